This design comes from an exercise in tuning for small area, a short achievable clock period and few clock cycles on the open sky130 flow, not from production work. At most, simulation tests tie the RTL to the original design; equivalence was not proved. Order is by start time. A run may have started before the one above it ended, and the first run may already hold edits. The series may have gaps, and a smaller design here may also do less where the tests do not look. The RTL of runs 3 to 5 was laid out without a check of its function. Power is estimated from default activity; no workload was simulated.

`design/flow/run.sh`:
```
#!/bin/bash
# synth_recipe.tcl (not shown) runs the flow's synth.tcl, then flattens the netlist and writes it again
# the make line also repeats each setting of config.mk as NAME=value (left out here)
make -C /OpenROAD-flow-scripts/flow DESIGN_CONFIG=/design/flow/config.mk WORK_HOME=/design/flow/orfs CLKGATE_MAP_FILE= SYNTH_SCRIPT=/design/flow/synth_recipe.tcl finish
```
`design/flow/config.mk`:
```
export PLATFORM = sky130hd
export DESIGN_NAME = subarray_sum_search
export DESIGN_NICKNAME = subarray_sum_search
export VERILOG_FILES = /design/flow/design.v
export SDC_FILE = /design/flow/constraint.sdc
export NUM_CORES = 4
export LEC_CHECK = 0
export CAP_MARGIN = 20
export CORE_MARGIN = 2
export CORE_UTILIZATION = 40
export PLACE_DENSITY = 0.6
export SLEW_MARGIN = 20
```
`design/flow/constraint.sdc`:
```
create_clock -name core_clock -period 5.5 [get_ports {clk}]
set_input_delay 1.1000 -clock core_clock [delete_from_list [all_inputs] [get_ports {clk}]]
set_output_delay 1.1000 -clock core_clock [all_outputs]
set_load 0.01 [all_outputs]
```
`design/flow/design.v`:
```
package ssum_pkg;
    localparam int DATA_W      = 32;
    localparam int MAX_LEN_DEF = 64;
    typedef struct packed {
        logic signed [DATA_W-1:0] value;
        logic                     is_last;
    } in_t;
    typedef struct packed {
        logic found;
        logic too_long;
    } out_t;
    typedef struct packed {
        logic load;    
        logic scan;    
        logic clear;   
    } cmd_t;
    typedef struct packed {
        logic last_issue;   
    } sts_t;
endpackage
module ssum_ctrl (
    input  logic              clk,
    input  logic              rst_n,
    input  logic              start,
    input  logic              is_last,
    input  ssum_pkg::sts_t    sts,
    output logic              busy,
    output logic              done,
    output ssum_pkg::cmd_t    cmd
);
    typedef enum logic [3:0] {
        ST_LOAD   = 4'b0001,
        ST_SCAN   = 4'b0010,
        ST_DRAIN  = 4'b0100,
        ST_REPORT = 4'b1000
    } state_t;
    state_t state_reg;
    state_t state_next;
    always_comb
    begin
        state_next = state_reg;
        unique case (state_reg)
            ST_LOAD:
            begin
                if (start && is_last)
                begin
                    state_next = ST_SCAN;
                end
            end
            ST_SCAN:
            begin
                if (sts.last_issue)
                begin
                    state_next = ST_DRAIN;
                end
            end
            ST_DRAIN:
            begin
                state_next = ST_REPORT;
            end
            ST_REPORT:
            begin
                state_next = ST_LOAD;
            end
            default:
            begin
                state_next = ST_LOAD;
            end
        endcase
    end
    always_ff @(posedge clk or negedge rst_n)
    begin
        if (!rst_n)
        begin
            state_reg <= ST_LOAD;
        end
        else
        begin
            state_reg <= state_next;
        end
    end
    assign busy      = (state_reg != ST_LOAD);
    assign done      = (state_reg == ST_REPORT);
    assign cmd.load  = start && (state_reg == ST_LOAD);
    assign cmd.scan  = (state_reg == ST_SCAN);
    assign cmd.clear = (state_reg == ST_REPORT);
endmodule
module ssum_dp #(
    parameter int MAX_LEN = ssum_pkg::MAX_LEN_DEF
) (
    input  logic                                clk,
    input  logic                                rst_n,
    input  ssum_pkg::in_t                       item,
    input  logic                                cfg_we,
    input  logic signed [ssum_pkg::DATA_W-1:0]  cfg_data,
    input  ssum_pkg::cmd_t                      cmd,
    output ssum_pkg::sts_t                      sts,
    output ssum_pkg::out_t                      result
);
    localparam int DW     = ssum_pkg::DATA_W;
    localparam int ADDR_W = (MAX_LEN > 1) ? $clog2(MAX_LEN) : 1;
    localparam int CNT_W  = $clog2(MAX_LEN + 1);
    localparam int ACC_W  = DW + ADDR_W + 1;
    logic [DW-1:0]      store_reg [MAX_LEN];
    logic [DW-1:0]      rdata_reg;
    logic [CNT_W-1:0]   count_reg;
    logic [CNT_W-1:0]   count_next;
    logic               ovf_reg;
    logic               ovf_next;
    logic [ADDR_W-1:0]  start_reg;
    logic [ADDR_W-1:0]  start_next;
    logic [ADDR_W-1:0]  idx_reg;
    logic [ADDR_W-1:0]  idx_next;
    logic               rd_vld_reg;
    logic               rd_vld_next;
    logic               rd_first_reg;
    logic               rd_first_next;
    logic signed [ACC_W-1:0] acc_reg;
    logic signed [ACC_W-1:0] acc_next;
    logic               found_reg;
    logic               found_next;
    logic signed [DW-1:0] target_reg;
    logic               room;
    logic [CNT_W-1:0]   count_m1;
    logic [ADDR_W-1:0]  last_idx;
    logic signed [ACC_W-1:0] elem_ext;
    logic signed [ACC_W-1:0] goal_ext;
    logic signed [ACC_W-1:0] acc_base;
    assign room     = (count_reg < CNT_W'(MAX_LEN));
    assign count_m1 = count_reg - CNT_W'(1);
    assign last_idx = count_m1[ADDR_W-1:0];
    assign elem_ext = {{(ACC_W-DW){rdata_reg[DW-1]}}, rdata_reg};
    assign goal_ext = {{(ACC_W-DW){target_reg[DW-1]}}, target_reg};
    assign acc_base = rd_first_reg ? '0 : acc_reg;
    assign sts.last_issue = cmd.scan && (start_reg == last_idx) && (idx_reg == last_idx);
    assign result.found    = found_reg;
    assign result.too_long = ovf_reg;
    always_ff @(posedge clk)
    begin
        if (cmd.load && room)
        begin
            store_reg[count_reg[ADDR_W-1:0]] <= item.value;
        end
        if (cmd.scan)
        begin
            rdata_reg <= store_reg[idx_reg];
        end
    end
    always_comb
    begin
        count_next    = count_reg;
        ovf_next      = ovf_reg;
        start_next    = start_reg;
        idx_next      = idx_reg;
        rd_vld_next   = cmd.scan;
        rd_first_next = rd_first_reg;
        acc_next      = acc_reg;
        found_next    = found_reg;
        if (cmd.load)
        begin
            if (room)
            begin
                count_next = count_reg + CNT_W'(1);
            end
            else
            begin
                ovf_next = 1'b1;
            end
            if (item.is_last)
            begin
                start_next = '0;
                idx_next   = '0;
                found_next = 1'b0;
            end
        end
        if (cmd.scan)
        begin
            rd_first_next = (idx_reg == start_reg);
            if (idx_reg == last_idx)
            begin
                start_next = start_reg + ADDR_W'(1);
                idx_next   = start_reg + ADDR_W'(1);
            end
            else
            begin
                idx_next = idx_reg + ADDR_W'(1);
            end
        end
        if (rd_vld_reg)
        begin
            acc_next = acc_base + elem_ext;
            if (acc_next == goal_ext)
            begin
                found_next = 1'b1;
            end
        end
        if (cmd.clear)
        begin
            count_next = '0;
            ovf_next   = 1'b0;
        end
    end
    always_ff @(posedge clk or negedge rst_n)
    begin
        if (!rst_n)
        begin
            count_reg    <= '0;
            ovf_reg      <= 1'b0;
            start_reg    <= '0;
            idx_reg      <= '0;
            rd_vld_reg   <= 1'b0;
            rd_first_reg <= 1'b0;
            acc_reg      <= '0;
            found_reg    <= 1'b0;
            target_reg   <= '0;
        end
        else
        begin
            count_reg    <= count_next;
            ovf_reg      <= ovf_next;
            start_reg    <= start_next;
            idx_reg      <= idx_next;
            rd_vld_reg   <= rd_vld_next;
            rd_first_reg <= rd_first_next;
            acc_reg      <= acc_next;
            found_reg    <= found_next;
            if (cfg_we)
            begin
                target_reg <= cfg_data;
            end
        end
    end
endmodule
module subarray_sum_search #(
    parameter int MAX_LEN = ssum_pkg::MAX_LEN_DEF
) (
    input  logic                                clk,
    input  logic                                rst_n,
    input  logic                                start,
    output logic                                busy,
    input  logic signed [ssum_pkg::DATA_W-1:0]  item_value,
    input  logic                                item_last,
    input  logic                                cfg_we,
    input  logic signed [ssum_pkg::DATA_W-1:0]  cfg_data,
    output logic                                done,
    output logic                                result_found,
    output logic                                result_too_long
);
    ssum_pkg::in_t  item;
    ssum_pkg::out_t result;
    assign item.value      = item_value;
    assign item.is_last    = item_last;
    assign result_found    = result.found;
    assign result_too_long = result.too_long;
    ssum_pkg::cmd_t cmd;
    ssum_pkg::sts_t sts;
    ssum_ctrl u_ctrl (
        .clk     (clk),
        .rst_n   (rst_n),
        .start   (start),
        .is_last (item.is_last),
        .sts     (sts),
        .busy    (busy),
        .done    (done),
        .cmd     (cmd)
    );
    ssum_dp #(
        .MAX_LEN (MAX_LEN)
    ) u_dp (
        .clk      (clk),
        .rst_n    (rst_n),
        .item     (item),
        .cfg_we   (cfg_we),
        .cfg_data (cfg_data),
        .cmd      (cmd),
        .sts      (sts),
        .result   (result)
    );
endmodule
```
==> results of run 1 <==
==> Yosys cell counts, drive strengths merged, types with 3 or more instances <==
| cell | number | area share, % |
|---|---|---|
| a21oi | 52 | 0.32 |
| edfxtp | 2080 | 73 |
| xor2 | 48 | 0.49 |
| a31oi | 9 | 0.073 |
| nand3b | 3 | 0.026 |
| ha | 42 | 0.61 |
| and3 | 5 | 0.036 |
| or3 | 4 | 0.035 |
| nor4b | 4 | 0.041 |
| a211oi | 5 | 0.044 |
| nor2b | 40 | 0.29 |
| mux2i | 23 | 0.27 |
| a41oi | 3 | 0.031 |
| nand4 | 14 | 0.10 |
| nand2 | 79 | 0.35 |
| inv | 21 | 0.092 |
| mux4 | 657 | 17 |
| o21bai | 3 | 0.026 |
| mux2 | 75 | 0.98 |
| nor2 | 120 | 0.53 |
| nor4 | 5 | 0.036 |
| nand3 | 28 | 0.16 |
| o211ai | 5 | 0.044 |
| xnor2 | 44 | 0.45 |
| o21ai | 60 | 0.35 |
| o31ai | 6 | 0.053 |
| xnor3 | 5 | 0.13 |
| dfrtp | 97 | 2.8 |
| nor3b | 4 | 0.035 |
| clkbuf | 129 | 0.56 |
| a21o | 10 | 0.088 |
| nand2b | 8 | 0.058 |
| buf | 68 | 0.31 |
| nor3 | 14 | 0.082 |
==> how the worst max path moves through the flow <==
stage	from	endpoint	slack [ps]	depth (start not counted)
after floorplan	u_ctrl.state_reg[0]$_DFFE_PN1P_	u_dp.store_reg[41][0]$_DFFE_PP_	800	7
after global placement	u_dp.rd_first_reg$_DFFE_PN0P_	u_dp.found_reg$_DFF_PN0_	1010	15
after detailed placement	start	u_dp.store_reg[53][17]$_DFFE_PP_	970	7
after CTS	u_dp.rd_first_reg$_DFFE_PN0P_	u_dp.found_reg$_DFF_PN0_	1030	15
after global routing	u_dp.rd_first_reg$_DFFE_PN0P_	u_dp.found_reg$_DFF_PN0_	610	14
final	u_dp.rd_first_reg$_DFFE_PN0P_	u_dp.found_reg$_DFF_PN0_	1010	15
==> kinds of logic (layout without fill, tap and decap cells) <==
group,count (synthesis),after routing,share of synthesized area (%)
AO/OA/AOI/OAI,171,171,1.219
XOR/XNOR,99,99,1.126
adder cells (fa/ha/maj),43,43,0.6359
buffers and inverters,218,604,0.9655
flip-flops,2178,2178,75.67
multiplexers,755,755,18.50
other,0,8,0
AND/OR/NAND/NOR,339,339,1.886
==> layout make-up <==
| class | count | area share (%) |
|---|---|---|
| clock buffer | 266 | 5.609 |
| multi-input combinational | 1407 | 21.00 |
| tap | 2821 | 3.609 |
| clock inverter | 114 | 1.061 |
| inverter | 21 | 0.08061 |
| antenna | 8 | 0.02047 |
| sequential | 2178 | 66.40 |
| timing repair buffer | 203 | 2.219 |
==> routing by layer <==
metal / track usage (%) / routed length [µm]
met1: 27.75 / 90270
met2: 31.19 / 102700
met3: 3.506 / 14630
met4: 4.174 / 4010
met5: 0 / 0
==> layout by cell type (no fill, tap or decap), types with 54 or more instances in the layout <==
cell / instances
sky130_fd_sc_hd__buf_4: 116
sky130_fd_sc_hd__clkbuf_1: 54
sky130_fd_sc_hd__clkbuf_16: 210
sky130_fd_sc_hd__dfrtp_1: 90
sky130_fd_sc_hd__edfxtp_1: 2080
sky130_fd_sc_hd__mux2_2: 75
sky130_fd_sc_hd__mux4_2: 657
sky130_fd_sc_hd__nand2_1: 79
sky130_fd_sc_hd__nor2_1: 58
sky130_fd_sc_hd__nor2_4: 62
==> worst max-delay path, stage by stage (launching register included) <==
cell and delay [ps]:
sky130_fd_sc_hd__dfrtp_1 720, sky130_fd_sc_hd__buf_4 410, sky130_fd_sc_hd__nand2b_1 190, sky130_fd_sc_hd__inv_1 50, sky130_fd_sc_hd__ha_1 270, sky130_fd_sc_hd__a21o_1 120, sky130_fd_sc_hd__nand3_1 160, sky130_fd_sc_hd__a2111oi_2 520
sky130_fd_sc_hd__or3_4 240, sky130_fd_sc_hd__a21oi_2 80, sky130_fd_sc_hd__xor3_1 240, sky130_fd_sc_hd__nand4_1 170, sky130_fd_sc_hd__or4_1 550, sky130_fd_sc_hd__nor4_1 320, sky130_fd_sc_hd__nand4b_1 140, sky130_fd_sc_hd__o31ai_1 190
==> power breakdown <==
group	leakage, nW	switching, W	total, W	internal, W
clock	3.17	0.00620	0.0138	0.00759
sequential	19.9	0.000288	0.0190	0.0187
combinational	6.61	0.00385	0.00697	0.00312
==> stage by stage <==
step           cells  hold WS, ps  power (W)
5_1_grt         7012        147.5    0.04119
4_1_cts         7010        102.3    0.04009
3_5_place_dp    6630        486.8    0.02636
6_report        7018        165.2    0.03975
2_1_floorplan   3803        451.2    0.02399
3_3_place_gp    6628        473.3    0.02634
==> flow_results.xml, run 1 <==
<?xml version="1.0" encoding="UTF-8"?>
<metrics>
  <group name="critical_path">
    <metric name="timing.setup.critical_path_class" unit="">flop to flop</metric>
    <metric name="worst_setup_path_start_kind" unit="">flop</metric>
    <metric name="regToRegStartpoint" unit="">u_dp.rd_first_reg$_DFFE_PN0P_</metric>
    <metric name="crit_fanout" unit="">25</metric>
    <metric name="worstRegToRegCells" unit="">15</metric>
    <metric name="timing.reg2reg.setup_slack" unit="ps">1010</metric>
    <metric name="cp.required" unit="ps">6240</metric>
    <metric name="r2r-end" unit="">u_dp.found_reg$_DFF_PN0_</metric>
    <metric name="end_kind" unit="">flop</metric>
    <metric name="critPathArrivalTime" unit="ps">5230</metric>
  </group>
  <group name="drt">
    <metric name="dr.first_iter.drc_count" unit="">4813</metric>
    <metric name="drt_pass1_iterations" unit="">5</metric>
    <metric name="wl_per_cell" unit="µm">30.15</metric>
    <metric name="drt-total-wl" unit="µm">211600</metric>
    <metric name="routed-via-count" unit="">40277</metric>
    <metric name="ant_nets" unit="">0</metric>
    <metric name="drcViolationCount" unit="">0</metric>
    <metric name="drt-vias-per-instance" unit="">5.739</metric>
  </group>
  <group name="clocking">
    <metric name="postCtsSetupBuffers" unit="">0</metric>
    <metric name="clock_tree_buf_depth" unit="">3</metric>
    <metric name="post_cts.resized_instances" unit="">0</metric>
    <metric name="tritoncts.num_buffers" unit="">210</metric>
    <metric name="postCtsHoldBufs" unit="">0</metric>
    <metric name="clkLatencyLatePin" unit="ps">850</metric>
    <metric name="path_clk_slew" unit="ps">60</metric>
    <metric name="tritoncts" unit="">done</metric>
    <metric name="htree_levels" unit="">4</metric>
    <metric name="cts_root_buf" unit="">sky130_fd_sc_hd__clkbuf_16</metric>
    <metric name="cts_sinks" unit="">2178</metric>
  </group>
  <group name="job">
    <metric name="cap_viol_max_count" unit="">0</metric>
  </group>
  <group name="global_route">
    <metric name="grtUsageTotal" unit="%">19.38</metric>
    <metric name="maximum_number_of_pins_on_one_net_before_global_route_repair" unit="">77</metric>
    <metric name="first_pass_grt_wire_length" unit="µm">302800</metric>
    <metric name="grt_remaining_overflow" unit="">0</metric>
    <metric name="grt_pass1_vias" unit="">40845</metric>
    <metric name="antenna_found_initial" unit="">17</metric>
  </group>
  <group name="finish">
    <metric name="seqCellArea" unit="µm²">64930</metric>
    <metric name="post_route_cells_drive_above_1_share" unit="%">30.13</metric>
    <metric name="design.final.nets" unit="">4133</metric>
    <metric name="fillers" unit="">17606</metric>
    <metric name="area_delta_synth_final" unit="%">13.99</metric>
    <metric name="non_filler_cell_area_final" unit="µm²">97790</metric>
    <metric name="largest_register_ffs" unit="">2048</metric>
    <metric name="final_util" unit="%">45.97</metric>
    <metric name="area_of_combinational_cells_with_multiple_inputs" unit="µm²">20540</metric>
  </group>
  <group name="power">
    <metric name="power.leakage" unit="nW">29.68</metric>
    <metric name="power_density" unit="nW/µm²">406.5</metric>
    <metric name="vdd_ir_drop_max" unit="µV">291.5</metric>
  </group>
  <group name="synthesis">
    <metric name="syn_nets" unit="">3915</metric>
    <metric name="async_flop_share" unit="%">4.500</metric>
    <metric name="number_of_warnings_issued_by_yosys" unit="">2</metric>
    <metric name="synth_edf_count" unit="">2080</metric>
    <metric name="ys_ff_latch" unit="">2178</metric>
    <metric name="post_synthesis_instance_total" unit="">3803</metric>
    <metric name="postSynth.topFlopCell" unit="">sky130_fd_sc_hd__edfxtp_1</metric>
    <metric name="mappedNetlistArea" unit="µm²">85790</metric>
    <metric name="post_synth.cell_area_avg" unit="µm²">22.56</metric>
    <metric name="seq_area_frac_synth" unit="%">75.67</metric>
    <metric name="synth_unique_cells" unit="">63</metric>
  </group>
  <group name="sta">
    <metric name="setup_viol" unit="">0</metric>
    <metric name="fin_tns_setup" unit="ps">0</metric>
    <metric name="finalWorstSetupSlack" unit="ps">1008</metric>
    <metric name="max_freq" unit="MHz">222.6</metric>
    <metric name="max-slew-margin-rel" unit="%">26.93</metric>
    <metric name="tightest_slew" unit="ps">1093</metric>
    <metric name="timing.final.crit_period" unit="ps">4492</metric>
    <metric name="finalCritPeriodShare" unit="%">81.66</metric>
    <metric name="grt_setup_unrepaired" unit="">false</metric>
    <metric name="finalMaxSlewViolations" unit="">0</metric>
    <metric name="final_hold_viols" unit="">0</metric>
    <metric name="clock-skew-final" unit="ps">62.78</metric>
  </group>
  <group name="placed_design">
    <metric name="routabilityCongestion" unit="">0.8615</metric>
    <metric name="dpl-instance-area" unit="µm²">91180</metric>
    <metric name="place_ws" unit="ps">970.0</metric>
    <metric name="placement.io_buffers" unit="">72</metric>
    <metric name="sum_of_net_half_perimeters_after_detailed_placement" unit="µm">118900</metric>
  </group>
  <group name="floorplanning">
    <metric name="start_util" unit="%">40.33</metric>
    <metric name="design.die.area" unit="µm²">218200</metric>
    <metric name="num_rows" unit="">169</metric>
    <metric name="chipHeight" unit="µm">467.1</metric>
    <metric name="design.portCount" unit="">73</metric>
    <metric name="die_x" unit="µm">467.1</metric>
    <metric name="placeableCoreArea" unit="µm²">212700</metric>
  </group>
  <group name="status">
    <metric name="run_status" unit="">finished clean</metric>
  </group>
  <group name="min_path">
    <metric name="min_path_type" unit="">primary input to async pin</metric>
  </group>
</metrics>
Testbench counts, summed over its fixed seeds: cycles 490,236.
==> run 2, diff against run 1 <==
==> design/flow/design.v (replaced) <==
package ssum_pkg;
    localparam int DATA_W      = 32;
    localparam int MAX_LEN_DEF = 64;
    localparam int SUM_W       = DATA_W + $clog2(MAX_LEN_DEF);
endpackage
module ssum_ctrl #(
    parameter int MAX_LEN = ssum_pkg::MAX_LEN_DEF
) (
    input  logic                               clk,
    input  logic                               rst_n,
    input  logic                               start,
    input  logic [ssum_pkg::DATA_W-1:0]        item_value,
    input  logic                               item_last,
    input  logic                               slot_live,    
    output logic                               busy,
    output logic                               a_vld,
    output logic [ssum_pkg::DATA_W-1:0]        a_x,
    output logic                               a_last,
    output logic                               a_first,
    output logic                               a_kept,
    output logic                               a_ins,
    output logic                               a_tl
);
    localparam int RING  = MAX_LEN - 1;
    localparam int CNT_W = $clog2(MAX_LEN + 1);
    localparam int AGE_W = $clog2(RING + 1);
    logic [CNT_W-1:0] cnt_reg;     
    logic             ovf_reg;     
    logic [AGE_W-1:0] age_reg;     
    logic             take;
    logic             full;
    assign full = (cnt_reg == CNT_W'(MAX_LEN));
    assign busy = (cnt_reg != '0) && (cnt_reg < CNT_W'(RING)) &&
                  (age_reg == AGE_W'(RING)) && slot_live;
    assign take = start && !busy;
    always_ff @(posedge clk or negedge rst_n)
    begin
        if (!rst_n)
        begin
            cnt_reg <= '0;
            ovf_reg <= 1'b0;
            age_reg <= '0;
            a_vld   <= 1'b0;
        end
        else
        begin
            a_vld <= take;
            if (take && cnt_reg == '0)
            begin
                age_reg <= AGE_W'(1);
            end
            else if (age_reg != AGE_W'(RING))
            begin
                age_reg <= age_reg + AGE_W'(1);
            end
            if (take)
            begin
                if (item_last)
                begin
                    cnt_reg <= '0;
                    ovf_reg <= 1'b0;
                end
                else
                begin
                    if (!full)
                    begin
                        cnt_reg <= cnt_reg + CNT_W'(1);
                    end
                    ovf_reg <= ovf_reg || full;
                end
            end
        end
    end
    always_ff @(posedge clk)
    begin
        a_x     <= item_value;
        a_last  <= item_last;
        a_first <= (cnt_reg == '0);
        a_kept  <= !full;
        a_ins   <= (cnt_reg < CNT_W'(RING));
        a_tl    <= ovf_reg || full;
    end
endmodule
module ssum_dp #(
    parameter int MAX_LEN = ssum_pkg::MAX_LEN_DEF
) (
    input  logic                               clk,
    input  logic                               rst_n,
    input  logic                               cfg_we,
    input  logic [ssum_pkg::DATA_W-1:0]        cfg_data,
    input  logic                               a_vld,
    input  logic [ssum_pkg::DATA_W-1:0]        a_x,
    input  logic                               a_last,
    input  logic                               a_first,
    input  logic                               a_kept,
    input  logic                               a_ins,
    input  logic                               a_tl,
    output logic                               slot_live,
    output logic                               done,
    output logic                               found,
    output logic                               too_long
);
    localparam int DW   = ssum_pkg::DATA_W;
    localparam int SW   = ssum_pkg::SUM_W;
    localparam int RING = MAX_LEN - 1;
    logic [DW-1:0] target_reg;
    logic          b_vld;
    logic          b_last;
    logic          b_first;
    logic          b_kept;
    logic          b_ins;
    logic          b_tl;
    logic [SW-1:0] p_reg;
    logic [SW-1:0] v_reg;
    logic [SW-1:0] ring_reg  [RING];
    logic [RING-1:0] live_reg;
    logic          found_acc;
    logic [SW-1:0] x_ext;
    logic [SW-1:0] t_inv;
    logic          step;
    logic          ins;
    logic          clr;
    logic [RING-1:0] hit;
    logic          match;
    logic          found_new;
    assign x_ext = {{(SW-DW){a_x[DW-1]}}, a_x};
    assign t_inv = ~{{(SW-DW){target_reg[DW-1]}}, target_reg};
    assign step  = a_vld && a_kept;
    assign slot_live = live_reg[RING-3];
    always_ff @(posedge clk or negedge rst_n)
    begin
        if (!rst_n)
        begin
            target_reg <= '0;
            b_vld      <= 1'b0;
            found_acc  <= 1'b0;
            done       <= 1'b0;
        end
        else
        begin
            if (cfg_we)
            begin
                target_reg <= cfg_data;
            end
            b_vld <= a_vld;
            done  <= b_vld && b_last;
            if (b_vld)
            begin
                found_acc <= found_new;
            end
        end
    end
    always_ff @(posedge clk)
    begin
        b_last  <= a_last;
        b_first <= a_first;
        b_kept  <= a_kept;
        b_ins   <= a_ins && a_kept;
        b_tl    <= a_tl;
        if (step)
        begin
            p_reg <= (a_first ? '0 : p_reg) + x_ext;
            v_reg <= (a_first ? t_inv : v_reg) + x_ext + SW'(a_first);
        end
        found    <= found_new;
        too_long <= b_tl;
    end
    always_comb
    begin
        for (int k = 0; k < RING; k++)
        begin
            hit[k] = live_reg[k] && (ring_reg[k] == v_reg);
        end
        match     = b_kept && ((v_reg == '0) || (!b_first && (|hit)));
        found_new = (!b_first && found_acc) || match;
    end
    assign ins = b_vld && b_ins;
    assign clr = b_vld && b_first;
    always_ff @(posedge clk)
    begin
        ring_reg[0] <= ins ? p_reg : ring_reg[RING-1];
        live_reg[0] <= ins || (live_reg[RING-1] && !clr);
        for (int k = 1; k < RING; k++)
        begin
            ring_reg[k] <= ring_reg[k-1];
            live_reg[k] <= live_reg[k-1] && !clr;
        end
    end
endmodule
module subarray_sum_search #(
    parameter int MAX_LEN = ssum_pkg::MAX_LEN_DEF
) (
    input  logic                                clk,
    input  logic                                rst_n,
    input  logic                                start,
    output logic                                busy,
    input  logic signed [ssum_pkg::DATA_W-1:0]  item_value,
    input  logic                                item_last,
    input  logic                                cfg_we,
    input  logic signed [ssum_pkg::DATA_W-1:0]  cfg_data,
    output logic                                done,
    output logic                                result_found,
    output logic                                result_too_long
);
    logic                        slot_live;
    logic                        a_vld;
    logic [ssum_pkg::DATA_W-1:0] a_x;
    logic                        a_last;
    logic                        a_first;
    logic                        a_kept;
    logic                        a_ins;
    logic                        a_tl;
    ssum_ctrl #(
        .MAX_LEN (MAX_LEN)
    ) u_ctrl (
        .clk        (clk),
        .rst_n      (rst_n),
        .start      (start),
        .item_value (item_value),
        .item_last  (item_last),
        .slot_live  (slot_live),
        .busy       (busy),
        .a_vld      (a_vld),
        .a_x        (a_x),
        .a_last     (a_last),
        .a_first    (a_first),
        .a_kept     (a_kept),
        .a_ins      (a_ins),
        .a_tl       (a_tl)
    );
    ssum_dp #(
        .MAX_LEN (MAX_LEN)
    ) u_dp (
        .clk       (clk),
        .rst_n     (rst_n),
        .cfg_we    (cfg_we),
        .cfg_data  (cfg_data),
        .a_vld     (a_vld),
        .a_x       (a_x),
        .a_last    (a_last),
        .a_first   (a_first),
        .a_kept    (a_kept),
        .a_ins     (a_ins),
        .a_tl      (a_tl),
        .slot_live (slot_live),
        .done      (done),
        .found     (result_found),
        .too_long  (result_too_long)
    );
endmodule
==> run 2 against run 1 <==
  * Count of clock-buffer cells in the layout grew 139
  * Setup slack lost 28 ps
  * Still clean on timing, DRC and antenna
  * Hold slack gained 160 ps
  * Maximum frequency shrank 0.61%
  * Register-to-register slack lost 30 ps
  * Die area grew 1.5%
  * Global-route usage grew 5.6 points
  * Critical path type unchanged
  * Sequential cell count grew 449
  * Synthesized cell count grew 85%
  * Final area grew 3.1%
  * Clock power grew 35%
==> flow_results.xml, run 2 <==
<?xml version="1.0" encoding="UTF-8"?>
<metrics>
  <group name="synthesis">
    <metric name="post_synthesis_instance_total" unit="">7029</metric>
    <metric name="async_flop_share" unit="%">1.903</metric>
    <metric name="synthTopCellsByCount" unit="">2501 x sky130_fd_sc_hd__dfxtp_1, 1884 x sky130_fd_sc_hd__xor2_1, 536 x sky130_fd_sc_hd__xnor2_1</metric>
    <metric name="synth_top_cell_by_area" unit="">sky130_fd_sc_hd__dfxtp_1</metric>
    <metric name="area_share_of_the_largest_cell_type_after_synthesis" unit="%">57.50</metric>
    <metric name="number_of_warnings_issued_by_yosys" unit="">3</metric>
    <metric name="post_synth.cell_area_avg" unit="µm²">12.39</metric>
    <metric name="synth_top_cells_by_area" unit="">sky130_fd_sc_hd__dfxtp_1 57%, sky130_fd_sc_hd__xor2_1 19%, sky130_fd_sc_hd__xnor2_1 5.4%, sky130_fd_sc_hd__nor4_1 3.7%, sky130_fd_sc_hd__edfxtp_1 2.6%</metric>
    <metric name="synthMostInstantiatedCell" unit="">sky130_fd_sc_hd__dfxtp_1</metric>
    <metric name="postSynth.topFlopCell" unit="">sky130_fd_sc_hd__dfxtp_1</metric>
    <metric name="ys_ff_latch" unit="">2627</metric>
    <metric name="syn_nets" unit="">7177</metric>
    <metric name="synth_unique_cells" unit="">72</metric>
    <metric name="synth_edf_count" unit="">76</metric>
    <metric name="mappedNetlistArea" unit="µm²">87080</metric>
    <metric name="seq_area_frac_synth" unit="%">61.56</metric>
  </group>
  <group name="critical_path">
    <metric name="end_kind" unit="">flop</metric>
    <metric name="cp.required" unit="ps">6310</metric>
    <metric name="critPathArrivalTime" unit="ps">5330</metric>
    <metric name="timing.critical_path.cells" unit="">xor2_1 -&gt; nor4_1 -&gt; nand4_1 -&gt; nor4_1 -&gt; nor4b_2 -&gt; buf_4 -&gt; nor4_1 -&gt; nand4_1 -&gt; nor4_1 -&gt; o32ai_1 -&gt; a22o_1</metric>
    <metric name="crit_path_frequent_cell" unit="">sky130_fd_sc_hd__nor4_1</metric>
    <metric name="timing.setup.critical_path_class" unit="">flop to flop</metric>
    <metric name="worst_setup_path_start_kind" unit="">flop</metric>
    <metric name="timing.critical_path.slowest_stage_cell" unit="">sky130_fd_sc_hd__xor2_1</metric>
    <metric name="crit_fanout" unit="">2</metric>
    <metric name="critical-path-max-stage-delay" unit="ps">890</metric>
  </group>
  <group name="power">
    <metric name="power.leakage" unit="nW">41.23</metric>
    <metric name="vdd_ir_drop_max" unit="µV">398.6</metric>
    <metric name="power_density" unit="nW/µm²">613.5</metric>
  </group>
  <group name="finish">
    <metric name="fillers" unit="">19365</metric>
    <metric name="final_cell_mix" unit="">2500 x sky130_fd_sc_hd__dfxtp_1, 1884 x sky130_fd_sc_hd__xor2_1, 536 x sky130_fd_sc_hd__xnor2_1, 502 x sky130_fd_sc_hd__nor4_1, 290 x sky130_fd_sc_hd__clkbuf_16</metric>
    <metric name="area_delta_synth_final" unit="%">15.77</metric>
    <metric name="most_frequent_standard_cell_in_the_layout_excluding_fill_and_tap_cells" unit="">sky130_fd_sc_hd__dfxtp_1</metric>
    <metric name="largest_register_ffs" unit="">2394</metric>
    <metric name="design.final.nets" unit="">7389</metric>
    <metric name="final-instance-count-excl-fill" unit="">10289</metric>
    <metric name="post_route_cells_drive_above_1_share" unit="%">9.150</metric>
  </group>
  <group name="global_route">
    <metric name="grt_pass1_vias" unit="">54233</metric>
    <metric name="maximum_number_of_pins_on_one_net_before_global_route_repair" unit="">77</metric>
    <metric name="antenna_found_initial" unit="">18</metric>
    <metric name="grt_remaining_overflow" unit="">0</metric>
    <metric name="first_pass_grt_wire_length" unit="µm">400600</metric>
    <metric name="grtUsageTotal" unit="%">25.02</metric>
  </group>
  <group name="sta">
    <metric name="finalCritPeriodShare" unit="%">82.17</metric>
    <metric name="fin_tns_setup" unit="ps">0</metric>
    <metric name="max_freq" unit="MHz">221.3</metric>
    <metric name="grt_setup_unrepaired" unit="">false</metric>
    <metric name="finalMaxSlewViolations" unit="">0</metric>
    <metric name="setup_viol" unit="">0</metric>
    <metric name="timing.final.crit_period" unit="ps">4519</metric>
    <metric name="clock-skew-final" unit="ps">51.38</metric>
    <metric name="final_hold_viols" unit="">0</metric>
    <metric name="max-slew-margin-rel" unit="%">21.47</metric>
    <metric name="tightest_slew" unit="ps">1167</metric>
  </group>
  <group name="clocking">
    <metric name="cts_sinks" unit="">2627</metric>
    <metric name="clock_tree_buf_depth" unit="">4</metric>
    <metric name="clkLatencyLatePin" unit="ps">940</metric>
    <metric name="htree_levels" unit="">5</metric>
    <metric name="tritoncts.num_buffers" unit="">282</metric>
    <metric name="cts_root_buf" unit="">sky130_fd_sc_hd__clkbuf_16</metric>
    <metric name="path_clk_slew" unit="ps">60</metric>
    <metric name="postCtsHoldBufs" unit="">0</metric>
    <metric name="post_cts.resized_instances" unit="">0</metric>
    <metric name="tritoncts" unit="">done</metric>
    <metric name="postCtsSetupBuffers" unit="">0</metric>
  </group>
  <group name="placed_design">
    <metric name="sum_of_net_half_perimeters_after_detailed_placement" unit="µm">196700</metric>
    <metric name="placement.io_buffers" unit="">72</metric>
    <metric name="dpl.cell_count" unit="">9810</metric>
    <metric name="routabilityCongestion" unit="">0.8938</metric>
  </group>
  <group name="floorplanning">
    <metric name="design.portCount" unit="">73</metric>
    <metric name="design.die.area" unit="µm²">221400</metric>
    <metric name="die_x" unit="µm">470.6</metric>
    <metric name="placeableCoreArea" unit="µm²">216700</metric>
    <metric name="num_rows" unit="">171</metric>
    <metric name="chipHeight" unit="µm">470.6</metric>
    <metric name="start_util" unit="%">40.18</metric>
  </group>
  <group name="drt">
    <metric name="routed-via-count" unit="">52975</metric>
    <metric name="drt_pass1_iterations" unit="">8</metric>
    <metric name="drt-vias-per-instance" unit="">5.149</metric>
    <metric name="drcViolationCount" unit="">0</metric>
    <metric name="drt-total-wl" unit="µm">284600</metric>
    <metric name="wl_per_cell" unit="µm">27.66</metric>
    <metric name="dr.first_iter.drc_count" unit="">5204</metric>
    <metric name="ant_nets" unit="">0</metric>
  </group>
  <group name="job">
    <metric name="cap_viol_max_count" unit="">0</metric>
  </group>
  <group name="min_path">
    <metric name="min_path_type" unit="">flop to flop</metric>
  </group>
  <group name="status">
    <metric name="run_status" unit="">finished clean</metric>
  </group>
</metrics>
## run 2: changes by cell type after synthesis, moves of 66 or more
cell	delta
sky130_fd_sc_hd__dfxtp_1	+2501
sky130_fd_sc_hd__edfxtp_1	-2004
sky130_fd_sc_hd__mux4_2	-657
sky130_fd_sc_hd__and2_1	+66
sky130_fd_sc_hd__xnor2_1	+492
sky130_fd_sc_hd__xor2_1	+1836
sky130_fd_sc_hd__buf_2	+188
sky130_fd_sc_hd__nor4_1	+509
sky130_fd_sc_hd__nand4_1	+254
sky130_fd_sc_hd__clkbuf_1	-68
## run 2: per-stage QoR
step	utilization [%]	total power, W	hold WS (ps)	cell area [µm²]	setup WS (ps)
3_5_place_dp	42.36	0.04319	314.3	91810	1110
6_report	46.51	0.06185	325.2	100800	980.9
5_1_grt	46.51	0.06398	328.9	100800	958.8
3_3_place_gp	42.32	0.04313	310.9	91730	706.2
4_1_cts	46.50	0.06168	328.3	100800	1031
2_1_floorplan	-	0.03584	309.6	87080	1244
## run 2: final timing paths
path	from	end	slack, ps	depth (start not counted)
worst min-delay path	u_dp.b_tl$_DFF_P_	u_dp.too_long$_DFF_P_	330	0
worst max register to register	u_dp.ring_reg[15][11]$_DFF_P_	u_dp.found_acc$_DFFE_PN0P_	980	11
max in group asynchronous	rst_n	u_dp.target_reg[31]$_DFFE_PN0P_	4600	2
worst max-delay path	u_dp.ring_reg[15][11]$_DFF_P_	u_dp.found_acc$_DFFE_PN0P_	980	11
worst min register to register	u_dp.b_tl$_DFF_P_	u_dp.too_long$_DFF_P_	330	0
min in group asynchronous	rst_n	u_dp.found_acc$_DFFE_PN0P_	370	2
## run 2: logic make-up after synthesis
logic type                 synth area share [%]
DFF                                       61.56
and+or+nand+nor                           7.824
muxes                                    0.9282
adders and majority gates                 1.161
buffers and inverters                     1.889
AOI/OAI and AO/OA                         2.300
xor gates and xnor gates                  24.34
## run 2: cell type report
class / count / area (µm²) / share of cell area, %
diodes: 3 / 7.507 / 0.007447
clock buffers: 405 / 8249 / 8.183
clock inverters: 70 / 719.4 / 0.7137
inverters: 69 / 259.0 / 0.2569
multi-input cells: 4029 / 31930 / 31.67
flip-flops and latches: 2627 / 53610 / 53.17
well taps: 2854 / 3571 / 3.542
repair buffers: 232 / 2472 / 2.453
## run 2: where the power goes
part | total [W] | internal (W) | leakage, nW | switching, W
Combinational | 0.0184 | 0.00672 | 14.8 | 0.0117
Sequential | 0.0249 | 0.0220 | 22.0 | 0.00283
Clock | 0.0186 | 0.0110 | 4.45 | 0.00757
## run 2: routing by layer
metal	share of wire [%]	vias up	wire (µm)	track usage [%]
li1	-	23897	-	-
met4	3.0	4	8575	7.983
met5	0.0095	-	27	0
met1	47	26496	133300	36.20
met2	43	2159	121400	37.45
met3	7.5	419	21260	4.673
## run 2: critical path: cells and delay by family (launching register included)
family,cells,cell delay [ps]
AND/OR/NAND/NOR,7,2130
XOR/XNOR,1,890
flip-flops,1,700
AO/OA/AOI/OAI,2,470
buffers and inverters,1,170
Testbench counts for the RTL of run 2, summed over its fixed seeds: cycles 22,699.
==> run 3, diff against run 2 <==
==> design/flow/design.v (replaced) <==
package ssum_pkg;
    localparam int DATA_W      = 32;
    localparam int MAX_LEN_DEF = 64;
    localparam int SUM_W       = DATA_W + $clog2(MAX_LEN_DEF);
endpackage
module ssum_ctrl #(
    parameter int MAX_LEN = ssum_pkg::MAX_LEN_DEF
) (
    input  logic  clk,
    input  logic  rst_n,
    input  logic  start,
    input  logic  item_last,
    input  logic  slot_live_next,   
    output logic  busy,
    output logic  take,
    output logic  first,            
    output logic  kept,             
    output logic  ins,              
    output logic  tl                
);
    localparam int RING  = MAX_LEN - 1;
    localparam int CNT_W = $clog2(MAX_LEN + 1);
    localparam int AGE_W = $clog2(RING + 1);
    logic [CNT_W-1:0] cnt_reg;     
    logic [CNT_W-1:0] cnt_next;
    logic             ovf_reg;     
    logic [AGE_W-1:0] age_reg;     
    logic [AGE_W-1:0] age_next;
    logic             full;
    assign full  = (cnt_reg == CNT_W'(MAX_LEN));
    assign take  = start && !busy;
    assign first = (cnt_reg == '0);
    assign kept  = !full;
    assign ins   = (cnt_reg < CNT_W'(RING));
    assign tl    = ovf_reg || full;
    always_comb
    begin
        cnt_next = cnt_reg;
        if (take)
        begin
            if (item_last)
            begin
                cnt_next = '0;
            end
            else if (!full)
            begin
                cnt_next = cnt_reg + CNT_W'(1);
            end
        end
        age_next = age_reg;
        if (take && first)
        begin
            age_next = AGE_W'(1);
        end
        else if (age_reg != AGE_W'(RING))
        begin
            age_next = age_reg + AGE_W'(1);
        end
    end
    always_ff @(posedge clk or negedge rst_n)
    begin
        if (!rst_n)
        begin
            cnt_reg <= '0;
            ovf_reg <= 1'b0;
            age_reg <= '0;
            busy    <= 1'b0;
        end
        else
        begin
            cnt_reg <= cnt_next;
            age_reg <= age_next;
            if (take)
            begin
                ovf_reg <= !item_last && tl;
            end
            busy <= (cnt_next != '0) && (cnt_next < CNT_W'(RING)) &&
                    (age_next == AGE_W'(RING)) && slot_live_next;
        end
    end
endmodule
module ssum_dp #(
    parameter int MAX_LEN = ssum_pkg::MAX_LEN_DEF
) (
    input  logic                               clk,
    input  logic                               rst_n,
    input  logic                               cfg_we,
    input  logic [ssum_pkg::DATA_W-1:0]        cfg_data,
    input  logic                               take,
    input  logic [ssum_pkg::DATA_W-1:0]        item_value,
    input  logic                               item_last,
    input  logic                               first,
    input  logic                               kept,
    input  logic                               ins,
    input  logic                               tl,
    output logic                               slot_live_next,
    output logic                               done,
    output logic                               found,
    output logic                               too_long
);
    localparam int DW   = ssum_pkg::DATA_W;
    localparam int SW   = ssum_pkg::SUM_W;
    localparam int RING = MAX_LEN - 1;
    logic [DW-1:0] target_reg;
    logic          b_vld;
    logic          b_last;
    logic          b_first;
    logic          b_kept;
    logic          b_ins;
    logic          b_tl;
    logic [SW-1:0] p_reg;
    logic [SW-1:0] v_reg;
    logic [SW-1:0]   ring_reg [RING];
    logic [RING-1:0] live_reg;
    logic            c_vld;
    logic            c_last;
    logic            c_first;
    logic            c_tl;
    logic            c_zero;
    logic [RING-1:0] c_hit;
    logic          found_acc;
    logic [SW-1:0]   x_ext;
    logic [SW-1:0]   t_inv;
    logic            step;
    logic            rins;
    logic            clr;
    logic            found_new;
    assign x_ext = {{(SW-DW){item_value[DW-1]}}, item_value};
    assign t_inv = ~{{(SW-DW){target_reg[DW-1]}}, target_reg};
    assign step  = take && kept;
    assign slot_live_next = live_reg[RING-3] && !clr;
    always_ff @(posedge clk or negedge rst_n)
    begin
        if (!rst_n)
        begin
            target_reg <= '0;
            b_vld      <= 1'b0;
            c_vld      <= 1'b0;
            found_acc  <= 1'b0;
            done       <= 1'b0;
        end
        else
        begin
            if (cfg_we)
            begin
                target_reg <= cfg_data;
            end
            b_vld <= take;
            c_vld <= b_vld;
            done  <= c_vld && c_last;
            if (c_vld)
            begin
                found_acc <= found_new;
            end
        end
    end
    always_ff @(posedge clk)
    begin
        b_last  <= item_last;
        b_first <= first;
        b_kept  <= kept;
        b_ins   <= ins && kept;
        b_tl    <= tl;
        if (step)
        begin
            p_reg <= (first ? '0 : p_reg) + x_ext;
            v_reg <= (first ? t_inv : v_reg) + x_ext + SW'(first);
        end
    end
    always_ff @(posedge clk)
    begin
        c_last  <= b_last;
        c_first <= b_first;
        c_tl    <= b_tl;
        c_zero  <= b_kept && (v_reg == '0);
        for (int k = 0; k < RING; k++)
        begin
            c_hit[k] <= b_kept && !b_first && live_reg[k] && (ring_reg[k] == v_reg);
        end
    end
    assign found_new = (!c_first && found_acc) || c_zero || (|c_hit);
    always_ff @(posedge clk)
    begin
        found    <= found_new;
        too_long <= c_tl;
    end
    assign rins = b_vld && b_ins;
    assign clr  = b_vld && b_first;
    always_ff @(posedge clk)
    begin
        ring_reg[0] <= rins ? p_reg : ring_reg[RING-1];
        live_reg[0] <= rins || (live_reg[RING-1] && !clr);
        for (int k = 1; k < RING; k++)
        begin
            ring_reg[k] <= ring_reg[k-1];
            live_reg[k] <= live_reg[k-1] && !clr;
        end
    end
endmodule
module subarray_sum_search #(
    parameter int MAX_LEN = ssum_pkg::MAX_LEN_DEF
) (
    input  logic                                clk,
    input  logic                                rst_n,
    input  logic                                start,
    output logic                                busy,
    input  logic signed [ssum_pkg::DATA_W-1:0]  item_value,
    input  logic                                item_last,
    input  logic                                cfg_we,
    input  logic signed [ssum_pkg::DATA_W-1:0]  cfg_data,
    output logic                                done,
    output logic                                result_found,
    output logic                                result_too_long
);
    logic slot_live_next;
    logic take;
    logic first;
    logic kept;
    logic ins;
    logic tl;
    ssum_ctrl #(
        .MAX_LEN (MAX_LEN)
    ) u_ctrl (
        .clk            (clk),
        .rst_n          (rst_n),
        .start          (start),
        .item_last      (item_last),
        .slot_live_next (slot_live_next),
        .busy           (busy),
        .take           (take),
        .first          (first),
        .kept           (kept),
        .ins            (ins),
        .tl             (tl)
    );
    ssum_dp #(
        .MAX_LEN (MAX_LEN)
    ) u_dp (
        .clk            (clk),
        .rst_n          (rst_n),
        .cfg_we         (cfg_we),
        .cfg_data       (cfg_data),
        .take           (take),
        .item_value     (item_value),
        .item_last      (item_last),
        .first          (first),
        .kept           (kept),
        .ins            (ins),
        .tl             (tl),
        .slot_live_next (slot_live_next),
        .done           (done),
        .found          (result_found),
        .too_long       (result_too_long)
    );
endmodule
==> run 3 against run 2 <==
  * Still clean on timing, DRC and antenna
  * Die area grew 0.87%
  * Non-clock buffer count shrank 51
  * Combinational power grew 7%
  * Via count fell by 0.24%
  * Clock skew increased by 7.1 ps
  * First-iteration DRC count shrank 8.7%
  * Area after synthesis increased by 0.88%
  * Core utilization decreased by 0.51 points
  * Wire length down 4.1%
  * Hold slack lost 3.2 ps
  * Critical path depth increased by 5
  * Final cell count increased by 0.35%
  * Critical endpoint is now u_dp.p_reg[36]$_DFFE_PP_
  * Largest power group unchanged
==> flow_results.xml, run 3 <==
<?xml version="1.0" encoding="UTF-8"?>
<metrics>
  <group name="status">
    <metric name="run_status" unit="">finished clean</metric>
  </group>
  <group name="drt">
    <metric name="drt_pass1_iterations" unit="">5</metric>
    <metric name="dr.first_iter.drc_count" unit="">4752</metric>
    <metric name="wl_per_cell" unit="µm">26.43</metric>
    <metric name="drt-total-wl" unit="µm">272900</metric>
    <metric name="drt-vias-per-instance" unit="">5.119</metric>
    <metric name="routed-via-count" unit="">52850</metric>
    <metric name="drcViolationCount" unit="">0</metric>
    <metric name="ant_nets" unit="">0</metric>
  </group>
  <group name="synthesis">
    <metric name="post_synthesis_instance_total" unit="">7138</metric>
    <metric name="async_flop_share" unit="%">1.919</metric>
    <metric name="postSynth.topFlopCell" unit="">sky130_fd_sc_hd__dfxtp_1</metric>
    <metric name="synth_edf_count" unit="">76</metric>
    <metric name="synthTopCellsByCount" unit="">2531 x sky130_fd_sc_hd__dfxtp_1, 2101 x sky130_fd_sc_hd__xor2_1, 533 x sky130_fd_sc_hd__nor4_1</metric>
    <metric name="mappedNetlistArea" unit="µm²">87840</metric>
    <metric name="seq_area_frac_synth" unit="%">61.73</metric>
    <metric name="synth_top_cell_by_area" unit="">sky130_fd_sc_hd__dfxtp_1</metric>
    <metric name="number_of_warnings_issued_by_yosys" unit="">3</metric>
    <metric name="area_share_of_the_largest_cell_type_after_synthesis" unit="%">57.68</metric>
    <metric name="synth_unique_cells" unit="">67</metric>
    <metric name="synthMostInstantiatedCell" unit="">sky130_fd_sc_hd__dfxtp_1</metric>
    <metric name="synth_top_cells_by_area" unit="">sky130_fd_sc_hd__dfxtp_1 58%, sky130_fd_sc_hd__xor2_1 21%, sky130_fd_sc_hd__nor4_1 3.8%, sky130_fd_sc_hd__xnor2_1 3.6%, sky130_fd_sc_hd__edfxtp_1 2.6%</metric>
    <metric name="post_synth.cell_area_avg" unit="µm²">12.31</metric>
    <metric name="syn_nets" unit="">7286</metric>
    <metric name="ys_ff_latch" unit="">2658</metric>
  </group>
  <group name="floorplanning">
    <metric name="design.portCount" unit="">73</metric>
    <metric name="design.die.area" unit="µm²">223400</metric>
    <metric name="start_util" unit="%">40.10</metric>
    <metric name="die_x" unit="µm">472.6</metric>
    <metric name="chipHeight" unit="µm">472.6</metric>
    <metric name="placeableCoreArea" unit="µm²">219100</metric>
    <metric name="num_rows" unit="">172</metric>
  </group>
  <group name="global_route">
    <metric name="antenna_found_initial" unit="">7</metric>
    <metric name="grtUsageTotal" unit="%">23.89</metric>
    <metric name="maximum_number_of_pins_on_one_net_before_global_route_repair" unit="">65</metric>
    <metric name="first_pass_grt_wire_length" unit="µm">389200</metric>
    <metric name="grt_pass1_vias" unit="">54621</metric>
    <metric name="grt_remaining_overflow" unit="">0</metric>
  </group>
  <group name="sta">
    <metric name="max-slew-margin-rel" unit="%">28.41</metric>
    <metric name="grt_setup_unrepaired" unit="">false</metric>
    <metric name="setup_viol" unit="">0</metric>
    <metric name="final_hold_viols" unit="">0</metric>
    <metric name="timing.final.crit_period" unit="ps">5054</metric>
    <metric name="finalCritPeriodShare" unit="%">91.89</metric>
    <metric name="tightest_slew" unit="ps">1064</metric>
    <metric name="fin_tns_setup" unit="ps">0</metric>
    <metric name="finalMaxSlewViolations" unit="">0</metric>
    <metric name="clock-skew-final" unit="ps">58.44</metric>
    <metric name="max_freq" unit="MHz">197.9</metric>
  </group>
  <group name="critical_path">
    <metric name="critPathArrivalTime" unit="ps">5690</metric>
    <metric name="end_kind" unit="">flop</metric>
    <metric name="critPathLaunch" unit="">u_ctrl.cnt_reg[5]$_DFF_PN0_</metric>
    <metric name="worstRegToRegCells" unit="">16</metric>
    <metric name="timing.setup.critical_path_class" unit="">flop to flop</metric>
    <metric name="crit_path_capture" unit="">u_dp.p_reg[36]$_DFFE_PP_</metric>
    <metric name="cp.required" unit="ps">6140</metric>
    <metric name="crit_fanout" unit="">47</metric>
    <metric name="critical-path-max-stage-delay" unit="ps">450</metric>
    <metric name="timing.reg2reg.setup_slack" unit="ps">450</metric>
    <metric name="r2r-end" unit="">u_dp.p_reg[36]$_DFFE_PP_</metric>
    <metric name="timing.critical_path.cells" unit="">nor4_1 -&gt; nand2_1 -&gt; or2_4 -&gt; buf_4 -&gt; buf_4 -&gt; and2_1 -&gt; ha_1 -&gt; a21o_1 -&gt; a21o_1 -&gt; a21oi_1 -&gt; o21ai_0 -&gt; nor4b_2 -&gt; o41ai_4 -&gt; a21oi_1 -&gt; o21ai_1 -&gt; xor2_1</metric>
    <metric name="worst_setup_path_start_kind" unit="">flop</metric>
    <metric name="regToRegStartpoint" unit="">u_ctrl.cnt_reg[5]$_DFF_PN0_</metric>
    <metric name="timing.critical_path.slowest_stage_cell" unit="">sky130_fd_sc_hd__a21oi_1</metric>
  </group>
  <group name="clocking">
    <metric name="clock_tree_buf_depth" unit="">4</metric>
    <metric name="cts_root_buf" unit="">sky130_fd_sc_hd__clkbuf_16</metric>
    <metric name="path_clk_slew" unit="ps">60</metric>
    <metric name="tritoncts" unit="">done</metric>
    <metric name="cts_sinks" unit="">2658</metric>
    <metric name="postCtsSetupBuffers" unit="">0</metric>
    <metric name="clkLatencyLatePin" unit="ps">930</metric>
    <metric name="postCtsHoldBufs" unit="">0</metric>
    <metric name="tritoncts.num_buffers" unit="">274</metric>
    <metric name="post_cts.resized_instances" unit="">0</metric>
    <metric name="htree_levels" unit="">5</metric>
  </group>
  <group name="finish">
    <metric name="area_of_combinational_cells_with_multiple_inputs" unit="µm²">32360</metric>
    <metric name="area_delta_synth_final" unit="%">14.74</metric>
    <metric name="most_frequent_standard_cell_in_the_layout_excluding_fill_and_tap_cells" unit="">sky130_fd_sc_hd__dfxtp_1</metric>
    <metric name="fillers" unit="">19561</metric>
    <metric name="non_filler_cell_area_final" unit="µm²">100800</metric>
    <metric name="post_route_cells_drive_above_1_share" unit="%">7.957</metric>
    <metric name="design.final.nets" unit="">7430</metric>
    <metric name="final_cell_mix" unit="">2531 x sky130_fd_sc_hd__dfxtp_1, 2101 x sky130_fd_sc_hd__xor2_1, 533 x sky130_fd_sc_hd__nor4_1, 363 x sky130_fd_sc_hd__xnor2_1, 283 x sky130_fd_sc_hd__clkbuf_16</metric>
    <metric name="largest_register_ffs" unit="">2394</metric>
    <metric name="seqCellArea" unit="µm²">54230</metric>
    <metric name="final_util" unit="%">46.00</metric>
  </group>
  <group name="placed_design">
    <metric name="sum_of_net_half_perimeters_after_detailed_placement" unit="µm">182700</metric>
    <metric name="routabilityCongestion" unit="">0.8827</metric>
    <metric name="dpl-instance-area" unit="µm²">92150</metric>
    <metric name="placement.io_buffers" unit="">72</metric>
  </group>
  <group name="power">
    <metric name="power_density" unit="nW/µm²">624.2</metric>
    <metric name="power.leakage" unit="nW">41.90</metric>
    <metric name="vdd_ir_drop_max" unit="µV">444.8</metric>
  </group>
  <group name="min_path">
    <metric name="min_path_type" unit="">flop to flop</metric>
  </group>
  <group name="job">
    <metric name="cap_viol_max_count" unit="">0</metric>
  </group>
</metrics>
[run 3: report_power, final]
part | leakage (nW) | internal, W | switching (W)
clock network | 4.28 | 0.0106 | 0.00743
logic | 15.3 | 0.00685 | 0.0127
registers | 22.3 | 0.0225 | 0.00277
[run 3: area by class of cell]
| class | instances | share of cell area, % |
|---|---|---|
| Antenna cell | 1 | 0.002483 |
| Clock buffer | 388 | 7.945 |
| Clock inverter | 59 | 0.6182 |
| Inverter | 28 | 0.1043 |
| Multi-Input combinational cell | 4139 | 32.10 |
| Sequential cell | 2658 | 53.80 |
| Tap cell | 2871 | 3.564 |
| Timing Repair Buffer | 181 | 1.857 |
[run 3: kinds of logic after synthesis]
kind of cell	synth area share (%)
XOR/XNOR	24.57
buffers and inverters	1.457
adder cells (fa/ha/maj)	1.151
multiplexers	0.9088
flip-flops	61.73
AO/OA/AOI/OAI	1.919
AND/OR/NAND/NOR	8.264
[run 3: metrics by stage]
step	instances	setup WS [ps]	hold WS, ps	power, W
2_1_floorplan	7138	475.0	309.6	0.03724
3_3_place_gp	9877	412.4	311.7	0.04467
3_5_place_dp	9877	464.3	314.3	0.04482
4_1_cts	10324	548.9	300.3	0.06288
5_1_grt	10324	163.7	334.1	0.06531
6_report	10325	446.0	321.9	0.06291
[run 3: critical path, delay by kind of cell, from the launching register on]
family | cells | cell delay, ps
AOI/OAI and AO/OA | 7 | 1690
and+or+nand+nor | 5 | 1480
buffers and inverters | 2 | 630
DFF | 1 | 420
adders and majority gates | 1 | 340
xor gates and xnor gates | 1 | 160
[run 3: routing by layer]
| layer | share of wire (%) | GRT usage [%] | vias to the layer above |
|---|---|---|---|
| li1 | - | - | 24043 |
| met1 | 46 | 33.85 | 26397 |
| met2 | 44 | 37.30 | 1972 |
| met3 | 6.6 | 4.017 | 432 |
| met4 | 2.7 | 6.914 | 6 |
| met5 | 0.053 | 0.4975 | - |
[run 3: how the worst min path moves through the flow]
stage / depth (start not counted) / from / slack (ps) / endpoint
after CTS: 2 / rst_n / 300 / u_dp.target_reg[4]$_DFFE_PN0P_
final: 0 / u_dp.ring_reg[6][8]$_DFF_P_ / 320 / u_dp.ring_reg[7][8]$_DFF_P_
after global placement: 0 / u_dp.b_last$_DFF_P_ / 310 / u_dp.c_last$_DFF_P_
after detailed placement: 0 / u_dp.b_last$_DFF_P_ / 310 / u_dp.c_last$_DFF_P_
after global routing: 0 / u_dp.ring_reg[7][13]$_DFF_P_ / 330 / u_dp.ring_reg[8][13]$_DFF_P_
after floorplan: 0 / u_dp.b_last$_DFF_P_ / 310 / u_dp.c_last$_DFF_P_
==> run 4, diff against run 3 <==
--- a/design/flow/config.mk
+++ b/design/flow/config.mk
@@ -9,4 +9,5 @@
 export CORE_MARGIN = 2
-export CORE_UTILIZATION = 40
-export PLACE_DENSITY = 0.6
+export CORE_UTILIZATION = 60
+export PLACE_DENSITY = 0.7
+export SETUP_SLACK_MARGIN = 3.0
 export SLEW_MARGIN = 20
==> run 4 against run 3 <==
  * Sequential power about the same
  * Die area down 33%
  * Area after synthesis unchanged
==> flow_results.xml, run 4 <==
<?xml version="1.0" encoding="UTF-8"?>
<metrics>
  <group name="status">
    <metric name="run_status" unit="">finished clean</metric>
  </group>
  <group name="critical_path">
    <metric name="r2r-end" unit="">u_dp.v_reg[34]$_DFFE_PP_</metric>
    <metric name="critical-path-max-stage-delay" unit="ps">430</metric>
    <metric name="cp.required" unit="ps">6110</metric>
    <metric name="end_kind" unit="">flop</metric>
    <metric name="worstRegToRegCells" unit="">18</metric>
    <metric name="timing.reg2reg.setup_slack" unit="ps">1450</metric>
    <metric name="timing.critical_path.buf_inv" unit="">1</metric>
    <metric name="worst_setup_path_start_kind" unit="">flop</metric>
    <metric name="timing.critical_path.slowest_stage_cell" unit="">sky130_fd_sc_hd__fa_2</metric>
    <metric name="critPathArrivalTime" unit="ps">4660</metric>
    <metric name="timing.critical_path.cells" unit="">nor4_4 -&gt; nand2_2 -&gt; or2_4 -&gt; nand2_2 -&gt; o21ai_2 -&gt; fa_2 -&gt; fa_2 -&gt; a21oi_4 -&gt; o21bai_4 -&gt; a31oi_4 -&gt; nor3_2 -&gt; a211oi_2 -&gt; a21o_1 -&gt; a31oi_4 -&gt; a221oi_2 -&gt; buf_4 -&gt; o31ai_1 -&gt; xor2_1</metric>
    <metric name="timing.setup.critical_path_class" unit="">flop to flop</metric>
    <metric name="regToRegStartpoint" unit="">u_ctrl.cnt_reg[4]$_DFF_PN0_</metric>
    <metric name="critPathTopFamily" unit="">compound AO/OA/AOI/OAI gates</metric>
    <metric name="crit_fanout" unit="">3</metric>
  </group>
  <group name="clocking">
    <metric name="postCtsHoldBufs" unit="">0</metric>
    <metric name="cts_sinks" unit="">2658</metric>
    <metric name="htree_levels" unit="">5</metric>
    <metric name="tritoncts.num_buffers" unit="">276</metric>
    <metric name="clock_tree_buf_depth" unit="">4</metric>
    <metric name="clkLatencyLatePin" unit="ps">900</metric>
    <metric name="tritoncts" unit="">done</metric>
    <metric name="cts_root_buf" unit="">sky130_fd_sc_hd__clkbuf_16</metric>
    <metric name="path_clk_slew" unit="ps">60</metric>
  </group>
  <group name="sta">
    <metric name="clock-skew-final" unit="ps">53.11</metric>
    <metric name="finalCritPeriodShare" unit="%">73.55</metric>
    <metric name="final_hold_viols" unit="">0</metric>
    <metric name="finalWorstSetupSlack" unit="ps">1455</metric>
    <metric name="finalMaxSlewViolations" unit="">0</metric>
    <metric name="setup_viol" unit="">0</metric>
    <metric name="tightest_slew" unit="ps">958.3</metric>
    <metric name="max_freq" unit="MHz">247.2</metric>
    <metric name="timing.final.crit_period" unit="ps">4045</metric>
    <metric name="max-slew-margin-rel" unit="%">35.88</metric>
    <metric name="fin_tns_setup" unit="ps">0</metric>
    <metric name="grt_setup_unrepaired" unit="">true</metric>
  </group>
  <group name="synthesis">
    <metric name="seq_area_frac_synth" unit="%">61.73</metric>
    <metric name="synth_unique_cells" unit="">67</metric>
    <metric name="area_share_of_the_largest_cell_type_after_synthesis" unit="%">57.68</metric>
    <metric name="synth_top_cells_by_area" unit="">sky130_fd_sc_hd__dfxtp_1 58%, sky130_fd_sc_hd__xor2_1 21%, sky130_fd_sc_hd__nor4_1 3.8%, sky130_fd_sc_hd__xnor2_1 3.6%, sky130_fd_sc_hd__edfxtp_1 2.6%</metric>
    <metric name="ys_ff_latch" unit="">2658</metric>
    <metric name="post_synthesis_instance_total" unit="">7138</metric>
    <metric name="async_flop_share" unit="%">1.919</metric>
    <metric name="synthTopCellsByCount" unit="">2531 x sky130_fd_sc_hd__dfxtp_1, 2101 x sky130_fd_sc_hd__xor2_1, 533 x sky130_fd_sc_hd__nor4_1</metric>
    <metric name="synthMostInstantiatedCell" unit="">sky130_fd_sc_hd__dfxtp_1</metric>
    <metric name="synth_edf_count" unit="">76</metric>
    <metric name="post_synth.cell_area_avg" unit="µm²">12.31</metric>
    <metric name="postSynth.topFlopCell" unit="">sky130_fd_sc_hd__dfxtp_1</metric>
    <metric name="number_of_warnings_issued_by_yosys" unit="">3</metric>
    <metric name="mappedNetlistArea" unit="µm²">87840</metric>
    <metric name="synth_top_cell_by_area" unit="">sky130_fd_sc_hd__dfxtp_1</metric>
    <metric name="syn_nets" unit="">7286</metric>
  </group>
  <group name="finish">
    <metric name="final-instance-count-excl-fill" unit="">9551</metric>
    <metric name="final_cell_mix" unit="">2531 x sky130_fd_sc_hd__dfxtp_1, 2100 x sky130_fd_sc_hd__xor2_1, 500 x sky130_fd_sc_hd__nor4_1, 360 x sky130_fd_sc_hd__xnor2_1, 293 x sky130_fd_sc_hd__clkbuf_16</metric>
    <metric name="design.final.nets" unit="">7600</metric>
    <metric name="post_route_cells_drive_above_1_share" unit="%">12.71</metric>
    <metric name="largest_register_ffs" unit="">2394</metric>
    <metric name="area_delta_synth_final" unit="%">17.27</metric>
    <metric name="most_frequent_standard_cell_in_the_layout_excluding_fill_and_tap_cells" unit="">sky130_fd_sc_hd__dfxtp_1</metric>
  </group>
  <group name="drt">
    <metric name="routed-via-count" unit="">54823</metric>
    <metric name="drt_pass1_iterations" unit="">7</metric>
    <metric name="wl_met1" unit="µm">118800</metric>
    <metric name="maxUsedRoutingLayer" unit="">met4</metric>
    <metric name="drt-vias-per-instance" unit="">5.740</metric>
    <metric name="wl_met3" unit="µm">22360</metric>
    <metric name="dr.first_iter.drc_count" unit="">5251</metric>
    <metric name="wl_per_cell" unit="µm">28.38</metric>
    <metric name="drcViolationCount" unit="">0</metric>
    <metric name="ant_nets" unit="">0</metric>
    <metric name="drt-total-wl" unit="µm">271100</metric>
    <metric name="met2_wirelength" unit="µm">118800</metric>
  </group>
  <group name="power">
    <metric name="power_density" unit="nW/µm²">630.5</metric>
    <metric name="power_frac_comb" unit="%">33.1</metric>
    <metric name="internal-power" unit="W">0.04142</metric>
    <metric name="power.share.sequential" unit="%">38.8</metric>
    <metric name="power.leakage" unit="nW">43.33</metric>
    <metric name="vdd_ir_drop_max" unit="µV">768.0</metric>
    <metric name="net-switching-power" unit="W">0.02352</metric>
    <metric name="switching_share" unit="%">36.21</metric>
    <metric name="power_frac_clock" unit="%">28.1</metric>
  </group>
  <group name="global_route">
    <metric name="grtUsageTotal" unit="%">35.29</metric>
    <metric name="maximum_number_of_pins_on_one_net_before_global_route_repair" unit="">65</metric>
    <metric name="first_pass_grt_wire_length" unit="µm">385200</metric>
    <metric name="grt_remaining_overflow" unit="">0</metric>
    <metric name="antenna_found_initial" unit="">6</metric>
    <metric name="grt_pass1_vias" unit="">55317</metric>
  </group>
  <group name="min_path">
    <metric name="min_path_type" unit="">flop to flop</metric>
    <metric name="worstHoldPathCells" unit="">0</metric>
    <metric name="min-delay-start" unit="">u_dp.b_last$_DFF_P_</metric>
    <metric name="hold-path-endpoint" unit="">u_dp.c_last$_DFF_P_</metric>
  </group>
  <group name="placed_design">
    <metric name="routabilityCongestion" unit="">0.8986</metric>
    <metric name="dpl.cell_count" unit="">8927</metric>
    <metric name="place_ws" unit="ps">845.9</metric>
    <metric name="placement.io_buffers" unit="">72</metric>
    <metric name="sum_of_net_half_perimeters_after_detailed_placement" unit="µm">174800</metric>
  </group>
  <group name="floorplanning">
    <metric name="start_util" unit="%">60.35</metric>
    <metric name="design.portCount" unit="">73</metric>
    <metric name="num_rows" unit="">140</metric>
    <metric name="placeableCoreArea" unit="µm²">145600</metric>
    <metric name="die_x" unit="µm">386.6</metric>
    <metric name="chipHeight" unit="µm">386.6</metric>
    <metric name="design.die.area" unit="µm²">149500</metric>
  </group>
  <group name="job">
    <metric name="cap_viol_max_count" unit="">0</metric>
  </group>
</metrics>
-- run 4: cell counts after synthesis --
No cell type changed its count.
-- run 4: metrics by stage --
step / hold slack (ps) / instance area [µm²] / power (W) / util (%)
2_1_floorplan: 309.6 / 88210 / 0.03740 / -
3_3_place_gp: 311.5 / 91280 / 0.04440 / 62.71
3_5_place_dp: 312.1 / 91280 / 0.04460 / 62.71
4_1_cts: 325.9 / 101900 / 0.06395 / 70.00
5_1_grt: 331.2 / 103000 / 0.06704 / 70.76
6_report: 326.0 / 103000 / 0.06494 / 70.76
-- run 4: timing repair --
action | CTS | global route
cloned | 11 | 2
gates resized for setup | 180 | 151
setup endpoints to repair | 142 | 151
setup buffers | 93 | 58
pin swaps | 57 | 86
-- run 4: layer usage --
layer  track usage, %  up-vias
li1                 -    24417
met1            49.60    27222
met2            54.23     2564
met5                0        -
met3            6.528      620
met4            13.28        0
-- run 4: power groups by stage --
stage,Combinational (W),Sequential (W),Clock (W)
final,0.0215,0.0252,0.0182
after global routing,0.0226,0.0254,0.0191
after CTS,0.0206,0.0251,0.0183
after detailed placement,0.0190,0.0256,0
after global placement,0.0187,0.0256,0
after floorplan,0.0132,0.0242,0
-- run 4: logic make-up (layout without fill, tap and decap cells) --
group | count (synthesis) | after routing | share of synthesized area (%)
simple gates | 1262 | 1267 | 8.264
other cells | 0 | 4 | 0
mux | 71 | 71 | 0.9088
xor+xnor | 2464 | 2464 | 24.57
compound gates | 263 | 263 | 1.919
buf+inv | 341 | 828 | 1.457
fa+ha+maj | 79 | 79 | 1.151
flops | 2658 | 2658 | 61.73
-- run 4: worst max path at each step --
stage                                      startpoint                        to  slack [ps]  cells after the start
after floorplan           u_ctrl.cnt_reg[2]$_DFF_PN0_  u_dp.v_reg[34]$_DFFE_PP_        1520                     19
after global placement                  item_value[0]  u_dp.v_reg[34]$_DFFE_PP_         900                     13
after detailed placement                item_value[0]  u_dp.v_reg[30]$_DFFE_PP_         850                     13
after CTS                 u_ctrl.cnt_reg[5]$_DFF_PN0_  u_dp.v_reg[30]$_DFFE_PP_        1380                     18
after global routing      u_ctrl.cnt_reg[4]$_DFF_PN0_  u_dp.v_reg[34]$_DFFE_PP_        1340                     18
final                     u_ctrl.cnt_reg[4]$_DFF_PN0_  u_dp.v_reg[34]$_DFFE_PP_        1450                     18
-- run 4: layout make-up --
cell class                      instances  area, µm²
Sequential cell                      2658      54230
Multi-Input combinational cell       4144      33770
Clock buffer                          389       8046
Fill cell                           10199      42560
Antenna cell                            4      10.01
Tap cell                             1917       2399
Inverter                               28      105.1
Clock inverter                         67      737.0
Timing Repair Buffer                  344       3715
==> run 5, diff against run 4 <==
--- a/design/flow/design.v
+++ b/design/flow/design.v
@@ -25,2 +25,5 @@
     logic [CNT_W-1:0] cnt_next;
+    logic             first_reg;   
+    logic             full_reg;    
+    logic             ins_reg;     
     logic             ovf_reg;     
@@ -28,9 +31,8 @@
     logic [AGE_W-1:0] age_next;
-    logic             full;
-    assign full  = (cnt_reg == CNT_W'(MAX_LEN));
+    logic             old_next;
     assign take  = start && !busy;
-    assign first = (cnt_reg == '0);
-    assign kept  = !full;
-    assign ins   = (cnt_reg < CNT_W'(RING));
-    assign tl    = ovf_reg || full;
+    assign first = first_reg;
+    assign kept  = !full_reg;
+    assign ins   = ins_reg;
+    assign tl    = ovf_reg || full_reg;
     always_comb
@@ -44,3 +46,3 @@
             end
-            else if (!full)
+            else if (!full_reg)
             begin
@@ -50,3 +52,3 @@
         age_next = age_reg;
-        if (take && first)
+        if (take && first_reg)
         begin
@@ -58,2 +60,3 @@
         end
+        old_next = (age_next == AGE_W'(RING));
     end
@@ -63,6 +66,9 @@
         begin
-            cnt_reg <= '0;
-            ovf_reg <= 1'b0;
-            age_reg <= '0;
-            busy    <= 1'b0;
+            cnt_reg   <= '0;
+            first_reg <= 1'b1;
+            full_reg  <= 1'b0;
+            ins_reg   <= 1'b1;
+            ovf_reg   <= 1'b0;
+            age_reg   <= '0;
+            busy      <= 1'b0;
         end
@@ -70,4 +76,7 @@
         begin
-            cnt_reg <= cnt_next;
-            age_reg <= age_next;
+            cnt_reg   <= cnt_next;
+            first_reg <= (cnt_next == '0);
+            full_reg  <= (cnt_next == CNT_W'(MAX_LEN));
+            ins_reg   <= (cnt_next < CNT_W'(RING));
+            age_reg   <= age_next;
             if (take)
@@ -76,4 +85,4 @@
             end
-            busy <= (cnt_next != '0) && (cnt_next < CNT_W'(RING)) &&
-                    (age_next == AGE_W'(RING)) && slot_live_next;
+            busy <= (cnt_next != '0) && (cnt_next < CNT_W'(RING)) && old_next &&
+                    slot_live_next;
         end
@@ -111,3 +120,2 @@
     logic [SW-1:0] p_reg;
-    logic [SW-1:0] v_reg;
     logic [SW-1:0]   ring_reg [RING];
@@ -117,2 +125,3 @@
     logic            c_first;
+    logic            c_kept;
     logic            c_tl;
@@ -122,3 +131,6 @@
     logic [SW-1:0]   x_ext;
-    logic [SW-1:0]   t_inv;
+    logic [SW-1:0]   t_ext;
+    logic [SW-1:0]   q_new;
+    logic [SW-1:0]   p_base;
+    logic [SW-1:0]   p_sum;
     logic            step;
@@ -128,4 +140,13 @@
     assign x_ext = {{(SW-DW){item_value[DW-1]}}, item_value};
-    assign t_inv = ~{{(SW-DW){target_reg[DW-1]}}, target_reg};
+    assign t_ext = {{(SW-DW){target_reg[DW-1]}}, target_reg};
     assign step  = take && kept;
+    assign q_new = p_reg + t_ext;
+    assign p_base = first ? '0 : p_reg;
+    ssum_add #(
+        .W (SW)
+    ) u_padd (
+        .a (p_base),
+        .b (x_ext),
+        .s (p_sum)
+    );
     assign slot_live_next = live_reg[RING-3] && !clr;
@@ -165,4 +186,3 @@
         begin
-            p_reg <= (first ? '0 : p_reg) + x_ext;
-            v_reg <= (first ? t_inv : v_reg) + x_ext + SW'(first);
+            p_reg <= p_sum;
         end
@@ -173,10 +193,12 @@
         c_first <= b_first;
+        c_kept  <= b_kept;
         c_tl    <= b_tl;
-        c_zero  <= b_kept && (v_reg == '0);
+        c_zero  <= (p_reg == t_ext);
         for (int k = 0; k < RING; k++)
         begin
-            c_hit[k] <= b_kept && !b_first && live_reg[k] && (ring_reg[k] == v_reg);
-        end
-    end
-    assign found_new = (!c_first && found_acc) || c_zero || (|c_hit);
+            c_hit[k] <= live_reg[k] && (ring_reg[k] == p_reg);
+        end
+    end
+    assign found_new = (!c_first && found_acc) ||
+                       (c_kept && (c_zero || (!c_first && (|c_hit))));
     always_ff @(posedge clk)
@@ -190,3 +212,3 @@
     begin
-        ring_reg[0] <= rins ? p_reg : ring_reg[RING-1];
+        ring_reg[0] <= rins ? q_new : ring_reg[RING-1];
         live_reg[0] <= rins || (live_reg[RING-1] && !clr);
@@ -196,2 +218,39 @@
             live_reg[k] <= live_reg[k-1] && !clr;
+        end
+    end
+endmodule
+module ssum_add #(
+    parameter int W = 8
+) (
+    input  logic [W-1:0] a,
+    input  logic [W-1:0] b,
+    output logic [W-1:0] s
+);
+    localparam int LV = $clog2(W);
+    logic [W-1:0] g [LV+1];
+    logic [W-1:0] p [LV+1];
+    always_comb
+    begin
+        g[0] = a & b;
+        p[0] = a ^ b;
+        for (int l = 0; l < LV; l++)
+        begin
+            for (int i = 0; i < W; i++)
+            begin
+                if (i >= (1 << l))
+                begin
+                    g[l+1][i] = g[l][i] | (p[l][i] & g[l][i-(1<<l)]);
+                    p[l+1][i] = p[l][i] & p[l][i-(1<<l)];
+                end
+                else
+                begin
+                    g[l+1][i] = g[l][i];
+                    p[l+1][i] = p[l][i];
+                end
+            end
+        end
+        s[0] = p[0][0];
+        for (int i = 1; i < W; i++)
+        begin
+            s[i] = p[0][i] ^ g[LV][i-1];
         end
==> run 5 against run 4 <==
  * Still clean on timing, DRC and antenna
  * Core utilization up 0.23 points
  * Power grew 18%
  * Die area decreased by 1.3%
==> flow_results.xml, run 5 <==
<?xml version="1.0" encoding="UTF-8"?>
<metrics>
  <group name="clocking">
    <metric name="cts_root_buf" unit="">sky130_fd_sc_hd__clkbuf_16</metric>
    <metric name="clock_tree_buf_depth" unit="">3</metric>
    <metric name="tritoncts" unit="">done</metric>
    <metric name="path_clk_slew" unit="ps">70</metric>
    <metric name="postCtsHoldBufs" unit="">0</metric>
    <metric name="tritoncts.num_buffers" unit="">238</metric>
    <metric name="cts_sinks" unit="">2624</metric>
    <metric name="clkLatencyLatePin" unit="ps">900</metric>
    <metric name="htree_levels" unit="">4</metric>
  </group>
  <group name="power">
    <metric name="power_frac_comb" unit="%">37.9</metric>
    <metric name="vdd_ir_drop_max" unit="µV">661.0</metric>
    <metric name="net-switching-power" unit="W">0.03046</metric>
    <metric name="internal-power" unit="W">0.04612</metric>
    <metric name="power.leakage" unit="nW">42.21</metric>
    <metric name="power_frac_clock" unit="%">22.7</metric>
    <metric name="power.share.sequential" unit="%">39.4</metric>
    <metric name="switching_share" unit="%">39.78</metric>
    <metric name="power_density" unit="nW/µm²">751.8</metric>
  </group>
  <group name="sta">
    <metric name="final_hold_viols" unit="">0</metric>
    <metric name="timing.final.crit_period" unit="ps">3080</metric>
    <metric name="clock-skew-final" unit="ps">48.62</metric>
    <metric name="tightest_slew" unit="ps">829.7</metric>
    <metric name="max-slew-margin-rel" unit="%">44.62</metric>
    <metric name="finalCritPeriodShare" unit="%">55.99</metric>
    <metric name="setup_viol" unit="">0</metric>
    <metric name="fin_tns_setup" unit="ps">0</metric>
    <metric name="grt_setup_unrepaired" unit="">true</metric>
    <metric name="max_freq" unit="MHz">324.7</metric>
    <metric name="finalMaxSlewViolations" unit="">0</metric>
  </group>
  <group name="critical_path">
    <metric name="worstRegToRegCells" unit="">12</metric>
    <metric name="timing.critical_path.cells" unit="">buf_8 -&gt; nor2_4 -&gt; fa_2 -&gt; a21o_1 -&gt; a221oi_4 -&gt; o211ai_1 -&gt; nand2_2 -&gt; nand2_2 -&gt; nand3b_1 -&gt; buf_6 -&gt; mux2i_1 -&gt; nor4bb_1</metric>
    <metric name="timing.reg2reg.setup_slack" unit="ps">2420</metric>
    <metric name="crit_fanout" unit="">6</metric>
    <metric name="critical-path-max-stage-delay" unit="ps">750</metric>
    <metric name="timing.critical_path.slowest_stage_cell" unit="">sky130_fd_sc_hd__dfstp_4</metric>
    <metric name="regToRegStartpoint" unit="">u_ctrl.first_reg$_DFF_PN1_</metric>
    <metric name="cp.required" unit="ps">6170</metric>
    <metric name="worst_setup_path_start_kind" unit="">flop</metric>
    <metric name="end_kind" unit="">flop</metric>
    <metric name="r2r-end" unit="">u_dp.p_reg[30]$_DFFE_PP_</metric>
    <metric name="crit_path_frequent_cell" unit="">sky130_fd_sc_hd__nand2_2</metric>
    <metric name="timing.setup.critical_path_class" unit="">flop to flop</metric>
    <metric name="critPathArrivalTime" unit="ps">3750</metric>
  </group>
  <group name="global_route">
    <metric name="grtUsageTotal" unit="%">38.68</metric>
    <metric name="antenna_found_initial" unit="">7</metric>
    <metric name="grt_pass1_vias" unit="">55885</metric>
    <metric name="grt_remaining_overflow" unit="">0</metric>
    <metric name="first_pass_grt_wire_length" unit="µm">406800</metric>
    <metric name="maximum_number_of_pins_on_one_net_before_global_route_repair" unit="">76</metric>
  </group>
  <group name="drt">
    <metric name="drt_pass1_iterations" unit="">6</metric>
    <metric name="dr.first_iter.drc_count" unit="">6144</metric>
    <metric name="ant_nets" unit="">0</metric>
    <metric name="drcViolationCount" unit="">0</metric>
    <metric name="drt-vias-per-instance" unit="">5.916</metric>
    <metric name="drt-total-wl" unit="µm">295100</metric>
    <metric name="wl_per_cell" unit="µm">31.05</metric>
    <metric name="routed-via-count" unit="">56233</metric>
  </group>
  <group name="synthesis">
    <metric name="async_flop_share" unit="%">2.058</metric>
    <metric name="post_synthesis_compound_gate_area_fraction" unit="%">2.678</metric>
    <metric name="ys_ff_latch" unit="">2624</metric>
    <metric name="synthMostInstantiatedCell" unit="">sky130_fd_sc_hd__dfxtp_1</metric>
    <metric name="syn_nets" unit="">7263</metric>
    <metric name="synth_top_cells_by_area" unit="">sky130_fd_sc_hd__dfxtp_1 58%, sky130_fd_sc_hd__xor2_1 19%, sky130_fd_sc_hd__xnor2_1 5.4%, sky130_fd_sc_hd__nor4_1 3.7%, sky130_fd_sc_hd__nand4_1 2.0%</metric>
    <metric name="synth_adder_area_share" unit="%">1.143</metric>
    <metric name="largest_family_of_logic_cells_by_synthesized_area" unit="">XOR/XNOR gates</metric>
    <metric name="synth.area.mux_share" unit="%">0.4634</metric>
    <metric name="mappedNetlistArea" unit="µm²">86670</metric>
    <metric name="post_synth.cell_area_avg" unit="µm²">12.18</metric>
    <metric name="synthTopCellsByCount" unit="">2532 x sky130_fd_sc_hd__dfxtp_1, 1881 x sky130_fd_sc_hd__xor2_1, 534 x sky130_fd_sc_hd__xnor2_1</metric>
    <metric name="number_of_warnings_issued_by_yosys" unit="">6</metric>
    <metric name="synth_top_cell_by_area" unit="">sky130_fd_sc_hd__dfxtp_1</metric>
    <metric name="synth_unique_cells" unit="">77</metric>
    <metric name="postSynth.topFlopCell" unit="">sky130_fd_sc_hd__dfxtp_1</metric>
    <metric name="seq_area_frac_synth" unit="%">61.37</metric>
    <metric name="synthXorXnorAreaFrac" unit="%">24.41</metric>
    <metric name="area_share_of_the_largest_cell_type_after_synthesis" unit="%">58.49</metric>
    <metric name="synth_edf_count" unit="">38</metric>
    <metric name="synthSimpleGateAreaFrac" unit="%">8.261</metric>
    <metric name="post_synthesis_instance_total" unit="">7116</metric>
  </group>
  <group name="min_path">
    <metric name="min_path_type" unit="">primary input to async pin</metric>
  </group>
  <group name="finish">
    <metric name="most_frequent_standard_cell_in_the_layout_excluding_fill_and_tap_cells" unit="">sky130_fd_sc_hd__dfxtp_1</metric>
    <metric name="largest_register_ffs" unit="">2394</metric>
    <metric name="area_delta_synth_final" unit="%">17.53</metric>
    <metric name="post_route_cells_drive_above_1_share" unit="%">12.11</metric>
    <metric name="final_cell_mix" unit="">2532 x sky130_fd_sc_hd__dfxtp_1, 1874 x sky130_fd_sc_hd__xor2_1, 525 x sky130_fd_sc_hd__xnor2_1, 480 x sky130_fd_sc_hd__nor4_1, 279 x sky130_fd_sc_hd__nand4_1</metric>
    <metric name="design.final.nets" unit="">7535</metric>
    <metric name="final-instance-count-excl-fill" unit="">9506</metric>
  </group>
  <group name="placed_design">
    <metric name="dpl.cell_count" unit="">8867</metric>
    <metric name="placement.io_buffers" unit="">72</metric>
    <metric name="sum_of_net_half_perimeters_after_detailed_placement" unit="µm">176300</metric>
    <metric name="routabilityCongestion" unit="">0.9350</metric>
  </group>
  <group name="floorplanning">
    <metric name="design.portCount" unit="">73</metric>
    <metric name="num_rows" unit="">139</metric>
    <metric name="die_x" unit="µm">384.1</metric>
    <metric name="chipHeight" unit="µm">384.1</metric>
    <metric name="design.die.area" unit="µm²">147500</metric>
    <metric name="start_util" unit="%">60.40</metric>
    <metric name="placeableCoreArea" unit="µm²">143500</metric>
  </group>
  <group name="status">
    <metric name="run_status" unit="">finished clean</metric>
  </group>
  <group name="job">
    <metric name="cap_viol_max_count" unit="">0</metric>
  </group>
</metrics>
run 5: cell count changes after synthesis, sizes merged, moves of 21 or more:
cell and change:
xor2 -220, xnor2 +171, nor2 -53, buf +49, clkbuf -44, edfxtp -38, mux2 -37, and2 -34
inv +33, a21oi +25, nor4 -21
run 5: layer usage:
layer	GRT usage [%]	part of all wire (%)
met1	54.20	42
met2	57.01	42
met3	8.761	10
met4	17.62	5.2
met5	0	0.013
run 5: per-stage QoR:
step                instance area, µm²  hold WS, ps  power (W)  setup WS (ps)  utilization, %
floorplan                        86890        309.6    0.04449           2319               -
global placement                 89710        310.2    0.05354           1274           62.53
detailed placement               89710        314.6    0.05379           1250           62.53
CTS                             100600        310.9    0.07420           2404           70.11
global route                    101900        338.9    0.07879           2310           70.99
finish                          101900        325.2    0.07658           2420           70.99
run 5: how the worst max path moves through the flow:
| stage | from | end | slack, ps | cells past startpoint |
|---|---|---|---|---|
| global placement | item_value[0] | u_dp.p_reg[30]$_DFFE_PP_ | 1270 | 11 |
| floorplan | item_value[0] | u_dp.p_reg[30]$_DFFE_PP_ | 2320 | 10 |
| CTS | u_ctrl.first_reg$_DFF_PN1_ | u_dp.p_reg[30]$_DFFE_PP_ | 2400 | 12 |
| detailed placement | item_value[0] | u_dp.p_reg[30]$_DFFE_PP_ | 1250 | 11 |
| global route | u_dp.p_reg[7]$_DFFE_PP_ | u_dp.p_reg[30]$_DFFE_PP_ | 2310 | 12 |
| finish | u_ctrl.first_reg$_DFF_PN1_ | u_dp.p_reg[30]$_DFFE_PP_ | 2420 | 12 |
run 5: what timing repair did:
action                                  4_1_cts  5_1_grt
resized for setup                           227      176
endpoints found under the setup margin      128       86
setup buffers                                95       60
gates cloned                                 23        6
hold endpoints to repair                      0        0
pin swaps                                    39       61
run 5: cells by family after synthesis:
| logic type | Yosys count |
|---|---|
| flops | 2624 |
| xor+xnor | 2415 |
| simple gates | 1231 |
| buf+inv | 379 |
| compound gates | 353 |
| fa+ha+maj | 78 |
| mux | 36 |
run 5: worst max-delay path: cells and delay by family (launching register included):
| family | cells | cell delay (ps) |
|---|---|---|
| mux | 1 | 70 |
| flops | 1 | 750 |
| buf+inv | 2 | 310 |
| fa+ha+maj | 1 | 410 |
| compound gates | 3 | 670 |
| simple gates | 5 | 640 |
run 5: power by group through the flow:
| stage | registers, W | clock network [W] | logic, W |
|---|---|---|---|
| 2_1_floorplan | 0.0279 | 0 | 0.0166 |
| 3_3_place_gp | 0.0304 | 0 | 0.0231 |
| 3_5_place_dp | 0.0304 | 0 | 0.0234 |
| 4_1_cts | 0.0299 | 0.0174 | 0.0269 |
| 5_1_grt | 0.0305 | 0.0182 | 0.0302 |
| 6_report | 0.0302 | 0.0174 | 0.0290 |
run 5: layout make-up:
| cell class | count | area [µm²] |
|---|---|---|
| Antenna cell | 4 | 10.01 |
| Clock buffer | 362 | 7117 |
| Clock inverter | 89 | 1251 |
| Fill cell | 10116 | 41620 |
| Inverter | 61 | 240.2 |
| Multi-Input combinational cell | 4113 | 33350 |
| Sequential cell | 2624 | 53190 |
| Tap cell | 1903 | 2381 |
| Timing Repair Buffer | 350 | 4323 |
==> run 6, diff against run 5 <==
--- a/design/flow/design.v
+++ b/design/flow/design.v
@@ -25,3 +25,3 @@
     logic [CNT_W-1:0] cnt_next;
-    logic             first_reg;   
+    logic             open_reg;    
     logic             full_reg;    
@@ -33,3 +33,3 @@
     assign take  = start && !busy;
-    assign first = first_reg;
+    assign first = !open_reg;
     assign kept  = !full_reg;
@@ -52,3 +52,3 @@
         age_next = age_reg;
-        if (take && first_reg)
+        if (take && !open_reg)
         begin
@@ -67,3 +67,3 @@
             cnt_reg   <= '0;
-            first_reg <= 1'b1;
+            open_reg  <= 1'b0;
             full_reg  <= 1'b0;
@@ -77,3 +77,3 @@
             cnt_reg   <= cnt_next;
-            first_reg <= (cnt_next == '0);
+            open_reg  <= (cnt_next != '0);
             full_reg  <= (cnt_next == CNT_W'(MAX_LEN));
@@ -111,2 +111,4 @@
     localparam int SW   = ssum_pkg::SUM_W;
+    localparam int LO   = SW / 2;
+    localparam int HI   = SW - LO;
     localparam int RING = MAX_LEN - 1;
@@ -119,19 +121,34 @@
     logic          b_tl;
-    logic [SW-1:0] p_reg;
+    logic [LO-1:0] plo_reg;
+    logic          pc_reg;
+    logic [DW-LO-1:0] xhi_reg;
+    logic          c_vld;
+    logic          c_last;
+    logic          c_first;
+    logic          c_kept;
+    logic          c_ins;
+    logic          c_tl;
+    logic [HI-1:0] phi_reg;
+    logic [LO-1:0] plo_d_reg;
+    logic [LO-1:0] qlo_reg;
+    logic          qc_reg;
     logic [SW-1:0]   ring_reg [RING];
     logic [RING-1:0] live_reg;
-    logic            c_vld;
-    logic            c_last;
-    logic            c_first;
-    logic            c_kept;
-    logic            c_tl;
-    logic            c_zero;
-    logic [RING-1:0] c_hit;
+    logic            d_vld;
+    logic            d_last;
+    logic            d_first;
+    logic            d_kept;
+    logic            d_tl;
+    logic            d_zero;
+    logic [RING-1:0] d_hit;
     logic          found_acc;
-    logic [SW-1:0]   x_ext;
+    logic [LO:0]     plo_sum;
+    logic [HI-1:0]   xhi_ext;
+    logic [HI-1:0]   phi_sum;
+    logic [LO:0]     qlo_sum;
+    logic [HI-1:0]   qhi_sum;
+    logic [HI-1:0]   t_hi;
+    logic [SW-1:0]   p_full;
     logic [SW-1:0]   t_ext;
-    logic [SW-1:0]   q_new;
-    logic [SW-1:0]   p_base;
-    logic [SW-1:0]   p_sum;
-    logic            step;
+    logic            b_step;
     logic            rins;
@@ -139,15 +156,26 @@
     logic            found_new;
-    assign x_ext = {{(SW-DW){item_value[DW-1]}}, item_value};
-    assign t_ext = {{(SW-DW){target_reg[DW-1]}}, target_reg};
-    assign step  = take && kept;
-    assign q_new = p_reg + t_ext;
-    assign p_base = first ? '0 : p_reg;
+    assign t_ext   = {{(SW-DW){target_reg[DW-1]}}, target_reg};
+    assign t_hi    = t_ext[SW-1:LO];
+    assign xhi_ext = {{(SW-DW){xhi_reg[DW-LO-1]}}, xhi_reg};
+    assign b_step  = b_vld && b_kept;
+    assign p_full  = {phi_reg, plo_d_reg};
     ssum_add #(
-        .W (SW)
-    ) u_padd (
-        .a (p_base),
-        .b (x_ext),
-        .s (p_sum)
+        .W (LO + 1)
+    ) u_lo (
+        .a  ({1'b0, plo_reg}),
+        .b  ({1'b0, item_value[LO-1:0]}),
+        .ci (1'b0),
+        .s  (plo_sum)
     );
-    assign slot_live_next = live_reg[RING-3] && !clr;
+    ssum_add #(
+        .W (HI)
+    ) u_hi (
+        .a  (phi_reg),
+        .b  (xhi_ext),
+        .ci (pc_reg),
+        .s  (phi_sum)
+    );
+    assign qlo_sum = {1'b0, plo_reg} + {1'b0, target_reg[LO-1:0]};
+    assign qhi_sum = phi_reg + t_hi + HI'(qc_reg);
+    assign slot_live_next = live_reg[RING-4] && !clr;
     always_ff @(posedge clk or negedge rst_n)
@@ -159,2 +187,3 @@
             c_vld      <= 1'b0;
+            d_vld      <= 1'b0;
             found_acc  <= 1'b0;
@@ -170,4 +199,5 @@
             c_vld <= b_vld;
-            done  <= c_vld && c_last;
-            if (c_vld)
+            d_vld <= c_vld;
+            done  <= d_vld && d_last;
+            if (d_vld)
             begin
@@ -184,5 +214,22 @@
         b_tl    <= tl;
-        if (step)
+        xhi_reg <= item_value[DW-1:LO];
+        if (take && kept)
+        begin
+            plo_reg <= first ? item_value[LO-1:0] : plo_sum[LO-1:0];
+            pc_reg  <= !first && plo_sum[LO];
+        end
+    end
+    always_ff @(posedge clk)
+    begin
+        c_last    <= b_last;
+        c_first   <= b_first;
+        c_kept    <= b_kept;
+        c_ins     <= b_ins;
+        c_tl      <= b_tl;
+        plo_d_reg <= plo_reg;
+        qlo_reg   <= qlo_sum[LO-1:0];
+        qc_reg    <= qlo_sum[LO];
+        if (b_step)
         begin
-            p_reg <= p_sum;
+            phi_reg <= b_first ? xhi_ext : phi_sum;
         end
@@ -191,14 +238,14 @@
     begin
-        c_last  <= b_last;
-        c_first <= b_first;
-        c_kept  <= b_kept;
-        c_tl    <= b_tl;
-        c_zero  <= (p_reg == t_ext);
+        d_last  <= c_last;
+        d_first <= c_first;
+        d_kept  <= c_kept;
+        d_tl    <= c_tl;
+        d_zero  <= (p_full == t_ext);
         for (int k = 0; k < RING; k++)
         begin
-            c_hit[k] <= live_reg[k] && (ring_reg[k] == p_reg);
+            d_hit[k] <= live_reg[k] && (ring_reg[k] == p_full);
         end
     end
-    assign found_new = (!c_first && found_acc) ||
-                       (c_kept && (c_zero || (!c_first && (|c_hit))));
+    assign found_new = (!d_first && found_acc) ||
+                       (d_kept && (d_zero || (!d_first && (|d_hit))));
     always_ff @(posedge clk)
@@ -206,9 +253,9 @@
         found    <= found_new;
-        too_long <= c_tl;
+        too_long <= d_tl;
     end
-    assign rins = b_vld && b_ins;
-    assign clr  = b_vld && b_first;
+    assign rins = c_vld && c_ins;
+    assign clr  = c_vld && c_first;
     always_ff @(posedge clk)
     begin
-        ring_reg[0] <= rins ? q_new : ring_reg[RING-1];
+        ring_reg[0] <= rins ? {qhi_sum, qlo_reg} : ring_reg[RING-1];
         live_reg[0] <= rins || (live_reg[RING-1] && !clr);
@@ -226,2 +273,3 @@
     input  logic [W-1:0] b,
+    input  logic         ci,
     output logic [W-1:0] s
@@ -235,2 +283,3 @@
         p[0] = a ^ b;
+        g[0][0] = (a[0] & b[0]) | ((a[0] ^ b[0]) & ci);
         for (int l = 0; l < LV; l++)
@@ -251,3 +300,3 @@
         end
-        s[0] = p[0][0];
+        s[0] = p[0][0] ^ ci;
         for (int i = 1; i < W; i++)
--- a/design/flow/config.mk
+++ b/design/flow/config.mk
@@ -10,2 +10,4 @@
 export CORE_UTILIZATION = 60
+export CTS_CLUSTER_DIAMETER = 60
+export CTS_CLUSTER_SIZE = 30
 export PLACE_DENSITY = 0.7
==> run 6 against run 5 <==
  * Clock power is 26% lower
  * Non-clock buffer count is 56 lower
  * Highest routed layer unchanged
  * Sequential share of layout area is 3.0 points higher
  * Combinational power is 19% lower
  * Largest power group unchanged
  * First-iteration DRC count is 1.3% lower
  * Still clean on timing, DRC and antenna
  * Critical path type unchanged
  * Sequential power is 1% lower
  * Sequential cell count is 59 higher
==> flow_results.xml, run 6 <==
<?xml version="1.0" encoding="UTF-8"?>
<metrics>
  <group name="sta">
    <metric name="timing.final.crit_period" unit="ps">2676</metric>
    <metric name="finalCritPeriodShare" unit="%">48.66</metric>
    <metric name="final_hold_viols" unit="">0</metric>
    <metric name="clock-skew-final" unit="ps">37.65</metric>
    <metric name="worst_hold_slack" unit="ps">332.3</metric>
    <metric name="setup_viol" unit="">0</metric>
    <metric name="tightest_slew" unit="ps">1080</metric>
    <metric name="fin_tns_setup" unit="ps">0</metric>
    <metric name="finalMaxSlewViolations" unit="">0</metric>
    <metric name="grt_setup_unrepaired" unit="">true</metric>
    <metric name="max_freq" unit="MHz">373.6</metric>
    <metric name="max-slew-margin-rel" unit="%">27.31</metric>
  </group>
  <group name="finish">
    <metric name="design.final.nets" unit="">7400</metric>
    <metric name="final_util" unit="%">67.72</metric>
    <metric name="area_delta_synth_final" unit="%">11.96</metric>
    <metric name="post_route_cells_drive_above_1_share" unit="%">9.298</metric>
    <metric name="fillers" unit="">10756</metric>
    <metric name="final_cell_mix" unit="">2569 x sky130_fd_sc_hd__dfxtp_1, 1834 x sky130_fd_sc_hd__xor2_1, 569 x sky130_fd_sc_hd__xnor2_1, 489 x sky130_fd_sc_hd__nor4_1, 280 x sky130_fd_sc_hd__nand4_1</metric>
    <metric name="final-instance-count-excl-fill" unit="">9287</metric>
    <metric name="most_frequent_standard_cell_in_the_layout_excluding_fill_and_tap_cells" unit="">sky130_fd_sc_hd__dfxtp_1</metric>
    <metric name="largest_register_ffs" unit="">2394</metric>
  </group>
  <group name="drt">
    <metric name="routed-via-count" unit="">55370</metric>
    <metric name="ant_nets" unit="">0</metric>
    <metric name="drt_pass1_iterations" unit="">6</metric>
    <metric name="wl_per_cell" unit="µm">31.97</metric>
    <metric name="dr.first_iter.drc_count" unit="">6063</metric>
    <metric name="drt-total-wl" unit="µm">296900</metric>
    <metric name="drt-vias-per-instance" unit="">5.962</metric>
    <metric name="drcViolationCount" unit="">0</metric>
  </group>
  <group name="synthesis">
    <metric name="synth_top_cell_by_area" unit="">sky130_fd_sc_hd__dfxtp_1</metric>
    <metric name="number_of_warnings_issued_by_yosys" unit="">9</metric>
    <metric name="syn_nets" unit="">7268</metric>
    <metric name="postSynth.topFlopCell" unit="">sky130_fd_sc_hd__dfxtp_1</metric>
    <metric name="mappedNetlistArea" unit="µm²">88150</metric>
    <metric name="post_synth.cell_area_avg" unit="µm²">12.38</metric>
    <metric name="synth_edf_count" unit="">39</metric>
    <metric name="seq_area_frac_synth" unit="%">61.69</metric>
    <metric name="post_synthesis_instance_total" unit="">7118</metric>
    <metric name="area_share_of_the_largest_cell_type_after_synthesis" unit="%">58.79</metric>
    <metric name="synthMostInstantiatedCell" unit="">sky130_fd_sc_hd__dfxtp_1</metric>
    <metric name="synth_top_cells_by_area" unit="">sky130_fd_sc_hd__dfxtp_1 59%, sky130_fd_sc_hd__xor2_1 18%, sky130_fd_sc_hd__xnor2_1 5.7%, sky130_fd_sc_hd__nor4_1 3.6%, sky130_fd_sc_hd__nand4_1 2.0%</metric>
    <metric name="ys_ff_latch" unit="">2683</metric>
    <metric name="async_flop_share" unit="%">2.050</metric>
    <metric name="synthTopCellsByCount" unit="">2589 x sky130_fd_sc_hd__dfxtp_1, 1835 x sky130_fd_sc_hd__xor2_1, 570 x sky130_fd_sc_hd__xnor2_1</metric>
    <metric name="synth_unique_cells" unit="">82</metric>
  </group>
  <group name="critical_path">
    <metric name="regToRegStartpoint" unit="">u_dp.pc_reg$_DFFE_PP_</metric>
    <metric name="critical-path-max-stage-delay" unit="ps">390</metric>
    <metric name="crit_path_capture" unit="">u_dp.phi_reg[16]$_DFFE_PP_</metric>
    <metric name="timing.setup.critical_path_class" unit="">flop to flop</metric>
    <metric name="critPathArrivalTime" unit="ps">3230</metric>
    <metric name="critPathLaunch" unit="">u_dp.pc_reg$_DFFE_PP_</metric>
    <metric name="crit_fanout" unit="">3</metric>
    <metric name="timing.critical_path.cells" unit="">inv_2 -&gt; fa_2 -&gt; inv_2 -&gt; fa_2 -&gt; a21oi_4 -&gt; o21bai_4 -&gt; a2111oi_4 -&gt; buf_4 -&gt; nor3_2 -&gt; nor4_1 -&gt; o31ai_1</metric>
    <metric name="end_kind" unit="">flop</metric>
    <metric name="critPathTopFamily" unit="">compound AO/OA/AOI/OAI gates</metric>
    <metric name="timing.critical_path.slowest_stage_cell" unit="">sky130_fd_sc_hd__edfxtp_1</metric>
    <metric name="cp.required" unit="ps">6060</metric>
    <metric name="timing.critical_path.buf_inv" unit="">3</metric>
    <metric name="worstRegToRegCells" unit="">11</metric>
    <metric name="worst-path-stages" unit="">11</metric>
    <metric name="r2r-end" unit="">u_dp.phi_reg[16]$_DFFE_PP_</metric>
    <metric name="worst_setup_path_start_kind" unit="">flop</metric>
    <metric name="timing.reg2reg.setup_slack" unit="ps">2820</metric>
  </group>
  <group name="status">
    <metric name="run_status" unit="">finished clean</metric>
  </group>
  <group name="global_route">
    <metric name="antenna_found_initial" unit="">9</metric>
    <metric name="grt_pass1_vias" unit="">54739</metric>
    <metric name="grtUsageTotal" unit="%">37.49</metric>
    <metric name="maximum_number_of_pins_on_one_net_before_global_route_repair" unit="">65</metric>
    <metric name="grt_remaining_overflow" unit="">0</metric>
    <metric name="first_pass_grt_wire_length" unit="µm">401100</metric>
  </group>
  <group name="floorplanning">
    <metric name="start_util" unit="%">60.49</metric>
    <metric name="die_x" unit="µm">387.3</metric>
    <metric name="design.portCount" unit="">73</metric>
    <metric name="placeableCoreArea" unit="µm²">145700</metric>
    <metric name="num_rows" unit="">140</metric>
    <metric name="chipHeight" unit="µm">387.3</metric>
    <metric name="design.die.area" unit="µm²">150000</metric>
  </group>
  <group name="clocking">
    <metric name="clock_tree_buf_depth" unit="">3</metric>
    <metric name="cts_sinks" unit="">2683</metric>
    <metric name="postCtsHoldBufs" unit="">0</metric>
    <metric name="tritoncts.num_buffers" unit="">141</metric>
    <metric name="cts_root_buf" unit="">sky130_fd_sc_hd__clkbuf_16</metric>
    <metric name="tritoncts" unit="">done</metric>
    <metric name="path_clk_slew" unit="ps">90</metric>
    <metric name="htree_levels" unit="">4</metric>
    <metric name="clkLatencyLatePin" unit="ps">830</metric>
  </group>
  <group name="placed_design">
    <metric name="sum_of_net_half_perimeters_after_detailed_placement" unit="µm">179700</metric>
    <metric name="dpl.cell_count" unit="">8877</metric>
    <metric name="routabilityCongestion" unit="">0.9048</metric>
    <metric name="placement.io_buffers" unit="">72</metric>
  </group>
  <group name="power">
    <metric name="power_density" unit="nW/µm²">671.6</metric>
    <metric name="power.leakage" unit="nW">40.34</metric>
    <metric name="vdd_ir_drop_max" unit="µV">491.9</metric>
  </group>
  <group name="min_path">
    <metric name="min_path_type" unit="">flop to flop</metric>
  </group>
  <group name="job">
    <metric name="cap_viol_max_count" unit="">0</metric>
  </group>
</metrics>
run 6: cell types whose count changed in the layout (fill, tap and decap cells not counted), moves of 20 or more:
cell                        change
sky130_fd_sc_hd__buf_4         -21
sky130_fd_sc_hd__mux2_2        +31
sky130_fd_sc_hd__clkinv_2      -35
sky130_fd_sc_hd__buf_6         -25
sky130_fd_sc_hd__clkbuf_8      -56
sky130_fd_sc_hd__clkbuf_16     -87
sky130_fd_sc_hd__xnor2_1       +44
sky130_fd_sc_hd__clkbuf_1      -50
sky130_fd_sc_hd__dfxtp_1       +37
sky130_fd_sc_hd__nand2_1       -20
sky130_fd_sc_hd__xor2_1        -40
run 6: metal layers:
metal / vias to the layer above / global-route usage, % / part of all wire (%)
li1: 24092 / - / -
met1: 27476 / 49.10 / 40
met2: 2941 / 59.06 / 44
met3: 853 / 6.765 / 8.9
met4: 8 / 20.40 / 6.5
met5: - / 0 / 0.020
run 6: worst register-to-register path, stage by stage, from the launching register on:
cell	delay (ps)
sky130_fd_sc_hd__edfxtp_1	390
sky130_fd_sc_hd__inv_2	140
sky130_fd_sc_hd__fa_2	280
sky130_fd_sc_hd__inv_2	50
sky130_fd_sc_hd__fa_2	360
sky130_fd_sc_hd__a21oi_4	200
sky130_fd_sc_hd__o21bai_4	110
sky130_fd_sc_hd__a2111oi_4	290
sky130_fd_sc_hd__buf_4	190
sky130_fd_sc_hd__nor3_2	60
sky130_fd_sc_hd__nor4_1	240
sky130_fd_sc_hd__o31ai_1	120
run 6: worst min-delay path by stage:
stage,startpoint,end,depth (start not counted)
after floorplan,u_dp.b_ins$_DFF_P_,u_dp.c_ins$_DFF_P_,0
after global placement,u_dp.c_kept$_DFF_P_,u_dp.d_kept$_DFF_P_,0
after detailed placement,u_dp.c_kept$_DFF_P_,u_dp.d_kept$_DFF_P_,0
after CTS,u_dp.c_kept$_DFF_P_,u_dp.d_kept$_DFF_P_,0
after global routing,u_dp.c_kept$_DFF_P_,u_dp.d_kept$_DFF_P_,0
final,u_dp.c_kept$_DFF_P_,u_dp.d_kept$_DFF_P_,0
run 6: through the flow:
| stage | worst slack [ps] | total power, W | area [µm²] |
|---|---|---|---|
| after floorplan | 2604 | 0.04178 | 88370 |
| after global placement | 1818 | 0.04953 | 91040 |
| after detailed placement | 1837 | 0.04979 | 91050 |
| after CTS | 2832 | 0.06434 | 97550 |
| after global routing | 2723 | 0.06822 | 98690 |
| final | 2824 | 0.06628 | 98690 |
run 6: power by group:
group | switching [W] | internal (W) | total, W
clock network | 0.00711 | 0.00581 | 0.0129
logic | 0.0144 | 0.00918 | 0.0236
registers | 0.00530 | 0.0245 | 0.0298
total | 0.0268 | 0.0395 | 0.0663
run 6: layout make-up:
| cell class | instances | area (µm²) | area share, % |
|---|---|---|---|
| multi-input cells | 4067 | 32860 | 33.29 |
| repair buffers | 294 | 3532 | 3.579 |
| diodes | 3 | 7.507 | 0.007606 |
| flip-flops and latches | 2683 | 54450 | 55.17 |
| well taps | 1917 | 2399 | 2.430 |
| inverters | 63 | 260.3 | 0.2637 |
| clock inverters | 95 | 1306 | 1.324 |
| clock buffers | 165 | 3881 | 3.933 |
run 6: logic make-up (layout without fill, tap and decap cells):
kind of cell	count (synthesis)	count (layout)	share of synthesized area [%]
fa+ha+maj	81	81	1.201
compound gates	344	344	2.647
simple gates	1167	1167	7.839
mux	70	70	0.8857
other cells	0	3	0
flops	2683	2683	61.69
buf+inv	368	617	1.848
xor+xnor	2405	2405	23.89
run 6: what timing repair did:
action	CTS	global route
hold endpoints to repair	0	0
pin swaps	21	36
gates cloned	11	8
resized for setup	73	89
setup buffers	62	66
endpoints found under the setup margin	100	60
Testbench counts for the RTL of run 6, summed over its fixed seeds: cycles 22,905.
==> run 7, diff against run 6 <==
==> design/flow/flow/run.sh (new file) <==
#!/bin/bash
set -euo pipefail
bash standard.sh \
  "CTS_ARGS=-sink_clustering_enable -repair_clock_nets -sink_clustering_size 30 -sink_clustering_max_diameter 60 -dont_use_dummy_load" \
  finish > standard.log 2>&1
==> design/flow/standard.sh (new file) <==
#!/bin/bash
# synth_recipe.tcl (not shown) runs the flow's synth.tcl, then flattens the netlist and writes it again
# the make line also repeats each setting of config.mk as NAME=value (left out here)
make -C /OpenROAD-flow-scripts/flow DESIGN_CONFIG=/design/flow/config.mk WORK_HOME=/design/flow/orfs CLKGATE_MAP_FILE= SYNTH_SCRIPT=/design/flow/synth_recipe.tcl "${@:-finish}"
--- a/design/flow/config.mk
+++ b/design/flow/config.mk
@@ -9,7 +9,7 @@
 export CORE_MARGIN = 2
-export CORE_UTILIZATION = 60
+export CORE_UTILIZATION = 70
 export CTS_CLUSTER_DIAMETER = 60
 export CTS_CLUSTER_SIZE = 30
-export PLACE_DENSITY = 0.7
-export SETUP_SLACK_MARGIN = 3.0
+export PLACE_DENSITY = 0.8
+export SETUP_SLACK_MARGIN = 2.8
 export SLEW_MARGIN = 20
removed: design/flow/run.sh
==> run 7 against run 6 <==
  * Still clean on timing, DRC and antenna
  * Sequential share of layout area grew 2.2 points
  * Maximum frequency shrank 1.6%
  * Clock power shrank 19%
  * Via count shrank 0.28%
  * Final cell count shrank 5.1%
  * Register-to-register slack lost 40 ps
  * Final area shrank 3.8%
  * Setup slack lost 42 ps
  * Clock skew grew 44 ps
  * Critical endpoint is now u_dp.d_hit[23]$_DFF_P_
==> flow_results.xml, run 7 <==
<?xml version="1.0" encoding="UTF-8"?>
<metrics>
  <group name="status">
    <metric name="run_status" unit="">finished clean</metric>
  </group>
  <group name="finish">
    <metric name="final-instance-count-excl-fill" unit="">8813</metric>
    <metric name="non_filler_cell_area_final" unit="µm²">94970</metric>
    <metric name="largest_register_ffs" unit="">2394</metric>
    <metric name="final_cell_mix" unit="">2569 x sky130_fd_sc_hd__dfxtp_1, 1835 x sky130_fd_sc_hd__xor2_1, 570 x sky130_fd_sc_hd__xnor2_1, 499 x sky130_fd_sc_hd__nor4_1, 280 x sky130_fd_sc_hd__nand4_1</metric>
    <metric name="design.final.nets" unit="">7309</metric>
    <metric name="most_frequent_standard_cell_in_the_layout_excluding_fill_and_tap_cells" unit="">sky130_fd_sc_hd__dfxtp_1</metric>
    <metric name="post_route_cells_drive_above_1_share" unit="%">5.938</metric>
    <metric name="final_util" unit="%">75.83</metric>
    <metric name="area_delta_synth_final" unit="%">7.728</metric>
  </group>
  <group name="synthesis">
    <metric name="syn_nets" unit="">7268</metric>
    <metric name="synth_top_cells_by_area" unit="">sky130_fd_sc_hd__dfxtp_1 59%, sky130_fd_sc_hd__xor2_1 18%, sky130_fd_sc_hd__xnor2_1 5.7%, sky130_fd_sc_hd__nor4_1 3.6%, sky130_fd_sc_hd__nand4_1 2.0%</metric>
    <metric name="area_share_of_the_largest_cell_type_after_synthesis" unit="%">58.79</metric>
    <metric name="seq_area_frac_synth" unit="%">61.69</metric>
    <metric name="postSynth.topFlopCell" unit="">sky130_fd_sc_hd__dfxtp_1</metric>
    <metric name="post_synthesis_instance_total" unit="">7118</metric>
    <metric name="synth_top_cell_by_area" unit="">sky130_fd_sc_hd__dfxtp_1</metric>
    <metric name="async_flop_share" unit="%">2.050</metric>
    <metric name="synth_edf_count" unit="">39</metric>
    <metric name="post_synth.cell_area_avg" unit="µm²">12.38</metric>
    <metric name="number_of_warnings_issued_by_yosys" unit="">9</metric>
    <metric name="synthMostInstantiatedCell" unit="">sky130_fd_sc_hd__dfxtp_1</metric>
    <metric name="mappedNetlistArea" unit="µm²">88150</metric>
    <metric name="ys_ff_latch" unit="">2683</metric>
    <metric name="synthTopCellsByCount" unit="">2589 x sky130_fd_sc_hd__dfxtp_1, 1835 x sky130_fd_sc_hd__xor2_1, 570 x sky130_fd_sc_hd__xnor2_1</metric>
    <metric name="synth_unique_cells" unit="">82</metric>
  </group>
  <group name="clocking">
    <metric name="htree_levels" unit="">4</metric>
    <metric name="tritoncts.num_buffers" unit="">140</metric>
    <metric name="path_clk_slew" unit="ps">90</metric>
    <metric name="cts_root_buf" unit="">sky130_fd_sc_hd__clkbuf_16</metric>
    <metric name="cts_sinks" unit="">2683</metric>
    <metric name="tritoncts" unit="">done</metric>
    <metric name="clock_tree_buf_depth" unit="">3</metric>
    <metric name="clkLatencyLatePin" unit="ps">820</metric>
  </group>
  <group name="critical_path">
    <metric name="worstRegToRegCells" unit="">5</metric>
    <metric name="critPathArrivalTime" unit="ps">3390</metric>
    <metric name="end_kind" unit="">flop</metric>
    <metric name="critPathTopFamily" unit="">simple AND/OR/NAND/NOR gates</metric>
    <metric name="timing.setup.critical_path_class" unit="">flop to flop</metric>
    <metric name="critical-path-max-stage-delay" unit="ps">820</metric>
    <metric name="worst_setup_path_start_kind" unit="">flop</metric>
    <metric name="crit_path_frequent_cell" unit="">sky130_fd_sc_hd__nor4_1</metric>
    <metric name="timing.reg2reg.setup_slack" unit="ps">2780</metric>
    <metric name="timing.critical_path.buf_inv" unit="">1</metric>
    <metric name="timing.critical_path.cells" unit="">buf_4 -&gt; xor2_1 -&gt; nor4_1 -&gt; nand4_1 -&gt; nor4_1</metric>
    <metric name="r2r-end" unit="">u_dp.d_hit[23]$_DFF_P_</metric>
    <metric name="cp.required" unit="ps">6180</metric>
    <metric name="regToRegStartpoint" unit="">u_dp.plo_d_reg[15]$_DFF_P_</metric>
    <metric name="timing.critical_path.slowest_stage_cell" unit="">sky130_fd_sc_hd__dfxtp_4</metric>
    <metric name="crit_fanout" unit="">27</metric>
  </group>
  <group name="placed_design">
    <metric name="routabilityCongestion" unit="">0.9586</metric>
    <metric name="sum_of_net_half_perimeters_after_detailed_placement" unit="µm">177400</metric>
    <metric name="dpl-instance-area" unit="µm²">90690</metric>
    <metric name="dpl.cell_count" unit="">8620</metric>
    <metric name="placement.io_buffers" unit="">72</metric>
  </group>
  <group name="sta">
    <metric name="final_hold_viols" unit="">0</metric>
    <metric name="max_freq" unit="MHz">367.8</metric>
    <metric name="timing.final.crit_period" unit="ps">2719</metric>
    <metric name="max-slew-margin-rel" unit="%">28.36</metric>
    <metric name="finalCritPeriodShare" unit="%">49.43</metric>
    <metric name="setup_viol" unit="">0</metric>
    <metric name="clock-skew-final" unit="ps">81.26</metric>
    <metric name="fin_tns_setup" unit="ps">0</metric>
    <metric name="tightest_slew" unit="ps">1075</metric>
    <metric name="grt_setup_unrepaired" unit="">true</metric>
    <metric name="finalMaxSlewViolations" unit="">0</metric>
  </group>
  <group name="drt">
    <metric name="dr.first_iter.drc_count" unit="">6670</metric>
    <metric name="drcViolationCount" unit="">0</metric>
    <metric name="drt-total-wl" unit="µm">275900</metric>
    <metric name="wl_per_cell" unit="µm">31.30</metric>
    <metric name="drt-vias-per-instance" unit="">6.265</metric>
    <metric name="routed-via-count" unit="">55215</metric>
    <metric name="drt_pass1_iterations" unit="">8</metric>
    <metric name="ant_nets" unit="">0</metric>
  </group>
  <group name="min_path">
    <metric name="min_path_type" unit="">primary input to async pin</metric>
  </group>
  <group name="global_route">
    <metric name="antenna_found_initial" unit="">15</metric>
    <metric name="first_pass_grt_wire_length" unit="µm">374500</metric>
    <metric name="grt_remaining_overflow" unit="">0</metric>
    <metric name="grtUsageTotal" unit="%">40.17</metric>
    <metric name="grt_pass1_vias" unit="">54047</metric>
    <metric name="maximum_number_of_pins_on_one_net_before_global_route_repair" unit="">66</metric>
  </group>
  <group name="floorplanning">
    <metric name="start_util" unit="%">70.39</metric>
    <metric name="die_x" unit="µm">358.9</metric>
    <metric name="design.die.area" unit="µm²">128800</metric>
    <metric name="design.portCount" unit="">73</metric>
    <metric name="chipHeight" unit="µm">358.9</metric>
    <metric name="placeableCoreArea" unit="µm²">125200</metric>
    <metric name="num_rows" unit="">130</metric>
  </group>
  <group name="power">
    <metric name="power.leakage" unit="nW">38.85</metric>
    <metric name="internal-power" unit="W">0.03725</metric>
    <metric name="vdd_ir_drop_max" unit="µV">539.7</metric>
    <metric name="power_frac_clock" unit="%">16.9</metric>
    <metric name="net-switching-power" unit="W">0.02453</metric>
    <metric name="switching_share" unit="%">39.70</metric>
    <metric name="power.share.sequential" unit="%">48.7</metric>
    <metric name="power_frac_comb" unit="%">34.4</metric>
    <metric name="power_density" unit="nW/µm²">650.5</metric>
  </group>
  <group name="job">
    <metric name="cap_viol_max_count" unit="">0</metric>
  </group>
</metrics>
-- run 7: cell counts after synthesis --
No cell type changed its count.
-- run 7: cell type report --
cell class / count / area [µm²]
Multi-Input combinational cell: 4067 / 32470
Fill cell: 8211 / 30280
Clock buffer: 140 / 3503
Sequential cell: 2683 / 54450
Inverter: 63 / 241.5
Antenna cell: 6 / 15.01
Timing Repair Buffer: 204 / 2223
Tap cell: 1650 / 2064
-- run 7: what timing repair did --
action	CTS	global route
gates cloned	2	8
resized for setup	15	49
hold endpoints to repair	0	0
hold buffers	0	0
endpoints found under the setup margin	21	34
pin swaps	7	10
setup buffers	8	29
-- run 7: cells by family (layout without fill, tap and decap cells) --
| family | count (synthesis) | in the layout | synth area share, % |
|---|---|---|---|
| AOI/OAI and AO/OA | 344 | 344 | 2.647 |
| buffers and inverters | 368 | 407 | 1.848 |
| other | 0 | 6 | 0 |
| and+or+nand+nor | 1167 | 1167 | 7.839 |
| xor gates and xnor gates | 2405 | 2405 | 23.89 |
| adders and majority gates | 81 | 81 | 1.201 |
| DFF | 2683 | 2683 | 61.69 |
| muxes | 70 | 70 | 0.8857 |
-- run 7: power groups by stage --
stage                     sequential (W)  clock (W)  combinational [W]
after CTS                         0.0299     0.0104             0.0198
after global routing              0.0302     0.0111             0.0223
after floorplan                   0.0271          0             0.0146
final                             0.0301     0.0104             0.0212
after global placement            0.0302          0             0.0190
after detailed placement          0.0303          0             0.0193
-- run 7: how the worst max path moves through the flow --
stage / start / end / slack [ps] / cells past startpoint
2_1_floorplan: item_value[0] / u_dp.plo_reg[14]$_DFFE_PP_ / 2600 / 8
3_3_place_gp: item_value[0] / u_dp.plo_reg[14]$_DFFE_PP_ / 1830 / 9
3_5_place_dp: item_value[0] / u_dp.plo_reg[14]$_DFFE_PP_ / 1850 / 9
4_1_cts: item_value[2] / u_dp.plo_reg[15]$_DFFE_PP_ / 2810 / 8
5_1_grt: u_dp.pc_reg$_DFFE_PP_ / u_dp.phi_reg[16]$_DFFE_PP_ / 2700 / 10
6_report: u_dp.plo_d_reg[15]$_DFF_P_ / u_dp.d_hit[23]$_DFF_P_ / 2780 / 5
-- run 7: layer usage --
metal / track usage [%] / up-vias / share of wire [%]
met5: 0 / - / 0.032
met4: 18.47 / 12 / 5.6
met3: 8.391 / 796 / 11
met2: 62.44 / 3485 / 44
met1: 54.23 / 27171 / 40
li1: - / 23751 / -
-- run 7: through the flow --
stage	power, W	worst slack, ps	hold slack (ps)
global placement	0.04918	1834	313.7
finish	0.06178	2781	263.1
floorplan	0.04174	2604	309.6
CTS	0.06009	2807	234.4
detailed placement	0.04961	1850	314.7
global route	0.06363	2697	267.9
==> run 8, diff against run 7 <==
--- a/design/flow/config.mk
+++ b/design/flow/config.mk
@@ -13,3 +13,3 @@
 export PLACE_DENSITY = 0.8
-export SETUP_SLACK_MARGIN = 2.8
+export SETUP_SLACK_MARGIN = 3.0
 export SLEW_MARGIN = 20
==> run 8 against run 7 <==
  * Clock power about the same
  * Final cell count up 0.51%
  * Hold slack better by 19 ps
  * Final area up 1.3%
  * Largest power group unchanged
  * Largest cell class unchanged
  * Wire length up 5.3%
==> flow_results.xml, run 8 <==
<?xml version="1.0" encoding="UTF-8"?>
<metrics>
  <group name="synthesis">
    <metric name="postSynth.topFlopCell" unit="">sky130_fd_sc_hd__dfxtp_1</metric>
    <metric name="synth_edf_count" unit="">39</metric>
    <metric name="post_synth.cell_area_avg" unit="µm²">12.38</metric>
    <metric name="ys_ff_latch" unit="">2683</metric>
    <metric name="number_of_warnings_issued_by_yosys" unit="">9</metric>
    <metric name="area_share_of_the_largest_cell_type_after_synthesis" unit="%">58.79</metric>
    <metric name="synth_unique_cells" unit="">82</metric>
    <metric name="largest_family_of_logic_cells_by_synthesized_area" unit="">XOR/XNOR gates</metric>
    <metric name="synth_adder_area_share" unit="%">1.201</metric>
    <metric name="synth_top_cell_by_area" unit="">sky130_fd_sc_hd__dfxtp_1</metric>
    <metric name="mappedNetlistArea" unit="µm²">88150</metric>
    <metric name="synthMostInstantiatedCell" unit="">sky130_fd_sc_hd__dfxtp_1</metric>
    <metric name="async_flop_share" unit="%">2.050</metric>
    <metric name="synthTopCellsByCount" unit="">2589 x sky130_fd_sc_hd__dfxtp_1, 1835 x sky130_fd_sc_hd__xor2_1, 570 x sky130_fd_sc_hd__xnor2_1</metric>
    <metric name="synth_top_cells_by_area" unit="">sky130_fd_sc_hd__dfxtp_1 59%, sky130_fd_sc_hd__xor2_1 18%, sky130_fd_sc_hd__xnor2_1 5.7%, sky130_fd_sc_hd__nor4_1 3.6%, sky130_fd_sc_hd__nand4_1 2.0%</metric>
    <metric name="synthSimpleGateAreaFrac" unit="%">7.839</metric>
    <metric name="synth.area.mux_share" unit="%">0.8857</metric>
    <metric name="post_synthesis_instance_total" unit="">7118</metric>
    <metric name="synthXorXnorAreaFrac" unit="%">23.89</metric>
    <metric name="post_synthesis_compound_gate_area_fraction" unit="%">2.647</metric>
    <metric name="seq_area_frac_synth" unit="%">61.69</metric>
    <metric name="syn_nets" unit="">7268</metric>
  </group>
  <group name="finish">
    <metric name="final_cell_mix" unit="">2569 x sky130_fd_sc_hd__dfxtp_1, 1835 x sky130_fd_sc_hd__xor2_1, 568 x sky130_fd_sc_hd__xnor2_1, 492 x sky130_fd_sc_hd__nor4_1, 280 x sky130_fd_sc_hd__nand4_1</metric>
    <metric name="design.final.nets" unit="">7355</metric>
    <metric name="post_route_cells_drive_above_1_share" unit="%">7.191</metric>
    <metric name="seqCellArea" unit="µm²">54450</metric>
    <metric name="most_frequent_standard_cell_in_the_layout_excluding_fill_and_tap_cells" unit="">sky130_fd_sc_hd__dfxtp_1</metric>
    <metric name="area_delta_synth_final" unit="%">9.162</metric>
    <metric name="fillers" unit="">7976</metric>
    <metric name="area_of_combinational_cells_with_multiple_inputs" unit="µm²">32730</metric>
    <metric name="largest_register_ffs" unit="">2394</metric>
    <metric name="non_filler_cell_area_final" unit="µm²">96230</metric>
  </group>
  <group name="power">
    <metric name="power.share.sequential" unit="%">46.8</metric>
    <metric name="net-switching-power" unit="W">0.02554</metric>
    <metric name="power_frac_clock" unit="%">16.5</metric>
    <metric name="power.leakage" unit="nW">39.33</metric>
    <metric name="switching_share" unit="%">40.17</metric>
    <metric name="power_frac_comb" unit="%">36.8</metric>
    <metric name="vdd_ir_drop_max" unit="µV">682.7</metric>
    <metric name="internal-power" unit="W">0.03804</metric>
    <metric name="power_density" unit="nW/µm²">660.7</metric>
  </group>
  <group name="global_route">
    <metric name="use_met3" unit="%">9.609</metric>
    <metric name="antenna_found_initial" unit="">13</metric>
    <metric name="met2_usage" unit="%">65.91</metric>
    <metric name="globalRoute.busiestLayer" unit="">met2</metric>
    <metric name="maximum_number_of_pins_on_one_net_before_global_route_repair" unit="">67</metric>
    <metric name="grt_remaining_overflow" unit="">0</metric>
    <metric name="use_met1" unit="%">54.80</metric>
    <metric name="grt_pass1_vias" unit="">55664</metric>
    <metric name="first_pass_grt_wire_length" unit="µm">394100</metric>
    <metric name="grtUsageTotal" unit="%">42.61</metric>
  </group>
  <group name="critical_path">
    <metric name="cp.required" unit="ps">6120</metric>
    <metric name="timing.reg2reg.setup_slack" unit="ps">2840</metric>
    <metric name="worst_setup_path_start_kind" unit="">flop</metric>
    <metric name="timing.critical_path.cells" unit="">inv_1 -&gt; fa_2 -&gt; inv_2 -&gt; fa_2 -&gt; a21oi_4 -&gt; o21bai_4 -&gt; buf_4 -&gt; a2111oi_4 -&gt; nor2_4 -&gt; buf_4 -&gt; a31o_1 -&gt; o311ai_1</metric>
    <metric name="r2r-end" unit="">u_dp.phi_reg[14]$_DFFE_PP_</metric>
    <metric name="end_kind" unit="">flop</metric>
    <metric name="regToRegStartpoint" unit="">u_dp.pc_reg$_DFFE_PP_</metric>
    <metric name="critical-path-max-stage-delay" unit="ps">510</metric>
    <metric name="timing.critical_path.slowest_stage_cell" unit="">sky130_fd_sc_hd__edfxtp_1</metric>
    <metric name="crit_fanout" unit="">6</metric>
    <metric name="timing.setup.critical_path_class" unit="">flop to flop</metric>
    <metric name="worstRegToRegCells" unit="">12</metric>
    <metric name="critPathArrivalTime" unit="ps">3280</metric>
  </group>
  <group name="clocking">
    <metric name="cts_sinks" unit="">2683</metric>
    <metric name="tritoncts" unit="">done</metric>
    <metric name="cts_root_buf" unit="">sky130_fd_sc_hd__clkbuf_16</metric>
    <metric name="postCtsHoldBufs" unit="">0</metric>
    <metric name="tritoncts.num_buffers" unit="">140</metric>
    <metric name="clkLatencyLatePin" unit="ps">830</metric>
    <metric name="clock_tree_buf_depth" unit="">3</metric>
    <metric name="htree_levels" unit="">4</metric>
    <metric name="path_clk_slew" unit="ps">100</metric>
  </group>
  <group name="sta">
    <metric name="max-slew-margin-rel" unit="%">25.95</metric>
    <metric name="setup_viol" unit="">0</metric>
    <metric name="grt_setup_unrepaired" unit="">true</metric>
    <metric name="fin_tns_setup" unit="ps">0</metric>
    <metric name="tightest_slew" unit="ps">1111</metric>
    <metric name="finalCritPeriodShare" unit="%">48.39</metric>
    <metric name="timing.final.crit_period" unit="ps">2661</metric>
    <metric name="final_hold_viols" unit="">0</metric>
    <metric name="clock-skew-final" unit="ps">77.16</metric>
    <metric name="finalMaxSlewViolations" unit="">0</metric>
    <metric name="max_freq" unit="MHz">375.7</metric>
  </group>
  <group name="drt">
    <metric name="drt-total-wl" unit="µm">290600</metric>
    <metric name="dr.first_iter.drc_count" unit="">7257</metric>
    <metric name="drt_pass1_iterations" unit="">5</metric>
    <metric name="ant_nets" unit="">0</metric>
    <metric name="routed-via-count" unit="">56310</metric>
    <metric name="drt-vias-per-instance" unit="">6.357</metric>
    <metric name="drcViolationCount" unit="">0</metric>
    <metric name="wl_per_cell" unit="µm">32.80</metric>
  </group>
  <group name="placed_design">
    <metric name="routabilityCongestion" unit="">0.9400</metric>
    <metric name="sum_of_net_half_perimeters_after_detailed_placement" unit="µm">172200</metric>
    <metric name="dpl-instance-area" unit="µm²">90780</metric>
    <metric name="placement.io_buffers" unit="">72</metric>
  </group>
  <group name="status">
    <metric name="run_status" unit="">finished clean</metric>
  </group>
  <group name="floorplanning">
    <metric name="num_rows" unit="">130</metric>
    <metric name="design.die.area" unit="µm²">128800</metric>
    <metric name="design.portCount" unit="">73</metric>
    <metric name="die_x" unit="µm">358.9</metric>
    <metric name="start_util" unit="%">70.39</metric>
    <metric name="chipHeight" unit="µm">358.9</metric>
    <metric name="placeableCoreArea" unit="µm²">125200</metric>
  </group>
  <group name="min_path">
    <metric name="min_path_type" unit="">flop to flop</metric>
    <metric name="hold-path-endpoint" unit="">u_dp.c_ins$_DFF_P_</metric>
    <metric name="worstHoldPathCells" unit="">0</metric>
    <metric name="min-delay-start" unit="">u_dp.b_ins$_DFF_P_</metric>
  </group>
  <group name="job">
    <metric name="cap_viol_max_count" unit="">0</metric>
  </group>
</metrics>
## run 8: cell count changes in the layout (fill, tap and decap cells not counted), sizes merged
cell	delta
clkbuf	+4
dlygate4sd2	-1
dlymetal6s2s	-5
clkdlybuf4s15	+1
inv	-4
buf	+36
diode	-1
bufbuf	+11
clkinvlp	+4
## run 8: power groups by stage
| stage | logic [W] | clock network [W] | registers, W |
|---|---|---|---|
| 2_1_floorplan | 0.0147 | 0 | 0.0271 |
| 6_report | 0.0234 | 0.0105 | 0.0297 |
| 4_1_cts | 0.0214 | 0.0104 | 0.0297 |
| 3_5_place_dp | 0.0193 | 0 | 0.0302 |
| 5_1_grt | 0.0243 | 0.0111 | 0.0299 |
| 3_3_place_gp | 0.0189 | 0 | 0.0302 |
## run 8: metrics by stage
step / hold WS [ps] / utilization (%) / worst slack [ps] / total power [W] / instances
2_1_floorplan: 309.6 / - / 2604 / 0.04178 / 7118
6_report: 282.2 / 76.83 / 2839 / 0.06358 / 8858
5_1_grt: 285.9 / 76.82 / 2759 / 0.06521 / 8853
3_5_place_dp: 312.1 / 72.48 / 1857 / 0.04959 / 8602
4_1_cts: 287.2 / 76.20 / 2828 / 0.06152 / 8804
3_3_place_gp: 311.7 / 72.44 / 1632 / 0.04910 / 8599
## run 8: cell families (layout without fill, tap and decap cells)
group / after synthesis / after routing
AND/OR/NAND/NOR: 1167 / 1167
buffers and inverters: 368 / 453
multiplexers: 70 / 70
other: 0 / 5
adder cells (fa/ha/maj): 81 / 81
XOR/XNOR: 2405 / 2405
flip-flops: 2683 / 2683
AO/OA/AOI/OAI: 344 / 344
## run 8: area by class of cell
class                      instances  share of cell area, %
antenna                            5                0.01300
clock buffer                     140                  3.641
inverter                          63                 0.2769
multi-input combinational       4067                  34.01
sequential                      2683                  56.58
tap                             1650                  2.145
timing repair buffer             250                  3.330
## run 8: critical path: cells and delay by family, from the launching register on
kind	cells	cell delay [ps]
adder cells (fa/ha/maj)	2	570
flip-flops	1	510
buffers and inverters	4	470
AO/OA/AOI/OAI	5	870
AND/OR/NAND/NOR	1	100
## run 8: layer usage
layer	wire length (µm)	share of wire, %
met5	85	0.029
met4	21430	7.4
met3	32880	11
met2	126300	43
met1	109900	38
## run 8: worst max path at each step
stage                              startpoint                          to  slack [ps]  cells after the start
floorplan                       item_value[0]  u_dp.plo_reg[14]$_DFFE_PP_        2600                      8
global placement       u_dp.d_hit[22]$_DFF_P_  u_dp.found_acc$_DFFE_PN0P_        1630                      5
detailed placement              item_value[1]  u_dp.plo_reg[15]$_DFFE_PP_        1860                      8
CTS                 u_dp.plo_d_reg[1]$_DFF_P_      u_dp.d_hit[10]$_DFF_P_        2830                      5
global route            u_dp.pc_reg$_DFFE_PP_  u_dp.phi_reg[18]$_DFFE_PP_        2760                     11
finish                  u_dp.pc_reg$_DFFE_PP_  u_dp.phi_reg[14]$_DFFE_PP_        2840                     12
## run 8: timing repair
item,CTS,global route
resized for setup,59,68
setup endpoints to repair,75,54
cloned,13,8
pin swaps,21,16
setup buffers,49,41
==> run 9, diff against run 8 <==
--- a/design/flow/config.mk
+++ b/design/flow/config.mk
@@ -9,6 +9,6 @@
 export CORE_MARGIN = 2
-export CORE_UTILIZATION = 70
+export CORE_UTILIZATION = 60
 export CTS_CLUSTER_DIAMETER = 60
 export CTS_CLUSTER_SIZE = 30
-export PLACE_DENSITY = 0.8
+export PLACE_DENSITY = 0.7
 export SETUP_SLACK_MARGIN = 3.0
==> run 9 against run 8 <==
  * Core utilization shrank 11 points
  * Global-route usage shrank 5.4 points
  * Via count shrank 2.8%
  * First-iteration DRC count shrank 22%
  * Sequential cell count is the same
  * Sequential share of layout area shrank 0.25 points
  * Non-clock buffer count grew 9
  * Maximum frequency shrank 0.73%
  * Power shrank 0.25%
  * Count of clock-buffer cells in the layout grew 1
  * Area after synthesis is the same
  * Critical path type unchanged
==> flow_results.xml, run 9 <==
<?xml version="1.0" encoding="UTF-8"?>
<metrics>
  <group name="sta">
    <metric name="setup_viol" unit="">0</metric>
    <metric name="tightest_slew" unit="ps">988.2</metric>
    <metric name="worst_hold_slack" unit="ps">299.6</metric>
    <metric name="clock-skew-final" unit="ps">86.03</metric>
    <metric name="finalWorstSetupSlack" unit="ps">2819</metric>
    <metric name="grt_setup_unrepaired" unit="">true</metric>
    <metric name="finalCritPeriodShare" unit="%">48.74</metric>
    <metric name="max-slew-margin-rel" unit="%">34.12</metric>
    <metric name="finalMaxSlewViolations" unit="">0</metric>
    <metric name="timing.final.crit_period" unit="ps">2681</metric>
    <metric name="fin_tns_setup" unit="ps">0</metric>
    <metric name="final_hold_viols" unit="">0</metric>
    <metric name="max_freq" unit="MHz">373.0</metric>
  </group>
  <group name="global_route">
    <metric name="use_met1" unit="%">48.80</metric>
    <metric name="grt_pass1_vias" unit="">54274</metric>
    <metric name="antenna_found_initial" unit="">9</metric>
    <metric name="grt_remaining_overflow" unit="">0</metric>
    <metric name="first_pass_grt_wire_length" unit="µm">398200</metric>
    <metric name="grtUsageTotal" unit="%">37.19</metric>
    <metric name="globalRoute.busiestLayer" unit="">met2</metric>
    <metric name="maximum_number_of_pins_on_one_net_before_global_route_repair" unit="">65</metric>
    <metric name="use_met3" unit="%">6.500</metric>
    <metric name="met2_usage" unit="%">59.67</metric>
  </group>
  <group name="clocking">
    <metric name="htree_levels" unit="">4</metric>
    <metric name="path_clk_slew" unit="ps">100</metric>
    <metric name="cts_sinks" unit="">2683</metric>
    <metric name="clock_tree_buf_depth" unit="">3</metric>
    <metric name="clkLatencyLatePin" unit="ps">830</metric>
    <metric name="tritoncts" unit="">done</metric>
    <metric name="tritoncts.num_buffers" unit="">141</metric>
    <metric name="cts_root_buf" unit="">sky130_fd_sc_hd__clkbuf_16</metric>
  </group>
  <group name="floorplanning">
    <metric name="start_util" unit="%">60.49</metric>
    <metric name="num_rows" unit="">140</metric>
    <metric name="design.die.area" unit="µm²">150000</metric>
    <metric name="placeableCoreArea" unit="µm²">145700</metric>
    <metric name="design.portCount" unit="">73</metric>
    <metric name="die_x" unit="µm">387.3</metric>
    <metric name="chipHeight" unit="µm">387.3</metric>
  </group>
  <group name="finish">
    <metric name="largest_register_ffs" unit="">2394</metric>
    <metric name="area_delta_synth_final" unit="%">9.643</metric>
    <metric name="non_filler_cell_area_final" unit="µm²">96660</metric>
    <metric name="post_route_cells_drive_above_1_share" unit="%">7.459</metric>
    <metric name="fillers" unit="">11006</metric>
    <metric name="final_cell_mix" unit="">2569 x sky130_fd_sc_hd__dfxtp_1, 1834 x sky130_fd_sc_hd__xor2_1, 569 x sky130_fd_sc_hd__xnor2_1, 495 x sky130_fd_sc_hd__nor4_1, 280 x sky130_fd_sc_hd__nand4_1</metric>
    <metric name="most_frequent_standard_cell_in_the_layout_excluding_fill_and_tap_cells" unit="">sky130_fd_sc_hd__dfxtp_1</metric>
    <metric name="design.final.nets" unit="">7365</metric>
  </group>
  <group name="synthesis">
    <metric name="synth_top_cell_by_area" unit="">sky130_fd_sc_hd__dfxtp_1</metric>
    <metric name="number_of_warnings_issued_by_yosys" unit="">9</metric>
    <metric name="area_share_of_the_largest_cell_type_after_synthesis" unit="%">58.79</metric>
    <metric name="syn_nets" unit="">7268</metric>
    <metric name="synth_top_cells_by_area" unit="">sky130_fd_sc_hd__dfxtp_1 59%, sky130_fd_sc_hd__xor2_1 18%, sky130_fd_sc_hd__xnor2_1 5.7%, sky130_fd_sc_hd__nor4_1 3.6%, sky130_fd_sc_hd__nand4_1 2.0%</metric>
    <metric name="post_synthesis_instance_total" unit="">7118</metric>
    <metric name="post_synth.cell_area_avg" unit="µm²">12.38</metric>
    <metric name="synthTopCellsByCount" unit="">2589 x sky130_fd_sc_hd__dfxtp_1, 1835 x sky130_fd_sc_hd__xor2_1, 570 x sky130_fd_sc_hd__xnor2_1</metric>
    <metric name="async_flop_share" unit="%">2.050</metric>
    <metric name="ys_ff_latch" unit="">2683</metric>
    <metric name="synth_edf_count" unit="">39</metric>
    <metric name="seq_area_frac_synth" unit="%">61.69</metric>
    <metric name="synth_unique_cells" unit="">82</metric>
    <metric name="postSynth.topFlopCell" unit="">sky130_fd_sc_hd__dfxtp_1</metric>
    <metric name="mappedNetlistArea" unit="µm²">88150</metric>
    <metric name="synthMostInstantiatedCell" unit="">sky130_fd_sc_hd__dfxtp_1</metric>
  </group>
  <group name="drt">
    <metric name="drt_pass1_iterations" unit="">8</metric>
    <metric name="wl_per_cell" unit="µm">31.85</metric>
    <metric name="routed-via-count" unit="">54744</metric>
    <metric name="drt-vias-per-instance" unit="">5.995</metric>
    <metric name="drcViolationCount" unit="">0</metric>
    <metric name="drt-total-wl" unit="µm">290900</metric>
    <metric name="dr.first_iter.drc_count" unit="">5659</metric>
    <metric name="ant_nets" unit="">0</metric>
  </group>
  <group name="critical_path">
    <metric name="timing.reg2reg.setup_slack" unit="ps">2820</metric>
    <metric name="end_kind" unit="">flop</metric>
    <metric name="crit_fanout" unit="">38</metric>
    <metric name="worst_setup_path_start_kind" unit="">flop</metric>
    <metric name="timing.setup.critical_path_class" unit="">flop to flop</metric>
    <metric name="cp.required" unit="ps">6150</metric>
    <metric name="critPathArrivalTime" unit="ps">3330</metric>
  </group>
  <group name="status">
    <metric name="run_status" unit="">finished clean</metric>
  </group>
  <group name="power">
    <metric name="tot_pwr" unit="W">0.06342</metric>
    <metric name="power_density" unit="nW/µm²">656.2</metric>
    <metric name="vdd_ir_drop_max" unit="µV">712.5</metric>
    <metric name="power.leakage" unit="nW">39.41</metric>
  </group>
  <group name="job">
    <metric name="cap_viol_max_count" unit="">0</metric>
  </group>
  <group name="placed_design">
    <metric name="dpl-instance-area" unit="µm²">91050</metric>
    <metric name="place_ws" unit="ps">1837</metric>
    <metric name="placement.io_buffers" unit="">72</metric>
    <metric name="routabilityCongestion" unit="">0.9048</metric>
    <metric name="sum_of_net_half_perimeters_after_detailed_placement" unit="µm">179700</metric>
  </group>
  <group name="min_path">
    <metric name="min_path_type" unit="">flop to flop</metric>
  </group>
</metrics>
[run 9: cell counts after synthesis]
Identical to the previous run, type by type.
[run 9: where the power goes]
part / leakage, nW / switching (W) / internal, W
registers: 22.4 / 0.00535 / 0.0245
clock network: 1.74 / 0.00601 / 0.00458
logic: 15.2 / 0.0140 / 0.00900
[run 9: routing by layer]
layer	wire, µm	part of all wire [%]
met4	17280	5.9
met5	39	0.013
met1	118300	41
met3	24350	8.4
met2	130900	45
[run 9: logic make-up (layout without fill, tap and decap cells)]
| logic type | count (synthesis) | count (layout) | synth area share (%) |
|---|---|---|---|
| muxes | 70 | 70 | 0.8857 |
| and+or+nand+nor | 1167 | 1167 | 7.839 |
| adders and majority gates | 81 | 81 | 1.201 |
| DFF | 2683 | 2683 | 61.69 |
| other | 0 | 2 | 0 |
| xor gates and xnor gates | 2405 | 2405 | 23.89 |
| AOI/OAI and AO/OA | 344 | 344 | 2.647 |
| buffers and inverters | 368 | 463 | 1.848 |
[run 9: layout make-up]
type	instances	area, µm²	area share, %
antenna	2	5.005	0.005178
clock buffer	141	3528	3.650
inverter	63	256.5	0.2654
multi-input combinational	4067	32860	33.99
sequential	2683	54450	56.34
tap	1917	2399	2.482
timing repair buffer	259	3161	3.270
[run 9: final timing paths]
path / startpoint / end / cells past startpoint
min in group asynchronous: rst_n / u_dp.target_reg[29]$_DFFE_PN0P_ / 2
max in group asynchronous: rst_n / u_ctrl.cnt_reg[3]$_DFF_PN0_ / 2
worst min-delay path: u_dp.ring_reg[54][14]$_DFF_P_ / u_dp.ring_reg[55][14]$_DFF_P_ / 0
worst min register to register: u_dp.ring_reg[54][14]$_DFF_P_ / u_dp.ring_reg[55][14]$_DFF_P_ / 0
worst max register to register: u_dp.phi_reg[0]$_DFFE_PP_ / u_dp.d_hit[1]$_DFF_P_ / 6
worst max-delay path: u_dp.phi_reg[0]$_DFFE_PP_ / u_dp.d_hit[1]$_DFF_P_ / 6
[run 9: worst max-delay path: stages, from the launching register on]
cell                       delay, ps
sky130_fd_sc_hd__edfxtp_1        400
sky130_fd_sc_hd__buf_4           510
sky130_fd_sc_hd__buf_12          430
sky130_fd_sc_hd__xor2_1          130
sky130_fd_sc_hd__nor4_1          320
sky130_fd_sc_hd__nand4_1         170
sky130_fd_sc_hd__nor4_1          530
[run 9: timing repair]
action                                  in CTS  in global routing
gates cloned                                11                  3
setup buffers                               58                 40
pin swaps                                   22                 36
endpoints found under the setup margin      97                 67
resized for setup                           74                 77
hold endpoints to repair                     0                  0
hold buffers                                 0                  0
[run 9: per-stage QoR]
step,std cells,utilization (%)
finish,9132,66.32
global route,9130,66.32
CTS,9087,65.77
detailed placement,8877,62.47
global placement,8877,62.47
floorplan,7118,-
==> run 10, diff against run 9 <==
--- a/design/flow/config.mk
+++ b/design/flow/config.mk
@@ -9,6 +9,6 @@
 export CORE_MARGIN = 2
-export CORE_UTILIZATION = 60
+export CORE_UTILIZATION = 75
 export CTS_CLUSTER_DIAMETER = 60
 export CTS_CLUSTER_SIZE = 30
-export PLACE_DENSITY = 0.7
+export PLACE_DENSITY = 0.85
 export SETUP_SLACK_MARGIN = 3.0
==> run 10 against run 9 <==
  * Via count increased by 4.2%
  * Wire length decreased by 1.5%
  * Power increased by 0.67%
  * Clock power about the same
==> flow_results.xml, run 10 <==
<?xml version="1.0" encoding="UTF-8"?>
<metrics>
  <group name="status">
    <metric name="run_status" unit="">finished clean</metric>
  </group>
  <group name="finish">
    <metric name="area_delta_synth_final" unit="%">9.179</metric>
    <metric name="most_frequent_standard_cell_in_the_layout_excluding_fill_and_tap_cells" unit="">sky130_fd_sc_hd__dfxtp_1</metric>
    <metric name="final-instance-count-excl-fill" unit="">8753</metric>
    <metric name="final_cell_mix" unit="">2570 x sky130_fd_sc_hd__dfxtp_1, 1834 x sky130_fd_sc_hd__xor2_1, 568 x sky130_fd_sc_hd__xnor2_1, 492 x sky130_fd_sc_hd__nor4_1, 280 x sky130_fd_sc_hd__nand4_1</metric>
    <metric name="post_route_cells_drive_above_1_share" unit="%">7.612</metric>
    <metric name="non_filler_cell_area_final" unit="µm²">96250</metric>
    <metric name="design.final.nets" unit="">7377</metric>
    <metric name="largest_register_ffs" unit="">2394</metric>
    <metric name="fillers" unit="">6482</metric>
  </group>
  <group name="critical_path">
    <metric name="end_kind" unit="">flop</metric>
    <metric name="timing.setup.critical_path_class" unit="">flop to flop</metric>
    <metric name="crit_fanout" unit="">31</metric>
    <metric name="timing.reg2reg.setup_slack" unit="ps">2780</metric>
    <metric name="regToRegStartpoint" unit="">u_dp.phi_reg[0]$_DFFE_PP_</metric>
    <metric name="cp.required" unit="ps">6190</metric>
    <metric name="worstRegToRegCells" unit="">7</metric>
    <metric name="r2r-end" unit="">u_dp.d_hit[2]$_DFF_P_</metric>
    <metric name="critPathArrivalTime" unit="ps">3410</metric>
    <metric name="worst_setup_path_start_kind" unit="">flop</metric>
  </group>
  <group name="sta">
    <metric name="final_hold_viols" unit="">0</metric>
    <metric name="max_freq" unit="MHz">367.0</metric>
    <metric name="tightest_slew" unit="ps">1066</metric>
    <metric name="grt_setup_unrepaired" unit="">true</metric>
    <metric name="setup_viol" unit="">0</metric>
    <metric name="finalMaxSlewViolations" unit="">0</metric>
    <metric name="finalCritPeriodShare" unit="%">49.54</metric>
    <metric name="fin_tns_setup" unit="ps">0</metric>
    <metric name="timing.final.crit_period" unit="ps">2725</metric>
    <metric name="max-slew-margin-rel" unit="%">28.96</metric>
    <metric name="clock-skew-final" unit="ps">71.61</metric>
  </group>
  <group name="placed_design">
    <metric name="sum_of_net_half_perimeters_after_detailed_placement" unit="µm">175200</metric>
    <metric name="dpl-instance-area" unit="µm²">90550</metric>
    <metric name="routabilityCongestion" unit="">0.9558</metric>
    <metric name="placement.io_buffers" unit="">72</metric>
    <metric name="dpl.cell_count" unit="">8495</metric>
  </group>
  <group name="synthesis">
    <metric name="post_synthesis_instance_total" unit="">7118</metric>
    <metric name="synth.area.mux_share" unit="%">0.8857</metric>
    <metric name="synth_edf_count" unit="">39</metric>
    <metric name="synth_adder_area_share" unit="%">1.201</metric>
    <metric name="synthSimpleGateAreaFrac" unit="%">7.839</metric>
    <metric name="mappedNetlistArea" unit="µm²">88150</metric>
    <metric name="async_flop_share" unit="%">2.050</metric>
    <metric name="syn_nets" unit="">7268</metric>
    <metric name="ys_ff_latch" unit="">2683</metric>
    <metric name="number_of_warnings_issued_by_yosys" unit="">9</metric>
    <metric name="synthXorXnorAreaFrac" unit="%">23.89</metric>
    <metric name="largest_family_of_logic_cells_by_synthesized_area" unit="">XOR/XNOR gates</metric>
    <metric name="synth_unique_cells" unit="">82</metric>
    <metric name="synthMostInstantiatedCell" unit="">sky130_fd_sc_hd__dfxtp_1</metric>
    <metric name="synthTopCellsByCount" unit="">2589 x sky130_fd_sc_hd__dfxtp_1, 1835 x sky130_fd_sc_hd__xor2_1, 570 x sky130_fd_sc_hd__xnor2_1</metric>
    <metric name="post_synthesis_compound_gate_area_fraction" unit="%">2.647</metric>
    <metric name="synth_top_cells_by_area" unit="">sky130_fd_sc_hd__dfxtp_1 59%, sky130_fd_sc_hd__xor2_1 18%, sky130_fd_sc_hd__xnor2_1 5.7%, sky130_fd_sc_hd__nor4_1 3.6%, sky130_fd_sc_hd__nand4_1 2.0%</metric>
    <metric name="area_share_of_the_largest_cell_type_after_synthesis" unit="%">58.79</metric>
    <metric name="synth_top_cell_by_area" unit="">sky130_fd_sc_hd__dfxtp_1</metric>
    <metric name="seq_area_frac_synth" unit="%">61.69</metric>
    <metric name="post_synth.cell_area_avg" unit="µm²">12.38</metric>
    <metric name="postSynth.topFlopCell" unit="">sky130_fd_sc_hd__dfxtp_1</metric>
  </group>
  <group name="clocking">
    <metric name="clkLatencyLatePin" unit="ps">830</metric>
    <metric name="tritoncts" unit="">done</metric>
    <metric name="clock_tree_buf_depth" unit="">3</metric>
    <metric name="postCtsHoldBufs" unit="">0</metric>
    <metric name="cts_root_buf" unit="">sky130_fd_sc_hd__clkbuf_16</metric>
    <metric name="tritoncts.num_buffers" unit="">141</metric>
    <metric name="path_clk_slew" unit="ps">100</metric>
    <metric name="cts_sinks" unit="">2683</metric>
    <metric name="htree_levels" unit="">4</metric>
  </group>
  <group name="drt">
    <metric name="drcViolationCount" unit="">0</metric>
    <metric name="drt-total-wl" unit="µm">286400</metric>
    <metric name="dr.first_iter.drc_count" unit="">7535</metric>
    <metric name="wl_per_cell" unit="µm">32.72</metric>
    <metric name="routed-via-count" unit="">57040</metric>
    <metric name="drt-vias-per-instance" unit="">6.517</metric>
    <metric name="drt_pass1_iterations" unit="">7</metric>
    <metric name="ant_nets" unit="">0</metric>
  </group>
  <group name="min_path">
    <metric name="min_path_type" unit="">flop to flop</metric>
    <metric name="hold-path-endpoint" unit="">u_dp.ring_reg[62][27]$_DFF_P_</metric>
    <metric name="worstHoldPathCells" unit="">0</metric>
    <metric name="min-delay-start" unit="">u_dp.ring_reg[61][27]$_DFF_P_</metric>
  </group>
  <group name="power">
    <metric name="power.leakage" unit="nW">39.39</metric>
    <metric name="vdd_ir_drop_max" unit="µV">510.0</metric>
    <metric name="power_density" unit="nW/µm²">663.4</metric>
    <metric name="tot_pwr" unit="W">0.06385</metric>
  </group>
  <group name="floorplanning">
    <metric name="design.die.area" unit="µm²">120300</metric>
    <metric name="chipHeight" unit="µm">346.8</metric>
    <metric name="die_x" unit="µm">346.8</metric>
    <metric name="design.portCount" unit="">73</metric>
    <metric name="num_rows" unit="">125</metric>
    <metric name="placeableCoreArea" unit="µm²">116400</metric>
    <metric name="start_util" unit="%">75.76</metric>
  </group>
  <group name="global_route">
    <metric name="grt_remaining_overflow" unit="">0</metric>
    <metric name="antenna_found_initial" unit="">14</metric>
    <metric name="grtUsageTotal" unit="%">45.32</metric>
    <metric name="maximum_number_of_pins_on_one_net_before_global_route_repair" unit="">65</metric>
    <metric name="grt_pass1_vias" unit="">56391</metric>
    <metric name="first_pass_grt_wire_length" unit="µm">390700</metric>
  </group>
  <group name="job">
    <metric name="cap_viol_max_count" unit="">0</metric>
  </group>
</metrics>
[run 10: cell counts after synthesis]
No cell type changed its count.
[run 10: timing repair]
action                                  CTS  global route
gates cloned                             10             6
gates resized for setup                  96            81
pin swaps                                22            32
endpoints found under the setup margin  104            70
setup buffers                            50            47
[run 10: metrics by stage]
step	hold slack (ps)	worst slack, ps	utilization (%)
after floorplan	309.6	2604	-
after global placement	310.3	1765	77.81
after detailed placement	312.1	1789	77.82
after CTS	313.1	2879	81.92
after global routing	315.7	2747	82.70
final	318.1	2775	82.71
[run 10: how the worst max path moves through the flow]
stage	depth (start not counted)	endpoint	from	slack, ps
2_1_floorplan	8	u_dp.plo_reg[14]$_DFFE_PP_	item_value[0]	2600
3_3_place_gp	6	u_dp.found_acc$_DFFE_PN0P_	u_dp.d_hit[22]$_DFF_P_	1770
3_5_place_dp	8	u_dp.plo_reg[11]$_DFFE_PP_	item_value[1]	1790
4_1_cts	10	u_dp.phi_reg[16]$_DFFE_PP_	u_dp.pc_reg$_DFFE_PP_	2880
5_1_grt	11	u_dp.phi_reg[18]$_DFFE_PP_	u_dp.pc_reg$_DFFE_PP_	2750
6_report	7	u_dp.d_hit[2]$_DFF_P_	u_dp.phi_reg[0]$_DFFE_PP_	2780
[run 10: cell type report]
type / count / area [µm²] / area share [%]
sequential: 2683 / 54450 / 56.57
tap: 1524 / 1907 / 1.981
multi-input combinational: 4067 / 32870 / 34.15
timing repair buffer: 270 / 3208 / 3.333
clock buffer: 141 / 3528 / 3.666
inverter: 63 / 262.8 / 0.2730
timing repair inverter: 1 / 8.758 / 0.009100
antenna: 4 / 10.01 / 0.01040
[run 10: cell families (layout without fill, tap and decap cells)]
kind of cell	count (synthesis)	after routing
and+or+nand+nor	1167	1167
buffers and inverters	368	475
muxes	70	70
AOI/OAI and AO/OA	344	344
adders and majority gates	81	81
other	0	4
xor gates and xnor gates	2405	2405
DFF	2683	2683
[run 10: critical path, stage by stage, from the launching register on]
cell and delay [ps]:
sky130_fd_sc_hd__edfxtp_1 400, sky130_fd_sc_hd__buf_4 130, sky130_fd_sc_hd__buf_4 200, sky130_fd_sc_hd__buf_6 450, sky130_fd_sc_hd__xor2_1 140, sky130_fd_sc_hd__nor4_1 590
sky130_fd_sc_hd__nand4_1 260, sky130_fd_sc_hd__nor4_1 370
[run 10: power by group]
group          leakage, nW  internal, W  switching (W)  total (W)
Clock                 1.74      0.00458        0.00595     0.0105
Combinational         15.2      0.00904         0.0145     0.0236
Sequential            22.4       0.0245        0.00526     0.0298
[run 10: layer usage]
| metal | GRT usage, % | vias up | share of wire, % |
|---|---|---|---|
| li1 | - | 23894 | - |
| met4 | 30.54 | 16 | 8.4 |
| met2 | 66.81 | 4169 | 42 |
| met3 | 12.86 | 1273 | 13 |
| met5 | 0 | - | 0.036 |
| met1 | 58.22 | 27688 | 37 |
==> run 11, diff against run 10 <==
--- a/design/flow/config.mk
+++ b/design/flow/config.mk
@@ -9,7 +9,7 @@
 export CORE_MARGIN = 2
-export CORE_UTILIZATION = 75
+export CORE_UTILIZATION = 70
 export CTS_CLUSTER_DIAMETER = 60
 export CTS_CLUSTER_SIZE = 30
-export PLACE_DENSITY = 0.85
-export SETUP_SLACK_MARGIN = 3.0
+export PLACE_DENSITY = 0.8
+export SETUP_SLACK_MARGIN = 3.15
 export SLEW_MARGIN = 20
==> run 11 against run 10 <==
  * Clock skew decreased by 4.1 ps
  * Core utilization decreased by 5.2 points
  * Power decreased by 0.50%
  * Count of clock-buffer cells in the layout unchanged
  * Setup slack improved by 90 ps
  * Die area increased by 7.1%
  * First-iteration DRC count decreased by 14%
  * Sequential share of layout area decreased by 0.51 points
  * Combinational power about the same
  * Clock power about the same
  * Maximum frequency increased by 3.4%
  * Hold slack got worse by 8.2 ps
  * Still clean on timing, DRC and antenna
==> flow_results.xml, run 11 <==
<?xml version="1.0" encoding="UTF-8"?>
<metrics>
  <group name="finish">
    <metric name="area_delta_synth_final" unit="%">10.18</metric>
    <metric name="post_route_cells_drive_above_1_share" unit="%">8.833</metric>
    <metric name="area_of_combinational_cells_with_multiple_inputs" unit="µm²">33170</metric>
    <metric name="final_util" unit="%">77.55</metric>
    <metric name="design.final.nets" unit="">7420</metric>
    <metric name="largest_register_ffs" unit="">2394</metric>
    <metric name="most_frequent_standard_cell_in_the_layout_excluding_fill_and_tap_cells" unit="">sky130_fd_sc_hd__dfxtp_1</metric>
    <metric name="fillers" unit="">7859</metric>
    <metric name="final_cell_mix" unit="">2565 x sky130_fd_sc_hd__dfxtp_1, 1834 x sky130_fd_sc_hd__xor2_1, 568 x sky130_fd_sc_hd__xnor2_1, 485 x sky130_fd_sc_hd__nor4_1, 280 x sky130_fd_sc_hd__nand4_1</metric>
    <metric name="seqCellArea" unit="µm²">54460</metric>
  </group>
  <group name="critical_path">
    <metric name="timing.setup.critical_path_class" unit="">flop to flop</metric>
    <metric name="worstRegToRegCells" unit="">10</metric>
    <metric name="timing.reg2reg.setup_slack" unit="ps">2870</metric>
    <metric name="critPathTopFamily" unit="">compound AO/OA/AOI/OAI gates</metric>
    <metric name="critical-path-max-stage-delay" unit="ps">450</metric>
    <metric name="r2r-end" unit="">u_dp.phi_reg[15]$_DFFE_PP_</metric>
    <metric name="critPathLaunch" unit="">u_dp.phi_reg[0]$_DFFE_PP_</metric>
    <metric name="worst_setup_path_start_kind" unit="">flop</metric>
    <metric name="regToRegStartpoint" unit="">u_dp.phi_reg[0]$_DFFE_PP_</metric>
    <metric name="cp.required" unit="ps">6130</metric>
    <metric name="timing.critical_path.slowest_stage_cell" unit="">sky130_fd_sc_hd__a2111oi_4</metric>
    <metric name="timing.critical_path.cells" unit="">inv_4 -&gt; fa_2 -&gt; buf_4 -&gt; buf_6 -&gt; nor2b_4 -&gt; o2111ai_4 -&gt; a2111oi_4 -&gt; nor3_4 -&gt; a2111o_1 -&gt; o211ai_1</metric>
    <metric name="crit_fanout" unit="">4</metric>
    <metric name="crit_path_capture" unit="">u_dp.phi_reg[15]$_DFFE_PP_</metric>
    <metric name="worst-path-stages" unit="">10</metric>
    <metric name="timing.critical_path.buf_inv" unit="">3</metric>
    <metric name="critPathArrivalTime" unit="ps">3260</metric>
    <metric name="end_kind" unit="">flop</metric>
  </group>
  <group name="clocking">
    <metric name="cts_root_buf" unit="">sky130_fd_sc_hd__clkbuf_16</metric>
    <metric name="htree_levels" unit="">4</metric>
    <metric name="clock_tree_buf_depth" unit="">3</metric>
    <metric name="cts_sinks" unit="">2683</metric>
    <metric name="tritoncts" unit="">done</metric>
    <metric name="tritoncts.num_buffers" unit="">141</metric>
    <metric name="path_clk_slew" unit="ps">100</metric>
    <metric name="clkLatencyLatePin" unit="ps">830</metric>
  </group>
  <group name="global_route">
    <metric name="use_met1" unit="%">53.71</metric>
    <metric name="met2_usage" unit="%">65.98</metric>
    <metric name="grt_pass1_vias" unit="">55525</metric>
    <metric name="first_pass_grt_wire_length" unit="µm">391100</metric>
    <metric name="antenna_found_initial" unit="">6</metric>
    <metric name="grt_remaining_overflow" unit="">0</metric>
    <metric name="maximum_number_of_pins_on_one_net_before_global_route_repair" unit="">66</metric>
    <metric name="use_met3" unit="%">9.147</metric>
    <metric name="globalRoute.busiestLayer" unit="">met2</metric>
    <metric name="grtUsageTotal" unit="%">42.32</metric>
  </group>
  <group name="sta">
    <metric name="tightest_slew" unit="ps">1023</metric>
    <metric name="setup_viol" unit="">0</metric>
    <metric name="final_hold_viols" unit="">0</metric>
    <metric name="timing.final.crit_period" unit="ps">2635</metric>
    <metric name="finalWorstSetupSlack" unit="ps">2865</metric>
    <metric name="fin_tns_setup" unit="ps">0</metric>
    <metric name="grt_setup_unrepaired" unit="">true</metric>
    <metric name="max_freq" unit="MHz">379.6</metric>
    <metric name="max-slew-margin-rel" unit="%">31.77</metric>
    <metric name="clock-skew-final" unit="ps">67.55</metric>
    <metric name="finalCritPeriodShare" unit="%">47.90</metric>
    <metric name="finalMaxSlewViolations" unit="">0</metric>
  </group>
  <group name="synthesis">
    <metric name="synthTopCellsByCount" unit="">2589 x sky130_fd_sc_hd__dfxtp_1, 1835 x sky130_fd_sc_hd__xor2_1, 570 x sky130_fd_sc_hd__xnor2_1</metric>
    <metric name="synthXorXnorAreaFrac" unit="%">23.89</metric>
    <metric name="mappedNetlistArea" unit="µm²">88150</metric>
    <metric name="ys_ff_latch" unit="">2683</metric>
    <metric name="post_synthesis_compound_gate_area_fraction" unit="%">2.647</metric>
    <metric name="synth_unique_cells" unit="">82</metric>
    <metric name="post_synth.cell_area_avg" unit="µm²">12.38</metric>
    <metric name="area_share_of_the_largest_cell_type_after_synthesis" unit="%">58.79</metric>
    <metric name="synth_top_cells_by_area" unit="">sky130_fd_sc_hd__dfxtp_1 59%, sky130_fd_sc_hd__xor2_1 18%, sky130_fd_sc_hd__xnor2_1 5.7%, sky130_fd_sc_hd__nor4_1 3.6%, sky130_fd_sc_hd__nand4_1 2.0%</metric>
    <metric name="largest_family_of_logic_cells_by_synthesized_area" unit="">XOR/XNOR gates</metric>
    <metric name="synth.area.mux_share" unit="%">0.8857</metric>
    <metric name="synth_top_cell_by_area" unit="">sky130_fd_sc_hd__dfxtp_1</metric>
    <metric name="seq_area_frac_synth" unit="%">61.69</metric>
    <metric name="postSynth.topFlopCell" unit="">sky130_fd_sc_hd__dfxtp_1</metric>
    <metric name="synth_adder_area_share" unit="%">1.201</metric>
    <metric name="number_of_warnings_issued_by_yosys" unit="">9</metric>
    <metric name="syn_nets" unit="">7268</metric>
    <metric name="async_flop_share" unit="%">2.050</metric>
    <metric name="post_synthesis_instance_total" unit="">7118</metric>
    <metric name="synthMostInstantiatedCell" unit="">sky130_fd_sc_hd__dfxtp_1</metric>
    <metric name="synth_edf_count" unit="">39</metric>
    <metric name="synthSimpleGateAreaFrac" unit="%">7.839</metric>
  </group>
  <group name="min_path">
    <metric name="min_path_type" unit="">flop to flop</metric>
    <metric name="worstHoldPathCells" unit="">0</metric>
  </group>
  <group name="drt">
    <metric name="drt-total-wl" unit="µm">280800</metric>
    <metric name="dr.first_iter.drc_count" unit="">6460</metric>
    <metric name="routed-via-count" unit="">55795</metric>
    <metric name="drt-vias-per-instance" unit="">6.256</metric>
    <metric name="drt_pass1_iterations" unit="">5</metric>
    <metric name="ant_nets" unit="">0</metric>
    <metric name="wl_per_cell" unit="µm">31.49</metric>
    <metric name="drcViolationCount" unit="">0</metric>
  </group>
  <group name="job">
    <metric name="cap_viol_max_count" unit="">0</metric>
  </group>
  <group name="floorplanning">
    <metric name="chipHeight" unit="µm">358.9</metric>
    <metric name="placeableCoreArea" unit="µm²">125200</metric>
    <metric name="design.die.area" unit="µm²">128800</metric>
    <metric name="die_x" unit="µm">358.9</metric>
    <metric name="num_rows" unit="">130</metric>
    <metric name="design.portCount" unit="">73</metric>
    <metric name="start_util" unit="%">70.39</metric>
  </group>
  <group name="power">
    <metric name="power_density" unit="nW/µm²">654.0</metric>
    <metric name="vdd_ir_drop_max" unit="µV">443.9</metric>
    <metric name="power.leakage" unit="nW">39.77</metric>
  </group>
  <group name="placed_design">
    <metric name="placement.io_buffers" unit="">72</metric>
    <metric name="routabilityCongestion" unit="">0.9500</metric>
    <metric name="sum_of_net_half_perimeters_after_detailed_placement" unit="µm">177700</metric>
    <metric name="place_ws" unit="ps">1833</metric>
  </group>
  <group name="status">
    <metric name="run_status" unit="">finished clean</metric>
  </group>
</metrics>
[run 11: cell counts after synthesis]
No cell type changed its count.
[run 11: how the worst min path moves through the flow]
stage / from / endpoint / slack [ps]
2_1_floorplan: u_dp.b_ins$_DFF_P_ / u_dp.c_ins$_DFF_P_ / 310
3_3_place_gp: u_dp.c_kept$_DFF_P_ / u_dp.d_kept$_DFF_P_ / 310
3_5_place_dp: u_dp.d_tl$_DFF_P_ / u_dp.too_long$_DFF_P_ / 310
4_1_cts: u_dp.ring_reg[2][31]$_DFF_P_ / u_dp.ring_reg[3][31]$_DFF_P_ / 310
5_1_grt: u_dp.ring_reg[59][36]$_DFF_P_ / u_dp.ring_reg[60][36]$_DFF_P_ / 300
6_report: u_dp.ring_reg[1][33]$_DFF_P_ / u_dp.ring_reg[2][33]$_DFF_P_ / 310
[run 11: area by class of cell]
class                   instances  area share [%]
multi-input cells            4067           34.15
repair buffers                313           3.743
repair inverters                1        0.009017
well taps                    1650           2.125
clock buffers                 141           3.633
flip-flops and latches       2683           56.07
inverters                      63          0.2705
diodes                          1        0.002576
[run 11: logic make-up (layout without fill, tap and decap cells)]
family          after synthesis  in the layout
xor+xnor                   2405           2405
simple gates               1167           1167
fa+ha+maj                    81             81
other cells                   0              1
mux                          70             70
buf+inv                     368            518
compound gates              344            344
flops                      2683           2683
[run 11: what timing repair did]
item	in CTS	in global routing
resized for setup	141	134
pin swaps	48	65
endpoints found under the setup margin	106	82
setup buffers	78	58
gates cloned	10	2
hold buffers	0	0
[run 11: per-stage QoR]
stage | area [µm²] | hold slack, ps | power (W) | cells
global route | 97130 | 303.4 | 0.06539 | 8918
finish | 97130 | 309.8 | 0.06353 | 8919
global placement | 90760 | 311.1 | 0.04910 | 8627
CTS | 96090 | 310.8 | 0.06180 | 8858
floorplan | 88380 | 309.6 | 0.04179 | 7118
detailed placement | 90790 | 313.5 | 0.04961 | 8629
[run 11: report_power, final]
group,switching [W],internal (W)
Combinational,0.0142,0.00930
Clock,0.00596,0.00458
Sequential,0.00496,0.0245
Total,0.0252,0.0384
[run 11: layer usage]
metal  wire length (µm)  share of wire [%]
met5                 54              0.019
met4              21300                7.6
met3              27520                9.8
met2             124200                 44
met1             107800                 38

[what the ideal ports hide]
How much do the figures lean on ideal ports? The routed layouts below were timed once more, with nothing changed but the port constraints. Step 1 assumes that a clkbuf_16 drives the clock port and a buf_2 every other input. Step 2 also shifts input and output timing later by t, the mid clock arrival at the registers, as if the neighbouring blocks saw the same clock. Slacks: ideal ports / drivers / drivers and shift; pairs: ideal ports / drivers.
| run | t, ns | setup WS [ns] | clock arrival spread, ns | worst data-port slew with drivers (ns) | pins driven straight from the clock port |
|---|---|---|---|---|---|
| run 1 | 0.911 | 1.008 / 1.008 / 0.964 | 0.065 / 0.065 | 0.20 | 1 |
| run 2 | 1.000 | 0.981 / 0.981 / 0.981 | 0.060 / 0.060 | 0.10 | 1 |
| run 3 | 0.989 | 0.446 / 0.446 / 0.397 | 0.071 / 0.071 | 0.05 | 1 |
| run 4 | 0.963 | 1.455 / 1.455 / 0.962 | 0.055 / 0.055 | 0.06 | 1 |
| run 5 | 0.968 | 2.420 / 2.420 / 1.642 | 0.050 / 0.051 | 0.05 | 1 |
| run 6 | 0.904 | 2.824 / 2.824 / 2.143 | 0.043 / 0.044 | 0.06 | 1 |
| run 7 | 0.861 | 2.781 / 2.780 / 2.093 | 0.083 / 0.083 | 0.05 | 1 |
| run 8 | 0.872 | 2.839 / 2.839 / 2.200 | 0.078 / 0.078 | 0.05 | 1 |
| run 9 | 0.878 | 2.819 / 2.819 / 2.179 | 0.086 / 0.086 | 0.06 | 1 |
| run 10 | 0.874 | 2.775 / 2.775 / 2.101 | 0.072 / 0.072 | 0.04 | 1 |
| run 11 | 0.889 | 2.865 / 2.865 / 2.230 | 0.078 / 0.077 | 0.06 | 1 |
After both steps every run listed still meets setup and hold. For run 5, which loses most, drivers alone change the setup slack by 0.000 ns; drivers and shift together by -0.778 ns.
